Context: an optimization exercise on an open-source flow, tuned for small area, a short achievable clock period and few clock cycles. The choices shown serve that exercise and are no tape-out recipe. In this exercise RTL edits were held to simulation tests only and were not proved equivalent to the original. Runs are listed by start time; runs that overlapped did not see each other's results, and the first one shown may already differ from the original design. Some runs may be left out. An edit can pass the tests and still lose a function that they never use.

==> flow/run.sh <==
#!/bin/bash
# synth_recipe.tcl (not shown) runs the flow's synth.tcl, then flattens the netlist and writes it again
# the make line also repeats each setting of config.mk as NAME=value (left out here)
make -C /OpenROAD-flow-scripts/flow DESIGN_CONFIG=/design/flow/config.mk WORK_HOME=/design/flow/orfs CLKGATE_MAP_FILE= SYNTH_SCRIPT=/design/flow/synth_recipe.tcl finish
==> flow/config.mk <==
export PLATFORM = sky130hd
export DESIGN_NAME = hwcnn_top
export DESIGN_NICKNAME = hwcnn_top
export VERILOG_FILES = /design/flow/design.v
export SDC_FILE = /design/flow/constraint.sdc
export NUM_CORES = 4
export LEC_CHECK = 0
export CAP_MARGIN = 20
export CORE_MARGIN = 2
export CORE_UTILIZATION = 40
export SLEW_MARGIN = 20
==> flow/constraint.sdc <==
create_clock -name core_clock -period 7.0 [get_ports {clk}]
set_input_delay 1.4000 -clock core_clock [delete_from_list [all_inputs] [get_ports {clk}]]
set_output_delay 1.4000 -clock core_clock [all_outputs]
set_load 0.01 [all_outputs]
==> flow/design.v <==
package hwcnn_pkg;
	typedef enum logic {
		CONV      = 1'b0,
		LOAD_BIAS = 1'b1
	} inst_op_e;
	typedef logic signed [8-1:0] data_t;
	typedef struct packed {
		inst_op_e                            op;
		logic [6-1:0]           feat_start;
		logic [5-1:0]            line_len;
		logic [5-1:0]            out_count;
		logic [$clog2(4)-1:0]   ker_idx;
		logic [$clog2(4)-1:0]  bias_idx;
		logic [$clog2(20)-1:0]     shift;
		logic                                relu;
		logic [5-1:0]            res_start;
	} conv_inst_t;
	typedef struct packed {
		inst_op_e                                                          op;
		logic [$clog2(4)-1:0]                                bias_idx;
		logic [32-1-$clog2(4)-20-1:0]  rsvd;
		logic signed [20-1:0]                                    imm;
	} bias_inst_t;
	typedef union packed {
		conv_inst_t conv;
		bias_inst_t bias;
	} inst_word_u;
	typedef logic [8:0][8-1:0] window_t;   
	typedef logic [8:0][8-1:0] kernel_t;
	typedef struct packed {
		logic signed [20-1:0]   bias;
		logic [$clog2(20)-1:0]  shift;
		logic                             relu;
	} pe_ctrl_t;
endpackage
package hwcnn_bus_pkg;
	typedef struct packed {
		logic                      psel;
		logic                      penable;
		logic                      pwrite;
		logic [12-1:0]  paddr;
		logic [32-1:0]  pwdata;
	} apb_req_t;
	typedef struct packed {
		logic                      pready;
		logic [32-1:0]  prdata;
		logic                      pslverr;
	} apb_rsp_t;
endpackage
`timescale 1ns/1ps
module apb_host_port (
	input  logic                                 clk,
	input  logic                                 arst_n,
	input  logic [12+32+2:0] apb_req,   
	output logic [32+1:0]             apb_rsp,   
	output logic                                 feat_wr_en,
	output logic [6-1:0]            feat_wr_addr,
	output logic [8-1:0]             feat_wr_data,
	output logic                                 ker_wr_en,
	output logic [$clog2(4*9)-1:0]  ker_wr_addr,
	output logic [8-1:0]             ker_wr_data,
	output logic [5-1:0]             res_rd_addr,
	input  logic [16-1:0]              res_rd_data
);
	localparam int KER_DEPTH = 4 * 9;
	logic [12-1:0] feat_off;
	logic [12-1:0] ker_off;
	logic [12-1:0] res_off;
	logic                     access;
	logic                     bad;
	logic                     rd_wait;   
	hwcnn_bus_pkg::apb_req_t  req;
	hwcnn_bus_pkg::apb_rsp_t  rsp;
	assign req     = apb_req;
	assign apb_rsp = rsp;
	assign access   = req.psel && req.penable;
	assign feat_off = req.paddr - 12'h000;   
	assign ker_off  = req.paddr - 12'h100;
	assign res_off  = req.paddr - 12'h200;
	assign bad = req.pwrite ? !(feat_off < (1 << 6) || ker_off < KER_DEPTH)
	                            : !(res_off < (1 << 5));
	assign feat_wr_en   = access && req.pwrite && (feat_off < (1 << 6));
	assign feat_wr_addr = feat_off[6-1:0];
	assign feat_wr_data = req.pwdata[8-1:0];
	assign ker_wr_en    = access && req.pwrite && (ker_off < KER_DEPTH);
	assign ker_wr_addr  = ker_off[$clog2(KER_DEPTH)-1:0];
	assign ker_wr_data  = req.pwdata[8-1:0];
	assign res_rd_addr  = res_off[5-1:0];
	always_ff @(posedge clk or negedge arst_n) begin
		if (!arst_n)
			rd_wait <= 1'b0;
		else
			rd_wait <= access && !req.pwrite && !bad && !rd_wait;
	end
	always_comb begin
		rsp.pready  = access && (req.pwrite || bad || rd_wait);
		rsp.pslverr = access && bad;
		rsp.prdata  = rd_wait ? 32'($signed(res_rd_data)) : '0;
	end
endmodule
`timescale 1ns/1ps
module topcontrol (
	input  logic                               clk,
	input  logic                               arst_n,
	input  logic [32-1:0]           instruct,
	input  logic                               inst_empty,
	output logic                               inst_req,
	output logic [2:0][6-1:0]     col_addr,
	output logic                               col_valid,
	output logic [$clog2(4)-1:0]  ker_idx,
	output logic [20+$clog2(20):0] pe_ctrl,   
	output logic                               job_start,
	output logic [5-1:0]           res_start,
	output logic [5-1:0]           out_count,
	input  logic                               job_done,
	output logic                               busy
);
	typedef enum logic [2:0] {
		ST_IDLE,
		ST_REQ,
		ST_FETCH,   
		ST_RUN,
		ST_DRAIN    
	} state_e;
	state_e                          state;
	hwcnn_pkg::inst_word_u                      inst_w;
	hwcnn_pkg::conv_inst_t                      conv_q;
	logic signed [20-1:0]  bias_rf [4];
	logic [5:0]          col_cnt;
	assign inst_w    = instruct;
	assign inst_req  = (state == ST_REQ);
	assign busy      = (state != ST_IDLE);   
	assign col_valid = (state == ST_RUN);
	always_ff @(posedge clk or negedge arst_n) begin
		if (!arst_n) begin
			state     <= ST_IDLE;
			col_cnt   <= '0;
			job_start <= 1'b0;
		end else begin
			job_start <= 1'b0;
			case (state)
				ST_IDLE: begin
					if (!inst_empty)
						state <= ST_REQ;
				end
				ST_REQ: state <= ST_FETCH;
				ST_FETCH: begin
					if (inst_w.conv.op == hwcnn_pkg::CONV) begin
						state     <= ST_RUN;
						col_cnt   <= '0;
						job_start <= 1'b1;
					end else begin
						state <= ST_IDLE;
					end
				end
				ST_RUN: begin
					col_cnt <= col_cnt + 1'b1;
					if (col_cnt == conv_q.out_count + 1'b1)   
						state <= ST_DRAIN;
				end
				ST_DRAIN: begin
					if (job_done)
						state <= ST_IDLE;
				end
				default: state <= ST_IDLE;
			endcase
		end
	end
	always_ff @(posedge clk) begin
		if (state == ST_FETCH && inst_w.conv.op == hwcnn_pkg::CONV)
			conv_q <= inst_w.conv;
	end
	always_ff @(posedge clk or negedge arst_n) begin
		if (!arst_n) begin
			for (int i = 0; i < 4; i++)
				bias_rf[i] <= '0;
		end else if (state == ST_FETCH && inst_w.bias.op == hwcnn_pkg::LOAD_BIAS) begin
			bias_rf[inst_w.bias.bias_idx] <= inst_w.bias.imm;
		end
	end
	always_comb begin
		for (int r = 0; r < 3; r++)
			col_addr[r] = 6'(conv_q.feat_start + r * conv_q.line_len + col_cnt);
	end
	assign ker_idx   = conv_q.ker_idx;
	assign res_start = conv_q.res_start;
	assign out_count = conv_q.out_count;
	assign pe_ctrl = {bias_rf[conv_q.bias_idx], conv_q.shift, conv_q.relu};
endmodule
`timescale 1ns/1ps
module kernel_buffer (
	input  logic                                 clk,
	input  logic                                 ker_wr_en,
	input  logic [$clog2(4*9)-1:0]  ker_wr_addr,
	input  logic [8-1:0]             ker_wr_data,
	input  logic [$clog2(4)-1:0]    ker_idx,
	output logic [8:0][8-1:0]  kernel
);
	logic signed [8-1:0] ker_mem [0:4*9-1];   
	always_ff @(posedge clk) begin
		if (ker_wr_en)
			ker_mem[ker_wr_addr] <= ker_wr_data;
	end
	always_ff @(posedge clk) begin
		for (int t = 0; t < 9; t++)
			kernel[t] <= ker_mem[ker_idx * 9 + t];
	end
endmodule
`timescale 1ns/1ps
module feature_window (
	input  logic                            clk,
	input  logic                            arst_n,
	input  logic                            feat_wr_en,
	input  logic [6-1:0]       feat_wr_addr,
	input  logic [8-1:0]        feat_wr_data,
	input  logic [2:0][6-1:0]  col_addr,
	input  logic                            col_valid,
	output logic [8:0][8-1:0]  window,   
	output logic                            window_valid
);
	logic signed [8-1:0] feat_mem [0:(1<<6)-1];
	logic [2:0][8-1:0] rd_col;      
	logic [2:0][2:0][8-1:0] shift_col;   
	logic              rd_valid;
	logic [1:0]        col_cnt;
	always_ff @(posedge clk) begin
		if (feat_wr_en)
			feat_mem[feat_wr_addr] <= feat_wr_data;
		if (col_valid) begin
			for (int r = 0; r < 3; r++)
				rd_col[r] <= feat_mem[col_addr[r]];
		end
		if (rd_valid)
			shift_col <= {rd_col, shift_col[2:1]};
	end
	always_ff @(posedge clk or negedge arst_n) begin
		if (!arst_n) begin
			rd_valid     <= 1'b0;
			col_cnt      <= '0;
			window_valid <= 1'b0;
		end else begin
			rd_valid     <= col_valid;
			window_valid <= rd_valid && (col_cnt == 2'd2);   
			if (!rd_valid)
				col_cnt <= '0;
			else if (col_cnt != 2'd2)
				col_cnt <= col_cnt + 1'b1;
		end
	end
	always_comb begin
		for (int r = 0; r < 3; r++)
			for (int c = 0; c < 3; c++)
				window[r*3 + c] = shift_col[c][r];
	end
endmodule
`timescale 1ns/1ps
module conv_pe_core (
	input  logic                            clk,
	input  logic                            arst_n,
	input  logic [8:0][8-1:0]  window,   
	input  logic                            window_valid,
	input  logic [8:0][8-1:0]  kernel,
	input  logic [20+$clog2(20):0] pe_ctrl,   
	output logic signed [16-1:0]  result,
	output logic                            result_valid
);
	localparam int PROD_W  = 2 * 8;
	localparam int SUM_W   = 20 + 1;   
	localparam int RES_MAX = (1 << (16 - 1)) - 1;
	localparam int RES_MIN = -(1 << (16 - 1));
	logic signed [PROD_W-1:0]        prod_q [9];
	hwcnn_pkg::pe_ctrl_t                        ctrl_s1;
	hwcnn_pkg::pe_ctrl_t                        ctrl_s2;
	logic                            valid_s1;
	logic                            valid_s2;
	logic signed [SUM_W-1:0]         sum_d;
	logic signed [SUM_W-1:0]         sum_q;
	logic signed [SUM_W-1:0]         shifted;
	logic signed [16-1:0]  res_d;
	always_comb begin
		sum_d = SUM_W'($signed(ctrl_s1.bias));
		for (int i = 0; i < 9; i++)
			sum_d = sum_d + SUM_W'(prod_q[i]);
	end
	always_comb begin
		shifted = sum_q >>> ctrl_s2.shift;
		if (ctrl_s2.relu && shifted < 0)
			res_d = '0;
		else if (shifted > RES_MAX)
			res_d = 16'(RES_MAX);
		else if (shifted < RES_MIN)
			res_d = 16'(RES_MIN);
		else
			res_d = 16'(shifted);
	end
	always_ff @(posedge clk) begin
		for (int i = 0; i < 9; i++)
			prod_q[i] <= $signed(window[i]) * $signed(kernel[i]);   
		ctrl_s1 <= hwcnn_pkg::pe_ctrl_t'(pe_ctrl);
		sum_q   <= sum_d;   
		ctrl_s2 <= ctrl_s1;
		result  <= res_d;   
	end
	always_ff @(posedge clk or negedge arst_n) begin
		if (!arst_n) begin
			valid_s1     <= 1'b0;
			valid_s2     <= 1'b0;
			result_valid <= 1'b0;
		end else begin
			valid_s1     <= window_valid;
			valid_s2     <= valid_s1;
			result_valid <= valid_s2;
		end
	end
endmodule
`timescale 1ns/1ps
module write2control (
	input  logic                            clk,
	input  logic                            arst_n,
	input  logic                            job_start,
	input  logic [5-1:0]        res_start,
	input  logic [5-1:0]        out_count,
	input  logic signed [16-1:0]  result,
	input  logic                            result_valid,
	input  logic [5-1:0]        res_rd_addr,
	output logic [16-1:0]         res_rd_data,
	output logic                            job_done
);
	logic [16-1:0]   res_mem [0:(1<<5)-1];
	logic [5-1:0]  wr_addr;
	logic [5-1:0]  remain;   
	assign job_done = result_valid && (remain == 5'(1));
	always_ff @(posedge clk or negedge arst_n) begin
		if (!arst_n) begin
			wr_addr <= '0;
			remain  <= '0;
		end else if (job_start) begin
			wr_addr <= res_start;
			remain  <= out_count;
		end else if (result_valid) begin
			wr_addr <= wr_addr + 1'b1;
			remain  <= remain - 1'b1;
		end
	end
	always_ff @(posedge clk) begin
		if (result_valid)
			res_mem[wr_addr] <= result;
		res_rd_data <= res_mem[res_rd_addr];
	end
endmodule
`timescale 1ns/1ps
module hwcnn_top (
	input  logic                        clk,
	input  logic                        arst_n,
	input  logic                        apb_psel,
	input  logic                        apb_penable,
	input  logic                        apb_pwrite,
	input  logic [12-1:0]    apb_paddr,
	input  logic [32-1:0]    apb_pwdata,
	output logic                        apb_pready,
	output logic [32-1:0]    apb_prdata,
	output logic                        apb_pslverr,
	input  logic [32-1:0]    instruct,
	input  logic                        inst_empty,
	output logic                        inst_req,
	output logic                        busy
);
	hwcnn_bus_pkg::apb_req_t                 apb_req;
	hwcnn_bus_pkg::apb_rsp_t                 apb_rsp;
	assign apb_req.psel    = apb_psel;
	assign apb_req.penable = apb_penable;
	assign apb_req.pwrite  = apb_pwrite;
	assign apb_req.paddr   = apb_paddr;
	assign apb_req.pwdata  = apb_pwdata;
	assign apb_pready      = apb_rsp.pready;
	assign apb_prdata      = apb_rsp.prdata;
	assign apb_pslverr     = apb_rsp.pslverr;
	logic                                    feat_wr_en;
	logic [6-1:0]               feat_wr_addr;
	logic [8-1:0]                feat_wr_data;
	logic                                    ker_wr_en;
	logic [$clog2(4*9)-1:0]     ker_wr_addr;
	logic [8-1:0]                ker_wr_data;
	logic [5-1:0]                res_rd_addr;
	logic [16-1:0]                 res_rd_data;
	logic [2:0][6-1:0]          col_addr;
	logic                                    col_valid;
	logic [$clog2(4)-1:0]       ker_idx;
	hwcnn_pkg::pe_ctrl_t                                pe_ctrl;
	logic                                    job_start;
	logic [5-1:0]                res_start;
	logic [5-1:0]                out_count;
	logic                                    job_done;
	hwcnn_pkg::window_t                                 window;
	logic                                    window_valid;
	hwcnn_pkg::kernel_t                                 kernel;
	logic signed [16-1:0]          result;
	logic                                    result_valid;
	apb_host_port hport (.*);
	topcontrol tctrl (.*);
	kernel_buffer kbuf (.*);
	feature_window fwin (.*);
	conv_pe_core pec (.*);
	write2control w2c (.*);
endmodule
==> flow_metrics.env, run 1 <==
export IMPL_critical_path_cell_chain="inv_1 -> fa_1 -> inv_1 -> fa_1 -> fa_1 -> inv_1 -> fa_1 -> inv_1 -> fa_1 -> inv_1 -> fa_1 -> nor2b_1 -> o21ai_0 -> a211oi_1 -> a41oi_1 -> and3b_1 -> o41ai_1 -> mux2i_1 -> o2111ai_1"
export IMPL_final_min_period_over_clock_period_pct=82.4
export IMPL_chip_height_um=530
export IMPL_synth_fp_nets=9462
export IMPL_postSynthRegisterBits=1848
export IMPL_grt_start_max_net_pins=110
export IMPL_synth_async_reset_ratio_pct=5.84
export IMPL_place_hpwl_um=242000
export IMPL_cts_buffer_depth=3
export IMPL_syn_instance_count=8426
export IMPL_slew_viol_final=0
export IMPL_post_cts_repair_setup_buffers=0
export IMPL_final_antenna_net_count=0
export IMPL_tritoncts="done"
export IMPL_cts_hold_repair_buffers=0
export IMPL_max_slew_worst_pin_slew_ps=1200
export IMPL_groute_usage_overall_pct=25.3
export IMPL_synthTopCellsByCount="edfxtp_1 (1439), inv_1 (830), fa_1 (640), mux4_2 (529), nand2_1 (455)"
export IMPL_drt_first_pass_iters=8
export IMPL_timing_final_hold_violations=0
export IMPL_slowest_delay_ps=640
export IMPL_synthDistinctLibCells=80
export IMPL_worst_r2r_setup_slack_ps=1230
export IMPL_setup_viol_count_final=0
export IMPL_fillers=24654
export IMPL_layout_cell_share_with_drive_strength_beyond_1_pct=16.1
export IMPL_global_route_overflow_total=0
export IMPL_rows=193
export IMPL_placement_cell_area_um2=117000
export IMPL_synthTopCellsByArea="edfxtp_1 (39%), fa_1 (12%), mux4_2 (11%)"
export IMPL_cp_data_arrival_time_ps=6450
export IMPL_drv_cap=0
export IMPL_routed_via_count=74673
export IMPL_synth_seq_area_share_pct=47.0
export IMPL_yosys_most_used_dff="edfxtp_1"
export IMPL_relSlewSlack_pct=19.6
export IMPL_number_of_cells_in_the_finished_layout_apart_from_fillers=12395
export IMPL_achievable_freq_mhz=173
export IMPL_initial_utilization_pct=40.1
export IMPL_critical_path_n_buffers_inverters=5
export IMPL_cts_htree_levels=4
export IMPL_unrepaired_setup_endpoints_after_global_routing="false"
export IMPL_synth_area_um2=111000
export IMPL_place_port_buffers=93
export IMPL_place_congestion=0.941
export IMPL_number_of_synthesized_flops_with_an_enable_pin=1439
export IMPL_clk_root_buffer_cell="clkbuf_16"
export IMPL_yosys_area_top_type_share_pct=39.1
export IMPL_timing_critical_path_slowest_stage_cell="o41ai_1"
export IMPL_wl_um=359000
export IMPL_ctsResizeCount=0
export IMPL_syn_mean_instance_area_um2=13.1
export IMPL_synth_warnings=8
export IMPL_design_area_um2=124000
export IMPL_cts_inserted_buffers=197
export IMPL_cts_sinks=1848
export IMPL_library_cell_with_the_highest_instance_count_after_synthesis="edfxtp_1"
export IMPL_drt_drc_violations_left=0
export IMPL_grt_pass1_vias=74615
export IMPL_cell_family_with_most_cp_delay="adder cells"
export IMPL_critical_path_class="reg -> reg"
export IMPL_placeableCoreArea_um2=276000
export IMPL_fin_nets=9545
export IMPL_grt_antenna_before_repair=34
export IMPL_critical_path_peak_fanout=3
export IMPL_dpl_cell_count=12012
export IMPL_post_synth_top_area_cell="edfxtp_1"
export IMPL_hp_class="reg -> reg"
export IMPL_design_portCount=118
export IMPL_worst_ep_required_time_ps=7680
export IMPL_finalCriticalPeriod_ps=5770
export IMPL_chipWidth_um=530
export IMPL_synthToLayoutAreaGrowth_pct=11.8
export IMPL_die_area_um2=281000
export IMPL_clkTransAtPathRegs_ps=60
export IMPL_drt_iter0_markers=9798
export IMPL_grt_first_pass_wirelength_um=519000
export IMPL_path_common_cell="fa_1"
export IMPL_critical_path_endpoint_type="flip-flop"
export IMPL_mean_routed_wirelength_per_cell_um=28.9
export IMPL_status="complete, no violations"
export IMPL_startpoint_kind_of_the_worst_setup_timing_path="flip-flop"
export IMPL_clk_latency_ps=890
export IMPL_skew_ps=91.6
export IMPL_setup_total_negative_slack_ps=0
export IMPL_vias_per_cell=6.02
## area by class of cell
class | instances | area [um^2] | share of cell area (%)
sequential | 1848 | 51900 | 42.0
tap | 3705 | 4640 | 3.75
timing repair buffer | 351 | 3000 | 2.43
inverter | 831 | 3120 | 2.52
antenna | 12 | 30.0 | 0.0243
clock inverter | 135 | 1750 | 1.42
multi-input combinational | 5280 | 54000 | 43.7
clock buffer | 233 | 5140 | 4.15
## layer usage
metal | track usage (%) | share of wire, % | vias to the layer above | wire length, um
met5 | 0 | 0.016 | - | 56
met4 | 12.8 | 5.8 | 8 | 20800
met3 | 6.11 | 11 | 1034 | 37800
met2 | 39.1 | 45 | 4406 | 162000
met1 | 33.2 | 38 | 38027 | 138000
li1 | - | - | 31198 | -
## metrics by stage
stage | setup WS [ps] | hold slack (ps) | util (%)
4_1_cts | 1240 | 336 | 44.8
5_1_grt | 936 | 338 | 44.8
6_report | 1230 | 331 | 44.8
3_5_place_dp | 1330 | 317 | 42.3
2_1_floorplan | 1850 | 310 | -
3_3_place_gp | 1310 | 315 | 42.3
## logic make-up after synthesis
group | after synthesis | share of synthesized area (%)
AOI/OAI and AO/OA | 1314 | 8.25
xor gates and xnor gates | 182 | 1.46
adders and majority gates | 954 | 15.1
buffers and inverters | 1298 | 4.59
DFF | 1848 | 47.0
muxes | 974 | 15.0
and+or+nand+nor | 1856 | 8.59
## final timing paths
check / endpoint / cells after the start / from
worst min register to register: pec.ctrl_s2[4] / 0 / pec.ctrl_s1[4]
worst max register to register: pec.sum_q[19] / 19 / pec.prod_q[8][2]
min in group asynchronous: tctrl.state[1] / 1 / arst_n
worst min-delay path: pec.ctrl_s2[4] / 0 / pec.ctrl_s1[4]
worst max-delay path: pec.sum_q[19] / 19 / pec.prod_q[8][2]
max in group asynchronous: tctrl.bias_rf[0][7] / 2 / arst_n
## state kept, by name, indices dropped and copies added (netlist names), 2 cells and up
register,flops
fwin.feat_mem,512
w2c.res_mem,512
kbuf.ker_mem,288
pec.prod_q,144
tctrl.bias_rf,80
fwin.shift_col,72
kbuf.kernel,72
tctrl.conv_q,31
pec.ctrl_s1,26
fwin.rd_col,24
pec.sum_q,21
pec.result,16
w2c.res_rd_data,16
pec.ctrl_s2,6
tctrl.col_cnt,6
w2c.remain,5
w2c.wr_addr,5
tctrl.state,3
fwin.col_cnt,2
## placed cells by master (no fill, tap or decap), types with 75 or more instances in the layout
master           instances
mux2i_1                265
fa_1                   637
nor2_1                 261
ha_1                   306
nand4_1                 75
clkdlybuf4s50_1         79
inv_1                  827
nand2b_1               105
a22oi_1                240
buf_4                  255
mux4_2                 529
and3_1                  93
mux2_2                 179
dfrtp_1                107
nand2_1                455
nand3_1                195
and2_1                 376
dfxtp_1                300
edfxtp_1              1439
nor2b_1                 84
clkbuf_16              199
a22o_1                 125
xnor2_1                151
a21oi_1                238
a211oi_1               113
o21ai_0                244
Testbench counts, summed over its fixed seeds: cycles 36,197.
Power of run 1 is not shown: default switching activity piles up to over one toggle a cycle in this logic, so the estimate is an artifact.
==> run 2: too many edits to list; what changed since run 1 <==
flow/design.v: 405 -> 4382 lines; modules unchanged: 0
  apb_host_port: edited, 50 -> 55 lines
  topcontrol: edited, 88 -> 77 lines
  kernel_buffer: edited, 18 -> 18 lines
  feature_window: edited, 46 -> 33 lines
  conv_pe_core: edited, 59 -> 81 lines
  mac_tree: new, 3995 lines, shown in part
  write2control: edited, 34 -> 15 lines
  hwcnn_top: edited, 54 -> 52 lines
==> module apb_host_port as of run 2 <==
module apb_host_port (
	input  logic                                 clk,
	input  logic                                 arst_n,
	input  logic [12+32+2:0] apb_req,   
	output logic [32+1:0]             apb_rsp,   
	output logic                                 feat_wr_en,
	output logic [6-1:0]            feat_wr_addr,
	output logic [8-1:0]             feat_wr_data,
	output logic                                 ker_wr_en,
	output logic [$clog2(4*9)-1:0]  ker_wr_addr,
	output logic [8-1:0]             ker_wr_data,
	output logic [5-1:0]             res_rd_addr,
	input  logic [16-1:0]              res_rd_data
);
	localparam int KER_DEPTH = 4 * 9;
	hwcnn_bus_pkg::apb_req_t  req;
	logic                     setup;
	logic                     feat_hit;
	logic                     ker_hit;
	logic                     res_hit;
	logic                     bad;
	logic                     pready_q;
	logic                     pslverr_q;
	logic [16-1:0]  prdata_q;
	logic [8-1:0] wr_data_q;
	logic [5:0]               wr_addr_q;
	assign req   = apb_req;
	assign setup = req.psel && !req.penable;
	assign feat_hit = (req.paddr[11:6] == 6'h00);
	assign ker_hit  = (req.paddr[11:6] == 6'h04) && (req.paddr[5:0] < 6'(KER_DEPTH));
	assign res_hit  = (req.paddr[11:5] == 7'h10);
	assign bad      = req.pwrite ? !(feat_hit || ker_hit) : !res_hit;
	assign res_rd_addr = req.paddr[5-1:0];
	always_ff @(posedge clk or negedge arst_n) begin
		if (!arst_n) begin
			feat_wr_en <= 1'b0;
			ker_wr_en  <= 1'b0;
		end else begin
			feat_wr_en <= setup && req.pwrite && feat_hit;
			ker_wr_en  <= setup && req.pwrite && ker_hit;
		end
	end
	always_ff @(posedge clk) begin
		pready_q  <= setup;
		pslverr_q <= bad;
		prdata_q  <= res_rd_data;
		wr_addr_q <= req.paddr[5:0];
		wr_data_q <= req.pwdata[8-1:0];
	end
	assign feat_wr_addr = wr_addr_q;
	assign feat_wr_data = wr_data_q;
	assign ker_wr_addr  = wr_addr_q;
	assign ker_wr_data  = wr_data_q;
	assign apb_rsp = {pready_q, {{(32-16){prdata_q[16-1]}}, prdata_q}, pslverr_q};
endmodule
==> module topcontrol as of run 2 <==
module topcontrol (
	input  logic                               clk,
	input  logic                               arst_n,
	input  logic [32-1:0]           instruct,
	input  logic                               inst_empty,
	output logic                               inst_req,
	output logic [2:0][6-1:0]     col_addr,    
	output logic                               col_valid,
	output logic [$clog2(4)-1:0]  ker_idx,
	output logic [20+$clog2(20):0] pe_ctrl,   
	output logic [5-1:0]           res_addr,
	input  logic                               pe_busy,     
	output logic                               busy
);
	hwcnn_pkg::inst_word_u               inst_w;
	logic                                inst_v;      
	logic                                take_bias;
	logic                                take_conv;
	logic                                free;        
	logic                                free_d;
	logic [5-1:0]            rem;         
	logic [5-1:0]            rem_d;
	logic                                inst_v_d;
	logic signed [20-1:0]      bias_rf [4];
	logic [6-1:0]           ll;
	assign inst_w    = instruct;
	assign free      = (rem <= 5'(1));
	assign take_bias = inst_v && (inst_w.bias.op == hwcnn_pkg::LOAD_BIAS);
	assign take_conv = inst_v && (inst_w.conv.op == hwcnn_pkg::CONV) && free;
	assign col_valid = (rem != '0);
	always_comb begin
		if (take_conv)
			rem_d = inst_w.conv.out_count;
		else if (rem != '0)
			rem_d = rem - 1'b1;
		else
			rem_d = rem;
		inst_v_d = (inst_req && !inst_empty) || (inst_v && !(take_bias || take_conv));
		free_d   = (rem_d <= 5'(1));
	end
	always_ff @(posedge clk or negedge arst_n) begin
		if (!arst_n) begin
			inst_v   <= 1'b0;
			inst_req <= 1'b0;
			rem      <= '0;
			busy     <= 1'b0;
		end else begin
			inst_v   <= inst_v_d;
			inst_req <= !inst_v_d || free_d;
			rem      <= rem_d;
			busy     <= inst_v_d || (rem_d != '0) || pe_busy;
		end
	end
	always_ff @(posedge clk or negedge arst_n) begin
		if (!arst_n) begin
			for (int i = 0; i < 4; i++)
				bias_rf[i] <= '0;
		end else if (take_bias) begin
			bias_rf[inst_w.bias.bias_idx] <= inst_w.bias.imm;
		end
	end
	assign ll = 6'(inst_w.conv.line_len);
	always_ff @(posedge clk) begin
		if (take_conv) begin
			col_addr[0] <= inst_w.conv.feat_start;
			col_addr[1] <= inst_w.conv.feat_start + ll;
			col_addr[2] <= inst_w.conv.feat_start + {ll[6-2:0], 1'b0};
			res_addr    <= inst_w.conv.res_start;
			ker_idx     <= inst_w.conv.ker_idx;
			pe_ctrl     <= {bias_rf[inst_w.conv.bias_idx], inst_w.conv.shift, inst_w.conv.relu};
		end else begin
			for (int r = 0; r < 3; r++)
				col_addr[r] <= col_addr[r] + 1'b1;
			res_addr <= res_addr + 1'b1;
		end
	end
endmodule
==> module kernel_buffer, changes in run 2 <==
@@ -6,5 +6,5 @@
 	input  logic [$clog2(4)-1:0]    ker_idx,
-	output logic [8:0][8-1:0]  kernel
+	output logic [8:0][8-1:0]        kernel
 );
-	logic signed [8-1:0] ker_mem [0:4*9-1];   
+	logic [8-1:0] ker_mem [0:4*9-1];   
 	always_ff @(posedge clk) begin
==> module feature_window as of run 2 <==
module feature_window (
	input  logic                            clk,
	input  logic                            feat_wr_en,
	input  logic [6-1:0]       feat_wr_addr,
	input  logic [8-1:0]        feat_wr_data,
	input  logic [2:0][6-1:0]  col_addr,   
	output logic [8:0][8-1:0]   window      
);
	localparam int BANK_D = (1 << 6) / 4;
	logic [8-1:0] bank [4][BANK_D];
	logic [2:0][3:0][8-1:0] bank_rd;   
	logic [6-3:0] hi;
	logic [6-3:0] hi1;
	logic [1:0]                lo;
	always_ff @(posedge clk) begin
		if (feat_wr_en)
			bank[feat_wr_addr[1:0]][feat_wr_addr[6-1:2]] <= feat_wr_data;
	end
	always_comb begin
		for (int r = 0; r < 3; r++) begin
			hi  = col_addr[r][6-1:2];
			hi1 = hi + 1'b1;
			lo  = col_addr[r][1:0];
			for (int b = 0; b < 4; b++)
				bank_rd[r][b] = bank[b][(2'(b) < lo) ? hi1 : hi];
		end
	end
	always_ff @(posedge clk) begin
		for (int r = 0; r < 3; r++)
			for (int c = 0; c < 3; c++)
				window[r*3 + c] <= bank_rd[r][2'(col_addr[r][1:0] + 2'(c))];
	end
endmodule
==> module conv_pe_core as of run 2 <==
module conv_pe_core (
	input  logic                            clk,
	input  logic                            arst_n,
	input  logic [8:0][8-1:0]   window,   
	input  logic [8:0][8-1:0]   kernel,
	input  logic                            col_valid,   
	input  logic [20+$clog2(20):0] pe_ctrl,   
	input  logic [5-1:0]        res_addr,    
	output logic signed [16-1:0]  result,
	output logic [5-1:0]        result_addr,
	output logic                            result_valid,
	output logic                            pe_busy      
);
	localparam int MAC_LAT = 2;        
	localparam int D       = MAC_LAT + 1;   
	localparam int SUM_W   = 20 + 1;
	localparam int RES_MAX = (1 << (16 - 1)) - 1;
	localparam int RES_MIN = -(1 << (16 - 1));
	hwcnn_pkg::pe_ctrl_t              ctrl0;
	logic signed [20-1:0]   bias_s1;
	logic [$clog2(20)-1:0]  shift_s [1:D];
	logic                             relu_s [1:D];
	logic [5-1:0]         addr_s [1:D];
	logic                             valid_s [1:D];
	logic [SUM_W-1:0]                 acc;
	logic signed [SUM_W-1:0]          shifted;
	logic signed [16-1:0]   res_d;
	logic                             busy_d;
	assign ctrl0 = hwcnn_pkg::pe_ctrl_t'(pe_ctrl);
	always_ff @(posedge clk) begin
		bias_s1    <= ctrl0.bias;
		shift_s[1] <= ctrl0.shift;
		relu_s[1]  <= ctrl0.relu;
		addr_s[1]  <= res_addr;
		for (int s = 2; s <= D; s++) begin
			shift_s[s] <= shift_s[s-1];
			relu_s[s]  <= relu_s[s-1];
			addr_s[s]  <= addr_s[s-1];
		end
	end
	always_ff @(posedge clk or negedge arst_n) begin
		if (!arst_n) begin
			for (int s = 1; s <= D; s++)
				valid_s[s] <= 1'b0;
			result_valid <= 1'b0;
		end else begin
			valid_s[1] <= col_valid;
			for (int s = 2; s <= D; s++)
				valid_s[s] <= valid_s[s-1];
			result_valid <= valid_s[D];
		end
	end
	always_comb begin
		busy_d = col_valid;
		for (int s = 1; s < D; s++)
			busy_d = busy_d || valid_s[s];
	end
	assign pe_busy = busy_d;
	mac_tree tree (
		.clk  (clk),
		.w    (window),
		.k    (kernel),
		.bias (bias_s1),
		.acc  (acc)
	);
	always_comb begin
		shifted = $signed(acc) >>> shift_s[D];
		if (relu_s[D] && shifted < 0)
			res_d = '0;
		else if (shifted > RES_MAX)
			res_d = 16'(RES_MAX);
		else if (shifted < RES_MIN)
			res_d = 16'(RES_MIN);
		else
			res_d = 16'(shifted);
	end
	always_ff @(posedge clk) begin
		result      <= res_d;
		result_addr <= addr_s[D];
	end
endmodule
==> module mac_tree as of run 2, first 138 of 3995 lines <==
module mac_tree (
	input  logic               clk,
	input  logic [71:0]        w,      
	input  logic [71:0]        k,      
	input  logic [19:0]        bias,   
	output logic [20:0]        acc     
);
	logic p1;
	logic p2;
	logic p3;
	logic p4;
	logic p5;
	logic p6;
	logic p7;
	logic p8;
	logic p9;
	logic p10;
	logic p11;
	logic p12;
	logic p13;
	logic p14;
	logic p15;
	logic p16;
	logic p17;
	logic p18;
	logic p19;
	logic p20;
	logic p21;
	logic p22;
	logic p23;
	logic p24;
	logic p25;
	logic p26;
	logic p27;
	logic p28;
	logic p29;
	logic p30;
	logic p31;
	logic p32;
	logic p33;
	logic p34;
	logic p35;
	logic p36;
	logic p37;
	logic p38;
	logic p39;
	logic p40;
	logic p41;
	logic p42;
	logic p43;
	logic p44;
	logic p45;
	logic p46;
	logic p47;
	logic p48;
	logic p49;
	logic p50;
	logic p51;
	logic p52;
	logic p53;
	logic p54;
	logic p55;
	logic p56;
	logic p57;
	logic p58;
	logic p59;
	logic p60;
	logic p61;
	logic p62;
	logic p63;
	logic p64;
	logic p65;
	logic p66;
	logic p67;
	logic p68;
	logic p69;
	logic p70;
	logic p71;
	logic p72;
	logic p73;
	logic p74;
	logic p75;
	logic p76;
	logic p77;
	logic p78;
	logic p79;
	logic p80;
	logic p81;
	logic p82;
	logic p83;
	logic p84;
	logic p85;
	logic p86;
	logic p87;
	logic p88;
	logic p89;
	logic p90;
	logic p91;
	logic p92;
	logic p93;
	logic p94;
	logic p95;
	logic p96;
	logic p97;
	logic p98;
	logic p99;
	logic p100;
	logic p101;
	logic p102;
	logic p103;
	logic p104;
	logic p105;
	logic p106;
	logic p107;
	logic p108;
	logic p109;
	logic p110;
	logic p111;
	logic p112;
	logic p113;
	logic p114;
	logic p115;
	logic p116;
	logic p117;
	logic p118;
	logic p119;
	logic p120;
	logic p121;
	logic p122;
	logic p123;
	logic p124;
	logic p125;
	logic p126;
	logic p127;
	logic p128;
	logic p129;
	logic p130;
	logic p131;
==> module write2control as of run 2 <==
module write2control (
	input  logic                            clk,
	input  logic signed [16-1:0]  result,
	input  logic [5-1:0]        result_addr,
	input  logic                            result_valid,
	input  logic [5-1:0]        res_rd_addr,
	output logic [16-1:0]         res_rd_data
);
	logic [16-1:0]   res_mem [0:(1<<5)-1];
	always_ff @(posedge clk) begin
		if (result_valid)
			res_mem[result_addr] <= result;
	end
	assign res_rd_data = res_mem[res_rd_addr];
endmodule
==> module hwcnn_top, changes in run 2 <==
@@ -37,11 +37,9 @@
 	logic [$clog2(4)-1:0]       ker_idx;
-	hwcnn_pkg::pe_ctrl_t                                pe_ctrl;
-	logic                                    job_start;
-	logic [5-1:0]                res_start;
-	logic [5-1:0]                out_count;
-	logic                                    job_done;
-	hwcnn_pkg::window_t                                 window;
-	logic                                    window_valid;
-	hwcnn_pkg::kernel_t                                 kernel;
+	hwcnn_pkg::pe_ctrl_t                     pe_ctrl;
+	logic [5-1:0]                res_addr;
+	logic                                    pe_busy;
+	hwcnn_pkg::window_t                      window;
+	hwcnn_pkg::kernel_t                      kernel;
 	logic signed [16-1:0]          result;
+	logic [5-1:0]                result_addr;
 	logic                                    result_valid;
--- a/flow/config.mk
+++ b/flow/config.mk
@@ -7,5 +7,7 @@
 export LEC_CHECK = 0
+export ABC_CLOCK_PERIOD_IN_PS = 3500
 export CAP_MARGIN = 20
 export CORE_MARGIN = 2
-export CORE_UTILIZATION = 40
+export CORE_UTILIZATION = 50
+export SETUP_SLACK_MARGIN = 3.0
 export SLEW_MARGIN = 20
==> flow_metrics.env, run 2 <==
export IMPL_post_synth_top_area_cell="edfxtp_1"
export IMPL_critical_path_class="reg -> reg"
export IMPL_top_usage_layer="met2"
export IMPL_synthTopCellsByArea="edfxtp_1 (39%), mux4_2 (18%), fa_1 (11%)"
export IMPL_groute_usage_overall_pct=28.7
export IMPL_mean_routed_wirelength_per_cell_um=30.6
export IMPL_synth_comb_area_leader="multiplexers"
export IMPL_r2r_start="tctrl.col_addr[13]"
export IMPL_yosys_area_share_simple_pct=5.91
export IMPL_commonest_cells_after_routing_fill_and_taps_aside="edfxtp_1 (1340), mux4_2 (818), inv_1 (643)"
export IMPL_place_port_buffers=93
export IMPL_finalCriticalPeriod_ps=3950
export IMPL_setup_viol_count_final=0
export IMPL_gr_usage_met1_pct=39.3
export IMPL_status="complete, no violations"
export IMPL_cts_buffer_depth=3
export IMPL_max_slew_worst_pin_slew_ps=1210
export IMPL_setup_total_negative_slack_ps=0
export IMPL_library_cell_with_the_highest_instance_count_after_synthesis="edfxtp_1"
export IMPL_fin_nets=7583
export IMPL_synth_seq_area_share_pct=51.7
export IMPL_drt_iter0_markers=6497
export IMPL_synth_warnings=12
export IMPL_final_min_period_over_clock_period_pct=56.4
export IMPL_crit_path_end="fwin.window[58]"
export IMPL_syn_mean_instance_area_um2=15.2
export IMPL_synthTopCellsByCount="edfxtp_1 (1340), mux4_2 (818), inv_1 (644), fa_1 (560), dfxtp_1 (516)"
export IMPL_critical_path_origin="tctrl.col_addr[13]"
export IMPL_wl_um=299000
export IMPL_startpoint_kind_of_the_worst_setup_timing_path="flip-flop"
export IMPL_design_portCount=118
export IMPL_drt_drc_violations_left=0
export IMPL_yosys_mux_area_fraction_pct=22.5
export IMPL_synth_async_reset_ratio_pct=4.82
export IMPL_skew_ps=87.3
export IMPL_final_common_cell="edfxtp_1"
export IMPL_routed_via_count=59652
export IMPL_rows=166
export IMPL_final_critical_path_setup_slack_ps=3050
export IMPL_r2r_end="fwin.window[58]"
export IMPL_postSynthRegisterBits=1950
export IMPL_grt_pass1_vias=60713
export IMPL_cts_inserted_buffers=203
export IMPL_post_synth_fa_ha_maj_area_fraction_pct=11.9
export IMPL_reg2regPathDepth=8
export IMPL_die_area_um2=208000
export IMPL_relSlewSlack_pct=19.0
export IMPL_vias_per_cell=6.12
export IMPL_final_antenna_net_count=0
export IMPL_global_route_overflow_total=0
export IMPL_synthDistinctLibCells=81
export IMPL_synth_fp_nets=7464
export IMPL_worst_ep_required_time_ps=7710
export IMPL_tritoncts="done"
export IMPL_yosys_most_used_dff="edfxtp_1"
export IMPL_grt_first_pass_wirelength_um=429000
export IMPL_grt_antenna_before_repair=15
export IMPL_critical_path_peak_fanout=14
export IMPL_grt_met3_usage_pct=4.96
export IMPL_grtUsageMet2_pct=46.9
export IMPL_placeableCoreArea_um2=204000
export IMPL_cts_sinks=1950
export IMPL_yosys_area_top_type_share_pct=39.3
export IMPL_detailedPlace_worstSlack_ps=2440
export IMPL_drv_cap=0
export IMPL_cts_htree_levels=4
export IMPL_unrepaired_setup_endpoints_after_global_routing="false"
export IMPL_synth_compound_area_share_pct=3.64
export IMPL_worst_r2r_setup_slack_ps=3050
export IMPL_cp_data_arrival_time_ps=4660
export IMPL_cts_hold_repair_buffers=0
export IMPL_place_hpwl_um=212000
export IMPL_synthToLayoutAreaGrowth_pct=11.5
export IMPL_syn_instance_count=6745
export IMPL_place_congestion=0.957
export IMPL_achievable_freq_mhz=253
export IMPL_critical_path_endpoint_type="flip-flop"
export IMPL_grt_start_max_net_pins=129
export IMPL_timing_hold_ws_ps=279
export IMPL_number_of_synthesized_flops_with_an_enable_pin=1340
export IMPL_timing_final_hold_violations=0
export IMPL_chip_height_um=456
export IMPL_clkTransAtPathRegs_ps=60
export IMPL_yosys_area_share_xor_xnor_pct=0.480
export IMPL_drt_first_pass_iters=6
export IMPL_clk_latency_ps=890
export IMPL_clk_root_buffer_cell="clkbuf_16"
export IMPL_slew_viol_final=0
export IMPL_chipWidth_um=456
export IMPL_synth_area_um2=102000
export IMPL_layout_cell_share_with_drive_strength_beyond_1_pct=22.5
export IMPL_hp_class="reg -> reg"
export IMPL_initial_utilization_pct=50.1
run 2: cell count changes in the layout (fill, tap and decap cells not counted), sizes merged, moves of 123 or more:
| cell | delta |
|---|---|
| a22o | -123 |
| a22oi | -215 |
| dfxtp | +215 |
| ha | -237 |
| inv | -178 |
| mux4 | +289 |
| nand3 | -154 |
| xnor2 | -128 |
run 2: metrics by stage:
step | cell area [um^2] | utilization [%] | cells
floorplan | 102000 | - | 6745
global placement | 107000 | 52.4 | 9338
global route | 114000 | 55.9 | 9734
detailed placement | 107000 | 52.4 | 9340
finish | 114000 | 55.9 | 9741
CTS | 114000 | 55.8 | 9726
run 2: cell type report:
class                           count  area [um^2]
Fill cell                       16196        89900
Sequential cell                  1950        53000
Multi-Input combinational cell   3788        46000
Clock buffer                      293         5790
Tap cell                         2688         3360
Inverter                          655         2460
Timing Repair Buffer              266         2390
Clock inverter                     92         1060
Antenna cell                        9         22.5
run 2: worst min path at each step:
stage,from,end,slack [ps],depth (start not counted)
after floorplan,pec.addr_s[1][0],pec.addr_s[2][0],310,0
after global placement,pec.addr_s[1][0],pec.addr_s[2][0],310,0
after detailed placement,pec.bias_s1[17],pec.tree.r1596,310,0
after CTS,pec.addr_s[1][4],pec.addr_s[2][4],280,0
after global routing,pec.addr_s[1][4],pec.addr_s[2][4],290,0
final,pec.addr_s[1][4],pec.addr_s[2][4],280,0
run 2: worst max-delay path, stage by stage (launching register included):
cell,delay [ps]
dfxtp_1,290
buf_4,220
inv_2,290
ha_1,430
mux2i_4,670
buf_4,370
mux4_2,380
mux4_2,570
mux4_2,540
run 2: logic make-up after synthesis:
group,count (synthesis)
flops,1950
mux,1260
simple gates,1251
buf+inv,1007
fa+ha+maj,637
compound gates,584
xor+xnor,56
run 2: timing repair:
action                                  in CTS  in global routing
gates resized for setup                     13                 16
cloned                                       0                  0
endpoints found under the setup margin      44                 28
hold endpoints to repair                     0                  0
setup buffers                                1                  3
pin swaps                                    2                  4
run 2: per-layer routing:
metal / up-vias / wire length, um / share of wire [%]
met4: 8 / 10400 / 3.5
li1: 25172 / - / -
met1: 31523 / 121000 / 41
met2: 2430 / 145000 / 48
met3: 519 / 21900 / 7.3
met5: - / 57 / 0.019
Testbench counts for the RTL of run 2, summed over its fixed seeds: cycles 23,822.
Power of run 2 is not shown: the default activity estimate is doubtful for this run.
==> inputs of run 3 (changes only) <==
--- a/flow/design.v
+++ b/flow/design.v
@@ -112,3 +112,4 @@
 	output logic                               inst_req,
-	output logic [2:0][6-1:0]     col_addr,    
+	output logic [2:0][1:0]                    rd_lo,       
+	output logic [2:0][3:0][6-3:0] rd_hi,      
 	output logic                               col_valid,
@@ -131,2 +132,3 @@
 	logic [6-1:0]           ll;
+	logic [2:0][6-1:0]      row0;        
 	assign inst_w    = instruct;
@@ -168,7 +170,14 @@
 	assign ll = 6'(inst_w.conv.line_len);
+	always_comb begin
+		row0[0] = inst_w.conv.feat_start;
+		row0[1] = inst_w.conv.feat_start + ll;
+		row0[2] = inst_w.conv.feat_start + {ll[6-2:0], 1'b0};
+	end
 	always_ff @(posedge clk) begin
 		if (take_conv) begin
-			col_addr[0] <= inst_w.conv.feat_start;
-			col_addr[1] <= inst_w.conv.feat_start + ll;
-			col_addr[2] <= inst_w.conv.feat_start + {ll[6-2:0], 1'b0};
+			for (int r = 0; r < 3; r++) begin
+				rd_lo[r] <= row0[r][1:0];
+				for (int k = 0; k < 4; k++)
+					rd_hi[r][k] <= 6'(row0[r] + 6'(k)) >> 2;
+			end
 			res_addr    <= inst_w.conv.res_start;
@@ -177,4 +186,8 @@
 		end else begin
-			for (int r = 0; r < 3; r++)
-				col_addr[r] <= col_addr[r] + 1'b1;
+			for (int r = 0; r < 3; r++) begin
+				rd_lo[r] <= rd_lo[r] + 1'b1;
+				for (int k = 0; k < 4; k++)
+					if (2'(rd_lo[r] + 2'(k)) == 2'd3)
+						rd_hi[r][k] <= rd_hi[r][k] + 1'b1;
+			end
 			res_addr <= res_addr + 1'b1;
@@ -192,10 +205,11 @@
 );
-	logic [8-1:0] ker_mem [0:4*9-1];   
-	always_ff @(posedge clk) begin
-		if (ker_wr_en)
-			ker_mem[ker_wr_addr] <= ker_wr_data;
-	end
-	always_ff @(posedge clk) begin
-		for (int t = 0; t < 9; t++)
-			kernel[t] <= ker_mem[ker_idx * 9 + t];
+	for (genvar t = 0; t < 9; t++) begin : g_tap
+		logic [8-1:0] km [4];   
+		always_ff @(posedge clk) begin
+			for (int k = 0; k < 4; k++)
+				if (ker_wr_en && ker_wr_addr == $clog2(4*9)'(k*9 + t))
+					km[k] <= ker_wr_data;
+		end
+		always_ff @(posedge clk)
+			kernel[t] <= km[ker_idx];
 	end
@@ -208,3 +222,4 @@
 	input  logic [8-1:0]        feat_wr_data,
-	input  logic [2:0][6-1:0]  col_addr,   
+	input  logic [2:0][1:0]                 rd_lo,      
+	input  logic [2:0][3:0][6-3:0] rd_hi,  
 	output logic [8:0][8-1:0]   window      
@@ -212,18 +227,11 @@
 	localparam int BANK_D = (1 << 6) / 4;
-	logic [8-1:0] bank [4][BANK_D];
 	logic [2:0][3:0][8-1:0] bank_rd;   
-	logic [6-3:0] hi;
-	logic [6-3:0] hi1;
-	logic [1:0]                lo;
-	always_ff @(posedge clk) begin
-		if (feat_wr_en)
-			bank[feat_wr_addr[1:0]][feat_wr_addr[6-1:2]] <= feat_wr_data;
-	end
-	always_comb begin
-		for (int r = 0; r < 3; r++) begin
-			hi  = col_addr[r][6-1:2];
-			hi1 = hi + 1'b1;
-			lo  = col_addr[r][1:0];
-			for (int b = 0; b < 4; b++)
-				bank_rd[r][b] = bank[b][(2'(b) < lo) ? hi1 : hi];
+	for (genvar b = 0; b < 4; b++) begin : g_bank
+		logic [8-1:0] fm [BANK_D];
+		always_ff @(posedge clk) begin
+			if (feat_wr_en && feat_wr_addr[1:0] == 2'(b))
+				fm[feat_wr_addr[6-1:2]] <= feat_wr_data;
+		end
+		for (genvar r = 0; r < 3; r++) begin : g_row
+			assign bank_rd[r][b] = fm[rd_hi[r][3-b]];
 		end
@@ -233,3 +241,3 @@
 			for (int c = 0; c < 3; c++)
-				window[r*3 + c] <= bank_rd[r][2'(col_addr[r][1:0] + 2'(c))];
+				window[r*3 + c] <= bank_rd[r][2'(rd_lo[r] + 2'(c))];
 	end
@@ -4364,3 +4372,4 @@
 	logic [16-1:0]                 res_rd_data;
-	logic [2:0][6-1:0]          col_addr;
+	logic [2:0][1:0]                         rd_lo;
+	logic [2:0][3:0][6-3:0]     rd_hi;
 	logic                                    col_valid;
--- a/flow/config.mk
+++ b/flow/config.mk
@@ -7,3 +7,3 @@
 export LEC_CHECK = 0
-export ABC_CLOCK_PERIOD_IN_PS = 3500
+export ABC_CLOCK_PERIOD_IN_PS = 3000
 export CAP_MARGIN = 20
@@ -11,3 +11,3 @@
 export CORE_UTILIZATION = 50
-export SETUP_SLACK_MARGIN = 3.0
+export SETUP_SLACK_MARGIN = 4.0
 export SLEW_MARGIN = 20
==> flow_metrics.env, run 3 <==
export IMPL_place_congestion=0.912
export IMPL_unrepaired_setup_endpoints_after_global_routing="true"
export IMPL_design_area_um2=112000
export IMPL_worst_r2r_setup_slack_ps=3550
export IMPL_chip_height_um=448
export IMPL_die_area_um2=201000
export IMPL_syn_instance_count=5942
export IMPL_setup_total_negative_slack_ps=0
export IMPL_place_port_buffers=93
export IMPL_clkTransAtPathRegs_ps=60
export IMPL_vias_per_cell=5.83
export IMPL_drt_drc_violations_left=0
export IMPL_synth_async_reset_ratio_pct=4.62
export IMPL_synth_warnings=21
export IMPL_fin_nets=6873
export IMPL_library_cell_with_the_highest_instance_count_after_synthesis="edfxtp_1"
export IMPL_worst_ep_required_time_ps=7760
export IMPL_synth_fp_nets=6674
export IMPL_routed_via_count=52173
export IMPL_synthTopCellsByCount="edfxtp_1 (1388), mux4_2 (807), inv_1 (648), fa_1 (560), dfxtp_1 (552)"
export IMPL_place_hpwl_um=187000
export IMPL_final_common_cell="edfxtp_1"
export IMPL_yosys_area_top_type_share_pct=42.3
export IMPL_setup_viol_count_final=0
export IMPL_synth_seq_area_share_pct=55.9
export IMPL_tritoncts="done"
export IMPL_r2r_start="kbuf.kernel[12]"
export IMPL_drt_iter0_markers=4786
export IMPL_placeableCoreArea_um2=195000
export IMPL_cp_data_arrival_time_ps=4200
export IMPL_chipWidth_um=448
export IMPL_critical_path_origin="kbuf.kernel[12]"
export IMPL_grt_pass1_vias=54087
export IMPL_crit_path_end="pec.tree.r1508"
export IMPL_relSlewSlack_pct=25.6
export IMPL_layout_cell_share_with_drive_strength_beyond_1_pct=33.3
export IMPL_timing_final_hold_violations=0
export IMPL_cts_htree_levels=4
export IMPL_finalCriticalPeriod_ps=3450
export IMPL_critical_path_class="reg -> reg"
export IMPL_design_portCount=118
export IMPL_skew_ps=98.1
export IMPL_clk_latency_ps=890
export IMPL_critical_path_cell_chain="nand2_2 -> fa_2 -> inv_2 -> fa_2 -> inv_2 -> fa_2 -> fa_2 -> inv_2 -> fa_2"
export IMPL_critical_path_endpoint_type="flip-flop"
export IMPL_clk_root_buffer_cell="clkbuf_16"
export IMPL_synthToLayoutAreaGrowth_pct=13.9
export IMPL_grt_start_max_net_pins=101
export IMPL_cts_inserted_buffers=210
export IMPL_achievable_freq_mhz=290
export IMPL_r2r_end="pec.tree.r1508"
export IMPL_placement_cell_area_um2=103000
export IMPL_final_antenna_net_count=0
export IMPL_cts_hold_repair_buffers=0
export IMPL_grt_antenna_before_repair=8
export IMPL_startpoint_kind_of_the_worst_setup_timing_path="flip-flop"
export IMPL_synth_area_um2=98500
export IMPL_postSynthRegisterBits=2034
export IMPL_initial_utilization_pct=50.4
export IMPL_status="complete, no violations"
export IMPL_number_of_synthesized_flops_with_an_enable_pin=1388
export IMPL_final_min_period_over_clock_period_pct=49.2
export IMPL_rows=162
export IMPL_timing_critical_path_slowest_stage_cell="fa_2"
export IMPL_slew_viol_final=0
export IMPL_yosys_most_used_dff="edfxtp_1"
export IMPL_drv_cap=0
export IMPL_drt_first_pass_iters=5
export IMPL_syn_mean_instance_area_um2=16.6
export IMPL_cts_buffer_depth=3
export IMPL_slowest_delay_ps=600
export IMPL_reg2regPathDepth=9
export IMPL_cts_sinks=2034
export IMPL_global_route_overflow_total=0
export IMPL_wl_um=263000
export IMPL_synthTopCellsByArea="edfxtp_1 (42%), mux4_2 (18%), fa_1 (11%)"
export IMPL_max_slew_worst_pin_slew_ps=1110
export IMPL_critical_path_peak_fanout=2
export IMPL_groute_usage_overall_pct=26.7
export IMPL_commonest_cells_after_routing_fill_and_taps_aside="edfxtp_1 (1388), mux4_2 (807), inv_1 (548)"
export IMPL_synthDistinctLibCells=87
export IMPL_grt_first_pass_wirelength_um=380000
export IMPL_path_common_cell="fa_2"
export IMPL_hp_class="reg -> reg"
export IMPL_mean_routed_wirelength_per_cell_um=29.3
export IMPL_post_synth_top_area_cell="edfxtp_1"
## run 3: worst max-delay path, delay by kind of cell, from the launching register on
kind	cells	cell delay, ps
fa+ha+maj	5	2680
buf+inv	3	130
flops	1	430
simple gates	1	80
## run 3: worst min path at each step
| stage | slack (ps) | from | end | cells past startpoint |
|---|---|---|---|---|
| detailed placement | 310 | pec.bias_s1[15] | pec.tree.r1594 | 0 |
| global route | 270 | pec.shift_s[1][2] | pec.shift_s[2][2] | 0 |
| finish | 270 | pec.shift_s[1][2] | pec.shift_s[2][2] | 0 |
| floorplan | 310 | pec.addr_s[1][0] | pec.addr_s[2][0] | 0 |
| global placement | 310 | pec.bias_s1[17] | pec.tree.r1596 | 0 |
| CTS | 270 | pec.shift_s[1][2] | pec.shift_s[2][2] | 0 |
## run 3: logic make-up (layout without fill, tap and decap cells)
logic type      count (synthesis)  count (layout)  share of synthesized area [%]
compound gates                222             223                           1.53
xor+xnor                       88              88                          0.783
fa+ha+maj                     650             650                           12.5
buf+inv                       928            1312                           3.64
flops                        2034            2034                           55.9
mux                           980             980                           20.4
other cells                     0               4                              0
simple gates                 1040            1040                           5.17
## run 3: area by class of cell
class | instances | area (um^2)
inverters | 656 | 2480
multi-input cells | 2981 | 41200
repair buffers | 257 | 2330
repair inverters | 1 | 7.51
clock buffers | 280 | 5990
diodes | 4 | 10.0
well taps | 2624 | 3280
flip-flops and latches | 2034 | 55400
clock inverters | 118 | 1470
fillers | 15096 | 83200
## run 3: routing by layer
metal / global-route usage [%] / up-vias / part of all wire, %
li1: - / 22128 / -
met3: 4.04 / 457 / 6.0
met2: 45.1 / 1816 / 51
met5: 0 / - / 0.0080
met4: 10.2 / 4 / 4.0
met1: 35.1 / 27768 / 39
## run 3: through the flow
| stage | cells | hold slack, ps | util [%] | setup slack [ps] |
|---|---|---|---|---|
| 4_1_cts | 8927 | 267 | 57.0 | 3560 |
| 2_1_floorplan | 5942 | 310 | - | 3680 |
| 6_report | 8955 | 273 | 57.4 | 3550 |
| 3_3_place_gp | 8493 | 313 | 52.6 | 2500 |
| 5_1_grt | 8953 | 269 | 57.4 | 3530 |
| 3_5_place_dp | 8493 | 312 | 52.6 | 2510 |
## run 3: repair_timing
| item | 4_1_cts | 5_1_grt |
|---|---|---|
| cloned | 2 | 1 |
| pin swaps | 151 | 102 |
| resized for setup | 512 | 187 |
| setup buffers | 34 | 14 |
| endpoints found under the setup margin | 245 | 147 |
| endpoints found under the hold margin | 0 | 0 |
Testbench counts for the RTL of run 3, summed over its fixed seeds: cycles 23,822.
Power of run 3 is not shown: the default activity estimate is doubtful for this run.
--- run 4: outline of the changes from run 3 ---
flow/design.v: 4391 -> 4590 lines; modules unchanged: 5
  topcontrol: edited, 90 -> 95 lines
  conv_pe_core: edited, 81 -> 83 lines
  mac_tree: edited, 3995 -> 4187 lines, shown in part
==> module topcontrol, changes in run 4 <==
@@ -25,2 +25,4 @@
 	logic signed [20-1:0]      bias_rf [4];
+	logic [4-1:0]          bias_set;    
+	logic signed [20-1:0]      bias_rd;
 	logic [6-1:0]           ll;
@@ -56,9 +58,12 @@
 	always_ff @(posedge clk or negedge arst_n) begin
-		if (!arst_n) begin
-			for (int i = 0; i < 4; i++)
-				bias_rf[i] <= '0;
-		end else if (take_bias) begin
+		if (!arst_n)
+			bias_set <= '0;
+		else if (take_bias)
+			bias_set[inst_w.bias.bias_idx] <= 1'b1;
+	end
+	always_ff @(posedge clk) begin
+		if (take_bias)
 			bias_rf[inst_w.bias.bias_idx] <= inst_w.bias.imm;
-		end
 	end
+	assign bias_rd = bias_set[inst_w.conv.bias_idx] ? bias_rf[inst_w.conv.bias_idx] : '0;
 	assign ll = 6'(inst_w.conv.line_len);
@@ -78,3 +83,3 @@
 			ker_idx     <= inst_w.conv.ker_idx;
-			pe_ctrl     <= {bias_rf[inst_w.conv.bias_idx], inst_w.conv.shift, inst_w.conv.relu};
+			pe_ctrl     <= {bias_rd, inst_w.conv.shift, inst_w.conv.relu};
 		end else begin
==> module conv_pe_core, changes in run 4 <==
@@ -14,3 +14,3 @@
 	localparam int MAC_LAT = 2;        
-	localparam int D       = MAC_LAT + 1;   
+	localparam int D       = MAC_LAT + 2;   
 	localparam int SUM_W   = 20 + 1;
@@ -25,2 +25,3 @@
 	logic [SUM_W-1:0]                 acc;
+	logic [SUM_W-1:0]                 acc_q;
 	logic signed [SUM_W-1:0]          shifted;
@@ -66,3 +67,3 @@
 	always_comb begin
-		shifted = $signed(acc) >>> shift_s[D];
+		shifted = $signed(acc_q) >>> shift_s[D];
 		if (relu_s[D] && shifted < 0)
@@ -77,2 +78,3 @@
 	always_ff @(posedge clk) begin
+		acc_q       <= acc;
 		result      <= res_d;
==> module mac_tree, changes in run 4, first 119 of 2286 lines <==
@@ -1242,162 +1242,84 @@
 	logic c1235;
-	logic s1236;
-	logic c1237;
-	logic s1238;
-	logic c1239;
-	logic s1240;
-	logic c1241;
-	logic s1242;
-	logic c1243;
-	logic s1244;
-	logic c1245;
-	logic s1246;
-	logic c1247;
-	logic s1248;
-	logic c1249;
-	logic s1250;
-	logic c1251;
-	logic s1252;
-	logic c1253;
-	logic s1254;
-	logic c1255;
-	logic s1256;
-	logic c1257;
-	logic s1258;
-	logic c1259;
-	logic s1260;
-	logic c1261;
-	logic s1262;
-	logic c1263;
-	logic s1264;
-	logic c1265;
-	logic s1266;
-	logic c1267;
-	logic s1268;
-	logic c1269;
-	logic s1270;
-	logic c1271;
-	logic s1272;
-	logic c1273;
-	logic s1274;
-	logic c1275;
-	logic s1276;
-	logic c1277;
-	logic s1278;
-	logic c1279;
-	logic s1280;
-	logic c1281;
-	logic s1282;
-	logic c1283;
-	logic s1284;
-	logic c1285;
-	logic s1286;
-	logic c1287;
-	logic s1288;
-	logic c1289;
-	logic s1290;
-	logic c1291;
-	logic s1292;
-	logic c1293;
-	logic s1294;
-	logic c1295;
-	logic s1296;
-	logic c1297;
-	logic s1298;
-	logic c1299;
-	logic s1300;
-	logic c1301;
-	logic s1302;
-	logic c1303;
-	logic s1304;
-	logic c1305;
-	logic s1306;
-	logic c1307;
-	logic s1308;
-	logic c1309;
-	logic s1310;
-	logic c1311;
-	logic s1312;
-	logic c1313;
-	logic s1314;
-	logic c1315;
-	logic s1316;
-	logic c1317;
-	logic s1318;
-	logic c1319;
-	logic s1320;
-	logic c1321;
-	logic s1322;
-	logic c1323;
-	logic s1324;
-	logic c1325;
-	logic s1326;
-	logic c1327;
-	logic s1328;
-	logic c1329;
-	logic s1330;
-	logic c1331;
-	logic s1332;
-	logic c1333;
-	logic s1334;
-	logic c1335;
-	logic s1336;
-	logic c1337;
-	logic s1338;
-	logic c1339;
-	logic s1340;
-	logic c1341;
-	logic s1342;
-	logic c1343;
-	logic s1344;
-	logic c1345;
-	logic s1346;
-	logic c1347;
-	logic s1348;
-	logic c1349;
-	logic s1350;
-	logic c1351;
-	logic s1352;
==> flow_metrics.env, run 4 <==
export IMPL_place_port_buffers=93
export IMPL_grt_first_pass_wirelength_um=384000
export IMPL_global_route_overflow_total=0
export IMPL_commonest_cells_after_routing_fill_and_taps_aside="edfxtp_1 (1468), mux4_2 (697), inv_1 (596)"
export IMPL_chipWidth_um=454
export IMPL_postSynthRegisterBits=2167
export IMPL_relSlewSlack_pct=20.8
export IMPL_grt_start_max_net_pins=86
export IMPL_number_of_synthesized_flops_with_an_enable_pin=1468
export IMPL_cp_data_arrival_time_ps=4070
export IMPL_cts_sinks=2167
export IMPL_cts_inserted_buffers=221
export IMPL_critical_path_n_buffers_inverters=4
export IMPL_finalCriticalPeriod_ps=3310
export IMPL_critical_path_peak_fanout=1
export IMPL_drt_first_pass_iters=6
export IMPL_status="complete, no violations"
export IMPL_final_common_cell="edfxtp_1"
export IMPL_setup_total_negative_slack_ps=0
export IMPL_syn_instance_count=6163
export IMPL_yosys_area_share_simple_pct=5.53
export IMPL_synth_async_reset_ratio_pct=0.877
export IMPL_synth_seq_area_share_pct=57.4
export IMPL_design_portCount=118
export IMPL_layout_cell_share_with_drive_strength_beyond_1_pct=25.0
export IMPL_setup_viol_count_final=0
export IMPL_wl_um=266000
export IMPL_yosys_area_top_type_share_pct=43.5
export IMPL_worst_ep_required_time_ps=7760
export IMPL_synthTopCellsByCount="edfxtp_1 (1468), mux4_2 (697), dfxtp_1 (680), inv_1 (664), fa_1 (560)"
export IMPL_synth_area_um2=101000
export IMPL_place_congestion=0.880
export IMPL_achievable_freq_mhz=302
export IMPL_rows=165
export IMPL_grt_antenna_before_repair=10
export IMPL_final_antenna_net_count=0
export IMPL_critical_path_cell_chain="fa_1 -> inv_2 -> fa_1 -> inv_2 -> fa_1 -> inv_1 -> fa_2 -> inv_2 -> fa_2"
export IMPL_clk_root_buffer_cell="clkbuf_16"
export IMPL_placeableCoreArea_um2=202000
export IMPL_slew_viol_final=0
export IMPL_clk_latency_ps=900
export IMPL_critical_path_endpoint_type="flip-flop"
export IMPL_fin_nets=7105
export IMPL_post_synth_fa_ha_maj_area_fraction_pct=12.2
export IMPL_cts_htree_levels=4
export IMPL_mean_routed_wirelength_per_cell_um=28.7
export IMPL_groute_usage_overall_pct=26.1
export IMPL_initial_utilization_pct=50.2
export IMPL_vias_per_cell=5.83
export IMPL_unrepaired_setup_endpoints_after_global_routing="true"
export IMPL_routed_via_count=53899
export IMPL_timing_critical_path_slowest_stage_cell="fa_2"
export IMPL_max_slew_worst_pin_slew_ps=1180
export IMPL_synth_warnings=20
export IMPL_synthToLayoutAreaGrowth_pct=12.7
export IMPL_syn_mean_instance_area_um2=16.4
export IMPL_final_min_period_over_clock_period_pct=47.3
export IMPL_chip_height_um=454
export IMPL_startpoint_kind_of_the_worst_setup_timing_path="flip-flop"
export IMPL_synthTopCellsByArea="edfxtp_1 (44%), mux4_2 (16%), dfxtp_1 (13%)"
export IMPL_drv_cap=0
export IMPL_cell_family_with_most_cp_delay="adder cells"
export IMPL_timing_final_hold_violations=0
export IMPL_critical_path_class="reg -> reg"
export IMPL_synth_fp_nets=6896
export IMPL_place_hpwl_um=189000
export IMPL_synthDistinctLibCells=80
export IMPL_yosys_mux_area_fraction_pct=18.0
export IMPL_synth_comb_area_leader="multiplexers"
export IMPL_drt_iter0_markers=5121
export IMPL_slowest_delay_ps=600
export IMPL_post_synth_top_area_cell="edfxtp_1"
export IMPL_fillers=15466
export IMPL_yosys_most_used_dff="edfxtp_1"
export IMPL_cts_hold_repair_buffers=0
export IMPL_tritoncts="done"
export IMPL_die_area_um2=206000
export IMPL_synth_compound_area_share_pct=2.19
export IMPL_drt_drc_violations_left=0
export IMPL_yosys_area_share_xor_xnor_pct=0.761
export IMPL_clkTransAtPathRegs_ps=60
export IMPL_grt_pass1_vias=54757
export IMPL_hp_class="reg -> reg"
export IMPL_skew_ps=73.7
export IMPL_cts_buffer_depth=3
export IMPL_library_cell_with_the_highest_instance_count_after_synthesis="edfxtp_1"
run 4: logic make-up (layout without fill, tap and decap cells):
logic type / after synthesis / in the layout
muxes: 846 / 846
DFF: 2167 / 2167
adders and majority gates: 651 / 651
other: 0 / 3
xor gates and xnor gates: 88 / 88
AOI/OAI and AO/OA: 333 / 333
and+or+nand+nor: 1148 / 1148
buffers and inverters: 930 / 1336
run 4: area by class of cell:
type	instances	area (um^2)	share of cell area, %
Clock inverter	117	1670	1.46
Sequential cell	2167	58400	51.2
Tap cell	2672	3340	2.93
Multi-Input combinational cell	3066	39900	34.9
Clock buffer	303	6220	5.46
Timing Repair Buffer	249	2110	1.85
Inverter	667	2510	2.20
Antenna cell	3	7.51	0.00658
run 4: metal layers:
metal  vias to the layer above  part of all wire [%]  GRT usage, %  wire, um
li1                      22939                     -             -         -
met1                     28550                    42          36.3    111000
met2                      1974                    48          42.0    128000
met3                       436                   6.7          4.46     17900
met4                         0                   3.5          8.82      9280
met5                         -                     0             0         0
run 4: worst register-to-register path, stage by stage (launching register included):
cell and delay [ps]:
dfxtp_2 320, fa_1 550, inv_2 40, fa_1 550, inv_2 40, fa_1 470
inv_1 50, fa_2 600, inv_2 50, fa_2 540
run 4: per-stage QoR:
stage	utilization [%]	hold WS, ps	std cells	cell area (um^2)	setup WS, ps
2_1_floorplan	-	310	6163	102000	3810
3_3_place_gp	52.2	310	8780	105000	2600
3_5_place_dp	52.3	312	8783	105000	2510
4_1_cts	56.3	322	9213	114000	3700
5_1_grt	56.6	329	9243	114000	3630
6_report	56.6	319	9244	114000	3690
run 4: final timing paths:
kind / from / end / slack [ps] / depth (start not counted)
setup / recovery: pec.tree.r1254 / pec.tree.r1997 / 3690 / 9
hold reg to reg: pec.shift_s[3][4] / pec.shift_s[4][4] / 320 / 0
max in group asynchronous: arst_n / tctrl.bias_set[2] / 5390 / 1
setup reg to reg: pec.tree.r1254 / pec.tree.r1997 / 3690 / 9
hold / removal: pec.shift_s[3][4] / pec.shift_s[4][4] / 320 / 0
min in group asynchronous: arst_n / hport.ker_wr_en / 1040 / 1
run 4: repair_timing:
| item | 4_1_cts | 5_1_grt |
|---|---|---|
| pin swaps | 69 | 76 |
| resized for setup | 245 | 161 |
| cloned | 0 | 0 |
| endpoints found under the setup margin | 212 | 217 |
| setup buffers | 10 | 26 |
Testbench counts for the RTL of run 4, summed over its fixed seeds: cycles 24,014.
Power of run 4 is not shown: the default activity estimate is doubtful for this run.
==> run 5: too many edits to list; what changed since run 4 <==
flow/design.v: 4590 -> 4424 lines; modules unchanged: 6
  conv_pe_core: edited, 83 -> 81 lines
  mac_tree: edited, 4187 -> 4023 lines, shown in part
==> module conv_pe_core, changes in run 5 <==
@@ -8,3 +8,3 @@
 	input  logic [5-1:0]        res_addr,    
-	output logic signed [16-1:0]  result,
+	output logic signed [16-1:0]  result,        
 	output logic [5-1:0]        result_addr,
@@ -13,3 +13,3 @@
 );
-	localparam int MAC_LAT = 2;        
+	localparam int MAC_LAT = 3;        
 	localparam int D       = MAC_LAT + 2;   
@@ -25,3 +25,3 @@
 	logic [SUM_W-1:0]                 acc;
-	logic [SUM_W-1:0]                 acc_q;
+	logic signed [SUM_W-1:0]          acc_c;    
 	logic signed [SUM_W-1:0]          shifted;
@@ -45,3 +45,2 @@
 				valid_s[s] <= 1'b0;
-			result_valid <= 1'b0;
 		end else begin
@@ -50,3 +49,2 @@
 				valid_s[s] <= valid_s[s-1];
-			result_valid <= valid_s[D];
 		end
@@ -55,3 +53,3 @@
 		busy_d = col_valid;
-		for (int s = 1; s < D; s++)
+		for (int s = 1; s < D - 1; s++)
 			busy_d = busy_d || valid_s[s];
@@ -67,3 +65,3 @@
 	always_comb begin
-		shifted = $signed(acc_q) >>> shift_s[D];
+		shifted = acc_c >>> shift_s[D][2:0];
 		if (relu_s[D] && shifted < 0)
@@ -77,7 +75,7 @@
 	end
-	always_ff @(posedge clk) begin
-		acc_q       <= acc;
-		result      <= res_d;
-		result_addr <= addr_s[D];
-	end
+	always_ff @(posedge clk)
+		acc_c <= $signed(acc) >>> {shift_s[D-1][4:3], 3'b000};
+	assign result       = res_d;
+	assign result_addr  = addr_s[D];
+	assign result_valid = valid_s[D];
 endmodule
==> module mac_tree as of run 5, first 138 of 4023 lines <==
module mac_tree (
	input  logic               clk,
	input  logic [71:0]        w,      
	input  logic [71:0]        k,      
	input  logic [19:0]        bias,   
	output logic [20:0]        acc     
);
	logic p1;
	logic p2;
	logic p3;
	logic p4;
	logic p5;
	logic p6;
	logic p7;
	logic p8;
	logic p9;
	logic p10;
	logic p11;
	logic p12;
	logic p13;
	logic p14;
	logic p15;
	logic p16;
	logic p17;
	logic p18;
	logic p19;
	logic p20;
	logic p21;
	logic p22;
	logic p23;
	logic p24;
	logic p25;
	logic p26;
	logic p27;
	logic p28;
	logic p29;
	logic p30;
	logic p31;
	logic p32;
	logic p33;
	logic p34;
	logic p35;
	logic p36;
	logic p37;
	logic p38;
	logic p39;
	logic p40;
	logic p41;
	logic p42;
	logic p43;
	logic p44;
	logic p45;
	logic p46;
	logic p47;
	logic p48;
	logic p49;
	logic p50;
	logic p51;
	logic p52;
	logic p53;
	logic p54;
	logic p55;
	logic p56;
	logic p57;
	logic p58;
	logic p59;
	logic p60;
	logic p61;
	logic p62;
	logic p63;
	logic p64;
	logic p65;
	logic p66;
	logic p67;
	logic p68;
	logic p69;
	logic p70;
	logic p71;
	logic p72;
	logic p73;
	logic p74;
	logic p75;
	logic p76;
	logic p77;
	logic p78;
	logic p79;
	logic p80;
	logic p81;
	logic p82;
	logic p83;
	logic p84;
	logic p85;
	logic p86;
	logic p87;
	logic p88;
	logic p89;
	logic p90;
	logic p91;
	logic p92;
	logic p93;
	logic p94;
	logic p95;
	logic p96;
	logic p97;
	logic p98;
	logic p99;
	logic p100;
	logic p101;
	logic p102;
	logic p103;
	logic p104;
	logic p105;
	logic p106;
	logic p107;
	logic p108;
	logic p109;
	logic p110;
	logic p111;
	logic p112;
	logic p113;
	logic p114;
	logic p115;
	logic p116;
	logic p117;
	logic p118;
	logic p119;
	logic p120;
	logic p121;
	logic p122;
	logic p123;
	logic p124;
	logic p125;
	logic p126;
	logic p127;
	logic p128;
	logic p129;
	logic p130;
	logic p131;
--- a/flow/config.mk
+++ b/flow/config.mk
@@ -7,7 +7,9 @@
 export LEC_CHECK = 0
-export ABC_CLOCK_PERIOD_IN_PS = 3000
+export ABC_CLOCK_PERIOD_IN_PS = 2900
 export CAP_MARGIN = 20
 export CORE_MARGIN = 2
-export CORE_UTILIZATION = 50
-export SETUP_SLACK_MARGIN = 4.0
+export CORE_UTILIZATION = 60
+export CTS_CLUSTER_DIAMETER = 100
+export CTS_CLUSTER_SIZE = 20
+export SETUP_SLACK_MARGIN = 4.1
 export SLEW_MARGIN = 20
==> flow_metrics.env, run 5 <==
export IMPL_cts_htree_levels=3
export IMPL_placement_cell_area_um2=103000
export IMPL_yosys_area_share_simple_pct=5.54
export IMPL_drt_first_pass_iters=5
export IMPL_setup_viol_count_final=0
export IMPL_chipWidth_um=411
export IMPL_cts_inserted_buffers=116
export IMPL_synthToLayoutAreaGrowth_pct=7.95
export IMPL_synth_fp_nets=6987
export IMPL_postSynthRegisterBits=2103
export IMPL_detailedPlace_worstSlack_ps=2620
export IMPL_yosys_mux_area_fraction_pct=17.9
export IMPL_placeableCoreArea_um2=165000
export IMPL_synth_area_um2=99400
export IMPL_final_critical_path_setup_slack_ps=4040
export IMPL_design_portCount=118
export IMPL_routed_via_count=54315
export IMPL_relSlewSlack_pct=19.2
export IMPL_slew_viol_final=0
export IMPL_worst_ep_required_time_ps=7430
export IMPL_synth_async_reset_ratio_pct=0.903
export IMPL_synthTopCellsByCount="edfxtp_1 (1468), mux4_2 (648), inv_1 (617), dfxtp_1 (616), fa_1 (563)"
export IMPL_achievable_freq_mhz=338
export IMPL_yosys_most_used_dff="edfxtp_1"
export IMPL_tritoncts="done"
export IMPL_synth_compound_area_share_pct=2.62
export IMPL_final_min_period_over_clock_period_pct=42.3
export IMPL_cp_data_arrival_time_ps=3390
export IMPL_yosys_area_share_xor_xnor_pct=0.829
export IMPL_clkTransAtPathRegs_ps=90
export IMPL_timing_final_hold_violations=0
export IMPL_rows=149
export IMPL_syn_mean_instance_area_um2=15.8
export IMPL_mean_routed_wirelength_per_cell_um=30.5
export IMPL_place_port_buffers=93
export IMPL_clk_root_buffer_cell="clkbuf_16"
export IMPL_cts_sinks=2103
export IMPL_yosys_area_top_type_share_pct=44.4
export IMPL_status="complete, no violations"
export IMPL_synthTopCellsByArea="edfxtp_1 (44%), mux4_2 (15%), dfxtp_1 (12%)"
export IMPL_synth_warnings=20
export IMPL_skew_ps=39.3
export IMPL_timing_critical_path_slowest_stage_cell="nor2_1"
export IMPL_library_cell_with_the_highest_instance_count_after_synthesis="edfxtp_1"
export IMPL_grt_antenna_before_repair=11
export IMPL_vias_per_cell=6.32
export IMPL_final_antenna_net_count=0
export IMPL_chip_height_um=411
export IMPL_critical_path_peak_fanout=8
export IMPL_place_congestion=0.943
export IMPL_die_area_um2=169000
export IMPL_groute_usage_overall_pct=31.2
export IMPL_place_hpwl_um=182000
export IMPL_unrepaired_setup_endpoints_after_global_routing="true"
export IMPL_wl_um=262000
export IMPL_cts_buffer_depth=3
export IMPL_post_synth_fa_ha_maj_area_fraction_pct=12.2
export IMPL_synth_seq_area_share_pct=57.3
export IMPL_drt_iter0_markers=5998
export IMPL_critical_path_class="reg -> reg"
export IMPL_setup_total_negative_slack_ps=0
export IMPL_cts_hold_repair_buffers=0
export IMPL_commonest_cells_after_routing_fill_and_taps_aside="edfxtp_1 (1468), mux4_2 (648), inv_1 (611)"
export IMPL_grt_start_max_net_pins=100
export IMPL_fin_nets=7034
export IMPL_final_common_cell="edfxtp_1"
export IMPL_synth_comb_area_leader="multiplexers"
export IMPL_fillers=11786
export IMPL_slowest_delay_ps=940
export IMPL_critical_path_cell_chain="nor2b_1 -> nand3_1 -> nor2_1"
export IMPL_layout_cell_share_with_drive_strength_beyond_1_pct=19.5
export IMPL_startpoint_kind_of_the_worst_setup_timing_path="flip-flop"
export IMPL_critical_path_endpoint_type="flip-flop"
export IMPL_finalCriticalPeriod_ps=2960
export IMPL_drt_drc_violations_left=0
export IMPL_global_route_overflow_total=0
export IMPL_drv_cap=0
export IMPL_max_slew_worst_pin_slew_ps=1180
export IMPL_design_area_um2=107000
export IMPL_clk_latency_ps=810
export IMPL_initial_utilization_pct=60.3
export IMPL_critical_path_n_buffers_inverters=0
export IMPL_number_of_synthesized_flops_with_an_enable_pin=1468
export IMPL_grt_first_pass_wirelength_um=375000
export IMPL_cell_family_with_most_cp_delay="simple AND/OR/NAND/NOR gates"
export IMPL_post_synth_top_area_cell="edfxtp_1"
export IMPL_hp_class="reg -> reg"
export IMPL_syn_instance_count=6273
export IMPL_grt_pass1_vias=54316
export IMPL_synthDistinctLibCells=66
[run 5: cell count changes in the layout (fill, tap and decap cells not counted), moves of 50 or more]
cell / change
mux2_2: +50
a21oi_1: +71
inv_2: -64
mux2i_1: +159
fa_1: +64
fa_2: -61
and2_1: -68
mux4_1: -59
clkbuf_16: -108
a22oi_1: -87
[run 5: final timing paths]
kind	from	to	slack, ps	cells past startpoint
max in group asynchronous	arst_n	hport.feat_wr_en	5650	2
worst min-delay path	pec.addr_s[1][2]	pec.addr_s[2][2]	320	0
worst min register to register	pec.addr_s[1][2]	pec.addr_s[2][2]	320	0
worst max-delay path	hport.wr_addr_q[2]	fwin.g_bank[1].fm[13][6]	4040	3
worst max register to register	hport.wr_addr_q[2]	fwin.g_bank[1].fm[13][6]	4040	3
min in group asynchronous	arst_n	tctrl.busy	1010	2
[run 5: routing by layer]
layer	GRT usage, %	vias up	part of all wire (%)
met1	45.5	28778	41
met4	7.79	4	2.8
li1	-	22763	-
met5	0	-	0.011
met3	5.25	397	8.3
met2	49.9	2373	48
[run 5: cells by family (layout without fill, tap and decap cells)]
group / after synthesis / count (layout)
adders and majority gates: 632 / 632
DFF: 2103 / 2103
and+or+nand+nor: 1164 / 1164
muxes: 948 / 948
other: 0 / 1
buffers and inverters: 918 / 1035
xor gates and xnor gates: 94 / 94
AOI/OAI and AO/OA: 414 / 427
[run 5: stage by stage]
stage | instances | hold slack, ps | util [%]
after detailed placement | 8355 | 312 | 62.5
after global placement | 8352 | 311 | 62.4
after floorplan | 6273 | 310 | -
after CTS | 8570 | 331 | 64.7
after global routing | 8592 | 334 | 65.1
final | 8593 | 325 | 65.1
[run 5: area by class of cell]
| type | count | area (um^2) | share of cell area, % |
|---|---|---|---|
| flip-flops and latches | 2103 | 57000 | 53.1 |
| clock inverters | 9 | 146 | 0.136 |
| well taps | 2189 | 2740 | 2.55 |
| repair buffers | 214 | 2030 | 1.89 |
| diodes | 1 | 2.50 | 0.00233 |
| clock buffers | 192 | 3230 | 3.01 |
| inverters | 620 | 2340 | 2.18 |
| multi-input cells | 3265 | 39800 | 37.1 |
[run 5: what timing repair did]
action | in CTS | in global routing
cloned | 10 | 5
pin swaps | 6 | 12
setup buffers | 4 | 17
setup endpoints to repair | 753 | 738
gates resized for setup | 179 | 90
Testbench counts for the RTL of run 5, summed over its fixed seeds: cycles 24,014.
Power of run 5 is not shown: the default activity estimate is doubtful for this run.
==> inputs of run 6 (changes only) <==
--- a/flow/design.v
+++ b/flow/design.v
@@ -114,3 +114,4 @@
 	output logic [2:0][3:0][6-3:0] rd_hi,      
-	output logic                               col_valid,
+	output logic                               col_valid,   
+	output logic                               col_valid1,  
 	output logic [$clog2(4)-1:0]  ker_idx,
@@ -136,6 +137,7 @@
 	assign inst_w    = instruct;
-	assign free      = (rem <= 5'(1));
+	assign free      = (rem <= 5'(2));
 	assign take_bias = inst_v && (inst_w.bias.op == hwcnn_pkg::LOAD_BIAS);
 	assign take_conv = inst_v && (inst_w.conv.op == hwcnn_pkg::CONV) && free;
-	assign col_valid = (rem != '0);
+	assign col_valid  = (rem != '0);
+	assign col_valid1 = (rem >= 5'(2));
 	always_comb begin
@@ -143,8 +145,8 @@
 			rem_d = inst_w.conv.out_count;
-		else if (rem != '0)
-			rem_d = rem - 1'b1;
+		else if (rem >= 5'(2))
+			rem_d = rem - 2'd2;
 		else
-			rem_d = rem;
+			rem_d = '0;
 		inst_v_d = (inst_req && !inst_empty) || (inst_v && !(take_bias || take_conv));
-		free_d   = (rem_d <= 5'(1));
+		free_d   = (rem_d <= 5'(2));
 	end
@@ -192,8 +194,8 @@
 			for (int r = 0; r < 3; r++) begin
-				rd_lo[r] <= rd_lo[r] + 1'b1;
+				rd_lo[r] <= rd_lo[r] + 2'd2;
 				for (int k = 0; k < 4; k++)
-					if (2'(rd_lo[r] + 2'(k)) == 2'd3)
+					if (2'(rd_lo[r] + 2'(k)) >= 2'd2)
 						rd_hi[r][k] <= rd_hi[r][k] + 1'b1;
 			end
-			res_addr <= res_addr + 1'b1;
+			res_addr <= res_addr + 2'd2;
 		end
@@ -229,3 +231,3 @@
 	input  logic [2:0][3:0][6-3:0] rd_hi,  
-	output logic [8:0][8-1:0]   window      
+	output logic [2:0][3:0][8-1:0] window   
 );
@@ -245,4 +247,4 @@
 		for (int r = 0; r < 3; r++)
-			for (int c = 0; c < 3; c++)
-				window[r*3 + c] <= bank_rd[r][2'(rd_lo[r] + 2'(c))];
+			for (int c = 0; c < 4; c++)
+				window[r][c] <= bank_rd[r][2'(rd_lo[r] + 2'(c))];
 	end
@@ -253,11 +255,12 @@
 	input  logic                            arst_n,
-	input  logic [8:0][8-1:0]   window,   
+	input  logic [2:0][3:0][8-1:0] window,   
 	input  logic [8:0][8-1:0]   kernel,
-	input  logic                            col_valid,   
+	input  logic                            col_valid,    
+	input  logic                            col_valid1,   
 	input  logic [20+$clog2(20):0] pe_ctrl,   
-	input  logic [5-1:0]        res_addr,    
-	output logic signed [16-1:0]  result,        
-	output logic [5-1:0]        result_addr,
-	output logic                            result_valid,
-	output logic                            pe_busy      
+	input  logic [5-1:0]        res_addr,     
+	output logic [1:0][16-1:0]    result,       
+	output logic [1:0][5-2:0]   result_idx,   
+	output logic [1:0]                      result_valid,
+	output logic                            pe_busy       
 );
@@ -272,8 +275,11 @@
 	logic                             relu_s [1:D];
-	logic [5-1:0]         addr_s [1:D];
-	logic                             valid_s [1:D];
-	logic [SUM_W-1:0]                 acc;
-	logic signed [SUM_W-1:0]          acc_c;    
-	logic signed [SUM_W-1:0]          shifted;
-	logic signed [16-1:0]   res_d;
+	logic [5-1:0]         addr_s [1:D-1];
+	logic [1:0]                       valid_s [1:D-1];   
+	logic [1:0][8:0][8-1:0] w_lane;          
+	logic [1:0][SUM_W-1:0]            acc;               
+	logic [1:0][SUM_W-1:0]            acc_c;             
+	logic [1:0][5-2:0]    idx_c;             
+	logic [1:0]                       valid_c;           
+	logic                             swap;              
+	logic [5-1:0]         addr1;
 	logic                             busy_d;
@@ -288,4 +294,5 @@
 			relu_s[s]  <= relu_s[s-1];
-			addr_s[s]  <= addr_s[s-1];
 		end
+		for (int s = 2; s < D; s++)
+			addr_s[s] <= addr_s[s-1];
 	end
@@ -293,8 +300,10 @@
 		if (!arst_n) begin
-			for (int s = 1; s <= D; s++)
-				valid_s[s] <= 1'b0;
+			for (int s = 1; s < D; s++)
+				valid_s[s] <= '0;
+			valid_c <= '0;
 		end else begin
-			valid_s[1] <= col_valid;
-			for (int s = 2; s <= D; s++)
+			valid_s[1] <= {col_valid1, col_valid};
+			for (int s = 2; s < D; s++)
 				valid_s[s] <= valid_s[s-1];
+			valid_c <= swap ? {valid_s[D-1][0], valid_s[D-1][1]} : valid_s[D-1];
 		end
@@ -304,28 +313,43 @@
 		for (int s = 1; s < D - 1; s++)
-			busy_d = busy_d || valid_s[s];
+			busy_d = busy_d || valid_s[s][0];
 	end
 	assign pe_busy = busy_d;
-	mac_tree tree (
-		.clk  (clk),
-		.w    (window),
-		.k    (kernel),
-		.bias (bias_s1),
-		.acc  (acc)
-	);
-	always_comb begin
-		shifted = acc_c >>> shift_s[D][2:0];
-		if (relu_s[D] && shifted < 0)
-			res_d = '0;
-		else if (shifted > RES_MAX)
-			res_d = 16'(RES_MAX);
-		else if (shifted < RES_MIN)
-			res_d = 16'(RES_MIN);
-		else
-			res_d = 16'(shifted);
+	for (genvar j = 0; j < 2; j++) begin : g_lane
+		for (genvar r = 0; r < 3; r++) begin : g_row
+			for (genvar c = 0; c < 3; c++) begin : g_col
+				assign w_lane[j][r*3 + c] = window[r][c + j];
+			end
+		end
+		mac_tree tree (
+			.clk  (clk),
+			.w    (w_lane[j]),
+			.k    (kernel),
+			.bias (bias_s1),
+			.acc  (acc[j])
+		);
+	end
+	assign swap  = addr_s[D-1][0];
+	assign addr1 = addr_s[D-1] + 1'b1;
+	always_ff @(posedge clk) begin
+		for (int b = 0; b < 2; b++)
+			acc_c[b] <= $signed(acc[b ^ int'(swap)]) >>> {shift_s[D-1][4:3], 3'b000};
+		idx_c[0] <= swap ? addr1[5-1:1] : addr_s[D-1][5-1:1];
+		idx_c[1] <= addr_s[D-1][5-1:1];
+	end
+	for (genvar b = 0; b < 2; b++) begin : g_post
+		logic signed [SUM_W-1:0] shifted;
+		always_comb begin
+			shifted = $signed(acc_c[b]) >>> shift_s[D][2:0];
+			if (relu_s[D] && shifted < 0)
+				result[b] = '0;
+			else if (shifted > RES_MAX)
+				result[b] = 16'(RES_MAX);
+			else if (shifted < RES_MIN)
+				result[b] = 16'(RES_MIN);
+			else
+				result[b] = 16'(shifted);
+		end
 	end
-	always_ff @(posedge clk)
-		acc_c <= $signed(acc) >>> {shift_s[D-1][4:3], 3'b000};
-	assign result       = res_d;
-	assign result_addr  = addr_s[D];
-	assign result_valid = valid_s[D];
+	assign result_idx   = idx_c;
+	assign result_valid = valid_c;
 endmodule
@@ -4357,5 +4381,5 @@
 	input  logic                            clk,
-	input  logic signed [16-1:0]  result,
-	input  logic [5-1:0]        result_addr,
-	input  logic                            result_valid,
+	input  logic [1:0][16-1:0]    result,         
+	input  logic [1:0][5-2:0]   result_idx,     
+	input  logic [1:0]                      result_valid,   
 	input  logic [5-1:0]        res_rd_addr,
@@ -4363,8 +4387,12 @@
 );
-	logic [16-1:0]   res_mem [0:(1<<5)-1];
-	always_ff @(posedge clk) begin
-		if (result_valid)
-			res_mem[result_addr] <= result;
+	logic [1:0][16-1:0] bank_rd;
+	for (genvar b = 0; b < 2; b++) begin : g_bank
+		logic [16-1:0] rm [1 << (5 - 1)];
+		always_ff @(posedge clk) begin
+			if (result_valid[b])
+				rm[result_idx[b]] <= result[b];
+		end
+		assign bank_rd[b] = rm[res_rd_addr[5-1:1]];
 	end
-	assign res_rd_data = res_mem[res_rd_addr];
+	assign res_rd_data = bank_rd[res_rd_addr[0]];
 endmodule
@@ -4408,2 +4436,3 @@
 	logic                                    col_valid;
+	logic                                    col_valid1;
 	logic [$clog2(4)-1:0]       ker_idx;
@@ -4412,7 +4441,7 @@
 	logic                                    pe_busy;
-	hwcnn_pkg::window_t                      window;
+	logic [2:0][3:0][8-1:0]      window;
 	hwcnn_pkg::kernel_t                      kernel;
-	logic signed [16-1:0]          result;
-	logic [5-1:0]                result_addr;
-	logic                                    result_valid;
+	logic [1:0][16-1:0]            result;
+	logic [1:0][5-2:0]           result_idx;
+	logic [1:0]                              result_valid;
 	apb_host_port hport (.*);
==> flow_metrics.env, run 6 <==
export IMPL_library_cell_with_the_highest_instance_count_after_synthesis="edfxtp_1"
export IMPL_max_slew_worst_pin_slew_ps=1130
export IMPL_synthTopCellsByCount="edfxtp_1 (1471), inv_1 (1145), fa_1 (1124), dfxtp_1 (925), and2_1 (775)"
export IMPL_yosys_area_top_type_share_pct=35.1
export IMPL_commonest_cells_after_routing_fill_and_taps_aside="edfxtp_1 (1471), inv_1 (1136), fa_1 (1120)"
export IMPL_unrepaired_setup_endpoints_after_global_routing="true"
export IMPL_number_of_cells_in_the_finished_layout_apart_from_fillers=11319
export IMPL_cts_buffer_depth=3
export IMPL_postSynthRegisterBits=2420
export IMPL_critical_path_class="reg -> reg"
export IMPL_grt_antenna_before_repair=73
export IMPL_achievable_freq_mhz=315
export IMPL_detailedPlace_worstSlack_ps=2520
export IMPL_critical_path_n_buffers_inverters=0
export IMPL_critical_path_peak_fanout=8
export IMPL_timing_critical_path_slowest_stage_cell="nor2_1"
export IMPL_drt_iter0_markers=9113
export IMPL_wl_um=376000
export IMPL_timing_hold_ws_ps=327
export IMPL_dpl_cell_count=10983
export IMPL_cts_sinks=2420
export IMPL_mean_routed_wirelength_per_cell_um=33.2
export IMPL_cts_inserted_buffers=143
export IMPL_finalCriticalPeriod_ps=3180
export IMPL_chipWidth_um=462
export IMPL_place_hpwl_um=256000
export IMPL_multi_input_comb_area_um2=57500
export IMPL_syn_instance_count=8268
export IMPL_syn_mean_instance_area_um2=15.2
export IMPL_slowest_delay_ps=820
export IMPL_startpoint_kind_of_the_worst_setup_timing_path="flip-flop"
export IMPL_synthToLayoutAreaGrowth_pct=8.53
export IMPL_hp_class="reg -> reg"
export IMPL_placeableCoreArea_um2=209000
export IMPL_cell_family_with_most_cp_delay="simple AND/OR/NAND/NOR gates"
export IMPL_groute_usage_overall_pct=35.9
export IMPL_layout_area_seq_um2=63400
export IMPL_final_critical_path_setup_slack_ps=3820
export IMPL_grt_pass1_vias=73134
export IMPL_setup_viol_count_final=0
export IMPL_routed_via_count=71834
export IMPL_final_min_period_over_clock_period_pct=45.4
export IMPL_status="complete, no violations"
export IMPL_grt_first_pass_wirelength_um=530000
export IMPL_fin_nets=9676
export IMPL_synth_async_reset_ratio_pct=0.992
export IMPL_skew_ps=69.0
export IMPL_relSlewSlack_pct=24.5
export IMPL_number_of_synthesized_flops_with_an_enable_pin=1471
export IMPL_rows=168
export IMPL_initial_utilization_pct=60.2
export IMPL_fillers=15021
export IMPL_timing_final_hold_violations=0
export IMPL_synthTopCellsByArea="edfxtp_1 (35%), fa_1 (18%), dfxtp_1 (15%)"
export IMPL_critical_path_endpoint_type="flip-flop"
export IMPL_clk_latency_ps=860
export IMPL_global_route_overflow_total=0
export IMPL_chip_height_um=462
export IMPL_clkTransAtPathRegs_ps=80
export IMPL_die_area_um2=213000
export IMPL_setup_total_negative_slack_ps=0
export IMPL_yosys_most_used_dff="edfxtp_1"
export IMPL_synth_seq_area_share_pct=50.3
export IMPL_place_port_buffers=93
export IMPL_clk_root_buffer_cell="clkbuf_16"
export IMPL_post_synth_top_area_cell="edfxtp_1"
export IMPL_drt_drc_violations_left=0
export IMPL_worst_ep_required_time_ps=7460
export IMPL_place_congestion=0.972
export IMPL_grt_start_max_net_pins=101
export IMPL_drv_cap=0
export IMPL_synthDistinctLibCells=76
export IMPL_final_antenna_net_count=0
export IMPL_synth_fp_nets=9562
export IMPL_design_portCount=118
export IMPL_synth_area_um2=126000
export IMPL_final_common_cell="edfxtp_1"
export IMPL_critical_path_cell_chain="nor2b_1 -> nand3_1 -> nor2_1"
export IMPL_slew_viol_final=0
export IMPL_cp_data_arrival_time_ps=3630
export IMPL_drt_first_pass_iters=6
export IMPL_vias_per_cell=6.35
export IMPL_tritoncts="done"
export IMPL_cts_htree_levels=4
export IMPL_synth_warnings=20
export IMPL_layout_cell_share_with_drive_strength_beyond_1_pct=19.2
run 6: changes by cell type in the layout (fill, tap and decap cells not counted), moves of 100 or more:
cell	change
and2_1	+502
fa_1	+559
dfxtp_1	+290
mux4_1	+100
inv_1	+525
buf_4	+145
nor2_1	-102
run 6: final cells by class:
cell class                      instances  area share [%]
Sequential cell                      2420            46.5
Tap cell                             2805            2.57
Timing Repair Buffer                  374            2.39
Antenna cell                           35          0.0642
Inverter                             1153            3.19
Multi-Input combinational cell       4290            42.1
Clock inverter                         23           0.328
Clock buffer                          219            2.88
run 6: cell families (layout without fill, tap and decap cells):
family	after synthesis	after routing	synth area share (%)
adders and majority gates	1212	1212	18.8
buffers and inverters	1558	1769	5.17
other	0	35	0
and+or+nand+nor	1671	1671	6.86
AOI/OAI and AO/OA	286	286	1.39
DFF	2420	2420	50.3
muxes	1007	1007	16.7
xor gates and xnor gates	114	114	0.794
run 6: repair_timing:
item / 4_1_cts / 5_1_grt
hold buffers: 0 / 0
pin swaps: 18 / 49
hold endpoints to repair: 0 / 0
endpoints found under the setup margin: 1059 / 813
gates resized for setup: 332 / 155
cloned: 1 / 0
setup buffers: 22 / 35
run 6: worst paths after layout:
| check | depth (start not counted) | startpoint | slack (ps) | end |
|---|---|---|---|---|
| hold / removal | 0 | pec.shift_s[1][1] | 330 | pec.shift_s[2][1] |
| hold reg to reg | 0 | pec.shift_s[1][1] | 330 | pec.shift_s[2][1] |
| max in group asynchronous | 2 | arst_n | 5720 | tctrl.busy |
| min in group asynchronous | 2 | arst_n | 970 | pec.valid_c[1] |
| setup / recovery | 3 | hport.wr_addr_q[3] | 3820 | fwin.g_bank[0].fm[14][5] |
| setup reg to reg | 3 | hport.wr_addr_q[3] | 3820 | fwin.g_bank[0].fm[14][5] |
run 6: metal layers:
layer | track usage, % | vias to the layer above | share of wire, %
met5 | 0.158 | - | 0.043
met4 | 15.9 | 14 | 5.3
met3 | 11.2 | 1056 | 12
met2 | 54.4 | 4477 | 46
met1 | 48.4 | 37630 | 37
li1 | - | 28657 | -
run 6: worst register-to-register path, cell delays in order, from the launching register on:
cell	delay, ps
dfxtp_1	650
nor2b_1	670
nand3_1	650
nor2_1	830
run 6: stage by stage:
| stage | utilization (%) | cell area (um^2) |
|---|---|---|
| floorplan | - | 126000 |
| global placement | 62.3 | 130000 |
| detailed placement | 62.3 | 130000 |
| CTS | 64.8 | 135000 |
| global route | 65.3 | 136000 |
| finish | 65.3 | 137000 |
Testbench counts for the RTL of run 6, summed over its fixed seeds: cycles 18,575.
Power of run 6 is not shown: the default activity estimate is doubtful for this run.
==> inputs of run 7 (changes only) <==
--- a/flow/design.v
+++ b/flow/design.v
@@ -74,4 +74,2 @@
 	logic [16-1:0]  prdata_q;
-	logic [8-1:0] wr_data_q;
-	logic [5:0]               wr_addr_q;
 	assign req   = apb_req;
@@ -96,9 +94,7 @@
 		prdata_q  <= res_rd_data;
-		wr_addr_q <= req.paddr[5:0];
-		wr_data_q <= req.pwdata[8-1:0];
 	end
-	assign feat_wr_addr = wr_addr_q;
-	assign feat_wr_data = wr_data_q;
-	assign ker_wr_addr  = wr_addr_q;
-	assign ker_wr_data  = wr_data_q;
+	assign feat_wr_addr = req.paddr[6-1:0];
+	assign feat_wr_data = req.pwdata[8-1:0];
+	assign ker_wr_addr  = req.paddr[$clog2(KER_DEPTH)-1:0];
+	assign ker_wr_data  = req.pwdata[8-1:0];
 	assign apb_rsp = {pready_q, {{(32-16){prdata_q[16-1]}}, prdata_q}, pslverr_q};
@@ -114,4 +110,3 @@
 	output logic [2:0][3:0][6-3:0] rd_hi,      
-	output logic                               col_valid,   
-	output logic                               col_valid1,  
+	output logic                               col_valid,
 	output logic [$clog2(4)-1:0]  ker_idx,
@@ -137,7 +132,6 @@
 	assign inst_w    = instruct;
-	assign free      = (rem <= 5'(2));
+	assign free      = (rem <= 5'(1));
 	assign take_bias = inst_v && (inst_w.bias.op == hwcnn_pkg::LOAD_BIAS);
 	assign take_conv = inst_v && (inst_w.conv.op == hwcnn_pkg::CONV) && free;
-	assign col_valid  = (rem != '0);
-	assign col_valid1 = (rem >= 5'(2));
+	assign col_valid = (rem != '0);
 	always_comb begin
@@ -145,8 +139,8 @@
 			rem_d = inst_w.conv.out_count;
-		else if (rem >= 5'(2))
-			rem_d = rem - 2'd2;
+		else if (rem != '0)
+			rem_d = rem - 1'b1;
 		else
-			rem_d = '0;
+			rem_d = rem;
 		inst_v_d = (inst_req && !inst_empty) || (inst_v && !(take_bias || take_conv));
-		free_d   = (rem_d <= 5'(2));
+		free_d   = (rem_d <= 5'(1));
 	end
@@ -194,8 +188,8 @@
 			for (int r = 0; r < 3; r++) begin
-				rd_lo[r] <= rd_lo[r] + 2'd2;
+				rd_lo[r] <= rd_lo[r] + 1'b1;
 				for (int k = 0; k < 4; k++)
-					if (2'(rd_lo[r] + 2'(k)) >= 2'd2)
+					if (2'(rd_lo[r] + 2'(k)) == 2'd3)
 						rd_hi[r][k] <= rd_hi[r][k] + 1'b1;
 			end
-			res_addr <= res_addr + 2'd2;
+			res_addr <= res_addr + 1'b1;
 		end
@@ -231,3 +225,3 @@
 	input  logic [2:0][3:0][6-3:0] rd_hi,  
-	output logic [2:0][3:0][8-1:0] window   
+	output logic [8:0][8-1:0]   window      
 );
@@ -247,4 +241,4 @@
 		for (int r = 0; r < 3; r++)
-			for (int c = 0; c < 4; c++)
-				window[r][c] <= bank_rd[r][2'(rd_lo[r] + 2'(c))];
+			for (int c = 0; c < 3; c++)
+				window[r*3 + c] <= bank_rd[r][2'(rd_lo[r] + 2'(c))];
 	end
@@ -255,12 +249,11 @@
 	input  logic                            arst_n,
-	input  logic [2:0][3:0][8-1:0] window,   
+	input  logic [8:0][8-1:0]   window,   
 	input  logic [8:0][8-1:0]   kernel,
-	input  logic                            col_valid,    
-	input  logic                            col_valid1,   
+	input  logic                            col_valid,   
 	input  logic [20+$clog2(20):0] pe_ctrl,   
-	input  logic [5-1:0]        res_addr,     
-	output logic [1:0][16-1:0]    result,       
-	output logic [1:0][5-2:0]   result_idx,   
-	output logic [1:0]                      result_valid,
-	output logic                            pe_busy       
+	input  logic [5-1:0]        res_addr,    
+	output logic signed [16-1:0]  result,        
+	output logic [5-1:0]        result_addr,
+	output logic                            result_valid,
+	output logic                            pe_busy      
 );
@@ -275,11 +268,8 @@
 	logic                             relu_s [1:D];
-	logic [5-1:0]         addr_s [1:D-1];
-	logic [1:0]                       valid_s [1:D-1];   
-	logic [1:0][8:0][8-1:0] w_lane;          
-	logic [1:0][SUM_W-1:0]            acc;               
-	logic [1:0][SUM_W-1:0]            acc_c;             
-	logic [1:0][5-2:0]    idx_c;             
-	logic [1:0]                       valid_c;           
-	logic                             swap;              
-	logic [5-1:0]         addr1;
+	logic [5-1:0]         addr_s [1:D];
+	logic                             valid_s [1:D];
+	logic [SUM_W-1:0]                 acc;
+	logic signed [SUM_W-1:0]          acc_c;    
+	logic signed [SUM_W-1:0]          shifted;
+	logic signed [16-1:0]   res_d;
 	logic                             busy_d;
@@ -294,5 +284,4 @@
 			relu_s[s]  <= relu_s[s-1];
+			addr_s[s]  <= addr_s[s-1];
 		end
-		for (int s = 2; s < D; s++)
-			addr_s[s] <= addr_s[s-1];
 	end
@@ -300,10 +289,8 @@
 		if (!arst_n) begin
-			for (int s = 1; s < D; s++)
-				valid_s[s] <= '0;
-			valid_c <= '0;
+			for (int s = 1; s <= D; s++)
+				valid_s[s] <= 1'b0;
 		end else begin
-			valid_s[1] <= {col_valid1, col_valid};
-			for (int s = 2; s < D; s++)
+			valid_s[1] <= col_valid;
+			for (int s = 2; s <= D; s++)
 				valid_s[s] <= valid_s[s-1];
-			valid_c <= swap ? {valid_s[D-1][0], valid_s[D-1][1]} : valid_s[D-1];
 		end
@@ -313,43 +300,28 @@
 		for (int s = 1; s < D - 1; s++)
-			busy_d = busy_d || valid_s[s][0];
+			busy_d = busy_d || valid_s[s];
 	end
 	assign pe_busy = busy_d;
-	for (genvar j = 0; j < 2; j++) begin : g_lane
-		for (genvar r = 0; r < 3; r++) begin : g_row
-			for (genvar c = 0; c < 3; c++) begin : g_col
-				assign w_lane[j][r*3 + c] = window[r][c + j];
-			end
-		end
-		mac_tree tree (
-			.clk  (clk),
-			.w    (w_lane[j]),
-			.k    (kernel),
-			.bias (bias_s1),
-			.acc  (acc[j])
-		);
-	end
-	assign swap  = addr_s[D-1][0];
-	assign addr1 = addr_s[D-1] + 1'b1;
-	always_ff @(posedge clk) begin
-		for (int b = 0; b < 2; b++)
-			acc_c[b] <= $signed(acc[b ^ int'(swap)]) >>> {shift_s[D-1][4:3], 3'b000};
-		idx_c[0] <= swap ? addr1[5-1:1] : addr_s[D-1][5-1:1];
-		idx_c[1] <= addr_s[D-1][5-1:1];
-	end
-	for (genvar b = 0; b < 2; b++) begin : g_post
-		logic signed [SUM_W-1:0] shifted;
-		always_comb begin
-			shifted = $signed(acc_c[b]) >>> shift_s[D][2:0];
-			if (relu_s[D] && shifted < 0)
-				result[b] = '0;
-			else if (shifted > RES_MAX)
-				result[b] = 16'(RES_MAX);
-			else if (shifted < RES_MIN)
-				result[b] = 16'(RES_MIN);
-			else
-				result[b] = 16'(shifted);
-		end
+	mac_tree tree (
+		.clk  (clk),
+		.w    (window),
+		.k    (kernel),
+		.bias (bias_s1),
+		.acc  (acc)
+	);
+	always_comb begin
+		shifted = acc_c >>> shift_s[D][2:0];
+		if (relu_s[D] && shifted < 0)
+			res_d = '0;
+		else if (shifted > RES_MAX)
+			res_d = 16'(RES_MAX);
+		else if (shifted < RES_MIN)
+			res_d = 16'(RES_MIN);
+		else
+			res_d = 16'(shifted);
 	end
-	assign result_idx   = idx_c;
-	assign result_valid = valid_c;
+	always_ff @(posedge clk)
+		acc_c <= $signed(acc) >>> {shift_s[D-1][4:3], 3'b000};
+	assign result       = res_d;
+	assign result_addr  = addr_s[D];
+	assign result_valid = valid_s[D];
 endmodule
@@ -2067,16 +2039,16 @@
 	logic c1955;
-	logic s1993;
-	logic c1994;
-	logic s1995;
-	logic c1996;
-	logic s1997;
-	logic c1998;
-	logic s1999;
-	logic c2000;
-	logic s2001;
-	logic c2002;
-	logic s2003;
-	logic c2004;
-	logic s2005;
-	logic c2006;
+	logic s1956;
+	logic c1957;
+	logic s1958;
+	logic c1959;
+	logic s1960;
+	logic c1961;
+	logic s1962;
+	logic c1963;
+	logic s1964;
+	logic c1965;
+	logic s1966;
+	logic c1967;
+	logic s1968;
+	logic c1969;
 	logic r1390;
@@ -2331,16 +2303,2 @@
 	logic r1917;
-	logic r1956;
-	logic r1957;
-	logic r1958;
-	logic r1959;
-	logic r1960;
-	logic r1961;
-	logic r1962;
-	logic r1963;
-	logic r1964;
-	logic r1965;
-	logic r1966;
-	logic r1967;
-	logic r1968;
-	logic r1969;
 	logic r1970;
@@ -2368,2 +2326,14 @@
 	logic r1992;
+	logic r1993;
+	logic r1994;
+	logic r1995;
+	logic r1996;
+	logic r1997;
+	logic r1998;
+	logic r1999;
+	logic r2000;
+	logic r2001;
+	logic r2002;
+	logic r2003;
+	logic r2004;
 	assign p1 = w[0] & k[0];
@@ -4073,16 +4043,16 @@
 	assign c1955 = (c1933 & s1934) | (c1933 & r1906) | (s1934 & r1906);
-	assign s1993 = r1965 ^ r1966;
-	assign c1994 = r1965 & r1966;
-	assign s1995 = r1973 ^ r1974;
-	assign c1996 = r1973 & r1974;
-	assign s1997 = r1976 ^ r1977 ^ r1978;
-	assign c1998 = (r1976 & r1977) | (r1976 & r1978) | (r1977 & r1978);
-	assign s1999 = r1979 ^ r1980 ^ r1981;
-	assign c2000 = (r1979 & r1980) | (r1979 & r1981) | (r1980 & r1981);
-	assign s2001 = r1983 ^ r1984;
-	assign c2002 = r1983 & r1984;
-	assign s2003 = r1986 ^ r1987;
-	assign c2004 = r1986 & r1987;
-	assign s2005 = r1988 ^ r1989;
-	assign c2006 = r1988 & r1989;
+	assign s1956 = c1943 ^ s1920;
+	assign c1957 = c1943 & s1920;
+	assign s1958 = c1949 ^ s1950;
+	assign c1959 = c1949 & s1950;
+	assign s1960 = c1951 ^ s1952 ^ r1899;
+	assign c1961 = (c1951 & s1952) | (c1951 & r1899) | (s1952 & r1899);
+	assign s1962 = c1953 ^ c1931 ^ s1932;
+	assign c1963 = (c1953 & c1931) | (c1953 & s1932) | (c1931 & s1932);
+	assign s1964 = c1955 ^ c1935;
+	assign c1965 = c1955 & c1935;
+	assign s1966 = c1937 ^ s1938;
+	assign c1967 = c1937 & s1938;
+	assign s1968 = c1939 ^ r1913;
+	assign c1969 = c1939 & r1913;
 	always_ff @(posedge clk) begin
@@ -4338,41 +4308,39 @@
 		r1917 <= r1583;
-		r1956 <= r1862;
-		r1957 <= r1863;
-		r1958 <= r1864;
-		r1959 <= r1865;
-		r1960 <= r1866;
-		r1961 <= r1867;
-		r1962 <= r1868;
-		r1963 <= s1918;
-		r1964 <= s1942;
-		r1965 <= c1943;
-		r1966 <= s1920;
-		r1967 <= r1877;
-		r1968 <= s1944;
-		r1969 <= c1945;
-		r1970 <= s1946;
-		r1971 <= c1947;
-		r1972 <= s1948;
-		r1973 <= c1949;
-		r1974 <= s1950;
-		r1975 <= r1894;
-		r1976 <= c1951;
-		r1977 <= s1952;
-		r1978 <= r1899;
-		r1979 <= c1953;
-		r1980 <= c1931;
-		r1981 <= s1932;
-		r1982 <= s1954;
-		r1983 <= c1955;
-		r1984 <= c1935;
-		r1985 <= s1936;
-		r1986 <= c1937;
-		r1987 <= s1938;
-		r1988 <= c1939;
-		r1989 <= r1913;
-		r1990 <= s1940;
-		r1991 <= c1941;
-		r1992 <= r1917;
+		r1970 <= r1862;
+		r1971 <= r1863;
+		r1972 <= r1864;
+		r1973 <= r1865;
+		r1974 <= r1866;
+		r1975 <= r1867;
+		r1976 <= r1868;
+		r1977 <= s1918;
+		r1978 <= s1942;
+		r1979 <= s1956;
+		r1980 <= r1877;
+		r1981 <= c1957;
+		r1982 <= s1944;
+		r1983 <= c1945;
+		r1984 <= s1946;
+		r1985 <= c1947;
+		r1986 <= s1948;
+		r1987 <= s1958;
+		r1988 <= r1894;
+		r1989 <= c1959;
+		r1990 <= s1960;
+		r1991 <= c1961;
+		r1992 <= s1962;
+		r1993 <= c1963;
+		r1994 <= s1954;
+		r1995 <= s1964;
+		r1996 <= s1936;
+		r1997 <= c1965;
+		r1998 <= s1966;
+		r1999 <= c1967;
+		r2000 <= s1968;
+		r2001 <= c1969;
+		r2002 <= s1940;
+		r2003 <= c1941;
+		r2004 <= r1917;
 	end
-	assign acc = {1'b1, r1991, c2006, c2004, c2002, s2001, c2000, c1998, c1996, s1995, r1971, r1969, c1994, s1993, r1964, r1963, r1962, r1960, r1959, r1958, r1956} + {1'b0, r1992, r1990, s2005, s2003, r1985, r1982, s1999, s1997, r1975, r1972, r1970, r1968, r1967, 1'b0, 1'b0, 1'b0, r1961, 1'b0, 1'b0, r1957};
+	assign acc = {1'b1, r2003, r2001, r1999, r1997, r1995, r1993, r1991, r1989, r1987, r1985, r1983, r1981, r1979, r1978, r1977, r1976, r1974, r1973, r1972, r1970} + {1'b0, r2004, r2002, r2000, r1998, r1996, r1994, r1992, r1990, r1988, r1986, r1984, r1982, r1980, 1'b0, 1'b0, 1'b0, r1975, 1'b0, 1'b0, r1971};
 endmodule
@@ -4381,5 +4349,5 @@
 	input  logic                            clk,
-	input  logic [1:0][16-1:0]    result,         
-	input  logic [1:0][5-2:0]   result_idx,     
-	input  logic [1:0]                      result_valid,   
+	input  logic signed [16-1:0]  result,
+	input  logic [5-1:0]        result_addr,
+	input  logic                            result_valid,
 	input  logic [5-1:0]        res_rd_addr,
@@ -4387,12 +4355,8 @@
 );
-	logic [1:0][16-1:0] bank_rd;
-	for (genvar b = 0; b < 2; b++) begin : g_bank
-		logic [16-1:0] rm [1 << (5 - 1)];
-		always_ff @(posedge clk) begin
-			if (result_valid[b])
-				rm[result_idx[b]] <= result[b];
-		end
-		assign bank_rd[b] = rm[res_rd_addr[5-1:1]];
+	logic [16-1:0]   res_mem [0:(1<<5)-1];
+	always_ff @(posedge clk) begin
+		if (result_valid)
+			res_mem[result_addr] <= result;
 	end
-	assign res_rd_data = bank_rd[res_rd_addr[0]];
+	assign res_rd_data = res_mem[res_rd_addr];
 endmodule
@@ -4436,3 +4400,2 @@
 	logic                                    col_valid;
-	logic                                    col_valid1;
 	logic [$clog2(4)-1:0]       ker_idx;
@@ -4441,7 +4404,7 @@
 	logic                                    pe_busy;
-	logic [2:0][3:0][8-1:0]      window;
+	hwcnn_pkg::window_t                      window;
 	hwcnn_pkg::kernel_t                      kernel;
-	logic [1:0][16-1:0]            result;
-	logic [1:0][5-2:0]           result_idx;
-	logic [1:0]                              result_valid;
+	logic signed [16-1:0]          result;
+	logic [5-1:0]                result_addr;
+	logic                                    result_valid;
 	apb_host_port hport (.*);
==> flow_metrics.env, run 7 <==
export IMPL_status="complete, no violations"
export IMPL_placeableCoreArea_um2=164000
export IMPL_synthTopCellsByArea="edfxtp_1 (45%), mux4_2 (15%), dfxtp_1 (12%)"
export IMPL_grt_start_max_net_pins=128
export IMPL_slew_viol_final=0
export IMPL_drt_drc_violations_left=0
export IMPL_hold_path_cell_count=0
export IMPL_achievable_freq_mhz=335
export IMPL_setup_viol_count_final=0
export IMPL_crit_cells=4
export IMPL_cts_buffer_depth=3
export IMPL_chip_height_um=410
export IMPL_timing_hold_ws_ps=320
export IMPL_synth_seq_area_share_pct=57.2
export IMPL_critical_path_class="in -> reg"
export IMPL_cts_inserted_buffers=115
export IMPL_place_hpwl_um=189000
export IMPL_grt_pass1_vias=55352
export IMPL_yosys_most_used_dff="edfxtp_1"
export IMPL_cp_data_arrival_time_ps=3410
export IMPL_synth_area_um2=99000
export IMPL_rows=149
export IMPL_cell_family_with_most_cp_delay="simple AND/OR/NAND/NOR gates"
export IMPL_initial_utilization_pct=60.2
export IMPL_layout_area_seq_um2=56600
export IMPL_unrepaired_setup_endpoints_after_global_routing="true"
export IMPL_die_area_um2=168000
export IMPL_number_of_synthesized_flops_with_an_enable_pin=1468
export IMPL_timing_critical_path_slowest_stage_cell="and2_1"
export IMPL_skew_ps=31.5
export IMPL_library_cell_with_the_highest_instance_count_after_synthesis="edfxtp_1"
export IMPL_hp_class="reg -> reg"
export IMPL_routed_via_count=54801
export IMPL_max_slew_worst_pin_slew_ps=1180
export IMPL_layout_core_utilization_pct=65.3
export IMPL_detailedPlace_worstSlack_ps=2240
export IMPL_synth_async_reset_ratio_pct=0.910
export IMPL_layout_cell_share_with_drive_strength_beyond_1_pct=20.6
export IMPL_timing_final_hold_violations=0
export IMPL_final_min_period_over_clock_period_pct=42.6
export IMPL_synthToLayoutAreaGrowth_pct=8.49
export IMPL_tritoncts="done"
export IMPL_synth_warnings=20
export IMPL_startpoint_kind_of_the_worst_setup_timing_path="input pin"
export IMPL_grt_first_pass_wirelength_um=383000
export IMPL_commonest_cells_after_routing_fill_and_taps_aside="edfxtp_1 (1468), mux4_2 (646), inv_1 (607)"
export IMPL_groute_usage_overall_pct=32.2
export IMPL_post_synth_top_area_cell="edfxtp_1"
export IMPL_slowest_delay_ps=600
export IMPL_worst_ep_required_time_ps=7430
export IMPL_clkTransAtPathRegs_ps=80
export IMPL_multi_input_comb_area_um2=40100
export IMPL_relSlewSlack_pct=21.1
export IMPL_fin_nets=7043
export IMPL_cts_sinks=2087
export IMPL_final_critical_path_setup_slack_ps=4020
export IMPL_grt_antenna_before_repair=16
export IMPL_place_port_buffers=93
export IMPL_place_congestion=0.944
export IMPL_synthDistinctLibCells=67
export IMPL_critical_path_cell_chain="buf_2 -> and2_1 -> nand2_1 -> nor2_4"
export IMPL_final_common_cell="edfxtp_1"
export IMPL_vias_per_cell=6.36
export IMPL_yosys_area_top_type_share_pct=44.5
export IMPL_syn_instance_count=6282
export IMPL_wl_um=268000
export IMPL_design_portCount=118
export IMPL_fillers=11779
export IMPL_critical_path_peak_fanout=8
export IMPL_synthTopCellsByCount="edfxtp_1 (1468), mux4_2 (642), inv_1 (610), dfxtp_1 (600), fa_1 (563)"
export IMPL_syn_mean_instance_area_um2=15.8
export IMPL_synth_fp_nets=6996
export IMPL_chipWidth_um=410
export IMPL_mean_routed_wirelength_per_cell_um=31.1
export IMPL_finalCriticalPeriod_ps=2980
export IMPL_drt_first_pass_iters=6
export IMPL_critical_path_endpoint_type="flip-flop"
export IMPL_reg2regPathDepth=8
export IMPL_drv_cap=0
export IMPL_clk_root_buffer_cell="clkbuf_16"
export IMPL_critical_path_n_buffers_inverters=1
export IMPL_setup_total_negative_slack_ps=0
export IMPL_global_route_overflow_total=0
export IMPL_postSynthRegisterBits=2087
export IMPL_drt_iter0_markers=5976
export IMPL_clk_latency_ps=800
export IMPL_cts_htree_levels=3
export IMPL_final_antenna_net_count=0
## run 7: through the flow
stage	instance area (um^2)	std cells
floorplan	100000	6282
CTS	107000	8590
detailed placement	103000	8356
global placement	103000	8356
global route	107000	8609
finish	107000	8610
## run 7: final timing paths
kind / start / to / slack, ps
setup / recovery: apb_paddr[2] / fwin.g_bank[2].fm[3][4] / 4020
hold / removal: pec.tree.r1866 / pec.tree.r1974 / 320
setup reg to reg: pec.tree.r1971 / pec.acc_c[6] / 4130
hold reg to reg: pec.tree.r1866 / pec.tree.r1974 / 320
max in group asynchronous: arst_n / pec.valid_s[5] / 5630
min in group asynchronous: arst_n / hport.ker_wr_en / 1030
## run 7: what timing repair did
item	CTS	global route
pin swaps	16	4
setup endpoints to repair	1486	628
hold buffers	0	0
setup buffers	24	11
gates resized for setup	218	44
gates cloned	7	3
## run 7: routing by layer
layer | up-vias | global-route usage (%) | wire [um] | part of all wire (%)
met3 | 489 | 6.39 | 23500 | 8.8
met4 | 2 | 11.0 | 9580 | 3.6
met2 | 2437 | 51.8 | 129000 | 48
met1 | 29001 | 44.6 | 106000 | 40
met5 | - | 0 | 12 | 0.0045
li1 | 22872 | - | - | -
## run 7: worst register-to-register path: stages, from the launching register on
cell and delay, ps:
dfxtp_1 430, ha_1 290, ha_1 240, a31o_2 320
a311oi_1 480, a221oi_1 190, a21oi_1 210, xor2_1 440
a211oi_1 150
## run 7: final cells by class
cell class	instances	share of cell area [%]
repair buffers	224	2.02
clock buffers	194	2.99
flip-flops and latches	2087	52.8
multi-input cells	3285	37.4
diodes	6	0.0140
inverters	616	2.18
clock inverters	9	0.100
well taps	2189	2.55
## run 7: cell families (layout without fill, tap and decap cells)
group           Yosys count  after routing  share of synthesized area, %
compound gates          471            478                          3.03
simple gates           1180           1181                          5.57
fa+ha+maj               632            632                          12.3
buf+inv                 918           1043                          3.71
flops                  2087           2087                          57.2
other cells               0              6                             0
mux                     907            907                          17.5
xor+xnor                 87             87                         0.770
Testbench counts for the RTL of run 7, summed over its fixed seeds: cycles 24,014.
Power of run 7 is not shown: the default activity estimate is doubtful for this run.
==> inputs of run 8 (changes only) <==
--- a/flow/config.mk
+++ b/flow/config.mk
@@ -7,3 +7,3 @@
 export LEC_CHECK = 0
-export ABC_CLOCK_PERIOD_IN_PS = 2900
+export ABC_CLOCK_PERIOD_IN_PS = 2600
 export CAP_MARGIN = 20
@@ -13,3 +13,3 @@
 export CTS_CLUSTER_SIZE = 20
-export SETUP_SLACK_MARGIN = 4.1
+export SETUP_SLACK_MARGIN = 4.4
 export SLEW_MARGIN = 20
==> flow_metrics.env, run 8 <==
export IMPL_status="complete, no violations"
export IMPL_grt_first_pass_wirelength_um=389000
export IMPL_drt_iter0_markers=5821
export IMPL_groute_usage_overall_pct=32.8
export IMPL_drt_drc_violations_left=0
export IMPL_setup_viol_count_final=0
export IMPL_rows=149
export IMPL_syn_instance_count=6282
export IMPL_place_hpwl_um=189000
export IMPL_critical_path_origin="hport.prdata_q[15]"
export IMPL_postSynthRegisterBits=2087
export IMPL_final_common_cell="edfxtp_1"
export IMPL_design_area_um2=109000
export IMPL_initial_utilization_pct=60.2
export IMPL_cts_htree_levels=3
export IMPL_synth_async_reset_ratio_pct=0.910
export IMPL_yosys_area_top_type_share_pct=44.5
export IMPL_die_area_um2=168000
export IMPL_wl_um=272000
export IMPL_timing_final_hold_violations=0
export IMPL_post_synth_top_area_cell="edfxtp_1"
export IMPL_top_usage_layer="met2"
export IMPL_cts_sinks=2087
export IMPL_slowest_delay_ps=380
export IMPL_critical_path_endpoint_type="primary output"
export IMPL_synth_seq_area_share_pct=57.2
export IMPL_placeableCoreArea_um2=164000
export IMPL_routed_via_count=54842
export IMPL_chip_height_um=410
export IMPL_critical_path_class="reg -> out"
export IMPL_fin_nets=7089
export IMPL_yosys_most_used_dff="edfxtp_1"
export IMPL_drt_first_pass_iters=8
export IMPL_setup_total_negative_slack_ps=0
export IMPL_r2r_end="pec.tree.r1884"
export IMPL_hp_class="reg -> reg"
export IMPL_startpoint_kind_of_the_worst_setup_timing_path="flip-flop"
export IMPL_place_port_buffers=93
export IMPL_max_slew_worst_pin_slew_ps=1180
export IMPL_cts_hold_repair_buffers=0
export IMPL_cts_inserted_buffers=115
export IMPL_worst_ep_required_time_ps=5600
export IMPL_r2r_start="pec.tree.r1486"
export IMPL_worst_r2r_setup_slack_ps=4240
export IMPL_global_route_overflow_total=0
export IMPL_tritoncts="done"
export IMPL_commonest_cells_after_routing_fill_and_taps_aside="edfxtp_1 (1468), mux4_2 (646), inv_1 (590)"
export IMPL_unrepaired_setup_endpoints_after_global_routing="true"
export IMPL_synthToLayoutAreaGrowth_pct=10.6
export IMPL_final_min_period_over_clock_period_pct=40.6
export IMPL_synthTopCellsByCount="edfxtp_1 (1468), mux4_2 (642), inv_1 (610), dfxtp_1 (600), fa_1 (563)"
export IMPL_placement_cell_area_um2=104000
export IMPL_cts_buffer_depth=3
export IMPL_crit_path_end="apb_prdata[25]"
export IMPL_grt_met3_usage_pct=5.74
export IMPL_cp_data_arrival_time_ps=1440
export IMPL_drv_cap=0
export IMPL_synth_area_um2=99000
export IMPL_clk_latency_ps=820
export IMPL_reg2regPathDepth=6
export IMPL_skew_ps=44.5
export IMPL_mean_routed_wirelength_per_cell_um=31.3
export IMPL_vias_per_cell=6.31
export IMPL_final_antenna_net_count=0
export IMPL_finalCriticalPeriod_ps=2840
export IMPL_critical_path_peak_fanout=8
export IMPL_synth_warnings=20
export IMPL_chipWidth_um=410
export IMPL_clk_root_buffer_cell="clkbuf_16"
export IMPL_grt_start_max_net_pins=101
export IMPL_critical_path_cell_chain="buf_8 -> buf_6"
export IMPL_library_cell_with_the_highest_instance_count_after_synthesis="edfxtp_1"
export IMPL_synthDistinctLibCells=67
export IMPL_place_congestion=0.959
export IMPL_grt_pass1_vias=55919
export IMPL_layout_cell_share_with_drive_strength_beyond_1_pct=24.2
export IMPL_syn_mean_instance_area_um2=15.8
export IMPL_timing_critical_path_slowest_stage_cell="dfxtp_4"
export IMPL_clkTransAtPathRegs_ps=80
export IMPL_grt_antenna_before_repair=25
export IMPL_slew_viol_final=0
export IMPL_achievable_freq_mhz=352
export IMPL_grtUsageMet2_pct=52.8
export IMPL_synthTopCellsByArea="edfxtp_1 (45%), mux4_2 (15%), dfxtp_1 (12%)"
export IMPL_number_of_synthesized_flops_with_an_enable_pin=1468
export IMPL_design_portCount=118
export IMPL_relSlewSlack_pct=21.5
export IMPL_gr_usage_met1_pct=44.5
export IMPL_synth_fp_nets=6996
==> run 8: changes by cell type in the layout (fill, tap and decap cells not counted), sizes merged, moves of 4 or more <==
cell,delta
clkbuf,+4
clkdlybuf4s15,-11
a31oi,+4
diode,+29
dlygate4sd2,-10
buf,+57
==> run 8: what timing repair did <==
action                      CTS  global route
cloned                       25             2
setup buffers                34            43
setup endpoints to repair  1678           682
pin swaps                    22            38
gates resized for setup     402           169
==> run 8: final cells by class <==
| class | count | area, um^2 |
|---|---|---|
| flip-flops and latches | 2087 | 56800 |
| fillers | 11395 | 55000 |
| multi-input cells | 3293 | 41000 |
| clock buffers | 198 | 3210 |
| repair buffers | 262 | 3100 |
| well taps | 2189 | 2740 |
| inverters | 616 | 2330 |
| clock inverters | 11 | 188 |
| diodes | 35 | 87.6 |
==> run 8: cell families after synthesis <==
kind of cell	Yosys count	synth area share (%)
and+or+nand+nor	1180	5.57
muxes	907	17.5
AOI/OAI and AO/OA	471	3.03
xor gates and xnor gates	87	0.770
buffers and inverters	918	3.71
adders and majority gates	632	12.3
DFF	2087	57.2
==> run 8: worst max-delay path, delay by kind of cell (launching register included) <==
family | cells | cell delay (ps)
buf+inv | 2 | 260
flops | 1 | 380
==> run 8: worst min path at each step <==
| stage | from | to | slack [ps] | depth (start not counted) |
|---|---|---|---|---|
| after global routing | pec.shift_s[1][2] | pec.shift_s[2][2] | 340 | 0 |
| after CTS | pec.addr_s[2][0] | pec.addr_s[3][0] | 330 | 0 |
| after floorplan | pec.addr_s[1][0] | pec.addr_s[2][0] | 310 | 0 |
| final | pec.addr_s[2][0] | pec.addr_s[3][0] | 320 | 0 |
| after global placement | pec.tree.r1894 | pec.tree.r1988 | 310 | 0 |
| after detailed placement | pec.addr_s[2][1] | pec.addr_s[3][1] | 310 | 0 |
==> run 8: layer usage <==
| layer | share of wire (%) | wire [um] |
|---|---|---|
| met1 | 39 | 106000 |
| met2 | 48 | 131000 |
| met3 | 7.9 | 21600 |
| met4 | 5.0 | 13500 |
| met5 | 0.017 | 46 |
==> run 8: per-stage QoR <==
stage | utilization [%] | hold slack, ps | setup slack [ps] | cells
6_report | 66.5 | 324 | 4160 | 8691
5_1_grt | 66.5 | 335 | 4110 | 8689
4_1_cts | 65.9 | 327 | 4120 | 8611
3_5_place_dp | 62.9 | 312 | 2490 | 8343
3_3_place_gp | 62.9 | 312 | 2560 | 8343
2_1_floorplan | - | 310 | 3760 | 6282
Power of run 8 is not shown: the default activity estimate is doubtful for this run.
==> inputs of run 9 (changes only) <==
--- a/flow/design.v
+++ b/flow/design.v
@@ -62,3 +62,5 @@
 	output logic [5-1:0]             res_rd_addr,
-	input  logic [16-1:0]              res_rd_data
+	input  logic [16-1:0]              res_rd_data,
+	input  logic                                 pend_valid,
+	input  logic [5-1:0]             pend_addr
 );
@@ -71,2 +73,3 @@
 	logic                     bad;
+	logic                     rd_wait;    
 	logic                     pready_q;
@@ -74,2 +77,4 @@
 	logic [16-1:0]  prdata_q;
+	logic [8-1:0] wr_data_q;
+	logic [5:0]               wr_addr_q;
 	assign req   = apb_req;
@@ -81,2 +86,3 @@
 	assign res_rd_addr = req.paddr[5-1:0];
+	assign rd_wait     = !req.pwrite && res_hit && pend_valid && (pend_addr == res_rd_addr);
 	always_ff @(posedge clk or negedge arst_n) begin
@@ -91,10 +97,12 @@
 	always_ff @(posedge clk) begin
-		pready_q  <= setup;
+		pready_q  <= (setup && !rd_wait) || (req.psel && req.penable && !pready_q);
 		pslverr_q <= bad;
 		prdata_q  <= res_rd_data;
+		wr_addr_q <= req.paddr[5:0];
+		wr_data_q <= req.pwdata[8-1:0];
 	end
-	assign feat_wr_addr = req.paddr[6-1:0];
-	assign feat_wr_data = req.pwdata[8-1:0];
-	assign ker_wr_addr  = req.paddr[$clog2(KER_DEPTH)-1:0];
-	assign ker_wr_data  = req.pwdata[8-1:0];
+	assign feat_wr_addr = wr_addr_q;
+	assign feat_wr_data = wr_data_q;
+	assign ker_wr_addr  = wr_addr_q;
+	assign ker_wr_data  = wr_data_q;
 	assign apb_rsp = {pready_q, {{(32-16){prdata_q[16-1]}}, prdata_q}, pslverr_q};
@@ -257,3 +265,5 @@
 	output logic                            result_valid,
-	output logic                            pe_busy      
+	output logic                            pe_busy,     
+	output logic                            pend_valid,  
+	output logic [5-1:0]        pend_addr    
 );
@@ -299,5 +309,7 @@
 		busy_d = col_valid;
-		for (int s = 1; s < D - 1; s++)
+		for (int s = 1; s < D - 3; s++)
 			busy_d = busy_d || valid_s[s];
 	end
+	assign pend_valid = valid_s[D-1];
+	assign pend_addr  = addr_s[D-1];
 	assign pe_busy = busy_d;
@@ -2039,16 +2051,16 @@
 	logic c1955;
-	logic s1956;
-	logic c1957;
-	logic s1958;
-	logic c1959;
-	logic s1960;
-	logic c1961;
-	logic s1962;
-	logic c1963;
-	logic s1964;
-	logic c1965;
-	logic s1966;
-	logic c1967;
-	logic s1968;
-	logic c1969;
+	logic s1993;
+	logic c1994;
+	logic s1995;
+	logic c1996;
+	logic s1997;
+	logic c1998;
+	logic s1999;
+	logic c2000;
+	logic s2001;
+	logic c2002;
+	logic s2003;
+	logic c2004;
+	logic s2005;
+	logic c2006;
 	logic r1390;
@@ -2303,2 +2315,16 @@
 	logic r1917;
+	logic r1956;
+	logic r1957;
+	logic r1958;
+	logic r1959;
+	logic r1960;
+	logic r1961;
+	logic r1962;
+	logic r1963;
+	logic r1964;
+	logic r1965;
+	logic r1966;
+	logic r1967;
+	logic r1968;
+	logic r1969;
 	logic r1970;
@@ -2326,14 +2352,2 @@
 	logic r1992;
-	logic r1993;
-	logic r1994;
-	logic r1995;
-	logic r1996;
-	logic r1997;
-	logic r1998;
-	logic r1999;
-	logic r2000;
-	logic r2001;
-	logic r2002;
-	logic r2003;
-	logic r2004;
 	assign p1 = w[0] & k[0];
@@ -4043,16 +4057,16 @@
 	assign c1955 = (c1933 & s1934) | (c1933 & r1906) | (s1934 & r1906);
-	assign s1956 = c1943 ^ s1920;
-	assign c1957 = c1943 & s1920;
-	assign s1958 = c1949 ^ s1950;
-	assign c1959 = c1949 & s1950;
-	assign s1960 = c1951 ^ s1952 ^ r1899;
-	assign c1961 = (c1951 & s1952) | (c1951 & r1899) | (s1952 & r1899);
-	assign s1962 = c1953 ^ c1931 ^ s1932;
-	assign c1963 = (c1953 & c1931) | (c1953 & s1932) | (c1931 & s1932);
-	assign s1964 = c1955 ^ c1935;
-	assign c1965 = c1955 & c1935;
-	assign s1966 = c1937 ^ s1938;
-	assign c1967 = c1937 & s1938;
-	assign s1968 = c1939 ^ r1913;
-	assign c1969 = c1939 & r1913;
+	assign s1993 = r1965 ^ r1966;
+	assign c1994 = r1965 & r1966;
+	assign s1995 = r1973 ^ r1974;
+	assign c1996 = r1973 & r1974;
+	assign s1997 = r1976 ^ r1977 ^ r1978;
+	assign c1998 = (r1976 & r1977) | (r1976 & r1978) | (r1977 & r1978);
+	assign s1999 = r1979 ^ r1980 ^ r1981;
+	assign c2000 = (r1979 & r1980) | (r1979 & r1981) | (r1980 & r1981);
+	assign s2001 = r1983 ^ r1984;
+	assign c2002 = r1983 & r1984;
+	assign s2003 = r1986 ^ r1987;
+	assign c2004 = r1986 & r1987;
+	assign s2005 = r1988 ^ r1989;
+	assign c2006 = r1988 & r1989;
 	always_ff @(posedge clk) begin
@@ -4308,39 +4322,41 @@
 		r1917 <= r1583;
-		r1970 <= r1862;
-		r1971 <= r1863;
-		r1972 <= r1864;
-		r1973 <= r1865;
-		r1974 <= r1866;
-		r1975 <= r1867;
-		r1976 <= r1868;
-		r1977 <= s1918;
-		r1978 <= s1942;
-		r1979 <= s1956;
-		r1980 <= r1877;
-		r1981 <= c1957;
-		r1982 <= s1944;
-		r1983 <= c1945;
-		r1984 <= s1946;
-		r1985 <= c1947;
-		r1986 <= s1948;
-		r1987 <= s1958;
-		r1988 <= r1894;
-		r1989 <= c1959;
-		r1990 <= s1960;
-		r1991 <= c1961;
-		r1992 <= s1962;
-		r1993 <= c1963;
-		r1994 <= s1954;
-		r1995 <= s1964;
-		r1996 <= s1936;
-		r1997 <= c1965;
-		r1998 <= s1966;
-		r1999 <= c1967;
-		r2000 <= s1968;
-		r2001 <= c1969;
-		r2002 <= s1940;
-		r2003 <= c1941;
-		r2004 <= r1917;
+		r1956 <= r1862;
+		r1957 <= r1863;
+		r1958 <= r1864;
+		r1959 <= r1865;
+		r1960 <= r1866;
+		r1961 <= r1867;
+		r1962 <= r1868;
+		r1963 <= s1918;
+		r1964 <= s1942;
+		r1965 <= c1943;
+		r1966 <= s1920;
+		r1967 <= r1877;
+		r1968 <= s1944;
+		r1969 <= c1945;
+		r1970 <= s1946;
+		r1971 <= c1947;
+		r1972 <= s1948;
+		r1973 <= c1949;
+		r1974 <= s1950;
+		r1975 <= r1894;
+		r1976 <= c1951;
+		r1977 <= s1952;
+		r1978 <= r1899;
+		r1979 <= c1953;
+		r1980 <= c1931;
+		r1981 <= s1932;
+		r1982 <= s1954;
+		r1983 <= c1955;
+		r1984 <= c1935;
+		r1985 <= s1936;
+		r1986 <= c1937;
+		r1987 <= s1938;
+		r1988 <= c1939;
+		r1989 <= r1913;
+		r1990 <= s1940;
+		r1991 <= c1941;
+		r1992 <= r1917;
 	end
-	assign acc = {1'b1, r2003, r2001, r1999, r1997, r1995, r1993, r1991, r1989, r1987, r1985, r1983, r1981, r1979, r1978, r1977, r1976, r1974, r1973, r1972, r1970} + {1'b0, r2004, r2002, r2000, r1998, r1996, r1994, r1992, r1990, r1988, r1986, r1984, r1982, r1980, 1'b0, 1'b0, 1'b0, r1975, 1'b0, 1'b0, r1971};
+	assign acc = {1'b1, r1991, c2006, c2004, c2002, s2001, c2000, c1998, c1996, s1995, r1971, r1969, c1994, s1993, r1964, r1963, r1962, r1960, r1959, r1958, r1956} + {1'b0, r1992, r1990, s2005, s2003, r1985, r1982, s1999, s1997, r1975, r1972, r1970, r1968, r1967, 1'b0, 1'b0, 1'b0, r1961, 1'b0, 1'b0, r1957};
 endmodule
@@ -4355,8 +4371,9 @@
 );
-	logic [16-1:0]   res_mem [0:(1<<5)-1];
+	logic [(1<<5)-1:0][16-1:0] res_mem;
 	always_ff @(posedge clk) begin
-		if (result_valid)
-			res_mem[result_addr] <= result;
+		for (int e = 0; e < (1 << 5); e++)
+			if (result_valid && result_addr == 5'(e))
+				res_mem[e] <= result;
 	end
-	assign res_rd_data = res_mem[res_rd_addr];
+	assign res_rd_data = (result_valid && result_addr == res_rd_addr) ? result : res_mem[res_rd_addr];
 endmodule
@@ -4404,2 +4421,4 @@
 	logic                                    pe_busy;
+	logic                                    pend_valid;
+	logic [5-1:0]                pend_addr;
 	hwcnn_pkg::window_t                      window;
==> flow_metrics.env, run 9 <==
export IMPL_critical_path_peak_fanout=1
export IMPL_yosys_mux_area_fraction_pct=19.1
export IMPL_tritoncts="done"
export IMPL_crit_cells=1
export IMPL_reg2regPathDepth=8
export IMPL_synth_area_um2=99400
export IMPL_critical_path_class="reg -> out"
export IMPL_yosys_area_top_type_share_pct=44.3
export IMPL_achievable_freq_mhz=353
export IMPL_timing_critical_path_slowest_stage_cell="dfrtp_2"
export IMPL_global_route_overflow_total=0
export IMPL_clkTransAtPathRegs_ps=90
export IMPL_mean_routed_wirelength_per_cell_um=31.9
export IMPL_final_common_cell="edfxtp_1"
export IMPL_place_port_buffers=93
export IMPL_drv_cap=0
export IMPL_number_of_synthesized_flops_with_an_enable_pin=1468
export IMPL_clk_root_buffer_cell="clkbuf_16"
export IMPL_syn_instance_count=5937
export IMPL_drt_drc_violations_left=0
export IMPL_routed_wl_met3_um=26200
export IMPL_library_cell_with_the_highest_instance_count_after_synthesis="edfxtp_1"
export IMPL_post_synth_fa_ha_maj_area_fraction_pct=12.2
export IMPL_wl_met2_um=127000
export IMPL_critical_path_n_buffers_inverters=1
export IMPL_initial_utilization_pct=60.3
export IMPL_post_synth_top_area_cell="edfxtp_1"
export IMPL_synth_seq_area_share_pct=57.2
export IMPL_highest_signal_layer="met5"
export IMPL_syn_mean_instance_area_um2=16.7
export IMPL_startpoint_kind_of_the_worst_setup_timing_path="flip-flop"
export IMPL_relSlewSlack_pct=25.1
export IMPL_skew_ps=75.8
export IMPL_cell_family_with_most_cp_delay="flip-flops"
export IMPL_grt_start_max_net_pins=101
export IMPL_fillers=11390
export IMPL_cts_buffer_depth=3
export IMPL_synth_comb_area_leader="multiplexers"
export IMPL_synth_compound_area_share_pct=1.46
export IMPL_yosys_most_used_dff="edfxtp_1"
export IMPL_hold_wc_startpoint="pec.tree.r1862"
export IMPL_chip_height_um=411
export IMPL_synth_warnings=20
export IMPL_synth_async_reset_ratio_pct=0.903
export IMPL_drt_iter0_markers=5958
export IMPL_final_antenna_net_count=0
export IMPL_detail_route_wirelength_met1_um=105000
export IMPL_place_congestion=0.953
export IMPL_place_hpwl_um=184000
export IMPL_setup_viol_count_final=0
export IMPL_synthTopCellsByArea="edfxtp_1 (44%), mux4_2 (17%), dfxtp_1 (12%)"
export IMPL_vias_per_cell=6.35
export IMPL_cts_inserted_buffers=116
export IMPL_rows=149
export IMPL_hp_class="reg -> reg"
export IMPL_worst_ep_required_time_ps=5600
export IMPL_timing_final_hold_violations=0
export IMPL_slowest_delay_ps=510
export IMPL_hold_path_cell_count=0
export IMPL_design_portCount=118
export IMPL_wl_um=270000
export IMPL_cp_data_arrival_time_ps=1430
export IMPL_critical_path_cell_chain="buf_6"
export IMPL_synthTopCellsByCount="edfxtp_1 (1468), mux4_2 (753), dfxtp_1 (616), inv_1 (611), fa_1 (563)"
export IMPL_cts_htree_levels=3
export IMPL_commonest_cells_after_routing_fill_and_taps_aside="edfxtp_1 (1468), mux4_2 (754), inv_1 (586)"
export IMPL_worst_r2r_setup_slack_ps=4280
export IMPL_yosys_area_share_simple_pct=5.20
export IMPL_clk_latency_ps=810
export IMPL_status="complete, no violations"
export IMPL_die_area_um2=169000
export IMPL_placeableCoreArea_um2=165000
export IMPL_critical_path_origin="tctrl.busy"
export IMPL_setup_total_negative_slack_ps=0
export IMPL_layout_cell_share_with_drive_strength_beyond_1_pct=25.5
export IMPL_cts_sinks=2103
export IMPL_synth_fp_nets=6651
export IMPL_postSynthRegisterBits=2103
export IMPL_fin_nets=6866
export IMPL_grt_antenna_before_repair=14
export IMPL_synthDistinctLibCells=70
export IMPL_r2r_start="pec.tree.r1407"
export IMPL_critical_path_endpoint_type="primary output"
export IMPL_grt_first_pass_wirelength_um=384000
export IMPL_grt_pass1_vias=53963
export IMPL_final_min_period_over_clock_period_pct=40.5
export IMPL_yosys_area_share_xor_xnor_pct=0.943
export IMPL_chipWidth_um=411
export IMPL_synthToLayoutAreaGrowth_pct=10.2
export IMPL_finalCriticalPeriod_ps=2830
export IMPL_slew_viol_final=0
export IMPL_routed_via_count=53603
export IMPL_drt_first_pass_iters=7
export IMPL_max_slew_worst_pin_slew_ps=1120
export IMPL_groute_usage_overall_pct=32.2
export IMPL_unrepaired_setup_endpoints_after_global_routing="true"
## run 9: per-stage QoR
stage	setup slack (ps)	cell area, um^2	hold WS [ps]	std cells	utilization (%)
final	4170	110000	281	8443	66.5
after global routing	4130	110000	281	8440	66.5
after CTS	4100	108000	275	8365	65.7
after detailed placement	2450	103000	312	8089	62.5
after global placement	2530	103000	310	8089	62.5
after floorplan	3800	100000	310	5937	-
## run 9: kinds of logic after synthesis
| group | Yosys count |
|---|---|
| AOI/OAI and AO/OA | 234 |
| buffers and inverters | 887 |
| muxes | 877 |
| DFF | 2103 |
| adders and majority gates | 632 |
| and+or+nand+nor | 1097 |
| xor gates and xnor gates | 107 |
## run 9: area by class of cell
type	instances	area (um^2)	share of cell area [%]
Clock inverter	12	204	0.186
Inverter	617	2340	2.14
Timing Repair inverter	1	8.76	0.00799
Clock buffer	204	3230	2.95
Tap cell	2189	2740	2.50
Antenna cell	4	10.0	0.00914
Sequential cell	2103	57100	52.1
Multi-Input combinational cell	2950	39800	36.3
Timing Repair Buffer	363	4110	3.75
## run 9: timing repair
action | CTS | global route
cloned | 20 | 8
setup buffers | 40 | 63
pin swaps | 48 | 49
resized for setup | 505 | 153
setup endpoints to repair | 1320 | 628
hold buffers | 0 | 0
## run 9: metal layers
layer | vias to the layer above | global-route usage, %
met5 | - | 0
met4 | 8 | 12.0
met3 | 514 | 7.71
li1 | 22078 | -
met1 | 28410 | 44.9
met2 | 2593 | 50.1
## run 9: final timing paths
check / endpoint
worst min register to register: pec.tree.r1956
min in group asynchronous: hport.feat_wr_en
worst max register to register: pec.tree.r1868
worst max-delay path: busy
max in group asynchronous: tctrl.busy
worst min-delay path: pec.tree.r1956
Testbench counts for the RTL of run 9, summed over its fixed seeds: cycles 23,633.
Power of run 9 is not shown: the default activity estimate is doubtful for this run.
==> inputs of run 10 (changes only) <==
--- a/flow/config.mk
+++ b/flow/config.mk
@@ -7,3 +7,3 @@
 export LEC_CHECK = 0
-export ABC_CLOCK_PERIOD_IN_PS = 2600
+export ABC_CLOCK_PERIOD_IN_PS = 2500
 export CAP_MARGIN = 20
@@ -13,3 +13,3 @@
 export CTS_CLUSTER_SIZE = 20
-export SETUP_SLACK_MARGIN = 4.4
+export SETUP_SLACK_MARGIN = 4.5
 export SLEW_MARGIN = 20
==> flow_metrics.env, run 10 <==
export IMPL_status="complete, no violations"
export IMPL_final_antenna_net_count=0
export IMPL_design_portCount=118
export IMPL_vias_per_cell=6.38
export IMPL_clkTransAtPathRegs_ps=90
export IMPL_cell_family_with_most_cp_delay="flip-flops"
export IMPL_rows=149
export IMPL_global_route_overflow_total=0
export IMPL_grt_start_max_net_pins=101
export IMPL_setup_viol_count_final=0
export IMPL_setup_total_negative_slack_ps=0
export IMPL_place_congestion=0.977
export IMPL_critical_path_endpoint_type="primary output"
export IMPL_initial_utilization_pct=60.3
export IMPL_critical_path_n_buffers_inverters=2
export IMPL_synth_warnings=20
export IMPL_slowest_delay_ps=370
export IMPL_tritoncts="done"
export IMPL_wl_um=271000
export IMPL_final_min_period_over_clock_period_pct=40.3
export IMPL_fin_nets=6856
export IMPL_postSynthRegisterBits=2103
export IMPL_cts_inserted_buffers=117
export IMPL_layout_cell_share_with_drive_strength_beyond_1_pct=28.8
export IMPL_mean_routed_wirelength_per_cell_um=32.1
export IMPL_timing_critical_path_slowest_stage_cell="dfxtp_4"
export IMPL_critical_path_peak_fanout=8
export IMPL_drv_cap=0
export IMPL_skew_ps=40.9
export IMPL_finalCriticalPeriod_ps=2820
export IMPL_critical_path_cell_chain="buf_8 -> buf_6"
export IMPL_startpoint_kind_of_the_worst_setup_timing_path="flip-flop"
export IMPL_commonest_cells_after_routing_fill_and_taps_aside="edfxtp_1 (1468), mux4_2 (755), inv_1 (567)"
export IMPL_synthTopCellsByArea="edfxtp_1 (44%), mux4_2 (17%), dfxtp_1 (12%)"
export IMPL_grtUsageMet2_pct=49.3
export IMPL_synthTopCellsByCount="edfxtp_1 (1468), mux4_2 (753), dfxtp_1 (616), inv_1 (611), fa_1 (563)"
export IMPL_yosys_area_top_type_share_pct=44.3
export IMPL_die_area_um2=169000
export IMPL_syn_instance_count=5937
export IMPL_yosys_most_used_dff="edfxtp_1"
export IMPL_synth_area_um2=99400
export IMPL_synth_seq_area_share_pct=57.2
export IMPL_chip_height_um=411
export IMPL_place_hpwl_um=183000
export IMPL_cts_sinks=2103
export IMPL_achievable_freq_mhz=355
export IMPL_timing_final_hold_violations=0
export IMPL_synth_async_reset_ratio_pct=0.903
export IMPL_drt_drc_violations_left=0
export IMPL_hp_class="reg -> reg"
export IMPL_grt_met3_usage_pct=6.83
export IMPL_placement_cell_area_um2=103000
export IMPL_layout_core_utilization_pct=67.2
export IMPL_placeableCoreArea_um2=165000
export IMPL_max_slew_worst_pin_slew_ps=1050
export IMPL_relSlewSlack_pct=29.4
export IMPL_drt_iter0_markers=6164
export IMPL_synth_fp_nets=6651
export IMPL_cts_buffer_depth=3
export IMPL_clk_latency_ps=820
export IMPL_unrepaired_setup_endpoints_after_global_routing="true"
export IMPL_worst_ep_required_time_ps=5600
export IMPL_place_port_buffers=93
export IMPL_cts_hold_repair_buffers=0
export IMPL_routed_via_count=53840
export IMPL_synthDistinctLibCells=70
export IMPL_critical_path_class="reg -> out"
export IMPL_timing_hold_ws_ps=322
export IMPL_top_usage_layer="met2"
export IMPL_design_area_um2=111000
export IMPL_drt_first_pass_iters=5
export IMPL_cp_data_arrival_time_ps=1420
export IMPL_final_common_cell="edfxtp_1"
export IMPL_chipWidth_um=411
export IMPL_post_synth_top_area_cell="edfxtp_1"
export IMPL_clk_root_buffer_cell="clkbuf_16"
export IMPL_synthToLayoutAreaGrowth_pct=11.4
export IMPL_number_of_synthesized_flops_with_an_enable_pin=1468
export IMPL_library_cell_with_the_highest_instance_count_after_synthesis="edfxtp_1"
export IMPL_slew_viol_final=0
export IMPL_gr_usage_met1_pct=47.2
export IMPL_grt_pass1_vias=53802
export IMPL_cts_htree_levels=3
export IMPL_syn_mean_instance_area_um2=16.7
export IMPL_grt_antenna_before_repair=11
export IMPL_groute_usage_overall_pct=32.4
export IMPL_grt_first_pass_wirelength_um=385000
## run 10: final timing paths
path / from / endpoint / slack (ps) / cells after the start
max in group asynchronous: arst_n / tctrl.inst_v / 5310 / 1
min in group asynchronous: arst_n / pec.valid_s[1] / 1110 / 1
max reg2reg: pec.tree.r1555 / pec.tree.r1902 / 4310 / 8
min: pec.shift_s[3][0] / pec.shift_s[4][0] / 320 / 0
min reg2reg: pec.shift_s[3][0] / pec.shift_s[4][0] / 320 / 0
max: hport.prdata_q[15] / apb_prdata[24] / 4180 / 2
## run 10: layout make-up
cell class | count | area, um^2
clock inverters | 12 | 239
well taps | 2189 | 2740
clock buffers | 206 | 3280
repair buffers | 351 | 4500
inverters | 617 | 2330
multi-input cells | 2952 | 40400
diodes | 6 | 15.0
fillers | 11194 | 54000
flip-flops and latches | 2103 | 57300
## run 10: layer usage
layer / share of wire (%) / vias to the layer above
li1: - / 22075
met3: 9.5 / 517
met4: 4.2 / 0
met1: 40 / 28513
met5: 0 / -
met2: 46 / 2735
## run 10: timing repair
item | in CTS | in global routing
setup endpoints to repair | 1699 | 1193
pin swaps | 62 | 67
setup buffers | 73 | 41
cloned | 30 | 13
resized for setup | 698 | 234
## run 10: cell families after synthesis
family / synth area share [%]
simple gates: 5.20
xor+xnor: 0.943
fa+ha+maj: 12.2
buf+inv: 3.87
compound gates: 1.46
mux: 19.1
flops: 57.2
## run 10: worst register-to-register path, delay by kind of cell (launching register included)
family,cells,cell delay [ps]
fa+ha+maj,4,2110
buf+inv,4,160
flops,1,330
## run 10: per-stage QoR
step / instances / setup slack (ps)
floorplan: 5937 / 3800
global placement: 8051 / 2490
detailed placement: 8051 / 2450
CTS: 8372 / 4120
global route: 8431 / 4110
finish: 8436 / 4180
Power of run 10 is not shown: the default activity estimate is doubtful for this run.
==> inputs of run 11 (changes only) <==
--- a/flow/design.v
+++ b/flow/design.v
@@ -1979,88 +1979,88 @@
 	logic c1827;
-	logic s1828;
-	logic c1829;
-	logic s1830;
-	logic c1831;
-	logic s1832;
-	logic c1833;
-	logic s1834;
-	logic c1835;
-	logic s1836;
-	logic c1837;
-	logic s1838;
-	logic c1839;
-	logic s1840;
-	logic c1841;
-	logic s1842;
-	logic c1843;
-	logic s1844;
-	logic c1845;
-	logic s1846;
-	logic c1847;
-	logic s1848;
-	logic c1849;
-	logic s1850;
-	logic c1851;
-	logic s1852;
-	logic c1853;
-	logic s1854;
-	logic c1855;
-	logic s1856;
-	logic c1857;
-	logic s1858;
-	logic c1859;
-	logic s1860;
-	logic c1861;
-	logic s1918;
-	logic c1919;
-	logic s1920;
-	logic c1921;
-	logic s1922;
-	logic c1923;
-	logic s1924;
-	logic c1925;
-	logic s1926;
-	logic c1927;
-	logic s1928;
-	logic c1929;
-	logic s1930;
-	logic c1931;
-	logic s1932;
-	logic c1933;
-	logic s1934;
-	logic c1935;
-	logic s1936;
-	logic c1937;
-	logic s1938;
-	logic c1939;
-	logic s1940;
-	logic c1941;
-	logic s1942;
-	logic c1943;
-	logic s1944;
-	logic c1945;
-	logic s1946;
-	logic c1947;
-	logic s1948;
-	logic c1949;
-	logic s1950;
-	logic c1951;
-	logic s1952;
-	logic c1953;
-	logic s1954;
-	logic c1955;
-	logic s1993;
-	logic c1994;
-	logic s1995;
-	logic c1996;
-	logic s1997;
-	logic c1998;
-	logic s1999;
-	logic c2000;
-	logic s2001;
-	logic c2002;
-	logic s2003;
-	logic c2004;
-	logic s2005;
-	logic c2006;
+	logic s1901;
+	logic c1902;
+	logic s1903;
+	logic c1904;
+	logic s1905;
+	logic c1906;
+	logic s1907;
+	logic c1908;
+	logic s1909;
+	logic c1910;
+	logic s1911;
+	logic c1912;
+	logic s1913;
+	logic c1914;
+	logic s1915;
+	logic c1916;
+	logic s1917;
+	logic c1918;
+	logic s1919;
+	logic c1920;
+	logic s1921;
+	logic c1922;
+	logic s1923;
+	logic c1924;
+	logic s1925;
+	logic c1926;
+	logic s1927;
+	logic c1928;
+	logic s1929;
+	logic c1930;
+	logic s1931;
+	logic c1932;
+	logic s1933;
+	logic c1934;
+	logic s1935;
+	logic c1936;
+	logic s1937;
+	logic c1938;
+	logic s1939;
+	logic c1940;
+	logic s1941;
+	logic c1942;
+	logic s1943;
+	logic c1944;
+	logic s1945;
+	logic c1946;
+	logic s1947;
+	logic c1948;
+	logic s1949;
+	logic c1950;
+	logic s1951;
+	logic c1952;
+	logic s1953;
+	logic c1954;
+	logic s1955;
+	logic c1956;
+	logic s1957;
+	logic c1958;
+	logic s1959;
+	logic c1960;
+	logic s1961;
+	logic c1962;
+	logic s1963;
+	logic c1964;
+	logic s1965;
+	logic c1966;
+	logic s1967;
+	logic c1968;
+	logic s1969;
+	logic c1970;
+	logic s1971;
+	logic c1972;
+	logic s2010;
+	logic c2011;
+	logic s2012;
+	logic c2013;
+	logic s2014;
+	logic c2015;
+	logic s2016;
+	logic c2017;
+	logic s2018;
+	logic c2019;
+	logic s2020;
+	logic c2021;
+	logic s2022;
+	logic c2023;
 	logic r1390;
@@ -2259,2 +2259,36 @@
 	logic r1583;
+	logic r1828;
+	logic r1829;
+	logic r1830;
+	logic r1831;
+	logic r1832;
+	logic r1833;
+	logic r1834;
+	logic r1835;
+	logic r1836;
+	logic r1837;
+	logic r1838;
+	logic r1839;
+	logic r1840;
+	logic r1841;
+	logic r1842;
+	logic r1843;
+	logic r1844;
+	logic r1845;
+	logic r1846;
+	logic r1847;
+	logic r1848;
+	logic r1849;
+	logic r1850;
+	logic r1851;
+	logic r1852;
+	logic r1853;
+	logic r1854;
+	logic r1855;
+	logic r1856;
+	logic r1857;
+	logic r1858;
+	logic r1859;
+	logic r1860;
+	logic r1861;
 	logic r1862;
@@ -2298,36 +2332,2 @@
 	logic r1900;
-	logic r1901;
-	logic r1902;
-	logic r1903;
-	logic r1904;
-	logic r1905;
-	logic r1906;
-	logic r1907;
-	logic r1908;
-	logic r1909;
-	logic r1910;
-	logic r1911;
-	logic r1912;
-	logic r1913;
-	logic r1914;
-	logic r1915;
-	logic r1916;
-	logic r1917;
-	logic r1956;
-	logic r1957;
-	logic r1958;
-	logic r1959;
-	logic r1960;
-	logic r1961;
-	logic r1962;
-	logic r1963;
-	logic r1964;
-	logic r1965;
-	logic r1966;
-	logic r1967;
-	logic r1968;
-	logic r1969;
-	logic r1970;
-	logic r1971;
-	logic r1972;
 	logic r1973;
@@ -2352,2 +2352,19 @@
 	logic r1992;
+	logic r1993;
+	logic r1994;
+	logic r1995;
+	logic r1996;
+	logic r1997;
+	logic r1998;
+	logic r1999;
+	logic r2000;
+	logic r2001;
+	logic r2002;
+	logic r2003;
+	logic r2004;
+	logic r2005;
+	logic r2006;
+	logic r2007;
+	logic r2008;
+	logic r2009;
 	assign p1 = w[0] & k[0];
@@ -3985,88 +4002,88 @@
 	assign c1827 = (c1775 & c1697) | (c1775 & s1698) | (c1697 & s1698);
-	assign s1828 = c1777 ^ s1778 ^ r1417;
-	assign c1829 = (c1777 & s1778) | (c1777 & r1417) | (s1778 & r1417);
-	assign s1830 = c1779 ^ s1780 ^ s1712;
-	assign c1831 = (c1779 & s1780) | (c1779 & s1712) | (s1780 & s1712);
-	assign s1832 = c1781 ^ s1782 ^ s1784;
-	assign c1833 = (c1781 & s1782) | (c1781 & s1784) | (s1782 & s1784);
-	assign s1834 = c1783 ^ c1785 ^ s1786;
-	assign c1835 = (c1783 & c1785) | (c1783 & s1786) | (c1785 & s1786);
-	assign s1836 = c1787 ^ c1789 ^ s1790;
-	assign c1837 = (c1787 & c1789) | (c1787 & s1790) | (c1789 & s1790);
-	assign s1838 = c1791 ^ c1793 ^ c1795;
-	assign c1839 = (c1791 & c1793) | (c1791 & c1795) | (c1793 & c1795);
-	assign s1840 = s1796 ^ s1798 ^ s1800;
-	assign c1841 = (s1796 & s1798) | (s1796 & s1800) | (s1798 & s1800);
-	assign s1842 = c1797 ^ c1799 ^ c1801;
-	assign c1843 = (c1797 & c1799) | (c1797 & c1801) | (c1799 & c1801);
-	assign s1844 = s1802 ^ s1804 ^ s1806;
-	assign c1845 = (s1802 & s1804) | (s1802 & s1806) | (s1804 & s1806);
-	assign s1846 = c1803 ^ c1805 ^ c1807;
-	assign c1847 = (c1803 & c1805) | (c1803 & c1807) | (c1805 & c1807);
-	assign s1848 = s1808 ^ s1810 ^ s1756;
-	assign c1849 = (s1808 & s1810) | (s1808 & s1756) | (s1810 & s1756);
-	assign s1850 = c1809 ^ c1811 ^ s1812;
-	assign c1851 = (c1809 & c1811) | (c1809 & s1812) | (c1811 & s1812);
-	assign s1852 = c1813 ^ c1815 ^ c1817;
-	assign c1853 = (c1813 & c1815) | (c1813 & c1817) | (c1815 & c1817);
-	assign s1854 = s1818 ^ s1820 ^ r1564;
-	assign c1855 = (s1818 & s1820) | (s1818 & r1564) | (s1820 & r1564);
-	assign s1856 = c1819 ^ c1821 ^ s1822;
-	assign c1857 = (c1819 & c1821) | (c1819 & s1822) | (c1821 & s1822);
-	assign s1858 = c1823 ^ s1824 ^ r1575;
-	assign c1859 = (c1823 & s1824) | (c1823 & r1575) | (s1824 & r1575);
-	assign s1860 = c1827 ^ c1699 ^ s1700;
-	assign c1861 = (c1827 & c1699) | (c1827 & s1700) | (c1699 & s1700);
-	assign s1918 = r1869 ^ r1870 ^ r1871;
-	assign c1919 = (r1869 & r1870) | (r1869 & r1871) | (r1870 & r1871);
-	assign s1920 = r1874 ^ r1875 ^ r1876;
-	assign c1921 = (r1874 & r1875) | (r1874 & r1876) | (r1875 & r1876);
-	assign s1922 = r1878 ^ r1879 ^ r1880;
-	assign c1923 = (r1878 & r1879) | (r1878 & r1880) | (r1879 & r1880);
-	assign s1924 = r1882 ^ r1883 ^ r1884;
-	assign c1925 = (r1882 & r1883) | (r1882 & r1884) | (r1883 & r1884);
-	assign s1926 = r1886 ^ r1887 ^ r1888;
-	assign c1927 = (r1886 & r1887) | (r1886 & r1888) | (r1887 & r1888);
-	assign s1928 = r1890 ^ r1891 ^ r1892;
-	assign c1929 = (r1890 & r1891) | (r1890 & r1892) | (r1891 & r1892);
-	assign s1930 = r1895 ^ r1896 ^ r1897;
-	assign c1931 = (r1895 & r1896) | (r1895 & r1897) | (r1896 & r1897);
-	assign s1932 = r1900 ^ r1901 ^ r1902;
-	assign c1933 = (r1900 & r1901) | (r1900 & r1902) | (r1901 & r1902);
-	assign s1934 = r1903 ^ r1904 ^ r1905;
-	assign c1935 = (r1903 & r1904) | (r1903 & r1905) | (r1904 & r1905);
-	assign s1936 = r1907 ^ r1908 ^ r1909;
-	assign c1937 = (r1907 & r1908) | (r1907 & r1909) | (r1908 & r1909);
-	assign s1938 = r1910 ^ r1911 ^ r1912;
-	assign c1939 = (r1910 & r1911) | (r1910 & r1912) | (r1911 & r1912);
-	assign s1940 = r1914 ^ r1915 ^ r1916;
-	assign c1941 = (r1914 & r1915) | (r1914 & r1916) | (r1915 & r1916);
-	assign s1942 = c1919 ^ r1872 ^ r1873;
-	assign c1943 = (c1919 & r1872) | (c1919 & r1873) | (r1872 & r1873);
-	assign s1944 = c1921 ^ s1922 ^ r1881;
-	assign c1945 = (c1921 & s1922) | (c1921 & r1881) | (s1922 & r1881);
-	assign s1946 = c1923 ^ s1924 ^ r1885;
-	assign c1947 = (c1923 & s1924) | (c1923 & r1885) | (s1924 & r1885);
-	assign s1948 = c1925 ^ s1926 ^ r1889;
-	assign c1949 = (c1925 & s1926) | (c1925 & r1889) | (s1926 & r1889);
-	assign s1950 = c1927 ^ s1928 ^ r1893;
-	assign c1951 = (c1927 & s1928) | (c1927 & r1893) | (s1928 & r1893);
-	assign s1952 = c1929 ^ s1930 ^ r1898;
-	assign c1953 = (c1929 & s1930) | (c1929 & r1898) | (s1930 & r1898);
-	assign s1954 = c1933 ^ s1934 ^ r1906;
-	assign c1955 = (c1933 & s1934) | (c1933 & r1906) | (s1934 & r1906);
-	assign s1993 = r1965 ^ r1966;
-	assign c1994 = r1965 & r1966;
-	assign s1995 = r1973 ^ r1974;
-	assign c1996 = r1973 & r1974;
-	assign s1997 = r1976 ^ r1977 ^ r1978;
-	assign c1998 = (r1976 & r1977) | (r1976 & r1978) | (r1977 & r1978);
-	assign s1999 = r1979 ^ r1980 ^ r1981;
-	assign c2000 = (r1979 & r1980) | (r1979 & r1981) | (r1980 & r1981);
-	assign s2001 = r1983 ^ r1984;
-	assign c2002 = r1983 & r1984;
-	assign s2003 = r1986 ^ r1987;
-	assign c2004 = r1986 & r1987;
-	assign s2005 = r1988 ^ r1989;
-	assign c2006 = r1988 & r1989;
+	assign s1901 = r1834 ^ r1835 ^ r1836;
+	assign c1902 = (r1834 & r1835) | (r1834 & r1836) | (r1835 & r1836);
+	assign s1903 = r1837 ^ r1838 ^ r1839;
+	assign c1904 = (r1837 & r1838) | (r1837 & r1839) | (r1838 & r1839);
+	assign s1905 = r1841 ^ r1842 ^ r1843;
+	assign c1906 = (r1841 & r1842) | (r1841 & r1843) | (r1842 & r1843);
+	assign s1907 = r1844 ^ r1845 ^ r1846;
+	assign c1908 = (r1844 & r1845) | (r1844 & r1846) | (r1845 & r1846);
+	assign s1909 = r1849 ^ r1850 ^ r1851;
+	assign c1910 = (r1849 & r1850) | (r1849 & r1851) | (r1850 & r1851);
+	assign s1911 = r1854 ^ r1855 ^ r1856;
+	assign c1912 = (r1854 & r1855) | (r1854 & r1856) | (r1855 & r1856);
+	assign s1913 = r1857 ^ r1858 ^ r1859;
+	assign c1914 = (r1857 & r1858) | (r1857 & r1859) | (r1858 & r1859);
+	assign s1915 = r1861 ^ r1862 ^ r1863;
+	assign c1916 = (r1861 & r1862) | (r1861 & r1863) | (r1862 & r1863);
+	assign s1917 = r1864 ^ r1865 ^ r1866;
+	assign c1918 = (r1864 & r1865) | (r1864 & r1866) | (r1865 & r1866);
+	assign s1919 = r1867 ^ r1868 ^ r1869;
+	assign c1920 = (r1867 & r1868) | (r1867 & r1869) | (r1868 & r1869);
+	assign s1921 = r1870 ^ r1871 ^ r1872;
+	assign c1922 = (r1870 & r1871) | (r1870 & r1872) | (r1871 & r1872);
+	assign s1923 = r1874 ^ r1875 ^ r1876;
+	assign c1924 = (r1874 & r1875) | (r1874 & r1876) | (r1875 & r1876);
+	assign s1925 = r1879 ^ r1880 ^ r1881;
+	assign c1926 = (r1879 & r1880) | (r1879 & r1881) | (r1880 & r1881);
+	assign s1927 = r1882 ^ r1883 ^ r1884;
+	assign c1928 = (r1882 & r1883) | (r1882 & r1884) | (r1883 & r1884);
+	assign s1929 = r1885 ^ r1886 ^ r1887;
+	assign c1930 = (r1885 & r1886) | (r1885 & r1887) | (r1886 & r1887);
+	assign s1931 = r1889 ^ r1890 ^ r1891;
+	assign c1932 = (r1889 & r1890) | (r1889 & r1891) | (r1890 & r1891);
+	assign s1933 = r1895 ^ r1896 ^ r1897;
+	assign c1934 = (r1895 & r1896) | (r1895 & r1897) | (r1896 & r1897);
+	assign s1935 = c1902 ^ s1903 ^ r1840;
+	assign c1936 = (c1902 & s1903) | (c1902 & r1840) | (s1903 & r1840);
+	assign s1937 = c1906 ^ s1907 ^ r1847;
+	assign c1938 = (c1906 & s1907) | (c1906 & r1847) | (s1907 & r1847);
+	assign s1939 = c1908 ^ s1909 ^ r1852;
+	assign c1940 = (c1908 & s1909) | (c1908 & r1852) | (s1909 & r1852);
+	assign s1941 = c1910 ^ s1911 ^ s1913;
+	assign c1942 = (c1910 & s1911) | (c1910 & s1913) | (s1911 & s1913);
+	assign s1943 = c1912 ^ c1914 ^ s1915;
+	assign c1944 = (c1912 & c1914) | (c1912 & s1915) | (c1914 & s1915);
+	assign s1945 = c1916 ^ c1918 ^ s1919;
+	assign c1946 = (c1916 & c1918) | (c1916 & s1919) | (c1918 & s1919);
+	assign s1947 = c1920 ^ c1922 ^ s1923;
+	assign c1948 = (c1920 & c1922) | (c1920 & s1923) | (c1922 & s1923);
+	assign s1949 = c1924 ^ s1925 ^ s1927;
+	assign c1950 = (c1924 & s1925) | (c1924 & s1927) | (s1925 & s1927);
+	assign s1951 = c1926 ^ c1928 ^ s1929;
+	assign c1952 = (c1926 & c1928) | (c1926 & s1929) | (c1928 & s1929);
+	assign s1953 = c1930 ^ s1931 ^ r1892;
+	assign c1954 = (c1930 & s1931) | (c1930 & r1892) | (s1931 & r1892);
+	assign s1955 = c1932 ^ r1893 ^ r1894;
+	assign c1956 = (c1932 & r1893) | (c1932 & r1894) | (r1893 & r1894);
+	assign s1957 = c1934 ^ r1898 ^ r1899;
+	assign c1958 = (c1934 & r1898) | (c1934 & r1899) | (r1898 & r1899);
+	assign s1959 = c1936 ^ c1904 ^ s1905;
+	assign c1960 = (c1936 & c1904) | (c1936 & s1905) | (c1904 & s1905);
+	assign s1961 = c1938 ^ s1939 ^ r1853;
+	assign c1962 = (c1938 & s1939) | (c1938 & r1853) | (s1939 & r1853);
+	assign s1963 = c1940 ^ s1941 ^ r1860;
+	assign c1964 = (c1940 & s1941) | (c1940 & r1860) | (s1941 & r1860);
+	assign s1965 = c1942 ^ s1943 ^ s1917;
+	assign c1966 = (c1942 & s1943) | (c1942 & s1917) | (s1943 & s1917);
+	assign s1967 = c1944 ^ s1945 ^ s1921;
+	assign c1968 = (c1944 & s1945) | (c1944 & s1921) | (s1945 & s1921);
+	assign s1969 = c1946 ^ s1947 ^ r1877;
+	assign c1970 = (c1946 & s1947) | (c1946 & r1877) | (s1947 & r1877);
+	assign s1971 = c1950 ^ s1951 ^ r1888;
+	assign c1972 = (c1950 & s1951) | (c1950 & r1888) | (s1951 & r1888);
+	assign s2010 = r1982 ^ r1983;
+	assign c2011 = r1982 & r1983;
+	assign s2012 = r1990 ^ r1991;
+	assign c2013 = r1990 & r1991;
+	assign s2014 = r1993 ^ r1994 ^ r1995;
+	assign c2015 = (r1993 & r1994) | (r1993 & r1995) | (r1994 & r1995);
+	assign s2016 = r1996 ^ r1997 ^ r1998;
+	assign c2017 = (r1996 & r1997) | (r1996 & r1998) | (r1997 & r1998);
+	assign s2018 = r2000 ^ r2001;
+	assign c2019 = r2000 & r2001;
+	assign s2020 = r2003 ^ r2004;
+	assign c2021 = r2003 & r2004;
+	assign s2022 = r2005 ^ r2006;
+	assign c2023 = r2005 & r2006;
 	always_ff @(posedge clk) begin
@@ -4266,97 +4283,114 @@
 		r1583 <= p577;
-		r1862 <= r1390;
-		r1863 <= r1391;
-		r1864 <= s1584;
-		r1865 <= s1702;
-		r1866 <= s1776;
-		r1867 <= r1406;
-		r1868 <= s1828;
-		r1869 <= c1829;
-		r1870 <= s1830;
-		r1871 <= s1604;
-		r1872 <= c1831;
-		r1873 <= s1832;
-		r1874 <= c1833;
-		r1875 <= s1834;
-		r1876 <= s1788;
-		r1877 <= s1726;
-		r1878 <= c1835;
-		r1879 <= s1836;
-		r1880 <= s1792;
-		r1881 <= s1794;
-		r1882 <= c1837;
-		r1883 <= s1838;
-		r1884 <= s1840;
-		r1885 <= s1654;
-		r1886 <= c1839;
-		r1887 <= c1841;
-		r1888 <= s1842;
-		r1889 <= s1844;
-		r1890 <= c1843;
-		r1891 <= c1845;
-		r1892 <= s1846;
-		r1893 <= s1848;
-		r1894 <= s1758;
-		r1895 <= c1847;
-		r1896 <= c1849;
-		r1897 <= s1850;
-		r1898 <= s1814;
-		r1899 <= s1816;
-		r1900 <= c1851;
-		r1901 <= s1852;
-		r1902 <= s1854;
-		r1903 <= c1853;
-		r1904 <= c1855;
-		r1905 <= s1856;
-		r1906 <= s1772;
-		r1907 <= c1857;
-		r1908 <= s1858;
-		r1909 <= r1576;
-		r1910 <= c1859;
-		r1911 <= c1825;
-		r1912 <= s1826;
-		r1913 <= s1860;
-		r1914 <= c1861;
-		r1915 <= c1701;
-		r1916 <= r1582;
-		r1917 <= r1583;
-		r1956 <= r1862;
-		r1957 <= r1863;
-		r1958 <= r1864;
-		r1959 <= r1865;
-		r1960 <= r1866;
-		r1961 <= r1867;
-		r1962 <= r1868;
-		r1963 <= s1918;
-		r1964 <= s1942;
-		r1965 <= c1943;
-		r1966 <= s1920;
-		r1967 <= r1877;
-		r1968 <= s1944;
-		r1969 <= c1945;
-		r1970 <= s1946;
-		r1971 <= c1947;
-		r1972 <= s1948;
-		r1973 <= c1949;
-		r1974 <= s1950;
-		r1975 <= r1894;
-		r1976 <= c1951;
-		r1977 <= s1952;
-		r1978 <= r1899;
-		r1979 <= c1953;
-		r1980 <= c1931;
-		r1981 <= s1932;
-		r1982 <= s1954;
-		r1983 <= c1955;
-		r1984 <= c1935;
-		r1985 <= s1936;
-		r1986 <= c1937;
-		r1987 <= s1938;
-		r1988 <= c1939;
-		r1989 <= r1913;
-		r1990 <= s1940;
-		r1991 <= c1941;
-		r1992 <= r1917;
+		r1828 <= r1390;
+		r1829 <= r1391;
+		r1830 <= s1584;
+		r1831 <= s1702;
+		r1832 <= s1776;
+		r1833 <= r1406;
+		r1834 <= c1777;
+		r1835 <= s1778;
+		r1836 <= r1417;
+		r1837 <= c1779;
+		r1838 <= s1780;
+		r1839 <= s1712;
+		r1840 <= s1604;
+		r1841 <= c1781;
+		r1842 <= s1782;
+		r1843 <= s1784;
+		r1844 <= c1783;
+		r1845 <= c1785;
+		r1846 <= s1786;
+		r1847 <= s1788;
+		r1848 <= s1726;
+		r1849 <= c1787;
+		r1850 <= c1789;
+		r1851 <= s1790;
+		r1852 <= s1792;
+		r1853 <= s1794;
+		r1854 <= c1791;
+		r1855 <= c1793;
+		r1856 <= c1795;
+		r1857 <= s1796;
+		r1858 <= s1798;
+		r1859 <= s1800;
+		r1860 <= s1654;
+		r1861 <= c1797;
+		r1862 <= c1799;
+		r1863 <= c1801;
+		r1864 <= s1802;
+		r1865 <= s1804;
+		r1866 <= s1806;
+		r1867 <= c1803;
+		r1868 <= c1805;
+		r1869 <= c1807;
+		r1870 <= s1808;
+		r1871 <= s1810;
+		r1872 <= s1756;
+		r1873 <= s1758;
+		r1874 <= c1809;
+		r1875 <= c1811;
+		r1876 <= s1812;
+		r1877 <= s1814;
+		r1878 <= s1816;
+		r1879 <= c1813;
+		r1880 <= c1815;
+		r1881 <= c1817;
+		r1882 <= s1818;
+		r1883 <= s1820;
+		r1884 <= r1564;
+		r1885 <= c1819;
+		r1886 <= c1821;
+		r1887 <= s1822;
+		r1888 <= s1772;
+		r1889 <= c1823;
+		r1890 <= s1824;
+		r1891 <= r1575;
+		r1892 <= r1576;
+		r1893 <= c1825;
+		r1894 <= s1826;
+		r1895 <= c1827;
+		r1896 <= c1699;
+		r1897 <= s1700;
+		r1898 <= c1701;
+		r1899 <= r1582;
+		r1900 <= r1583;
+		r1973 <= r1828;
+		r1974 <= r1829;
+		r1975 <= r1830;
+		r1976 <= r1831;
+		r1977 <= r1832;
+		r1978 <= r1833;
+		r1979 <= s1901;
+		r1980 <= s1935;
+		r1981 <= s1959;
+		r1982 <= c1960;
+		r1983 <= s1937;
+		r1984 <= r1848;
+		r1985 <= s1961;
+		r1986 <= c1962;
+		r1987 <= s1963;
+		r1988 <= c1964;
+		r1989 <= s1965;
+		r1990 <= c1966;
+		r1991 <= s1967;
+		r1992 <= r1873;
+		r1993 <= c1968;
+		r1994 <= s1969;
+		r1995 <= r1878;
+		r1996 <= c1970;
+		r1997 <= c1948;
+		r1998 <= s1949;
+		r1999 <= s1971;
+		r2000 <= c1972;
+		r2001 <= c1952;
+		r2002 <= s1953;
+		r2003 <= c1954;
+		r2004 <= s1955;
+		r2005 <= c1956;
+		r2006 <= s1933;
+		r2007 <= s1957;
+		r2008 <= c1958;
+		r2009 <= r1900;
 	end
-	assign acc = {1'b1, r1991, c2006, c2004, c2002, s2001, c2000, c1998, c1996, s1995, r1971, r1969, c1994, s1993, r1964, r1963, r1962, r1960, r1959, r1958, r1956} + {1'b0, r1992, r1990, s2005, s2003, r1985, r1982, s1999, s1997, r1975, r1972, r1970, r1968, r1967, 1'b0, 1'b0, 1'b0, r1961, 1'b0, 1'b0, r1957};
+	assign acc = {1'b1, r2008, c2023, c2021, c2019, s2018, c2017, c2015, c2013, s2012, r1988, r1986, c2011, s2010, r1981, r1980, r1979, r1977, r1976, r1975, r1973} + {1'b0, r2009, r2007, s2022, s2020, r2002, r1999, s2016, s2014, r1992, r1989, r1987, r1985, r1984, 1'b0, 1'b0, 1'b0, r1978, 1'b0, 1'b0, r1974};
 endmodule
--- a/flow/config.mk
+++ b/flow/config.mk
@@ -7,3 +7,3 @@
 export LEC_CHECK = 0
-export ABC_CLOCK_PERIOD_IN_PS = 2500
+export ABC_CLOCK_PERIOD_IN_PS = 2600
 export CAP_MARGIN = 20
@@ -13,3 +13,3 @@
 export CTS_CLUSTER_SIZE = 20
-export SETUP_SLACK_MARGIN = 4.5
+export SETUP_SLACK_MARGIN = 4.4
 export SLEW_MARGIN = 20
==> flow_metrics.env, run 11 <==
export IMPL_synth_seq_area_share_pct=57.2
export IMPL_number_of_synthesized_flops_with_an_enable_pin=1468
export IMPL_clk_root_buffer_cell="clkbuf_16"
export IMPL_drv_cap=0
export IMPL_place_port_buffers=93
export IMPL_library_cell_with_the_highest_instance_count_after_synthesis="edfxtp_1"
export IMPL_timing_final_hold_violations=0
export IMPL_critical_path_peak_fanout=9
export IMPL_cts_sinks=2120
export IMPL_synth_area_um2=100000
export IMPL_synthTopCellsByArea="edfxtp_1 (44%), mux4_2 (16%), dfxtp_1 (13%)"
export IMPL_max_slew_worst_pin_slew_ps=1140
export IMPL_grt_antenna_before_repair=17
export IMPL_cts_htree_levels=3
export IMPL_die_area_um2=170000
export IMPL_routed_via_count=54237
export IMPL_cts_hold_repair_buffers=0
export IMPL_synthTopCellsByCount="edfxtp_1 (1468), mux4_2 (709), dfxtp_1 (633), fa_1 (563), inv_1 (558)"
export IMPL_synthDistinctLibCells=75
export IMPL_cp_data_arrival_time_ps=1430
export IMPL_drt_first_pass_iters=6
export IMPL_wl_um=277000
export IMPL_layout_cell_share_with_drive_strength_beyond_1_pct=25.5
export IMPL_hold_path_cell_count=0
export IMPL_detail_route_wirelength_met1_um=111000
export IMPL_design_area_um2=110000
export IMPL_relSlewSlack_pct=24.2
export IMPL_post_synth_top_area_cell="edfxtp_1"
export IMPL_clk_latency_ps=800
export IMPL_place_hpwl_um=187000
export IMPL_drt_iter0_markers=6429
export IMPL_hp_class="reg -> reg"
export IMPL_synth_warnings=20
export IMPL_unrepaired_setup_endpoints_after_global_routing="true"
export IMPL_chip_height_um=412
export IMPL_critical_path_cell_chain="buf_12 -> buf_6"
export IMPL_status="complete, no violations"
export IMPL_commonest_cells_after_routing_fill_and_taps_aside="edfxtp_1 (1468), mux4_2 (712), fa_1 (558)"
export IMPL_mean_routed_wirelength_per_cell_um=32.9
export IMPL_setup_total_negative_slack_ps=0
export IMPL_grt_start_max_net_pins=101
export IMPL_place_congestion=0.944
export IMPL_postSynthRegisterBits=2120
export IMPL_cts_inserted_buffers=118
export IMPL_global_route_overflow_total=0
export IMPL_final_antenna_net_count=0
export IMPL_critical_path_class="reg -> out"
export IMPL_clkTransAtPathRegs_ps=90
export IMPL_finalCriticalPeriod_ps=2830
export IMPL_chipWidth_um=412
export IMPL_grt_pass1_vias=54152
export IMPL_achievable_freq_mhz=354
export IMPL_reg2regPathDepth=3
export IMPL_placement_cell_area_um2=104000
export IMPL_startpoint_kind_of_the_worst_setup_timing_path="flip-flop"
export IMPL_final_min_period_over_clock_period_pct=40.4
export IMPL_syn_instance_count=5916
export IMPL_worst_ep_required_time_ps=5600
export IMPL_wl_met2_um=127000
export IMPL_design_portCount=118
export IMPL_rows=149
export IMPL_cts_buffer_depth=3
export IMPL_drt_drc_violations_left=0
export IMPL_highest_signal_layer="met5"
export IMPL_synthToLayoutAreaGrowth_pct=10.4
export IMPL_routed_wl_met3_um=26600
export IMPL_tritoncts="done"
export IMPL_groute_usage_overall_pct=33.0
export IMPL_setup_viol_count_final=0
export IMPL_fin_nets=6858
export IMPL_slowest_delay_ps=370
export IMPL_slew_viol_final=0
export IMPL_timing_hold_ws_ps=320
export IMPL_layout_core_utilization_pct=66.9
export IMPL_fillers=11303
export IMPL_syn_mean_instance_area_um2=16.9
export IMPL_critical_path_endpoint_type="primary output"
export IMPL_initial_utilization_pct=60.5
export IMPL_vias_per_cell=6.44
export IMPL_yosys_area_top_type_share_pct=44.1
export IMPL_final_common_cell="edfxtp_1"
export IMPL_yosys_most_used_dff="edfxtp_1"
export IMPL_skew_ps=23.0
export IMPL_synth_fp_nets=6630
export IMPL_timing_critical_path_slowest_stage_cell="dfxtp_4"
export IMPL_placeableCoreArea_um2=165000
export IMPL_synth_async_reset_ratio_pct=0.896
export IMPL_grt_first_pass_wirelength_um=390000
run 11: cell types whose count changed in the layout (fill, tap and decap cells not counted), sizes merged, moves of 6 or more:
cell,delta
a21oi,+22
a22oi,-6
buf,+18
clkbuf,-17
dfxtp,+17
inv,-58
mux4,+12
nand2,-24
nor2,+51
nor2b,-12
o21ai,-8
xnor2,-7
run 11: metrics by stage:
| stage | setup WS (ps) | instances |
|---|---|---|
| 5_1_grt | 4130 | 8419 |
| 4_1_cts | 4090 | 8355 |
| 6_report | 4170 | 8426 |
| 3_5_place_dp | 2270 | 8056 |
| 2_1_floorplan | 3580 | 5916 |
| 3_3_place_gp | 2300 | 8055 |
run 11: critical path: cells and delay by family (launching register included):
family                 cells  cell delay, ps
buffers and inverters      2             260
flip-flops                 1             370
run 11: cell families after synthesis:
family | synth area share [%]
flops | 57.2
fa+ha+maj | 12.1
buf+inv | 3.67
xor+xnor | 0.911
mux | 19.5
compound gates | 1.40
simple gates | 5.19
run 11: repair_timing:
action / CTS / global route
resized for setup: 492 / 182
endpoints found under the hold margin: 0 / 0
setup buffers: 75 / 50
pin swaps: 54 / 29
cloned: 20 / 11
endpoints found under the setup margin: 1328 / 967
run 11: path summary, 6_finish.rpt:
check / slack [ps] / to / from
worst max-delay path: 4170 / apb_prdata[23] / hport.prdata_q[15]
worst min-delay path: 320 / pec.shift_s[5][2] / pec.shift_s[4][2]
worst min register to register: 320 / pec.shift_s[5][2] / pec.shift_s[4][2]
worst max register to register: 4290 / fwin.g_bank[0].fm[5][1] / hport.wr_addr_q[4]
min in group asynchronous: 990 / hport.feat_wr_en / arst_n
max in group asynchronous: 5670 / tctrl.rem[4] / arst_n
run 11: cell type report:
type	instances	area [um^2]	area share, %
diodes	9	22.5	0.0204
multi-input cells	2975	40500	36.7
clock buffers	194	3300	2.99
flip-flops and latches	2120	57500	52.0
clock inverters	10	186	0.169
well taps	2189	2740	2.48
repair buffers	364	4080	3.70
inverters	565	2160	1.95
run 11: layer usage:
layer  vias up  global-route usage (%)
met5         -                       0
met2      2708                    50.2
li1      22175                       -
met4         2                    12.3
met3       475                    6.60
met1     28877                    47.8
Testbench counts for the RTL of run 11, summed over its fixed seeds: cycles 23,633.
Power of run 11 is not shown: the default activity estimate is doubtful for this run.
==> inputs of run 12 (changes only) <==
==> flow/design.v: back to that of run 9 <==
--- a/flow/config.mk
+++ b/flow/config.mk
@@ -10,3 +10,3 @@
 export CORE_MARGIN = 2
-export CORE_UTILIZATION = 60
+export CORE_UTILIZATION = 65
 export CTS_CLUSTER_DIAMETER = 100
==> flow_metrics.env, run 12 <==
export IMPL_status="complete, no violations"
export IMPL_place_port_buffers=93
export IMPL_synth_seq_area_share_pct=57.2
export IMPL_critical_path_class="reg -> out"
export IMPL_hp_class="reg -> reg"
export IMPL_routed_via_count=54206
export IMPL_final_min_period_over_clock_period_pct=40.4
export IMPL_r2r_end="fwin.g_bank[3].fm[13][6]"
export IMPL_cts_sinks=2103
export IMPL_grt_antenna_before_repair=10
export IMPL_grt_start_max_net_pins=101
export IMPL_mean_routed_wirelength_per_cell_um=32.5
export IMPL_synthDistinctLibCells=70
export IMPL_reg2regPathDepth=3
export IMPL_worst_r2r_setup_slack_ps=4290
export IMPL_clk_latency_ps=810
export IMPL_relSlewSlack_pct=28.2
export IMPL_groute_usage_overall_pct=34.3
export IMPL_final_antenna_net_count=0
export IMPL_setup_viol_count_final=0
export IMPL_cts_buffer_depth=3
export IMPL_tritoncts="done"
export IMPL_unrepaired_setup_endpoints_after_global_routing="true"
export IMPL_timing_hold_ws_ps=325
export IMPL_synth_area_um2=99400
export IMPL_r2r_start="hport.wr_addr_q[2]"
export IMPL_antenna_diode_count=0
export IMPL_drt_drc_violations_left=0
export IMPL_place_congestion=0.965
export IMPL_chipWidth_um=395
export IMPL_startpoint_kind_of_the_worst_setup_timing_path="flip-flop"
export IMPL_yosys_most_used_dff="edfxtp_1"
export IMPL_hold_path_cell_count=0
export IMPL_design_area_um2=109000
export IMPL_timing_final_hold_violations=0
export IMPL_number_of_synthesized_flops_with_an_enable_pin=1468
export IMPL_drt_first_pass_iters=6
export IMPL_worst_ep_required_time_ps=5600
export IMPL_syn_mean_instance_area_um2=16.7
export IMPL_slew_viol_final=0
export IMPL_hold_wc_startpoint="pec.shift_s[2][2]"
export IMPL_critical_path_peak_fanout=8
export IMPL_finalCriticalPeriod_ps=2830
export IMPL_cts_htree_levels=3
export IMPL_synthTopCellsByCount="edfxtp_1 (1468), mux4_2 (753), dfxtp_1 (616), inv_1 (611), fa_1 (563)"
export IMPL_drt_iter0_markers=7321
export IMPL_initial_utilization_pct=65.4
export IMPL_rows=143
export IMPL_synthToLayoutAreaGrowth_pct=9.90
export IMPL_grt_first_pass_wirelength_um=378000
export IMPL_synth_fp_nets=6651
export IMPL_chip_height_um=395
export IMPL_synthTopCellsByArea="edfxtp_1 (44%), mux4_2 (17%), dfxtp_1 (12%)"
export IMPL_design_portCount=118
export IMPL_cp_data_arrival_time_ps=1430
export IMPL_grt_pass1_vias=54123
export IMPL_hold_path_end="pec.shift_s[3][2]"
export IMPL_synth_async_reset_ratio_pct=0.903
export IMPL_cts_hold_repair_buffers=0
export IMPL_synth_warnings=20
export IMPL_global_route_overflow_total=0
export IMPL_skew_ps=76.7
export IMPL_clkTransAtPathRegs_ps=80
export IMPL_die_area_um2=156000
export IMPL_critical_path_endpoint_type="primary output"
export IMPL_placement_cell_area_um2=102000
export IMPL_drv_cap=0
export IMPL_layout_cell_share_with_drive_strength_beyond_1_pct=25.5
export IMPL_commonest_cells_after_routing_fill_and_taps_aside="edfxtp_1 (1468), mux4_2 (754), inv_1 (588)"
export IMPL_yosys_area_top_type_share_pct=44.3
export IMPL_postSynthRegisterBits=2103
export IMPL_post_synth_top_area_cell="edfxtp_1"
export IMPL_achievable_freq_mhz=353
export IMPL_number_of_cells_in_the_finished_layout_apart_from_fillers=8236
export IMPL_dpl_cell_count=7877
export IMPL_place_hpwl_um=181000
export IMPL_fin_nets=6823
export IMPL_vias_per_cell=6.58
export IMPL_setup_total_negative_slack_ps=0
export IMPL_library_cell_with_the_highest_instance_count_after_synthesis="edfxtp_1"
export IMPL_cts_inserted_buffers=116
export IMPL_wl_um=267000
export IMPL_clk_root_buffer_cell="clkbuf_16"
export IMPL_placeableCoreArea_um2=152000
export IMPL_max_slew_worst_pin_slew_ps=1080
export IMPL_final_common_cell="edfxtp_1"
export IMPL_syn_instance_count=5937
==> run 12: stage by stage <==
stage,setup slack (ps),util (%)
floorplan,3800,-
global placement,2580,67.4
detailed placement,2530,67.4
CTS,4120,70.9
global route,4130,71.9
finish,4170,71.9
==> run 12: metal layers <==
metal | track usage (%) | wire, um
met1 | 50.1 | 102000
met2 | 52.7 | 124000
met3 | 6.83 | 29000
met4 | 12.2 | 12100
met5 | 0 | 11
==> run 12: area by class of cell <==
| class | instances | area (um^2) |
|---|---|---|
| fill | 9416 | 42700 |
| inverter | 617 | 2340 |
| multi-input combinational | 2952 | 39900 |
| timing repair buffer | 318 | 3840 |
| clock inverter | 9 | 200 |
| clock buffer | 206 | 3260 |
| tap | 2030 | 2540 |
| timing repair inverter | 1 | 8.76 |
| sequential | 2103 | 57100 |
==> run 12: how the worst max path moves through the flow <==
stage | start | end | slack (ps) | cells past startpoint
floorplan | instruct[20] | tctrl.rd_hi[31] | 3800 | 9
global placement | instruct[27] | tctrl.rd_hi[30] | 2580 | 8
detailed placement | instruct[27] | tctrl.rd_hi[30] | 2530 | 8
CTS | hport.wr_addr_q[3] | fwin.g_bank[3].fm[14][2] | 4120 | 3
global route | hport.prdata_q[15] | apb_prdata[27] | 4130 | 2
finish | hport.prdata_q[15] | apb_prdata[29] | 4170 | 2
==> run 12: critical path: stages (launching register included) <==
cell     delay [ps]
dfxtp_4         380
buf_8           140
buf_6           110
==> run 12: cell families (layout without fill, tap and decap cells) <==
kind of cell	count (synthesis)	in the layout	synth area share (%)
flops	2103	2103	57.2
buf+inv	887	1151	3.87
compound gates	234	235	1.46
mux	877	877	19.1
xor+xnor	107	108	0.943
simple gates	1097	1100	5.20
fa+ha+maj	632	632	12.2
==> run 12: repair_timing <==
item	in CTS	in global routing
endpoints found under the setup margin	1545	978
gates cloned	17	14
gates resized for setup	489	191
pin swaps	47	45
setup buffers	60	48
Testbench counts for the RTL of run 12, summed over its fixed seeds: cycles 23,633.
Power of run 12 is not shown: the default activity estimate is doubtful for this run.
==> inputs of run 13 (changes only) <==
--- a/flow/config.mk
+++ b/flow/config.mk
@@ -10,5 +10,5 @@
 export CORE_MARGIN = 2
-export CORE_UTILIZATION = 65
+export CORE_UTILIZATION = 60
 export CTS_CLUSTER_DIAMETER = 100
-export CTS_CLUSTER_SIZE = 20
+export CTS_CLUSTER_SIZE = 25
 export SETUP_SLACK_MARGIN = 4.4
==> flow_metrics.env, run 13 <==
export IMPL_cts_buffer_depth=3
export IMPL_yosys_area_share_simple_pct=5.20
export IMPL_max_slew_worst_pin_slew_ps=1110
export IMPL_global_route_overflow_total=0
export IMPL_syn_instance_count=5937
export IMPL_grt_first_pass_wirelength_um=379000
export IMPL_syn_mean_instance_area_um2=16.7
export IMPL_worst_ep_required_time_ps=5600
export IMPL_relSlewSlack_pct=25.3
export IMPL_synthTopCellsByArea="edfxtp_1 (44%), mux4_2 (17%), dfxtp_1 (12%)"
export IMPL_achievable_freq_mhz=351
export IMPL_startpoint_kind_of_the_worst_setup_timing_path="flip-flop"
export IMPL_library_cell_with_the_highest_instance_count_after_synthesis="edfxtp_1"
export IMPL_mean_routed_wirelength_per_cell_um=31.9
export IMPL_synth_compound_area_share_pct=1.46
export IMPL_synthDistinctLibCells=70
export IMPL_cell_family_with_most_cp_delay="flip-flops"
export IMPL_place_congestion=0.953
export IMPL_synthToLayoutAreaGrowth_pct=9.32
export IMPL_place_hpwl_um=184000
export IMPL_yosys_most_used_dff="edfxtp_1"
export IMPL_final_common_cell="edfxtp_1"
export IMPL_status="complete, no violations"
export IMPL_cp_data_arrival_time_ps=1450
export IMPL_drt_first_pass_iters=5
export IMPL_critical_path_n_buffers_inverters=1
export IMPL_critical_path_cell_chain="buf_6"
export IMPL_cts_htree_levels=3
export IMPL_fin_nets=6824
export IMPL_vias_per_cell=6.38
export IMPL_die_area_um2=169000
export IMPL_chip_height_um=411
export IMPL_post_synth_fa_ha_maj_area_fraction_pct=12.2
export IMPL_drt_iter0_markers=5748
export IMPL_commonest_cells_after_routing_fill_and_taps_aside="edfxtp_1 (1468), mux4_2 (753), inv_1 (587)"
export IMPL_routed_via_count=53482
export IMPL_clkTransAtPathRegs_ps=100
export IMPL_finalCriticalPeriod_ps=2850
export IMPL_synth_warnings=20
export IMPL_synth_seq_area_share_pct=57.2
export IMPL_clk_latency_ps=770
export IMPL_synth_area_um2=99400
export IMPL_place_port_buffers=93
export IMPL_critical_path_class="reg -> out"
export IMPL_slowest_delay_ps=520
export IMPL_synth_comb_area_leader="multiplexers"
export IMPL_synthTopCellsByCount="edfxtp_1 (1468), mux4_2 (753), dfxtp_1 (616), inv_1 (611), fa_1 (563)"
export IMPL_critical_path_peak_fanout=1
export IMPL_synth_fp_nets=6651
export IMPL_rows=149
export IMPL_grt_antenna_before_repair=12
export IMPL_grt_start_max_net_pins=101
export IMPL_cts_sinks=2103
export IMPL_grt_pass1_vias=53247
export IMPL_number_of_synthesized_flops_with_an_enable_pin=1468
export IMPL_post_synth_top_area_cell="edfxtp_1"
export IMPL_placeableCoreArea_um2=165000
export IMPL_final_antenna_net_count=0
export IMPL_layout_cell_share_with_drive_strength_beyond_1_pct=25.4
export IMPL_tritoncts="done"
export IMPL_yosys_area_top_type_share_pct=44.3
export IMPL_timing_critical_path_slowest_stage_cell="dfrtp_2"
export IMPL_cts_inserted_buffers=96
export IMPL_postSynthRegisterBits=2103
export IMPL_setup_viol_count_final=0
export IMPL_final_min_period_over_clock_period_pct=40.7
export IMPL_yosys_mux_area_fraction_pct=19.1
export IMPL_skew_ps=36.7
export IMPL_slew_viol_final=0
export IMPL_chipWidth_um=411
export IMPL_initial_utilization_pct=60.3
export IMPL_synth_async_reset_ratio_pct=0.903
export IMPL_wl_um=267000
export IMPL_clk_root_buffer_cell="clkbuf_16"
export IMPL_setup_total_negative_slack_ps=0
export IMPL_hp_class="reg -> reg"
export IMPL_drt_drc_violations_left=0
export IMPL_unrepaired_setup_endpoints_after_global_routing="true"
export IMPL_critical_path_endpoint_type="primary output"
export IMPL_groute_usage_overall_pct=31.9
export IMPL_yosys_area_share_xor_xnor_pct=0.943
export IMPL_timing_final_hold_violations=0
export IMPL_drv_cap=0
export IMPL_design_portCount=118
## run 13: changes by cell type in the layout (fill, tap and decap cells not counted), sizes merged, moves of 2 or more
| cell | change |
|---|---|
| clkdlybuf4s50 | -2 |
| clkbuf | -41 |
| diode | +2 |
| buf | +28 |
| nor2 | -2 |
## run 13: logic make-up after synthesis
group                      Yosys count
DFF                               2103
and+or+nand+nor                   1097
buffers and inverters              887
muxes                              877
adders and majority gates          632
AOI/OAI and AO/OA                  234
xor gates and xnor gates           107
## run 13: layout make-up
| cell class | instances | area, um^2 |
|---|---|---|
| Tap cell | 2189 | 2740 |
| Clock inverter | 10 | 168 |
| Antenna cell | 2 | 5.00 |
| Multi-Input combinational cell | 2948 | 39800 |
| Clock buffer | 167 | 2730 |
| Inverter | 617 | 2340 |
| Timing Repair Buffer | 344 | 3770 |
| Sequential cell | 2103 | 57100 |
| Fill cell | 11503 | 56100 |
## run 13: layer usage
layer / up-vias / share of wire (%) / wire (um) / track usage [%]
li1: 21954 / - / - / -
met1: 28450 / 39 / 105000 / 45.2
met2: 2579 / 47 / 125000 / 49.6
met3: 493 / 9.5 / 25400 / 6.80
met4: 6 / 4.3 / 11400 / 11.6
met5: - / 0.014 / 38 / 0
## run 13: repair_timing
| action | CTS | global route |
|---|---|---|
| cloned | 12 | 9 |
| gates resized for setup | 491 | 166 |
| hold buffers | 0 | 0 |
| setup buffers | 45 | 43 |
| endpoints found under the setup margin | 1332 | 519 |
| pin swaps | 45 | 41 |
## run 13: metrics by stage
| stage | area [um^2] | worst slack, ps | hold slack, ps | instances | utilization [%] |
|---|---|---|---|---|---|
| final | 109000 | 4150 | 321 | 8380 | 65.9 |
| after floorplan | 100000 | 3800 | 310 | 5937 | - |
| after CTS | 107000 | 4080 | 317 | 8323 | 65.2 |
| after global routing | 109000 | 4120 | 312 | 8379 | 65.9 |
| after detailed placement | 103000 | 2450 | 312 | 8089 | 62.5 |
| after global placement | 103000 | 2530 | 310 | 8089 | 62.5 |
## run 13: path summary, 6_finish.rpt
check,cells after the start,startpoint,to,slack [ps]
min reg2reg,0,pec.tree.r1862,pec.tree.r1956,320
min,0,pec.tree.r1862,pec.tree.r1956,320
max reg2reg,5,fwin.window[27],pec.tree.r1461,4330
max in group asynchronous,1,arst_n,tctrl.busy,5240
max,1,tctrl.busy,busy,4150
min in group asynchronous,1,arst_n,hport.ker_wr_en,1130
Power of run 13 is not shown: the default activity estimate is doubtful for this run.
==> inputs of run 14 (changes only) <==
--- a/flow/config.mk
+++ b/flow/config.mk
@@ -10,3 +10,3 @@
 export CORE_MARGIN = 2
-export CORE_UTILIZATION = 60
+export CORE_UTILIZATION = 65
 export CTS_CLUSTER_DIAMETER = 100
==> flow_metrics.env, run 14 <==
export IMPL_synthTopCellsByArea="edfxtp_1 (44%), mux4_2 (17%), dfxtp_1 (12%)"
export IMPL_final_antenna_net_count=0
export IMPL_critical_path_endpoint_type="primary output"
export IMPL_wl_um=265000
export IMPL_grt_antenna_before_repair=15
export IMPL_slowest_delay_ps=380
export IMPL_global_route_overflow_total=0
export IMPL_place_port_buffers=93
export IMPL_critical_path_class="reg -> out"
export IMPL_yosys_area_share_simple_pct=5.20
export IMPL_library_cell_with_the_highest_instance_count_after_synthesis="edfxtp_1"
export IMPL_groute_usage_overall_pct=34.4
export IMPL_mean_routed_wirelength_per_cell_um=32.4
export IMPL_initial_utilization_pct=65.4
export IMPL_setup_total_negative_slack_ps=0
export IMPL_status="complete, no violations"
export IMPL_clkTransAtPathRegs_ps=100
export IMPL_postSynthRegisterBits=2103
export IMPL_synth_seq_area_share_pct=57.2
export IMPL_drv_cap=0
export IMPL_synthTopCellsByCount="edfxtp_1 (1468), mux4_2 (753), dfxtp_1 (616), inv_1 (611), fa_1 (563)"
export IMPL_vias_per_cell=6.57
export IMPL_cts_sinks=2103
export IMPL_yosys_area_top_type_share_pct=44.3
export IMPL_yosys_mux_area_fraction_pct=19.1
export IMPL_routed_via_count=53713
export IMPL_final_min_period_over_clock_period_pct=39.9
export IMPL_final_common_cell="edfxtp_1"
export IMPL_clk_root_buffer_cell="clkbuf_16"
export IMPL_drt_drc_violations_left=0
export IMPL_synth_compound_area_share_pct=1.46
export IMPL_grt_start_max_net_pins=101
export IMPL_achievable_freq_mhz=358
export IMPL_worst_ep_required_time_ps=5600
export IMPL_rows=143
export IMPL_cts_hold_repair_buffers=0
export IMPL_fin_nets=6787
export IMPL_setup_viol_count_final=0
export IMPL_synth_fp_nets=6651
export IMPL_design_portCount=118
export IMPL_drt_first_pass_iters=6
export IMPL_number_of_synthesized_flops_with_an_enable_pin=1468
export IMPL_finalCriticalPeriod_ps=2790
export IMPL_yosys_most_used_dff="edfxtp_1"
export IMPL_chipWidth_um=395
export IMPL_chip_height_um=395
export IMPL_placeableCoreArea_um2=152000
export IMPL_cts_inserted_buffers=95
export IMPL_syn_instance_count=5937
export IMPL_cts_htree_levels=3
export IMPL_critical_path_cell_chain="buf_8 -> buf_6"
export IMPL_drt_iter0_markers=6965
export IMPL_place_hpwl_um=181000
export IMPL_slew_viol_final=0
export IMPL_layout_cell_share_with_drive_strength_beyond_1_pct=25.4
export IMPL_clk_latency_ps=770
export IMPL_synth_area_um2=99400
export IMPL_unrepaired_setup_endpoints_after_global_routing="true"
export IMPL_relSlewSlack_pct=27.1
export IMPL_skew_ps=50.2
export IMPL_post_synth_fa_ha_maj_area_fraction_pct=12.2
export IMPL_max_slew_worst_pin_slew_ps=1090
export IMPL_die_area_um2=156000
export IMPL_grt_first_pass_wirelength_um=379000
export IMPL_commonest_cells_after_routing_fill_and_taps_aside="edfxtp_1 (1468), mux4_2 (754), inv_1 (590)"
export IMPL_yosys_area_share_xor_xnor_pct=0.943
export IMPL_synth_warnings=20
export IMPL_timing_critical_path_slowest_stage_cell="dfxtp_4"
export IMPL_startpoint_kind_of_the_worst_setup_timing_path="flip-flop"
export IMPL_tritoncts="done"
export IMPL_synth_async_reset_ratio_pct=0.903
export IMPL_syn_mean_instance_area_um2=16.7
export IMPL_place_congestion=0.965
export IMPL_timing_final_hold_violations=0
export IMPL_hp_class="reg -> reg"
export IMPL_cp_data_arrival_time_ps=1390
export IMPL_synth_comb_area_leader="multiplexers"
export IMPL_critical_path_peak_fanout=8
export IMPL_cts_buffer_depth=3
export IMPL_synthToLayoutAreaGrowth_pct=8.97
export IMPL_post_synth_top_area_cell="edfxtp_1"
export IMPL_grt_pass1_vias=53989
export IMPL_synthDistinctLibCells=70
run 14: changes by cell type in the layout (fill, tap and decap cells not counted), sizes merged:
cell      previous run  this run
a21boi               1         2
and2               273       274
buf                281       241
bufinv               0         1
clkbuf             179       169
clkinvlp             3         2
inv                618       617
nor2               211       213
run 14: cell families (layout without fill, tap and decap cells):
family | after synthesis | count (layout)
flip-flops | 2103 | 2103
AND/OR/NAND/NOR | 1097 | 1100
buffers and inverters | 887 | 1087
multiplexers | 877 | 877
adder cells (fa/ha/maj) | 632 | 632
AO/OA/AOI/OAI | 234 | 235
XOR/XNOR | 107 | 108
other | 0 | 2
run 14: per-layer routing:
metal / track usage [%] / vias up / share of wire, %
li1: - / 21888 / -
met1: 49.8 / 28130 / 39
met2: 52.3 / 3093 / 46
met3: 7.53 / 594 / 11
met4: 13.0 / 8 / 4.7
met5: 0 / - / 0.023
run 14: area by class of cell:
class                      count  area [um^2]
antenna                        2         5.00
multi-input combinational   2952        39900
sequential                  2103        57100
clock inverter                 8          168
timing repair buffer         303         3530
clock buffer                 158         2660
inverter                     617         2340
timing repair inverter         1         8.76
fill                        9515        43600
tap                         2030         2540
run 14: final timing paths:
check / slack [ps] / from / depth (start not counted) / to
worst max-delay path: 4210 / hport.prdata_q[15] / 2 / apb_prdata[29]
worst min-delay path: 330 / pec.shift_s[3][2] / 0 / pec.shift_s[4][2]
worst max register to register: 4280 / hport.wr_addr_q[2] / 3 / fwin.g_bank[3].fm[13][7]
worst min register to register: 330 / pec.shift_s[3][2] / 0 / pec.shift_s[4][2]
max in group asynchronous: 5310 / arst_n / 1 / tctrl.bias_set[0]
min in group asynchronous: 1140 / arst_n / 1 / pec.valid_s[5]
run 14: timing repair:
item,in CTS,in global routing
setup buffers,63,33
cloned,18,10
endpoints found under the setup margin,1562,923
gates resized for setup,481,199
pin swaps,50,49
run 14: through the flow:
stage | cells | hold WS (ps) | area, um^2 | utilization (%) | setup slack [ps]
floorplan | 5937 | 310 | 100000 | - | 3800
global placement | 7876 | 311 | 102000 | 67.4 | 2580
detailed placement | 7877 | 312 | 102000 | 67.4 | 2530
CTS | 8124 | 326 | 107000 | 70.5 | 4100
global route | 8172 | 335 | 108000 | 71.3 | 4160
finish | 8174 | 327 | 108000 | 71.3 | 4210
run 14: critical path: cells and delay by family, from the launching register on:
| family | cells | cell delay (ps) |
|---|---|---|
| buffers and inverters | 2 | 260 |
| flip-flops | 1 | 380 |
Power of run 14 is not shown: the default activity estimate is doubtful for this run.

==> re-timing with driven ports <==
In the flow no input, the clock included, has a driving cell. The finished layouts below were timed again as built, in two steps.
Step 1 (the two cells are an assumption about what drives the block):
set clk [get_ports {clk}]
set_driving_cell -lib_cell sky130_fd_sc_hd__clkbuf_16 $clk
set_driving_cell -lib_cell sky130_fd_sc_hd__buf_2 [delete_from_list [all_inputs] $clk]
Step 2 adds t to the input delays and takes it off the output delays; t is the mean of the earliest and latest rising clock arrival at the registers after step 1. Input paths then give back, and output paths get back, about the clock's delay inside the block.
Slacks: no drivers / after step 1 / after step 2; pairs: no drivers / after step 1.
run	t (ns)	slack for setup (ns)	hold WS [ns]	worst register clock-pin slew, ns	cell pins on the clock port's net
run 1	0.934	1.235 / 1.235 / 1.235	0.331 / 0.331 / 0.331	0.08 / 0.08	1
run 2	0.931	3.051 / 3.051 / 2.802	0.279 / 0.279 / 0.279	0.07 / 0.07	1
run 3	0.932	3.555 / 3.555 / 3.183	0.273 / 0.273 / 0.273	0.07 / 0.07	1
run 4	0.947	3.690 / 3.690 / 3.177	0.319 / 0.319 / 0.319	0.07 / 0.07	1
run 5	0.879	4.037 / 4.037 / 3.165	0.325 / 0.325 / 0.325	0.09 / 0.09	1
run 6	0.920	3.824 / 3.824 / 3.257	0.327 / 0.327 / 0.327	0.09 / 0.09	1
run 7	0.873	4.016 / 3.995 / 3.122	0.320 / 0.320 / 0.320	0.10 / 0.10	1
run 8	0.881	4.159 / 4.073 / 3.425	0.324 / 0.324 / 0.324	0.10 / 0.10	1
run 9	0.858	4.168 / 4.076 / 3.405	0.281 / 0.281 / 0.281	0.10 / 0.10	1
run 10	0.891	4.179 / 4.090 / 3.403	0.322 / 0.322 / 0.322	0.10 / 0.10	1
run 11	0.873	4.175 / 4.090 / 3.385	0.320 / 0.320 / 0.320	0.09 / 0.09	1
run 12	0.851	4.170 / 4.090 / 3.389	0.325 / 0.325 / 0.325	0.09 / 0.09	1
run 13	0.837	4.148 / 4.061 / 3.401	0.321 / 0.321 / 0.321	0.11 / 0.11	1
run 14	0.841	4.208 / 4.115 / 3.401	0.327 / 0.327 / 0.327	0.11 / 0.11	1
After both steps every run listed still meets setup and hold. The setup slack of run 7, which loses most, moves by -0.021 ns with the drivers and by -0.894 ns with both steps.
